Background: an optimization exercise with open tools, aiming at a short achievable clock period and few clock cycles per item. Do not read the settings as production practice.
At most, simulation tests tie the RTL to the original design; equivalence was not proved.
Runs are listed by start time; runs that overlapped did not see each other's results, and the first one shown may already differ from the original design.
The series may have gaps, and a smaller design here may also do less where the tests do not look.
Function not checked in runs 4 to 8, 10 to 12, 14, 16 to 18, 21 and 22: the RTL went through the layout flow alone.

--- flow/design.v ---
package lc4_pkg;
  typedef enum logic [3:0] {
    OP_BR    = 4'h0,
    OP_ARITH = 4'h1,
    OP_LOGIC = 4'h5,
    OP_LDR   = 4'h6,
    OP_STR   = 4'h7,
    OP_CONST = 4'h9,
    OP_JMP   = 4'hc
  } opcode_e;
  typedef enum logic [2:0] {
    ALU_ADD,       
    ALU_SUB,
    ALU_AND,
    ALU_PASS_IMM,  
    ALU_ADDR       
  } alu_op_e;
  typedef struct packed {
    logic [2:0] rd;
    logic [2:0] rs;
    logic [2:0] rt;
    logic       rs_re;
    logic       rt_re;      
    logic       rf_we;      
    logic       is_load;
    logic       is_store;
    logic       is_branch;
    logic       is_jump;
    alu_op_e    alu_op;
    logic [2:0] br_nzp;
  } ctrl_t;
  typedef struct packed {
    logic        valid;
    logic [15:0] pc;
    logic [15:0] insn;
    ctrl_t       ctrl;
    logic [15:0] imm;
    logic [15:0] rs_data;
    logic [15:0] rt_data;
  } dx_t;
  typedef struct packed {
    logic        valid;
    logic [15:0] pc;
    logic [15:0] insn;
    ctrl_t       ctrl;
    logic [15:0] result;      
    logic [2:0]  nzp;
    logic [15:0] store_data;
  } xm_t;
  typedef struct packed {
    logic        valid;
    logic [15:0] pc;
    logic [15:0] insn;
    ctrl_t       ctrl;
    logic [15:0] result;      
    logic [2:0]  nzp;         
  } mw_t;
  typedef struct packed {
    logic        we;
    logic [15:0] addr;
    logic [15:0] wdata;
  } dmem_req_t;
  typedef struct packed {
    logic        valid;
    logic [15:0] pc;
    logic [15:0] insn;
    logic        rf_we;
    logic [2:0]  wsel;
    logic [15:0] wdata;
    logic        nzp_we;
    logic [2:0]  nzp;
  } trace_t;
  function automatic logic [2:0] nzp_of(input logic [15:0] value);
    nzp_of = {value[15], value == 16'h0000, !value[15] && (value != 16'h0000)};
  endfunction
endpackage
`timescale 1ns/1ps
module lc4_decoder (
  input  logic [15:0]    i_insn,
  output lc4_pkg::ctrl_t o_ctrl,
  output logic [15:0]    o_imm
);
  always_comb begin
    o_ctrl        = '0;             
    o_ctrl.alu_op = lc4_pkg::ALU_ADD;
    o_ctrl.rd     = i_insn[11:9];
    o_ctrl.rs     = i_insn[8:6];
    o_ctrl.rt     = i_insn[2:0];
    o_imm         = '0;
    case (i_insn[15:12])
      lc4_pkg::OP_BR: begin
        o_ctrl.is_branch = 1'b1;
        o_ctrl.br_nzp    = i_insn[11:9];               
        o_imm            = {{7{i_insn[8]}}, i_insn[8:0]};
      end
      lc4_pkg::OP_ARITH: begin
        if (i_insn[5]) begin                           
          o_ctrl.rs_re = 1'b1;
          o_ctrl.rf_we = 1'b1;
          o_imm        = {{11{i_insn[4]}}, i_insn[4:0]};
        end else if (i_insn[5:3] == 3'b000 || i_insn[5:3] == 3'b010) begin
          o_ctrl.rs_re  = 1'b1;
          o_ctrl.rt_re  = 1'b1;
          o_ctrl.rf_we  = 1'b1;
          o_ctrl.alu_op = i_insn[4] ? lc4_pkg::ALU_SUB : lc4_pkg::ALU_ADD;
        end
      end
      lc4_pkg::OP_LOGIC: begin
        if (i_insn[5]) begin                           
          o_ctrl.rs_re  = 1'b1;
          o_ctrl.rf_we  = 1'b1;
          o_ctrl.alu_op = lc4_pkg::ALU_AND;
          o_imm         = {{11{i_insn[4]}}, i_insn[4:0]};
        end else if (i_insn[5:3] == 3'b000) begin
          o_ctrl.rs_re  = 1'b1;
          o_ctrl.rt_re  = 1'b1;
          o_ctrl.rf_we  = 1'b1;
          o_ctrl.alu_op = lc4_pkg::ALU_AND;
        end
      end
      lc4_pkg::OP_LDR: begin
        o_ctrl.rs_re   = 1'b1;                         
        o_ctrl.rf_we   = 1'b1;
        o_ctrl.is_load = 1'b1;
        o_ctrl.alu_op  = lc4_pkg::ALU_ADDR;
        o_imm          = {{10{i_insn[5]}}, i_insn[5:0]};
      end
      lc4_pkg::OP_STR: begin
        o_ctrl.rs_re    = 1'b1;
        o_ctrl.rt_re    = 1'b1;
        o_ctrl.rt       = i_insn[11:9];                
        o_ctrl.is_store = 1'b1;
        o_ctrl.alu_op   = lc4_pkg::ALU_ADDR;
        o_imm           = {{10{i_insn[5]}}, i_insn[5:0]};
      end
      lc4_pkg::OP_CONST: begin
        o_ctrl.rf_we  = 1'b1;
        o_ctrl.alu_op = lc4_pkg::ALU_PASS_IMM;
        o_imm         = {{7{i_insn[8]}}, i_insn[8:0]};
      end
      lc4_pkg::OP_JMP: begin
        if (i_insn[11]) begin                          
          o_ctrl.is_jump = 1'b1;
          o_imm          = {{5{i_insn[10]}}, i_insn[10:0]};
        end
      end
      default: ;
    endcase
  end
endmodule
`timescale 1ns/1ps
module lc4_regfile (
  input  logic                   gwe,
  input  logic                   i_reset,
  input  logic [2:0]             i_rs_sel,
  input  logic [2:0]             i_rt_sel,
  output logic [16-1:0] o_rs_data,
  output logic [16-1:0] o_rt_data,
  input  logic [2:0]             i_wsel,
  input  logic [16-1:0] i_wdata,
  input  logic                   i_we,
  input  logic [2:0]             i_nzp,
  input  logic                   i_nzp_we,
  output logic [2:0]             o_nzp
);
  logic [16-1:0] regs [8];
  logic [2:0]             nzp_q;
  always_ff @(posedge gwe) begin
    if (i_reset) begin
      for (int i = 0; i < 8; i++) regs[i] <= '0;
    end else if (i_we) begin
      regs[i_wsel] <= i_wdata;
    end
  end
  always_ff @(posedge gwe) begin
    if (i_reset) begin
      nzp_q <= 3'b000;
    end else if (i_nzp_we) begin
      nzp_q <= i_nzp;
    end
  end
  assign o_rs_data = (i_we && i_wsel == i_rs_sel) ? i_wdata : regs[i_rs_sel];
  assign o_rt_data = (i_we && i_wsel == i_rt_sel) ? i_wdata : regs[i_rt_sel];
  assign o_nzp     = nzp_q;
endmodule
`timescale 1ns/1ps
module lc4_execute (
  input  lc4_pkg::dx_t           i_dx,
  input  lc4_pkg::xm_t           i_xm,         
  input  logic [2:0]             i_mw_wsel,
  input  logic                   i_mw_we,
  input  logic [16-1:0] i_mw_result,
  input  logic [2:0]             i_mw_nzp,
  input  logic [2:0]             i_nzp,        
  output logic [16-1:0] o_result,
  output logic [2:0]             o_nzp,
  output logic [16-1:0] o_store_data,
  output logic                   o_redirect,
  output logic [16-1:0] o_target
);
  logic                   m_we;
  logic [16-1:0] a_op;
  logic [16-1:0] rt_val;
  logic [16-1:0] b_op;
  logic [2:0]             br_src;
  logic                   taken;
  function automatic logic [16-1:0] pick(input logic [2:0] sel,
                                                  input logic [16-1:0] rdata);
    if (m_we && i_xm.ctrl.rd == sel) begin
      pick = i_xm.result;
    end else if (i_mw_we && i_mw_wsel == sel) begin
      pick = i_mw_result;
    end else begin
      pick = rdata;
    end
  endfunction
  assign m_we   = i_xm.valid && i_xm.ctrl.rf_we;
  always_comb begin
    a_op   = pick(i_dx.ctrl.rs, i_dx.rs_data);
    rt_val = pick(i_dx.ctrl.rt, i_dx.rt_data);
  end
  assign b_op   = i_dx.ctrl.rt_re ? rt_val : i_dx.imm;    
  always_comb begin
    case (i_dx.ctrl.alu_op)
      lc4_pkg::ALU_SUB:      o_result = a_op - b_op;
      lc4_pkg::ALU_AND:      o_result = a_op & b_op;
      lc4_pkg::ALU_PASS_IMM: o_result = i_dx.imm;
      lc4_pkg::ALU_ADDR:     o_result = a_op + i_dx.imm;    
      default:               o_result = a_op + b_op;
    endcase
  end
  assign o_nzp        = lc4_pkg::nzp_of(o_result);
  assign o_store_data = rt_val;                             
  always_comb begin
    if (m_we) begin
      br_src = i_xm.nzp;
    end else if (i_mw_we) begin
      br_src = i_mw_nzp;
    end else begin
      br_src = i_nzp;
    end
  end
  assign taken      = |(i_dx.ctrl.br_nzp & br_src);
  assign o_redirect = i_dx.valid && ((i_dx.ctrl.is_branch && taken) || i_dx.ctrl.is_jump);
  assign o_target   = i_dx.pc + 16'd1 + i_dx.imm;           
endmodule
`timescale 1ns/1ps
module lc4_core (
  input  logic                   gwe,
  input  logic                   i_reset,
  output logic [16-1:0] o_imem_addr,
  input  logic [16-1:0] i_imem_data,
  output logic                   o_dmem_we,
  output logic [16-1:0] o_dmem_addr,
  output logic [16-1:0] o_dmem_wdata,
  input  logic [16-1:0] i_dmem_rdata,
  output logic                   o_trace_valid,
  output logic [16-1:0] o_trace_pc,
  output logic [16-1:0] o_trace_insn,
  output logic                   o_trace_rf_we,
  output logic [2:0]             o_trace_wsel,
  output logic [16-1:0] o_trace_wdata,
  output logic                   o_trace_nzp_we,
  output logic [2:0]             o_trace_nzp
);
  logic [16-1:0] pc_q;
  logic [16-1:0] pc_next;
  logic                   fd_valid;
  logic [16-1:0] fd_pc;
  logic [16-1:0] fd_insn;
  lc4_pkg::ctrl_t         d_ctrl;
  logic [16-1:0] d_imm;
  logic [16-1:0] d_rs_data;
  logic [16-1:0] d_rt_data;
  logic [2:0]             rf_nzp;
  logic                   ld_stall;
  lc4_pkg::dx_t           dx_d, dx_q;
  lc4_pkg::xm_t           xm_d, xm_q, m_fwd;
  lc4_pkg::mw_t           mw_d, mw_q;
  logic [16-1:0] x_result;
  logic [2:0]             x_nzp;
  logic [16-1:0] x_store_data;
  logic                   x_redirect;
  logic [16-1:0] x_target;
  logic                   w_we;
  logic [2:0]             w_nzp;
  assign o_imem_addr = pc_q;
  assign pc_next = x_redirect ? x_target : (ld_stall ? pc_q : pc_q + 16'd1);
  always_ff @(posedge gwe) begin
    if (i_reset) begin
      pc_q     <= 16'h8200;
      fd_valid <= 1'b0;
    end else begin
      pc_q <= pc_next;
      if (x_redirect) begin
        fd_valid <= 1'b0;                     
      end else if (!ld_stall) begin
        fd_valid <= 1'b1;
      end
    end
  end
  always_ff @(posedge gwe) begin
    if (i_reset) begin
      fd_pc   <= '0;
      fd_insn <= '0;
    end else if (!ld_stall) begin             
      fd_pc   <= pc_q;
      fd_insn <= i_imem_data;
    end
  end
  lc4_decoder u_decoder (
    .i_insn (fd_insn),
    .o_ctrl (d_ctrl),
    .o_imm  (d_imm)
  );
  lc4_regfile u_regfile (
    .gwe       (gwe),
    .i_reset   (i_reset),
    .i_rs_sel  (d_ctrl.rs),
    .i_rt_sel  (d_ctrl.rt),
    .o_rs_data (d_rs_data),
    .o_rt_data (d_rt_data),
    .i_wsel    (mw_q.ctrl.rd),
    .i_wdata   (mw_q.result),
    .i_we      (w_we),
    .i_nzp     (w_nzp),
    .i_nzp_we  (w_we),                        
    .o_nzp     (rf_nzp)
  );
  assign ld_stall = fd_valid && dx_q.valid && dx_q.ctrl.is_load &&
                    ((d_ctrl.rs_re && d_ctrl.rs == dx_q.ctrl.rd) ||
                     (d_ctrl.rt_re && d_ctrl.rt == dx_q.ctrl.rd));
  always_comb begin
    dx_d.valid   = fd_valid && !x_redirect && !ld_stall;    
    dx_d.pc      = fd_pc;
    dx_d.insn    = fd_insn;
    dx_d.ctrl    = d_ctrl;
    dx_d.imm     = d_imm;
    dx_d.rs_data = d_rs_data;
    dx_d.rt_data = d_rt_data;
  end
  lc4_execute u_execute (
    .i_dx         (dx_q),
    .i_xm         (m_fwd),
    .i_mw_wsel    (mw_q.ctrl.rd),
    .i_mw_we      (w_we),
    .i_mw_result  (mw_q.result),
    .i_mw_nzp     (w_nzp),
    .i_nzp        (rf_nzp),
    .o_result     (x_result),
    .o_nzp        (x_nzp),
    .o_store_data (x_store_data),
    .o_redirect   (x_redirect),
    .o_target     (x_target)
  );
  always_comb begin
    xm_d.valid      = dx_q.valid;
    xm_d.pc         = dx_q.pc;
    xm_d.insn       = dx_q.insn;
    xm_d.ctrl       = dx_q.ctrl;
    xm_d.result     = x_result;
    xm_d.nzp        = x_nzp;
    xm_d.store_data = x_store_data;
  end
  assign o_dmem_we    = xm_q.valid && xm_q.ctrl.is_store;
  assign o_dmem_addr  = xm_q.result;
  assign o_dmem_wdata = xm_q.store_data;
  always_comb begin
    m_fwd = xm_q;
    if (xm_q.ctrl.is_load) begin
      m_fwd.result = i_dmem_rdata;
      m_fwd.nzp    = lc4_pkg::nzp_of(i_dmem_rdata);
    end
  end
  always_comb begin
    mw_d.valid  = xm_q.valid;
    mw_d.pc     = xm_q.pc;
    mw_d.insn   = xm_q.insn;
    mw_d.ctrl   = xm_q.ctrl;
    mw_d.result = m_fwd.result;
    mw_d.nzp    = xm_q.nzp;
  end
  always_ff @(posedge gwe) begin
    if (i_reset) begin
      dx_q <= '0;
      xm_q <= '0;
      mw_q <= '0;
    end else begin
      dx_q <= dx_d;
      xm_q <= xm_d;
      mw_q <= mw_d;
    end
  end
  assign w_we  = mw_q.valid && mw_q.ctrl.rf_we;
  assign w_nzp = mw_q.ctrl.is_load ? lc4_pkg::nzp_of(mw_q.result) : mw_q.nzp;
  always_comb begin
    o_trace_valid  = mw_q.valid;
    o_trace_pc     = mw_q.pc;
    o_trace_insn   = mw_q.insn;
    o_trace_rf_we  = w_we;
    o_trace_wsel   = mw_q.ctrl.rd;
    o_trace_wdata  = mw_q.result;
    o_trace_nzp_we = w_we;
    o_trace_nzp    = w_nzp;
  end
endmodule
--- flow/run.sh ---
#!/bin/bash
# synth_recipe.tcl (not shown) runs the flow's synth.tcl, then flattens the netlist and writes it again
# the make line also repeats each setting of config.mk as NAME=value (left out here)
make -C /OpenROAD-flow-scripts/flow DESIGN_CONFIG=/design/flow/config.mk WORK_HOME=/design/flow/orfs CLKGATE_MAP_FILE= SYNTH_SCRIPT=/design/flow/synth_recipe.tcl finish
--- flow/config.mk ---
export PLATFORM = sky130hd
export DESIGN_NAME = lc4_core
export DESIGN_NICKNAME = lc4_core
export VERILOG_FILES = /design/flow/design.v
export SDC_FILE = /design/flow/constraint.sdc
export NUM_CORES = 4
export LEC_CHECK = 0
export CAP_MARGIN = 20
export CORE_MARGIN = 2
export CORE_UTILIZATION = 40
export SLEW_MARGIN = 20
--- flow/constraint.sdc ---
create_clock -name core_clock -period 7.5 [get_ports {gwe}]
set_input_delay 1.5000 -clock core_clock [delete_from_list [all_inputs] [get_ports {gwe}]]
set_output_delay 1.5000 -clock core_clock [all_outputs]
set_load 0.01 [all_outputs]
==> flow_summary.ini, run 1 <==
[placed_design]
routabilityCongestion = 0.953
dp_hpwl_mm = 38.0
portBuffers = 139

[clocking]
cts.path.max_buffers = 3
cts_buffers = 43
post_cts_buffers = 0
cts_tree = done
htree_levels = 2
holdBufCountCts = 0
cts_root_buffer = clkbuf_16
path_clk_slew_ns = 0.06
clk_latency_ns = 0.57
cts.sinks = 395
cts-resized-gates = 0

[global_routing]
grt_pass1_wl_mm = 84.9
grt_max_degree = 104
grt_overflow_total = 0
grt_antenna_before_repair = 0
first_global_vias = 14100
grt_use_total_pct = 21.9

[setup_path]
cp.required_ns = 7.96
slowest_delay_ns = 0.59
reg2regPathDepth = 18
cp_cell_sequence = xnor2_2 -> nand4_2 -> a221o_2 -> a31o_2 -> inv_1 -> ha_1 -> a221oi_1 -> inv_1 -> ha_1 -> a21oi_1 -> o211ai_1 -> o41ai_1 -> o2111ai_1 -> a31oi_1 -> o21bai_1 -> a21oi_1 -> xnor3_1 -> a2111oi_1
crit_slowest_cell = xnor2_2
cp.buffers_inverters = 2
worstSetupPathDepth = 18
crit_family = compound AO/OA/AOI/OAI gates
end_kind = flop
crit_type = flop to flop
critPathLaunch = mw_q[50]$_SDFF_PP0_
path_max_fanout = 18
timing.rr.start = mw_q[50]$_SDFF_PP0_
worstPathArrival_ns = 6.83
cp-start-kind = flop

[finish]
syn2layout_area_growth_pct = 14.5
layout_common_cells = 266 x dfxtp_1, 195 x nand2_1, 176 x nor2_1
drive_gt1_share_pct = 9.80
layout_commonest_cell = dfxtp_1
antenna_cells = 0
nets = 2076

[route]
wl_per_cell_um = 21.0
ant_nets = 0
num_vias = 14600
viasPerCell = 5.48
first_pass_iters = 5
first_iter_violations = 1047
drc = 0
wirelength_mm = 56.0

[logic_synthesis]
synth-seq-cells = 395
async_flop_share_pct = 0
seq_area_frac_synth_pct = 46.9
synthFlopType = dfxtp_1
synth_area_um2 = 19600
synth_edf_count = 128
synthDistinctLibCells = 82
netlist_instances = 1993
syn-mean-instance-area_um2 = 9.83
yosys_warnings = 4

[timing]
period_minus_slack_ns = 6.38
period_share_pct = 85.0
setup_viol = 0
skew_ns = 0.0282
max_freq_mhz = 157
rsz0062_at_grt = false
tightest_slew_ns = 1.10
maxSlewHeadroom_pct = 26.5
hold_viol = 0
tns_ns = 0
maxSlewViolCount = 0

[hold_path]
hold_path_class = flop to flop
hold_depth = 1
hold_start = xm_q[87]$_SDFF_PP0_

[die]
dieArea_um2 = 50800
io_pins = 140
num_rows = 81
core_area_um2 = 48600
fp.dieW_um = 225
start_util_pct = 40.3
die_h_um = 225

[job]
maxCapViolCount = 0

[outcome]
status = complete, no violations
## metrics by stage
stage | setup WS (ns) | std cells | hold slack [ns] | utilization, % | instance area, um^2
4_1_cts | 1.14 | 2663 | 0.438 | 46.1 | 22400
2_1_floorplan | 2.02 | 1993 | 0.414 | - | 19600
5_1_grt | 0.596 | 2663 | 0.448 | 46.1 | 22400
3_5_place_dp | 0.782 | 2585 | 0.424 | 43.2 | 21000
6_report | 1.12 | 2663 | 0.427 | 46.1 | 22400
3_3_place_gp | 0.903 | 2585 | 0.420 | 43.2 | 21000
## worst paths after layout
kind / endpoint / slack [ns]
setup / recovery: xm_q[16]$_SDFF_PP0_ / 1.12
hold / removal: mw_q[71]$_SDFF_PP0_ / 0.43
setup reg to reg: xm_q[16]$_SDFF_PP0_ / 1.12
hold reg to reg: mw_q[71]$_SDFF_PP0_ / 0.43
## cell usage after synthesis, types with 3 or more instances
cell,count,area (um^2)
a31o_2,9,78.8
nor2b_1,115,719
or3_1,10,62.6
o21ai_0,36,180
a311oi_1,17,149
o211ai_1,10,75.1
nand3_1,62,310
buf_2,8,40.0
or2_2,7,43.8
mux2_2,16,180
a21o_1,5,37.5
nand2b_1,11,68.8
nand4_1,8,50.1
and3_1,48,300
a221oi_1,3,26.3
nor2_1,176,661
nand2_1,195,732
a211oi_1,46,345
a221o_2,8,90.1
ha_1,32,400
a31oi_1,30,188
xor2_1,36,315
xnor2_2,3,48.8
a221o_1,4,40.0
mux4_2,32,721
a21oi_1,60,300
and4_1,3,26.3
a22oi_1,13,97.6
mux2i_1,80,801
buf_6,5,56.3
xnor2_1,37,324
and2_1,147,920
clkbuf_1,101,379
nor4_1,15,93.8
edfxtp_1,128,3840
buf_1,17,63.8
buf_4,72,541
dfxtp_1,267,5350
o31a_1,4,35.0
o2111ai_1,3,26.3
inv_1,25,93.8
o221ai_1,7,61.3
o21a_1,8,60.1
nor3_1,24,120
## cell families after synthesis
group | after synthesis | synth area share (%)
AND/OR/NAND/NOR | 838 | 21.8
flip-flops | 395 | 46.9
buffers and inverters | 230 | 6.03
XOR/XNOR | 77 | 3.63
multiplexers | 129 | 8.75
adder cells (fa/ha/maj) | 34 | 2.25
AO/OA/AOI/OAI | 290 | 10.6
## layer usage
| layer | part of all wire, % | routed length [um] | up-vias | track usage, % |
|---|---|---|---|---|
| li1 | - | - | 6983 | - |
| met1 | 43 | 24100 | 7029 | 29.1 |
| met2 | 47 | 26500 | 481 | 36.4 |
| met3 | 6.8 | 3820 | 97 | 3.32 |
| met4 | 2.9 | 1610 | 0 | 7.63 |
| met5 | 0 | 0 | - | 0 |
## layout make-up
| type | instances | area (um^2) |
|---|---|---|
| Sequential cell | 395 | 9190 |
| Timing Repair Buffer | 173 | 1650 |
| Clock inverter | 20 | 230 |
| Clock buffer | 58 | 1140 |
| Multi-Input combinational cell | 1368 | 9330 |
| Inverter | 27 | 101 |
| Tap cell | 622 | 778 |
| Fill cell | 4574 | 26200 |
## state kept, by name, summed over array words and instances, names as in the netlist
signal and count:
xm_q 70, mw_q 54, u_regfile.nzp_q 3, fd_valid 1, fd_pc 16, u_regfile.regs 128
pc_q 16, fd_insn 16, dx_q 91
Testbench counts, summed over its fixed seeds: cycles 27,659, insns 20,801.
Power of run 1 is not shown: the default activity estimate is doubtful for this run.
==> run 2, diff against run 1 <==
--- a/flow/design.v
+++ b/flow/design.v
@@ -264,27 +264,85 @@
   output logic [2:0]             o_trace_nzp
 );
-  logic [16-1:0] pc_q;
-  logic [16-1:0] pc_next;
-  logic                   fd_valid;
-  logic [16-1:0] fd_pc;
-  logic [16-1:0] fd_insn;
-  lc4_pkg::ctrl_t         d_ctrl;
-  logic [16-1:0] d_imm;
-  logic [16-1:0] d_rs_data;
-  logic [16-1:0] d_rt_data;
-  logic [2:0]             rf_nzp;
-  logic                   ld_stall;
-  lc4_pkg::dx_t           dx_d, dx_q;
-  lc4_pkg::xm_t           xm_d, xm_q, m_fwd;
-  lc4_pkg::mw_t           mw_d, mw_q;
-  logic [16-1:0] x_result;
-  logic [2:0]             x_nzp;
-  logic [16-1:0] x_store_data;
-  logic                   x_redirect;
-  logic [16-1:0] x_target;
-  logic                   w_we;
-  logic [2:0]             w_nzp;
+  function automatic logic [2:0] nzp_of(input logic [15:0] v);
+    nzp_of = {v[15], v == 16'h0000, !v[15] && (v != 16'h0000)};
+  endfunction
+  logic [15:0] pc_q;
+  logic        btb_v   [32];
+  logic [10:0] btb_tag [32];
+  logic [15:0] btb_tgt [32];
+  logic [1:0]  btb_ctr [32];
+  logic        u_en;
+  logic [4:0]  u_idx;
+  logic        u_alloc;
+  logic [10:0] u_tag;
+  logic [15:0] u_tgt;
+  logic [1:0]  u_ctr;
+  logic        fd_valid;
+  logic [15:0] fd_pc;
+  logic [15:0] fd_insn;
+  logic        fd_pt;        
+  logic        fd_tagok;     
+  logic [1:0]  fd_ctr;
+  logic        dx_valid;
+  logic [15:0] dx_pc;
+  logic [15:0] dx_insn;
+  logic [2:0]  dx_rd;
+  logic        dx_we;        
+  logic        dx_ld;
+  logic        dx_sub;
+  logic        dx_and;
+  logic        dx_const;
+  logic        dx_rt_re;
+  logic        dx_fwd_a;     
+  logic        dx_fwd_b;     
+  logic [15:0] dx_rs;
+  logic [15:0] dx_rt;
+  logic [15:0] dx_imm;
+  logic        dx_mwe;       
+  logic [15:0] dx_addr;
+  logic [15:0] dx_wdata;
+  logic        dx_br;        
+  logic        dx_jmp;       
+  logic [2:0]  dx_mask;
+  logic        dx_pt;        
+  logic        dx_tagok;
+  logic [1:0]  dx_ctr;
+  logic [15:0] dx_target;
+  logic [15:0] dx_pc1;
+  logic        w_valid;
+  logic        w_wr;
+  logic [2:0]  w_rd;
+  logic [15:0] w_res;
+  logic [15:0] w_pc;
+  logic [15:0] w_insn;
+  logic [15:0] rf [8];
+  logic [2:0]  nzp_q;
+  logic        t_valid;
+  logic [15:0] t_pc;
+  logic [15:0] t_insn;
+  logic        t_we;
+  logic [2:0]  t_rd;
+  logic [15:0] t_res;
+  logic [2:0]  t_nzp;
+  logic [4:0]  f_idx;
+  logic        f_pt;
+  logic        f_tagok;
+  logic [15:0] pc_next;
+  logic        x_mispred;
+  logic [15:0] x_fix_pc;
+  logic        d_redir;
+  logic [15:0] d_redir_pc;
+  logic        d_stall;
   assign o_imem_addr = pc_q;
-  assign pc_next = x_redirect ? x_target : (ld_stall ? pc_q : pc_q + 16'd1);
+  assign f_idx   = pc_q[4:0];
+  assign f_pt    = btb_ctr[f_idx][1];
+  assign f_tagok = btb_v[f_idx] && (btb_tag[f_idx] == pc_q[15:5]);
+  always_comb begin
+    if (x_mispred)     pc_next = x_fix_pc;
+    else if (d_redir)  pc_next = d_redir_pc;
+    else if (d_stall)  pc_next = pc_q;
+    else if (f_pt)     pc_next = btb_tgt[f_idx];
+    else               pc_next = pc_q + 16'd1;
+  end
   always_ff @(posedge gwe) begin
     if (i_reset) begin
@@ -293,114 +351,200 @@
     end else begin
       pc_q <= pc_next;
-      if (x_redirect) begin
-        fd_valid <= 1'b0;                     
-      end else if (!ld_stall) begin
-        fd_valid <= 1'b1;
-      end
+      if (x_mispred || d_redir) fd_valid <= 1'b0;
+      else if (!d_stall)        fd_valid <= 1'b1;
+    end
+  end
+  always_ff @(posedge gwe) begin
+    if (!d_stall) begin
+      fd_pc    <= pc_q;
+      fd_insn  <= i_imem_data;
+      fd_pt    <= f_pt;
+      fd_tagok <= f_tagok;
+      fd_ctr   <= btb_ctr[f_idx];
     end
   end
   always_ff @(posedge gwe) begin
     if (i_reset) begin
-      fd_pc   <= '0;
-      fd_insn <= '0;
-    end else if (!ld_stall) begin             
-      fd_pc   <= pc_q;
-      fd_insn <= i_imem_data;
-    end
-  end
-  lc4_decoder u_decoder (
-    .i_insn (fd_insn),
-    .o_ctrl (d_ctrl),
-    .o_imm  (d_imm)
-  );
-  lc4_regfile u_regfile (
-    .gwe       (gwe),
-    .i_reset   (i_reset),
-    .i_rs_sel  (d_ctrl.rs),
-    .i_rt_sel  (d_ctrl.rt),
-    .o_rs_data (d_rs_data),
-    .o_rt_data (d_rt_data),
-    .i_wsel    (mw_q.ctrl.rd),
-    .i_wdata   (mw_q.result),
-    .i_we      (w_we),
-    .i_nzp     (w_nzp),
-    .i_nzp_we  (w_we),                        
-    .o_nzp     (rf_nzp)
-  );
-  assign ld_stall = fd_valid && dx_q.valid && dx_q.ctrl.is_load &&
-                    ((d_ctrl.rs_re && d_ctrl.rs == dx_q.ctrl.rd) ||
-                     (d_ctrl.rt_re && d_ctrl.rt == dx_q.ctrl.rd));
-  always_comb begin
-    dx_d.valid   = fd_valid && !x_redirect && !ld_stall;    
-    dx_d.pc      = fd_pc;
-    dx_d.insn    = fd_insn;
-    dx_d.ctrl    = d_ctrl;
-    dx_d.imm     = d_imm;
-    dx_d.rs_data = d_rs_data;
-    dx_d.rt_data = d_rt_data;
-  end
-  lc4_execute u_execute (
-    .i_dx         (dx_q),
-    .i_xm         (m_fwd),
-    .i_mw_wsel    (mw_q.ctrl.rd),
-    .i_mw_we      (w_we),
-    .i_mw_result  (mw_q.result),
-    .i_mw_nzp     (w_nzp),
-    .i_nzp        (rf_nzp),
-    .o_result     (x_result),
-    .o_nzp        (x_nzp),
-    .o_store_data (x_store_data),
-    .o_redirect   (x_redirect),
-    .o_target     (x_target)
-  );
-  always_comb begin
-    xm_d.valid      = dx_q.valid;
-    xm_d.pc         = dx_q.pc;
-    xm_d.insn       = dx_q.insn;
-    xm_d.ctrl       = dx_q.ctrl;
-    xm_d.result     = x_result;
-    xm_d.nzp        = x_nzp;
-    xm_d.store_data = x_store_data;
-  end
-  assign o_dmem_we    = xm_q.valid && xm_q.ctrl.is_store;
-  assign o_dmem_addr  = xm_q.result;
-  assign o_dmem_wdata = xm_q.store_data;
-  always_comb begin
-    m_fwd = xm_q;
-    if (xm_q.ctrl.is_load) begin
-      m_fwd.result = i_dmem_rdata;
-      m_fwd.nzp    = lc4_pkg::nzp_of(i_dmem_rdata);
+      for (int i = 0; i < 32; i++) begin
+        btb_v[i]   <= 1'b0;
+        btb_ctr[i] <= 2'b00;
+      end
+    end else if (u_en) begin
+      btb_ctr[u_idx] <= u_ctr;
+      if (u_alloc) btb_v[u_idx] <= 1'b1;
     end
   end
+  always_ff @(posedge gwe) begin
+    if (u_en && u_alloc) begin
+      btb_tag[u_idx] <= u_tag;
+      btb_tgt[u_idx] <= u_tgt;
+    end
+  end
+  logic [3:0]  d_op;
+  logic        d_br_any, d_jmp_any;
+  logic        d_add_rr, d_sub_rr, d_add_ri, d_and_rr, d_and_ri;
+  logic        d_ld, d_st, d_const;
+  logic        d_we, d_rs_re, d_rt_re;
+  logic [2:0]  d_rs, d_rt, d_rd;
+  logic [15:0] d_imm;
+  logic [15:0] d_rs_val, d_rt_val;
+  logic        d_br, d_jmp;
+  logic        d_want;
+  logic [15:0] d_pc1, d_target, d_off;
+  assign d_op      = fd_insn[15:12];
+  assign d_br_any  = (d_op == 4'h0);
+  assign d_jmp_any = (d_op == 4'hc) && fd_insn[11];
+  assign d_add_rr  = (d_op == 4'h1) && (fd_insn[5:3] == 3'b000);
+  assign d_sub_rr  = (d_op == 4'h1) && (fd_insn[5:3] == 3'b010);
+  assign d_add_ri  = (d_op == 4'h1) && fd_insn[5];
+  assign d_and_rr  = (d_op == 4'h5) && (fd_insn[5:3] == 3'b000);
+  assign d_and_ri  = (d_op == 4'h5) && fd_insn[5];
+  assign d_ld      = (d_op == 4'h6);
+  assign d_st      = (d_op == 4'h7);
+  assign d_const   = (d_op == 4'h9);
+  assign d_we      = d_add_rr || d_sub_rr || d_add_ri || d_and_rr || d_and_ri || d_ld || d_const;
+  assign d_rt_re   = d_add_rr || d_sub_rr || d_and_rr;
+  assign d_rs_re   = d_rt_re || d_add_ri || d_and_ri || d_ld || d_st;
+  assign d_rd      = fd_insn[11:9];
+  assign d_rs      = fd_insn[8:6];
+  assign d_rt      = d_st ? fd_insn[11:9] : fd_insn[2:0];
   always_comb begin
-    mw_d.valid  = xm_q.valid;
-    mw_d.pc     = xm_q.pc;
-    mw_d.insn   = xm_q.insn;
-    mw_d.ctrl   = xm_q.ctrl;
-    mw_d.result = m_fwd.result;
-    mw_d.nzp    = xm_q.nzp;
+    if (d_const)           d_imm = {{7{fd_insn[8]}}, fd_insn[8:0]};
+    else if (d_ld || d_st) d_imm = {{10{fd_insn[5]}}, fd_insn[5:0]};
+    else                   d_imm = {{11{fd_insn[4]}}, fd_insn[4:0]};
   end
+  assign d_rs_val = (w_wr && w_rd == d_rs) ? w_res : rf[d_rs];
+  assign d_rt_val = (w_wr && w_rd == d_rt) ? w_res : rf[d_rt];
+  assign d_stall = fd_valid && dx_valid && dx_we &&
+                   (((d_ld || d_st) && dx_rd == d_rs) || (d_st && dx_rd == fd_insn[11:9]));
+  assign d_br   = d_br_any && (fd_insn[11:9] != 3'b000) && (fd_insn[8:0] != 9'h000);
+  assign d_jmp  = d_jmp_any && (fd_insn[10:0] != 11'h000);
+  assign d_off  = d_jmp_any ? {{5{fd_insn[10]}}, fd_insn[10:0]} : {{7{fd_insn[8]}}, fd_insn[8:0]};
+  assign d_pc1  = fd_pc + 16'd1;
+  assign d_target = d_pc1 + d_off;
+  logic d_btb_good;
+  assign d_btb_good = fd_pt && fd_tagok;
+  assign d_want     = d_jmp || (d_br && fd_insn[8]);
+  assign d_redir    = fd_valid && !d_stall && !d_btb_good && (d_want || fd_pt);
+  assign d_redir_pc = d_want ? d_target : d_pc1;
   always_ff @(posedge gwe) begin
     if (i_reset) begin
-      dx_q <= '0;
-      xm_q <= '0;
-      mw_q <= '0;
+      dx_valid <= 1'b0;
+      dx_mwe   <= 1'b0;
+      dx_we    <= 1'b0;
     end else begin
-      dx_q <= dx_d;
-      xm_q <= xm_d;
-      mw_q <= mw_d;
+      dx_valid <= fd_valid && !x_mispred && !d_stall;
+      dx_mwe   <= fd_valid && !x_mispred && !d_stall && d_st;
+      dx_we    <= fd_valid && !x_mispred && !d_stall && d_we;
     end
   end
-  assign w_we  = mw_q.valid && mw_q.ctrl.rf_we;
-  assign w_nzp = mw_q.ctrl.is_load ? lc4_pkg::nzp_of(mw_q.result) : mw_q.nzp;
+  always_ff @(posedge gwe) begin
+    dx_pc     <= fd_pc;
+    dx_insn   <= fd_insn;
+    dx_rd     <= d_rd;
+    dx_ld     <= d_ld;
+    dx_sub    <= d_sub_rr;
+    dx_and    <= d_and_rr || d_and_ri;
+    dx_const  <= d_const;
+    dx_rt_re  <= d_rt_re;
+    dx_fwd_a  <= dx_valid && dx_we && (dx_rd == d_rs);
+    dx_fwd_b  <= dx_valid && dx_we && (dx_rd == d_rt);
+    dx_rs     <= d_rs_val;
+    dx_rt     <= d_rt_val;
+    dx_imm    <= d_imm;
+    dx_addr   <= d_rs_val + d_imm;
+    dx_wdata  <= d_rt_val;
+    dx_br     <= d_br;
+    dx_jmp    <= d_jmp;
+    dx_mask   <= fd_insn[11:9];
+    dx_pt     <= d_btb_good || d_want;
+    dx_tagok  <= fd_tagok;
+    dx_ctr    <= fd_ctr;
+    dx_target <= d_target;
+    dx_pc1    <= d_pc1;
+  end
+  logic [15:0] x_a, x_b, x_sum, x_result;
+  logic [2:0]  x_nzp;
+  logic        x_taken;
+  assign x_a   = dx_fwd_a ? w_res : dx_rs;
+  assign x_b   = dx_rt_re ? (dx_fwd_b ? w_res : dx_rt) : dx_imm;
+  assign x_sum = x_a + (dx_sub ? ~x_b : x_b) + {15'd0, dx_sub};
   always_comb begin
-    o_trace_valid  = mw_q.valid;
-    o_trace_pc     = mw_q.pc;
-    o_trace_insn   = mw_q.insn;
-    o_trace_rf_we  = w_we;
-    o_trace_wsel   = mw_q.ctrl.rd;
-    o_trace_wdata  = mw_q.result;
-    o_trace_nzp_we = w_we;
-    o_trace_nzp    = w_nzp;
+    if (dx_ld)         x_result = i_dmem_rdata;
+    else if (dx_const) x_result = dx_imm;
+    else if (dx_and)   x_result = x_a & x_b;
+    else               x_result = x_sum;
+  end
+  assign x_nzp     = w_wr ? nzp_of(w_res) : nzp_q;
+  assign x_taken   = |(dx_mask & x_nzp);
+  assign x_mispred = dx_valid && dx_br && (x_taken != dx_pt);
+  assign x_fix_pc  = x_taken ? dx_target : dx_pc1;
+  assign o_dmem_we    = dx_mwe;
+  assign o_dmem_addr  = dx_addr;
+  assign o_dmem_wdata = dx_wdata;
+  always_ff @(posedge gwe) begin
+    if (i_reset) begin
+      u_en <= 1'b0;
+    end else begin
+      u_en <= dx_valid && (dx_jmp || (dx_br && (x_taken || dx_tagok)));
+    end
+  end
+  always_ff @(posedge gwe) begin
+    u_idx   <= dx_pc[4:0];
+    u_tag   <= dx_pc[15:5];
+    u_tgt   <= dx_target;
+    u_alloc <= dx_jmp || x_taken;
+    if (dx_jmp)
+      u_ctr <= 2'b11;
+    else if (x_taken)
+      u_ctr <= !dx_tagok ? 2'b10 : (dx_ctr == 2'b11 ? 2'b11 : dx_ctr + 2'd1);
+    else
+      u_ctr <= (dx_ctr == 2'b00) ? 2'b00 : dx_ctr - 2'd1;
+  end
+  always_ff @(posedge gwe) begin
+    if (i_reset) begin
+      w_valid <= 1'b0;
+      w_wr    <= 1'b0;
+    end else begin
+      w_valid <= dx_valid;
+      w_wr    <= dx_valid && dx_we;
+    end
+  end
+  always_ff @(posedge gwe) begin
+    w_rd   <= dx_rd;
+    w_res  <= x_result;
+    w_pc   <= dx_pc;
+    w_insn <= dx_insn;
+  end
+  always_ff @(posedge gwe) begin
+    if (w_wr && !i_reset) rf[w_rd] <= w_res;
+  end
+  always_ff @(posedge gwe) begin
+    if (i_reset)   nzp_q <= 3'b000;
+    else if (w_wr) nzp_q <= nzp_of(w_res);
+  end
+  always_ff @(posedge gwe) begin
+    if (i_reset) begin
+      t_valid <= 1'b0;
+      t_we    <= 1'b0;
+    end else begin
+      t_valid <= w_valid;
+      t_we    <= w_wr;
+    end
+  end
+  always_ff @(posedge gwe) begin
+    t_pc   <= w_pc;
+    t_insn <= w_insn;
+    t_rd   <= w_rd;
+    t_res  <= w_res;
+    t_nzp  <= nzp_of(w_res);
   end
+  assign o_trace_valid  = t_valid;
+  assign o_trace_pc     = t_pc;
+  assign o_trace_insn   = t_insn;
+  assign o_trace_rf_we  = t_we;
+  assign o_trace_wsel   = t_rd;
+  assign o_trace_wdata  = t_res;
+  assign o_trace_nzp_we = t_we;
+  assign o_trace_nzp    = t_nzp;
 endmodule
--- a/flow/config.mk
+++ b/flow/config.mk
@@ -6,6 +6,8 @@
 export NUM_CORES = 4
 export LEC_CHECK = 0
+export ABC_CLOCK_PERIOD_IN_PS = 2500
 export CAP_MARGIN = 20
 export CORE_MARGIN = 2
 export CORE_UTILIZATION = 40
+export SETUP_SLACK_MARGIN = 5
 export SLEW_MARGIN = 20
==> run 2 against run 1 <==
- clock-buffer cell count increased by 149
- utilization increased by 4.5 points
- still clean on timing, DRC and antenna
- critical path depth is 6 lower
- cell count grew 110%
- largest cell class is now flip-flops and latches
- maximum frequency grew 89%
- die area rose to 2.8 times the previous value
- wire length increased to 3.0 times the previous value
- critical endpoint is now dx_addr[14]$_DFF_P_
- non-clock buffer count rose by 326
==> flow_summary.ini, run 2 <==
[logic_synthesis]
synth_edf_count = 1091
seq_area_frac_synth_pct = 69.9
synth_area_um2 = 55800
netlist_instances = 3160
yosysMostFrequentCell = edfxtp_1
synth.top_cell.area_share_pct = 58.7
synthFlopType = edfxtp_1
netlist_top_cells_count = 1091 x edfxtp_1, 352 x mux4_2, 314 x dfxtp_1
synth-seq-cells = 1405
yosys_warnings = 1
yosys-top-cells-area = edfxtp_1 59%, mux4_2 14%, dfxtp_1 11%
syn-mean-instance-area_um2 = 17.7
async_flop_share_pct = 0
yosysTopAreaCell = edfxtp_1
synthDistinctLibCells = 80

[timing]
rsz0062_at_grt = true
setup_viol = 0
period_share_pct = 45.0
max_freq_mhz = 296
period_minus_slack_ns = 3.38
maxSlewViolCount = 0
hold_viol = 0
maxSlewHeadroom_pct = 24.4
tightest_slew_ns = 1.13
skew_ns = 0.0268
tns_ns = 0

[setup_path]
path_max_fanout = 16
worstPathArrival_ns = 4.09
slowest_delay_ns = 0.52
cp-start-kind = flop
cp.buffers_inverters = 3
crit_family = simple AND/OR/NAND/NOR gates
reg2regPathDepth = 12
reg2reg_slack_ns = 4.12
cp.required_ns = 8.21
crit_type = flop to flop
end_kind = flop
cp_common_cell = a21oi_1
r2r-end = dx_addr[14]$_DFF_P_
cp_cell_sequence = buf_6 -> buf_4 -> bufbuf_16 -> mux4_2 -> mux2i_1 -> a21oi_1 -> ha_1 -> or2_2 -> a21oi_1 -> o21ba_4 -> or4b_4 -> nand3_2
crit_slowest_cell = mux4_2

[clocking]
htree_levels = 4
cts_root_buffer = clkbuf_16
clk_latency_ns = 0.79
holdBufCountCts = 0
path_clk_slew_ns = 0.06
cts.sinks = 1405
cts_buffers = 146
cts.path.max_buffers = 3
cts_tree = done

[outcome]
status = complete, no violations

[finish]
syn2layout_area_growth_pct = 25.9
layout_commonest_cell = edfxtp_1
nets = 3722
reg.largest.list = btb_tgt: 512 flops, btb_tag: 352 flops, rf: 128 flops
layout_common_cells = 1091 x edfxtp_1, 359 x mux4_2, 223 x nor2_1
largest_register_ffs = 512
largest-register = btb_tgt
drive_gt1_share_pct = 39.7

[route]
wl_per_cell_um = 29.5
ant_nets = 0
wirelength_mm = 166
drc = 0
first_pass_iters = 5
viasPerCell = 5.75
first_iter_violations = 3793
num_vias = 32400

[die]
start_util_pct = 40.2
fp.dieW_um = 378
die_h_um = 378
dieArea_um2 = 143000
core_area_um2 = 139000
num_rows = 137
io_pins = 140

[placed_design]
routabilityCongestion = 0.831
dp_hpwl_mm = 84.2
portBuffers = 139

[global_routing]
grt_pass1_wl_mm = 229
grt_overflow_total = 0
grt_antenna_before_repair = 2
grt_max_degree = 61
grt_use_total_pct = 22.8
first_global_vias = 31100

[hold_path]
hold_start = w_insn[1]$_DFF_P_
hold_path_class = flop to flop
hold_depth = 0
holdPathEnd = t_insn[1]$_DFF_P_

[job]
maxCapViolCount = 0
[run 2: worst max path at each step]
stage | start | cells after the start | endpoint
after floorplan | flop | 18 | dx_addr[14]$_DFF_P_
after global placement | i_reset | 5 | btb_ctr[24][1]$_SDFFCE_PN0P_
after detailed placement | i_reset | 5 | btb_ctr[26][0]$_SDFFCE_PN0P_
after CTS | fd_insn[13]$_DFFE_PN_ | 9 | dx_addr[14]$_DFF_P_
after global routing | flop | 17 | dx_addr[13]$_DFF_P_
final | flop | 12 | dx_addr[14]$_DFF_P_
[run 2: worst register-to-register path: cells and delay by family (launching register included)]
kind	cells	cell delay [ns]
AOI/OAI and AO/OA	3	0.49
buffers and inverters	3	0.56
muxes	2	0.70
DFF	1	0.36
adders and majority gates	1	0.35
and+or+nand+nor	3	0.87
[run 2: logic make-up after synthesis]
kind of cell	Yosys count	share of synthesized area, %
adder cells (fa/ha/maj)	49	1.14
buffers and inverters	217	1.93
multiplexers	494	17.2
AO/OA/AOI/OAI	317	3.62
flip-flops	1405	69.9
AND/OR/NAND/NOR	573	4.57
XOR/XNOR	105	1.65
[run 2: metrics by stage]
step | hold slack (ns) | cell area [um^2] | std cells | util (%) | setup slack, ns
floorplan | 0.310 | 56700 | 3160 | - | 4.22
global placement | 0.312 | 60000 | 5081 | 43.1 | 3.34
detailed placement | 0.312 | 60000 | 5081 | 43.1 | 3.27
CTS | 0.317 | 68300 | 5541 | 49.1 | 4.09
global route | 0.329 | 70300 | 5641 | 50.6 | 4.00
finish | 0.320 | 70300 | 5643 | 50.6 | 4.12
[run 2: final cells by class]
cell class | count | area, um^2
Sequential cell | 1405 | 39300
Clock inverter | 67 | 832
Timing Repair Buffer | 499 | 5620
Antenna cell | 2 | 5.00
Tap cell | 1876 | 2350
Inverter | 47 | 189
Fill cell | 11200 | 68700
Multi-Input combinational cell | 1540 | 17900
Clock buffer | 207 | 4140
[run 2: timing repair]
item,in CTS,in global routing
gates cloned,22,12
setup buffers,164,88
gates resized for setup,918,237
setup endpoints to repair,1295,575
pin swaps,93,102
[run 2: metal layers]
metal  share of wire [%]  GRT usage (%)  wire length, um  up-vias
li1                    -              -                -    13500
met1                  40           30.9            66700    17000
met2                  47           36.2            78700     1646
met3                 8.8           4.56            14600      305
met4                 3.8           8.70             6340        2
met5              0.0078              0               13        -
Testbench counts for the RTL of run 2, summed over its fixed seeds: cycles 22,502, insns 20,801.
Power of run 2 is not shown: the default activity estimate is doubtful for this run.
==> run 3, diff against run 2 <==
--- a/flow/config.mk
+++ b/flow/config.mk
@@ -6,8 +6,9 @@
 export NUM_CORES = 4
 export LEC_CHECK = 0
-export ABC_CLOCK_PERIOD_IN_PS = 2500
+export ABC_CLOCK_PERIOD_IN_PS = 2000
 export CAP_MARGIN = 20
 export CORE_MARGIN = 2
-export CORE_UTILIZATION = 40
-export SETUP_SLACK_MARGIN = 5
+export CORE_UTILIZATION = 30
+export SETUP_SLACK_MARGIN = 4.5
 export SLEW_MARGIN = 20
+export TNS_END_PERCENT = 100
==> run 3 against run 2 <==
- wire length rose by 1.4%
- final area shrank 1.3%
- utilization shrank 13 points
- critical path depth increased by 5
- sequential share of layout area grew 0.60 points
- maximum frequency fell by 1.4%
- register-to-register slack lost 0.05 ns
- non-clock buffer count decreased by 61
- die area is 33% higher
- area after synthesis is the same
- flip-flop and latch count is the same
- critical path type unchanged
==> flow_summary.ini, run 3 <==
[outcome]
status = complete, no violations

[timing]
setup_viol = 0
tns_ns = 0
period_share_pct = 45.7
maxSlewHeadroom_pct = 28.2
maxSlewViolCount = 0
skew_ns = 0.0440
tightest_slew_ns = 1.08
period_minus_slack_ns = 3.42
max_freq_mhz = 292
rsz0062_at_grt = true
hold_viol = 0

[clocking]
htree_levels = 4
cts.path.max_buffers = 3
cts.sinks = 1405
clk_latency_ns = 0.78
cts_root_buffer = clkbuf_16
path_clk_slew_ns = 0.07
cts_buffers = 142
cts_tree = done

[logic_synthesis]
yosys_warnings = 1
yosys-top-cells-area = edfxtp_1 59%, mux4_2 14%, dfxtp_1 11%
seq_area_frac_synth_pct = 69.9
yosysTopAreaCell = edfxtp_1
synth_edf_count = 1091
synthDistinctLibCells = 80
yosysMostFrequentCell = edfxtp_1
synth.top_cell.area_share_pct = 58.7
syn-mean-instance-area_um2 = 17.7
netlist_instances = 3160
synth-seq-cells = 1405
synthFlopType = edfxtp_1
async_flop_share_pct = 0
netlist_top_cells_count = 1091 x edfxtp_1, 352 x mux4_2, 314 x dfxtp_1
synth_area_um2 = 55800

[global_routing]
first_global_vias = 31200
grt_antenna_before_repair = 13
grt_overflow_total = 0
grt_use_total_pct = 17.1
grt_max_degree = 65
grt_pass1_wl_mm = 234

[route]
ant_nets = 0
first_pass_iters = 6
first_iter_violations = 3842
viasPerCell = 5.23
drc = 0
wl_per_cell_um = 27.3
wirelength_mm = 169
num_vias = 32300

[setup_path]
r2r-end = dx_addr[14]$_DFF_P_
crit_slowest_cell = mux4_2
cp-start-kind = flop
reg2regPathDepth = 17
cp.required_ns = 8.22
cp.buffers_inverters = 2
worstPathArrival_ns = 4.15
crit_family = compound AO/OA/AOI/OAI gates
cp_cell_sequence = buf_12 -> mux4_2 -> mux2i_2 -> a21oi_2 -> ha_2 -> inv_2 -> fa_2 -> nor2b_1 -> o21ai_2 -> a21boi_2 -> o21ai_2 -> a21oi_2 -> o21ai_2 -> a21oi_2 -> o21ba_4 -> or4b_4 -> nand3_2
worstSetupPathDepth = 17
reg2reg_slack_ns = 4.08
path_max_fanout = 4
crit_type = flop to flop
end_kind = flop
slowest_delay_ns = 0.50
critPathCapture = dx_addr[14]$_DFF_P_

[finish]
antenna_cells = 0
layout_common_cells = 1091 x edfxtp_1, 356 x mux4_2, 248 x dfxtp_1
final_util_pct = 37.5
largest-register = btb_tgt
drive_gt1_share_pct = 33.8
layout_commonest_cell = edfxtp_1
largest_register_ffs = 512
nets = 3656
syn2layout_area_growth_pct = 24.3
reg.largest.list = btb_tgt: 512 flops, btb_tag: 352 flops, rf: 128 flops

[die]
core_area_um2 = 185000
num_rows = 158
fp.dieW_um = 435
start_util_pct = 30.2
die_h_um = 435
io_pins = 140
dieArea_um2 = 190000

[placed_design]
dp_hpwl_mm = 91.0
routabilityCongestion = 0.836
portBuffers = 139

[job]
maxCapViolCount = 0

[hold_path]
hold_path_class = flop to flop
-- run 3: worst reg2reg max path, cell delays in order (launching register included) --
cell      delay, ns
dfxtp_4        0.39
buf_12         0.12
mux4_2         0.50
mux2i_2        0.20
a21oi_2        0.09
ha_2           0.19
inv_2          0.05
fa_2           0.18
nor2b_1        0.06
o21ai_2        0.18
a21boi_2       0.10
o21ai_2        0.16
a21oi_2        0.08
o21ai_2        0.19
a21oi_2        0.10
o21ba_4        0.23
or4b_4         0.48
nand3_2        0.07
-- run 3: cell type report --
| type | instances | area [um^2] |
|---|---|---|
| Timing Repair Buffer | 438 | 4660 |
| Clock inverter | 58 | 714 |
| Inverter | 47 | 180 |
| Tap cell | 2480 | 3100 |
| Multi-Input combinational cell | 1539 | 17500 |
| Sequential cell | 1405 | 39200 |
| Clock buffer | 201 | 4050 |
| Fill cell | 16900 | 116000 |
-- run 3: repair_timing --
| item | CTS | global route |
|---|---|---|
| endpoints found under the setup margin | 487 | 86 |
| pin swaps | 67 | 105 |
| gates cloned | 15 | 12 |
| hold buffers | 0 | 0 |
| gates resized for setup | 470 | 173 |
| setup buffers | 140 | 50 |
| hold endpoints to repair | 0 | 0 |
-- run 3: layer usage --
layer / routed length, um / part of all wire [%] / track usage, %
met4: 5420 / 3.2 / 5.63
met5: 75 / 0.044 / 0
met1: 67500 / 40 / 23.1
met3: 14100 / 8.4 / 2.75
met2: 81600 / 48 / 28.1
-- run 3: cell families (layout without fill, tap and decap cells) --
group	Yosys count	in the layout	synth area share [%]
buffers and inverters	217	744	1.93
adder cells (fa/ha/maj)	49	49	1.14
flip-flops	1405	1405	69.9
multiplexers	494	494	17.2
XOR/XNOR	105	105	1.65
AO/OA/AOI/OAI	317	318	3.62
AND/OR/NAND/NOR	573	573	4.57
-- run 3: stage by stage --
step	instances	hold slack (ns)	cell area (um^2)	setup WS, ns
after floorplan	3160	0.310	56000	4.17
after global placement	5692	0.311	60500	2.97
after detailed placement	5692	0.312	60500	3.03
after CTS	6106	0.314	68000	4.04
after global routing	6168	0.320	69400	3.98
final	6168	0.311	69400	4.08
-- run 3: worst min path at each step --
stage | start | endpoint | slack, ns | depth (start not counted)
after detailed placement | dx_pc[6]$_DFF_P_ | u_tag[1]$_DFF_P_ | 0.31 | 0
final | dx_pc[1]$_DFF_P_ | u_idx[1]$_DFF_P_ | 0.31 | 0
after floorplan | w_insn[0]$_DFF_P_ | t_insn[0]$_DFF_P_ | 0.31 | 0
after global placement | dx_pc[0]$_DFF_P_ | u_idx[0]$_DFF_P_ | 0.31 | 0
after CTS | dx_pc[1]$_DFF_P_ | u_idx[1]$_DFF_P_ | 0.31 | 0
after global routing | dx_pc[1]$_DFF_P_ | u_idx[1]$_DFF_P_ | 0.32 | 0
Power of run 3 is not shown: the default activity estimate is doubtful for this run.
==> run 4, diff against run 3 <==
--- a/flow/design.v
+++ b/flow/design.v
@@ -284,4 +284,7 @@
   logic        fd_tagok;     
   logic [1:0]  fd_ctr;
+  logic [15:0] fd_pc1;
+  logic [15:0] fd_rsv;       
+  logic [15:0] fd_rtv;
   logic        dx_valid;
   logic [15:0] dx_pc;
@@ -329,4 +332,7 @@
   logic        f_tagok;
   logic [15:0] pc_next;
+  logic [15:0] f_pc1;
+  logic [2:0]  f_rs, f_rt;
+  logic [15:0] d_rs_val, d_rt_val;
   logic        x_mispred;
   logic [15:0] x_fix_pc;
@@ -334,5 +340,11 @@
   logic [15:0] d_redir_pc;
   logic        d_stall;
+  logic [15:0] x_a, x_b, x_sum, x_result;
+  logic [2:0]  x_nzp;
+  logic        x_taken;
   assign o_imem_addr = pc_q;
+  lc4_add16 u_pc_inc (.i_a(pc_q), .i_b(16'd0), .i_c(1'b1), .o_s(f_pc1));
+  assign f_rs = i_imem_data[8:6];
+  assign f_rt = (i_imem_data[15:12] == 4'h7) ? i_imem_data[11:9] : i_imem_data[2:0];
   assign f_idx   = pc_q[4:0];
   assign f_pt    = btb_ctr[f_idx][1];
@@ -343,5 +355,5 @@
     else if (d_stall)  pc_next = pc_q;
     else if (f_pt)     pc_next = btb_tgt[f_idx];
-    else               pc_next = pc_q + 16'd1;
+    else               pc_next = f_pc1;
   end
   always_ff @(posedge gwe) begin
@@ -362,7 +374,12 @@
       fd_tagok <= f_tagok;
       fd_ctr   <= btb_ctr[f_idx];
+      fd_pc1   <= f_pc1;
     end
   end
   always_ff @(posedge gwe) begin
+    fd_rsv <= d_stall ? d_rs_val : rf[f_rs];
+    fd_rtv <= d_stall ? d_rt_val : rf[f_rt];
+  end
+  always_ff @(posedge gwe) begin
     if (i_reset) begin
       for (int i = 0; i < 32; i++) begin
@@ -388,8 +405,7 @@
   logic [2:0]  d_rs, d_rt, d_rd;
   logic [15:0] d_imm;
-  logic [15:0] d_rs_val, d_rt_val;
   logic        d_br, d_jmp;
   logic        d_want;
-  logic [15:0] d_pc1, d_target, d_off;
+  logic [15:0] d_pc1, d_target, d_off, d_addr;
   assign d_op      = fd_insn[15:12];
   assign d_br_any  = (d_op == 4'h0);
@@ -414,18 +430,29 @@
     else                   d_imm = {{11{fd_insn[4]}}, fd_insn[4:0]};
   end
-  assign d_rs_val = (w_wr && w_rd == d_rs) ? w_res : rf[d_rs];
-  assign d_rt_val = (w_wr && w_rd == d_rt) ? w_res : rf[d_rt];
-  assign d_stall = fd_valid && dx_valid && dx_we &&
-                   (((d_ld || d_st) && dx_rd == d_rs) || (d_st && dx_rd == fd_insn[11:9]));
+  always_comb begin
+    if (w_wr && w_rd == d_rs)      d_rs_val = w_res;
+    else if (t_we && t_rd == d_rs) d_rs_val = t_res;
+    else                           d_rs_val = fd_rsv;
+    if (w_wr && w_rd == d_rt)      d_rt_val = w_res;
+    else if (t_we && t_rd == d_rt) d_rt_val = t_res;
+    else                           d_rt_val = fd_rtv;
+  end
+  logic d_fwd_st;
+  assign d_stall  = fd_valid && dx_we && (d_ld || d_st) && (dx_rd == d_rs);
+  assign d_fwd_st = dx_we && (dx_rd == d_rt);
   assign d_br   = d_br_any && (fd_insn[11:9] != 3'b000) && (fd_insn[8:0] != 9'h000);
   assign d_jmp  = d_jmp_any && (fd_insn[10:0] != 11'h000);
   assign d_off  = d_jmp_any ? {{5{fd_insn[10]}}, fd_insn[10:0]} : {{7{fd_insn[8]}}, fd_insn[8:0]};
-  assign d_pc1  = fd_pc + 16'd1;
-  assign d_target = d_pc1 + d_off;
-  logic d_btb_good;
+  assign d_pc1  = fd_pc1;
+  lc4_add16 u_target (.i_a(fd_pc1), .i_b(d_off), .i_c(1'b0), .o_s(d_target));
+  logic d_btb_good, d_known, d_taken, d_pt;
   assign d_btb_good = fd_pt && fd_tagok;
+  assign d_known    = !dx_we;
+  assign d_taken    = |(fd_insn[11:9] & x_nzp);
   assign d_want     = d_jmp || (d_br && fd_insn[8]);
-  assign d_redir    = fd_valid && !d_stall && !d_btb_good && (d_want || fd_pt);
-  assign d_redir_pc = d_want ? d_target : d_pc1;
+  assign d_pt       = (d_br && d_known) ? d_taken : (d_btb_good || d_want);
+  assign d_redir    = fd_valid && !d_stall && (d_pt ? !d_btb_good : fd_pt);
+  assign d_redir_pc = d_pt ? d_target : d_pc1;
+  lc4_add16 u_agu (.i_a(d_rs_val), .i_b(d_imm), .i_c(1'b0), .o_s(d_addr));
   always_ff @(posedge gwe) begin
     if (i_reset) begin
@@ -453,10 +480,10 @@
     dx_rt     <= d_rt_val;
     dx_imm    <= d_imm;
-    dx_addr   <= d_rs_val + d_imm;
-    dx_wdata  <= d_rt_val;
+    dx_addr   <= d_addr;
+    dx_wdata  <= d_fwd_st ? x_result : d_rt_val;
     dx_br     <= d_br;
     dx_jmp    <= d_jmp;
     dx_mask   <= fd_insn[11:9];
-    dx_pt     <= d_btb_good || d_want;
+    dx_pt     <= d_pt;
     dx_tagok  <= fd_tagok;
     dx_ctr    <= fd_ctr;
@@ -464,10 +491,7 @@
     dx_pc1    <= d_pc1;
   end
-  logic [15:0] x_a, x_b, x_sum, x_result;
-  logic [2:0]  x_nzp;
-  logic        x_taken;
   assign x_a   = dx_fwd_a ? w_res : dx_rs;
   assign x_b   = dx_rt_re ? (dx_fwd_b ? w_res : dx_rt) : dx_imm;
-  assign x_sum = x_a + (dx_sub ? ~x_b : x_b) + {15'd0, dx_sub};
+  lc4_add16 u_alu (.i_a(x_a), .i_b(dx_sub ? ~x_b : x_b), .i_c(dx_sub), .o_s(x_sum));
   always_comb begin
     if (dx_ld)         x_result = i_dmem_rdata;
@@ -549,2 +573,36 @@
   assign o_trace_nzp    = t_nzp;
 endmodule
+module lc4_add16 (
+  input  logic [15:0] i_a,
+  input  logic [15:0] i_b,
+  input  logic        i_c,
+  output logic [15:0] o_s
+);
+  logic [15:0] p0, g0;
+  logic [15:0] p1, g1, p2, g2, p3, g3, p4, g4;
+  logic [15:0] c;
+  always_comb begin
+    p0 = i_a ^ i_b;
+    g0 = i_a & i_b;
+    g0[0] = (i_a[0] & i_b[0]) | (p0[0] & i_c);
+    for (int i = 0; i < 16; i++) begin
+      if (i >= 1) begin g1[i] = g0[i] | (p0[i] & g0[i-1]); p1[i] = p0[i] & p0[i-1]; end
+      else        begin g1[i] = g0[i];                      p1[i] = p0[i]; end
+    end
+    for (int i = 0; i < 16; i++) begin
+      if (i >= 2) begin g2[i] = g1[i] | (p1[i] & g1[i-2]); p2[i] = p1[i] & p1[i-2]; end
+      else        begin g2[i] = g1[i];                      p2[i] = p1[i]; end
+    end
+    for (int i = 0; i < 16; i++) begin
+      if (i >= 4) begin g3[i] = g2[i] | (p2[i] & g2[i-4]); p3[i] = p2[i] & p2[i-4]; end
+      else        begin g3[i] = g2[i];                      p3[i] = p2[i]; end
+    end
+    for (int i = 0; i < 16; i++) begin
+      if (i >= 8) begin g4[i] = g3[i] | (p3[i] & g3[i-8]); p4[i] = p3[i] & p3[i-8]; end
+      else        begin g4[i] = g3[i];                      p4[i] = p3[i]; end
+    end
+    c[0] = i_c;
+    for (int i = 1; i < 16; i++) c[i] = g4[i-1];
+    o_s = p0 ^ c;
+  end
+endmodule
--- a/flow/config.mk
+++ b/flow/config.mk
@@ -9,6 +9,6 @@
 export CAP_MARGIN = 20
 export CORE_MARGIN = 2
-export CORE_UTILIZATION = 30
-export SETUP_SLACK_MARGIN = 4.5
+export CORE_UTILIZATION = 35
+export SETUP_SLACK_MARGIN = 5
 export SLEW_MARGIN = 20
 export TNS_END_PERCENT = 100
==> run 4 against run 3 <==
- still clean
- register-to-register slack got worse by 0.04 ns
- area after synthesis rose by 4.1%
- wire length rose by 2.7%
- non-clock buffer count rose by 95
- worst hold slack got worse by 0.012 ns
- critical path type unchanged
==> flow_summary.ini, run 4 <==
[outcome]
status = complete, no violations

[setup_path]
cp.buffers_inverters = 2
worstPathArrival_ns = 4.16
timing.rr.start = fd_insn[15]$_DFFE_PN_
slowest_delay_ns = 0.52
crit_type = flop to flop
cp.required_ns = 8.19
cp_cell_sequence = buf_6 -> and3_4 -> and3_4 -> nor2_4 -> inv_4 -> ha_4 -> or3_4 -> a2111o_1 -> and4b_1 -> a311oi_4 -> nand2_1 -> xnor2_1 -> mux2i_1 -> a221oi_1
reg2reg_slack_ns = 4.04
end_kind = flop
crit_family = simple AND/OR/NAND/NOR gates
r2r-end = pc_q[15]$_SDFFE_PP1N_
reg2regPathDepth = 14
cp-start-kind = flop
cp_common_cell = and3_4
crit_slowest_cell = edfxtp_1
path_max_fanout = 6

[logic_synthesis]
netlist_top_cells_count = 1107 x edfxtp_1, 359 x dfxtp_1, 315 x mux4_2
synthDistinctLibCells = 85
synth-seq-cells = 1466
yosys-top-cells-area = edfxtp_1 57%, dfxtp_1 12%, mux4_2 12%
yosysMostFrequentCell = edfxtp_1
yosys_warnings = 2
yosysTopAreaCell = edfxtp_1
synth.top_cell.area_share_pct = 57.2
syn-mean-instance-area_um2 = 16.9
seq_area_frac_synth_pct = 69.6
synthFlopType = edfxtp_1
synth_area_um2 = 58100
synth_edf_count = 1107
async_flop_share_pct = 0
netlist_instances = 3436

[job]
maxCapViolCount = 0

[die]
dieArea_um2 = 169000
fp.dieW_um = 411
start_util_pct = 35.2
num_rows = 149
core_area_um2 = 165000
die_h_um = 411
io_pins = 140

[finish]
design_area_um2 = 73400
multiInputGateArea_um2 = 18600
reg.largest.list = btb_tgt: 512 flops, btb_tag: 352 flops, rf: 128 flops
syn2layout_area_growth_pct = 26.2
final_util_pct = 44.5
regArea_um2 = 40700
fillCellCount = 14100
largest_register_ffs = 512
largest-register = btb_tgt
layout_commonest_cell = edfxtp_1
drive_gt1_share_pct = 37.1
layout_common_cells = 1107 x edfxtp_1, 315 x mux4_2, 253 x dfxtp_1
nets = 4022

[global_routing]
grt_antenna_before_repair = 7
grt_use_total_pct = 20.0
first_global_vias = 33900
grt_max_degree = 67
grt_pass1_wl_mm = 244
grt_overflow_total = 0

[hold_path]
hold_depth = 0
hold_path_class = flop to flop
holdPathEnd = u_idx[2]$_DFF_P_
hold_start = dx_pc[2]$_DFF_P_

[timing]
period_share_pct = 46.2
setup_viol = 0
tightest_slew_ns = 1.09
max_freq_mhz = 289
tns_ns = 0
rsz0062_at_grt = true
skew_ns = 0.0619
hold_viol = 0
maxSlewHeadroom_pct = 27.3
maxSlewViolCount = 0
setup_ws_ns = 4.04
period_minus_slack_ns = 3.46

[placed_design]
dp_slack_ns = 2.47
dp_hpwl_mm = 88.4
routabilityCongestion = 0.829
placed_area_um2 = 62700
portBuffers = 139

[clocking]
clk_latency_ns = 0.80
cts.path.max_buffers = 3
htree_levels = 4
holdBufCountCts = 0
cts_buffers = 151
cts.sinks = 1466
path_clk_slew_ns = 0.06
cts_root_buffer = clkbuf_16
cts_tree = done

[route]
first_iter_violations = 4054
num_vias = 34200
wirelength_mm = 173
first_pass_iters = 27
drc = 0
viasPerCell = 5.46
wl_per_cell_um = 27.7
ant_nets = 0
-- run 4: cell count changes after synthesis, moves of 16 or more --
cell | previous run | this run
buf_2 | 31 | 51
a221oi_1 | 0 | 24
mux2i_1 | 101 | 178
edfxtp_1 | 1091 | 1107
o21a_1 | 6 | 22
dfxtp_1 | 314 | 359
o21ai_0 | 70 | 98
mux4_2 | 352 | 315
nand2_1 | 127 | 154
-- run 4: area by class of cell --
cell class | instances | share of cell area (%)
antenna | 2 | 0.00682
clock buffer | 201 | 5.70
clock inverter | 80 | 1.16
inverter | 59 | 0.370
multi-input combinational | 1726 | 25.3
sequential | 1466 | 55.4
tap | 2189 | 3.73
timing repair buffer | 533 | 8.26
timing repair inverter | 2 | 0.0239
-- run 4: logic make-up (layout without fill, tap and decap cells) --
family,Yosys count,after routing,share of synthesized area (%)
AOI/OAI and AO/OA,430,432,5.05
xor gates and xnor gates,92,92,1.39
adders and majority gates,49,49,1.09
buffers and inverters,247,875,1.97
DFF,1466,1466,69.6
muxes,536,536,16.1
other,0,2,0
and+or+nand+nor,616,617,4.81
-- run 4: worst register-to-register path, stage by stage (launching register included) --
cell and delay (ns):
edfxtp_1 0.52, buf_6 0.19, and3_4 0.16, and3_4 0.20
nor2_4 0.11, inv_4 0.08, ha_4 0.19, or3_4 0.33
a2111o_1 0.41, and4b_1 0.23, a311oi_4 0.36, nand2_1 0.12
xnor2_1 0.14, mux2i_1 0.09, a221oi_1 0.26
-- run 4: stage by stage --
stage	hold WS, ns	cells
after floorplan	0.310	3436
after global placement	0.310	5654
after detailed placement	0.312	5654
after CTS	0.304	6202
after global routing	0.316	6256
final	0.299	6258
-- run 4: timing repair --
item                                    in CTS  in global routing
gates resized for setup                   1025                144
cloned                                      33                  3
setup buffers                              234                 50
endpoints found under the setup margin    1247                391
pin swaps                                  107                 74
-- run 4: metal layers --
layer	global-route usage, %	share of wire (%)	up-vias
met3	4.39	8.8	308
met5	0	0.017	-
met2	32.5	48	1547
li1	-	-	14500
met4	6.70	3.4	6
met1	26.7	40	17800
-- run 4: worst max-delay path by stage --
stage,start,cells past startpoint,endpoint,slack (ns)
2_1_floorplan,i_imem_data[15],7,fd_rtv[5]$_DFF_P_,4.14
3_3_place_gp,i_imem_data[15],8,fd_rtv[14]$_DFF_P_,2.50
3_5_place_dp,i_imem_data[15],8,fd_rtv[3]$_DFF_P_,2.47
4_1_cts,fd_insn[6]$_DFFE_PN_,18,dx_addr[15]$_DFF_P_,4.08
5_1_grt,fd_insn[7]$_DFFE_PN_,16,pc_q[15]$_SDFFE_PP1N_,3.87
6_report,fd_insn[15]$_DFFE_PN_,14,pc_q[15]$_SDFFE_PP1N_,4.04
Power of run 4 is not shown: the default activity estimate is doubtful for this run.
==> run 5, diff against run 4 <==
--- a/flow/design.v
+++ b/flow/design.v
@@ -328,4 +328,6 @@
   logic [15:0] t_res;
   logic [2:0]  t_nzp;
+  logic rst_q;
+  always_ff @(posedge gwe) rst_q <= i_reset;
   logic [4:0]  f_idx;
   logic        f_pt;
@@ -382,5 +384,5 @@
   end
   always_ff @(posedge gwe) begin
-    if (i_reset) begin
+    if (rst_q) begin
       for (int i = 0; i < 32; i++) begin
         btb_v[i]   <= 1'b0;
@@ -456,15 +458,17 @@
   lc4_add16 u_agu (.i_a(d_rs_val), .i_b(d_imm), .i_c(1'b0), .o_s(d_addr));
   always_ff @(posedge gwe) begin
-    if (i_reset) begin
+    if (rst_q) begin
       dx_valid <= 1'b0;
-      dx_mwe   <= 1'b0;
       dx_we    <= 1'b0;
     end else begin
       dx_valid <= fd_valid && !x_mispred && !d_stall;
-      dx_mwe   <= fd_valid && !x_mispred && !d_stall && d_st;
       dx_we    <= fd_valid && !x_mispred && !d_stall && d_we;
     end
   end
   always_ff @(posedge gwe) begin
+    if (i_reset) dx_mwe <= 1'b0;
+    else         dx_mwe <= fd_valid && !x_mispred && !d_stall && d_st;
+  end
+  always_ff @(posedge gwe) begin
     dx_pc     <= fd_pc;
     dx_insn   <= fd_insn;
@@ -508,5 +512,5 @@
   assign o_dmem_wdata = dx_wdata;
   always_ff @(posedge gwe) begin
-    if (i_reset) begin
+    if (rst_q) begin
       u_en <= 1'b0;
     end else begin
@@ -527,5 +531,5 @@
   end
   always_ff @(posedge gwe) begin
-    if (i_reset) begin
+    if (rst_q) begin
       w_valid <= 1'b0;
       w_wr    <= 1'b0;
@@ -542,18 +546,17 @@
   end
   always_ff @(posedge gwe) begin
-    if (w_wr && !i_reset) rf[w_rd] <= w_res;
+    if (w_wr) rf[w_rd] <= w_res;
   end
   always_ff @(posedge gwe) begin
-    if (i_reset)   nzp_q <= 3'b000;
+    if (rst_q)     nzp_q <= 3'b000;
     else if (w_wr) nzp_q <= nzp_of(w_res);
   end
   always_ff @(posedge gwe) begin
-    if (i_reset) begin
-      t_valid <= 1'b0;
-      t_we    <= 1'b0;
-    end else begin
-      t_valid <= w_valid;
-      t_we    <= w_wr;
-    end
+    if (i_reset) t_valid <= 1'b0;
+    else         t_valid <= w_valid;
+  end
+  always_ff @(posedge gwe) begin
+    if (rst_q) t_we <= 1'b0;
+    else       t_we <= w_wr;
   end
   always_ff @(posedge gwe) begin
--- a/flow/config.mk
+++ b/flow/config.mk
@@ -10,4 +10,6 @@
 export CORE_MARGIN = 2
 export CORE_UTILIZATION = 35
+export CTS_CLUSTER_DIAMETER = 100
+export CTS_CLUSTER_SIZE = 30
 export SETUP_SLACK_MARGIN = 5
 export SLEW_MARGIN = 20
==> run 5 against run 4 <==
- sequential share of layout area is 2.8 points higher
- utilization is 1.9 points lower
- still clean
- worst hold slack better by 0.0097 ns
- maximum frequency is 3.0% lower
- wire length is 2.3% lower
==> flow_summary.ini, run 5 <==
[setup_path]
cp.required_ns = 8.16
critPathLaunch = fd_insn[6]$_DFFE_PN_
timing.rr.start = fd_insn[6]$_DFFE_PN_
cp.buffers_inverters = 4
cp_common_cell = a21oi_2
cp-start-kind = flop
worstPathArrival_ns = 4.24
slowest_delay_ns = 0.51
cp_cell_sequence = xnor2_2 -> nand4_1 -> buf_12 -> buf_12 -> mux2i_1 -> nand2_1 -> o21ai_4 -> inv_2 -> ha_4 -> a21o_1 -> a21oi_2 -> o21ai_2 -> a21oi_2 -> o21a_1 -> o21ai_2 -> o41ai_4 -> buf_4 -> o2111ai_2 -> a21oi_2 -> xnor2_1
end_kind = flop
critPathCapture = dx_addr[15]$_DFF_P_
reg2reg_slack_ns = 3.93
crit_type = flop to flop
crit_family = compound AO/OA/AOI/OAI gates
crit_slowest_cell = edfxtp_1
r2r-end = dx_addr[15]$_DFF_P_
path_max_fanout = 4
reg2regPathDepth = 20
worstSetupPathDepth = 20

[timing]
maxSlewViolCount = 0
max_freq_mhz = 280
maxSlewHeadroom_pct = 27.2
skew_ns = 0.0722
period_share_pct = 47.6
period_minus_slack_ns = 3.57
worst_hold_slack_ns = 0.308
rsz0062_at_grt = true
hold_viol = 0
setup_viol = 0
tns_ns = 0
tightest_slew_ns = 1.09

[placed_design]
routabilityCongestion = 0.842
dp_hpwl_mm = 91.2
portBuffers = 139

[finish]
drive_gt1_share_pct = 35.7
layout_common_cells = 1107 x edfxtp_1, 316 x mux4_2, 260 x buf_4
largest-register = btb_tgt
syn2layout_area_growth_pct = 21.1
layout_commonest_cell = edfxtp_1
largest_register_ffs = 512
reg.largest.list = btb_tgt: 512 flops, btb_tag: 352 flops, rf: 128 flops
nets = 3933
final_util_pct = 42.6

[global_routing]
grtUsageMet3_pct = 2.53
grt_util_met1_pct = 26.6
grt_antenna_before_repair = 7
grt_max_degree = 76
grt_pass1_wl_mm = 236
first_global_vias = 32200
grt_use_total_pct = 19.4
met2_usage_pct = 32.7
grt_overflow_total = 0
busiest_layer = met2

[die]
num_rows = 149
io_pins = 140
fp.dieW_um = 410
start_util_pct = 35.2
core_area_um2 = 164000
dieArea_um2 = 168000
die_h_um = 410

[clocking]
cts.path.max_buffers = 3
cts_root_buffer = clkbuf_16
cts_tree = done
cts_buffers = 57
htree_levels = 2
clk_latency_ns = 0.77
cts.sinks = 1467
path_clk_slew_ns = 0.12
holdBufCountCts = 0

[logic_synthesis]
synth_edf_count = 1107
synthFlopType = edfxtp_1
yosys-top-cells-area = edfxtp_1 57%, dfxtp_1 12%, mux4_2 12%
synthDistinctLibCells = 78
yosysTopAreaCell = edfxtp_1
yosysMostFrequentCell = edfxtp_1
synth-seq-cells = 1467
synth.top_cell.area_share_pct = 57.5
seq_area_frac_synth_pct = 70.0
netlist_top_cells_count = 1107 x edfxtp_1, 360 x dfxtp_1, 316 x mux4_2
synth_area_um2 = 57800
yosys_warnings = 2
netlist_instances = 3408
syn-mean-instance-area_um2 = 17.0
async_flop_share_pct = 0

[route]
first_pass_iters = 5
ant_nets = 0
drc = 0
viasPerCell = 5.47
wl_per_cell_um = 27.8
num_vias = 33300
first_iter_violations = 3647
wirelength_mm = 169

[hold_path]
hold_path_class = flop to flop

[outcome]
status = complete, no violations

[job]
maxCapViolCount = 0
run 5: changes by cell type in the layout (fill, tap and decap cells not counted), sizes merged, moves of 11 or more:
cell	delta
a21oi	-17
buf	+29
clkbuf	-98
clkinv	-51
inv	-18
nand2	+26
o21a	-11
o21ai	+24
run 5: worst min path at each step:
stage	depth (start not counted)	slack, ns	start	endpoint
after global placement	0	0.31	dx_pc[5]$_DFF_P_	u_tag[0]$_DFF_P_
after CTS	0	0.31	w_insn[14]$_DFF_P_	t_insn[14]$_DFF_P_
after global routing	0	0.31	w_insn[14]$_DFF_P_	t_insn[14]$_DFF_P_
after floorplan	0	0.31	w_insn[0]$_DFF_P_	t_insn[0]$_DFF_P_
final	0	0.31	w_insn[14]$_DFF_P_	t_insn[14]$_DFF_P_
after detailed placement	0	0.31	dx_insn[12]$_DFF_P_	w_insn[12]$_DFF_P_
run 5: logic make-up (layout without fill, tap and decap cells):
logic type,Yosys count,in the layout,synth area share (%)
multiplexers,547,547,16.4
AO/OA/AOI/OAI,402,402,4.59
buffers and inverters,234,722,1.79
adder cells (fa/ha/maj),49,49,1.10
flip-flops,1467,1467,70.0
XOR/XNOR,94,94,1.42
AND/OR/NAND/NOR,615,618,4.73
other,0,2,0
run 5: through the flow:
stage               area [um^2]  setup slack [ns]  cells
floorplan                 58800              3.96   3408
global placement          62400              2.47   5635
detailed placement        62400              2.52   5635
CTS                       68500              3.90   6005
global route              70000              3.77   6088
finish                    70000              3.93   6090
run 5: routing by layer:
layer | vias up | part of all wire (%)
met5 | - | 0.0077
met4 | 2 | 2.6
met3 | 208 | 6.8
met2 | 1319 | 49
met1 | 17600 | 41
li1 | 14100 | -
run 5: repair_timing:
action	4_1_cts	5_1_grt
gates cloned	18	9
endpoints found under the setup margin	1007	339
gates resized for setup	1033	174
setup buffers	244	74
pin swaps	143	100
run 5: layout make-up:
| type | count | area [um^2] |
|---|---|---|
| antenna | 2 | 5.00 |
| clock buffer | 97 | 1600 |
| clock inverter | 11 | 214 |
| fill | 14500 | 94400 |
| inverter | 50 | 206 |
| multi-input combinational | 1710 | 18300 |
| sequential | 1467 | 40700 |
| tap | 2189 | 2740 |
| timing repair buffer | 564 | 6200 |
Power of run 5 is not shown: the default activity estimate is doubtful for this run.
==> run 6, diff against run 5 <==
--- a/flow/design.v
+++ b/flow/design.v
@@ -268,23 +268,26 @@
   endfunction
   logic [15:0] pc_q;
-  logic        btb_v   [32];
-  logic [10:0] btb_tag [32];
-  logic [15:0] btb_tgt [32];
-  logic [1:0]  btb_ctr [32];
+  localparam int NB = 8;
+  logic        btb_v   [NB];
+  logic [15:0] btb_tag [NB];
+  logic [15:0] btb_tgt [NB];
+  logic [1:0]  btb_ctr [NB];
+  logic [2:0]  btb_ptr;
   logic        u_en;
-  logic [4:0]  u_idx;
-  logic        u_alloc;
-  logic [10:0] u_tag;
+  logic        u_taken;
+  logic        u_jmp;
+  logic [15:0] u_pc;
   logic [15:0] u_tgt;
-  logic [1:0]  u_ctr;
   logic        fd_valid;
   logic [15:0] fd_pc;
   logic [15:0] fd_insn;
   logic        fd_pt;        
-  logic        fd_tagok;     
-  logic [1:0]  fd_ctr;
   logic [15:0] fd_pc1;
   logic [15:0] fd_rsv;       
-  logic [15:0] fd_rtv;
+  logic [15:0] fd_rtv;       
+  logic [15:0] fd_rdv;
+  logic        fd_aw, fd_at;   
+  logic        fd_bw, fd_bt;
+  logic        fd_cw, fd_ct;
   logic        dx_valid;
   logic [15:0] dx_pc;
@@ -309,6 +312,4 @@
   logic [2:0]  dx_mask;
   logic        dx_pt;        
-  logic        dx_tagok;
-  logic [1:0]  dx_ctr;
   logic [15:0] dx_target;
   logic [15:0] dx_pc1;
@@ -330,10 +331,10 @@
   logic rst_q;
   always_ff @(posedge gwe) rst_q <= i_reset;
-  logic [4:0]  f_idx;
   logic        f_pt;
-  logic        f_tagok;
+  logic [15:0] f_tgt;
   logic [15:0] pc_next;
   logic [15:0] f_pc1;
-  logic [2:0]  f_rs, f_rt;
+  logic [2:0]  f_rs, f_rt, f_rd;
+  logic [15:0] d_a, d_b, d_c;
   logic [15:0] d_rs_val, d_rt_val;
   logic        x_mispred;
@@ -348,13 +349,21 @@
   lc4_add16 u_pc_inc (.i_a(pc_q), .i_b(16'd0), .i_c(1'b1), .o_s(f_pc1));
   assign f_rs = i_imem_data[8:6];
-  assign f_rt = (i_imem_data[15:12] == 4'h7) ? i_imem_data[11:9] : i_imem_data[2:0];
-  assign f_idx   = pc_q[4:0];
-  assign f_pt    = btb_ctr[f_idx][1];
-  assign f_tagok = btb_v[f_idx] && (btb_tag[f_idx] == pc_q[15:5]);
+  assign f_rt = i_imem_data[2:0];
+  assign f_rd = i_imem_data[11:9];
+  always_comb begin
+    f_pt  = 1'b0;
+    f_tgt = 16'h0000;
+    for (int i = 0; i < NB; i++) begin
+      if (btb_v[i] && btb_ctr[i][1] && btb_tag[i] == pc_q) begin
+        f_pt  = 1'b1;
+        f_tgt = f_tgt | btb_tgt[i];
+      end
+    end
+  end
   always_comb begin
     if (x_mispred)     pc_next = x_fix_pc;
     else if (d_redir)  pc_next = d_redir_pc;
     else if (d_stall)  pc_next = pc_q;
-    else if (f_pt)     pc_next = btb_tgt[f_idx];
+    else if (f_pt)     pc_next = f_tgt;
     else               pc_next = f_pc1;
   end
@@ -374,28 +383,61 @@
       fd_insn  <= i_imem_data;
       fd_pt    <= f_pt;
-      fd_tagok <= f_tagok;
-      fd_ctr   <= btb_ctr[f_idx];
       fd_pc1   <= f_pc1;
     end
   end
   always_ff @(posedge gwe) begin
-    fd_rsv <= d_stall ? d_rs_val : rf[f_rs];
-    fd_rtv <= d_stall ? d_rt_val : rf[f_rt];
+    if (d_stall) begin
+      fd_rsv <= d_a;
+      fd_rtv <= d_b;
+      fd_rdv <= d_c;
+      fd_aw  <= dx_we && (dx_rd == fd_insn[8:6]);
+      fd_bw  <= dx_we && (dx_rd == fd_insn[2:0]);
+      fd_cw  <= dx_we && (dx_rd == fd_insn[11:9]);
+      fd_at  <= 1'b0;
+      fd_bt  <= 1'b0;
+      fd_ct  <= 1'b0;
+    end else begin
+      fd_rsv <= rf[f_rs];
+      fd_rtv <= rf[f_rt];
+      fd_rdv <= rf[f_rd];
+      fd_aw  <= dx_we && (dx_rd == f_rs);
+      fd_bw  <= dx_we && (dx_rd == f_rt);
+      fd_cw  <= dx_we && (dx_rd == f_rd);
+      fd_at  <= w_wr && (w_rd == f_rs);
+      fd_bt  <= w_wr && (w_rd == f_rt);
+      fd_ct  <= w_wr && (w_rd == f_rd);
+    end
+  end
+  logic [NB-1:0] u_hit;
+  always_ff @(posedge gwe) begin
+    for (int i = 0; i < NB; i++) u_hit[i] <= btb_v[i] && (btb_tag[i] == dx_pc);
   end
   always_ff @(posedge gwe) begin
     if (rst_q) begin
-      for (int i = 0; i < 32; i++) begin
+      for (int i = 0; i < NB; i++) begin
         btb_v[i]   <= 1'b0;
         btb_ctr[i] <= 2'b00;
       end
+      btb_ptr <= '0;
     end else if (u_en) begin
-      btb_ctr[u_idx] <= u_ctr;
-      if (u_alloc) btb_v[u_idx] <= 1'b1;
+      if (|u_hit) begin
+        for (int i = 0; i < NB; i++) begin
+          if (u_hit[i]) begin
+            if (u_jmp)                                btb_ctr[i] <= 2'b11;
+            else if (u_taken && btb_ctr[i] != 2'b11)  btb_ctr[i] <= btb_ctr[i] + 2'd1;
+            else if (!u_taken && btb_ctr[i] != 2'b00) btb_ctr[i] <= btb_ctr[i] - 2'd1;
+          end
+        end
+      end else if (u_taken) begin
+        btb_v[btb_ptr]   <= 1'b1;
+        btb_ctr[btb_ptr] <= u_jmp ? 2'b11 : 2'b10;
+        btb_ptr          <= btb_ptr + 3'd1;
+      end
     end
   end
   always_ff @(posedge gwe) begin
-    if (u_en && u_alloc) begin
-      btb_tag[u_idx] <= u_tag;
-      btb_tgt[u_idx] <= u_tgt;
+    if (u_en && !(|u_hit) && u_taken) begin
+      btb_tag[btb_ptr] <= u_pc;
+      btb_tgt[btb_ptr] <= u_tgt;
     end
   end
@@ -433,11 +475,10 @@
   end
   always_comb begin
-    if (w_wr && w_rd == d_rs)      d_rs_val = w_res;
-    else if (t_we && t_rd == d_rs) d_rs_val = t_res;
-    else                           d_rs_val = fd_rsv;
-    if (w_wr && w_rd == d_rt)      d_rt_val = w_res;
-    else if (t_we && t_rd == d_rt) d_rt_val = t_res;
-    else                           d_rt_val = fd_rtv;
+    d_a = fd_aw ? w_res : (fd_at ? t_res : fd_rsv);
+    d_b = fd_bw ? w_res : (fd_bt ? t_res : fd_rtv);
+    d_c = fd_cw ? w_res : (fd_ct ? t_res : fd_rdv);
   end
+  assign d_rs_val = d_a;
+  assign d_rt_val = d_st ? d_c : d_b;
   logic d_fwd_st;
   assign d_stall  = fd_valid && dx_we && (d_ld || d_st) && (dx_rd == d_rs);
@@ -449,5 +490,5 @@
   lc4_add16 u_target (.i_a(fd_pc1), .i_b(d_off), .i_c(1'b0), .o_s(d_target));
   logic d_btb_good, d_known, d_taken, d_pt;
-  assign d_btb_good = fd_pt && fd_tagok;
+  assign d_btb_good = fd_pt;
   assign d_known    = !dx_we;
   assign d_taken    = |(fd_insn[11:9] & x_nzp);
@@ -490,6 +531,4 @@
     dx_mask   <= fd_insn[11:9];
     dx_pt     <= d_pt;
-    dx_tagok  <= fd_tagok;
-    dx_ctr    <= fd_ctr;
     dx_target <= d_target;
     dx_pc1    <= d_pc1;
@@ -515,18 +554,12 @@
       u_en <= 1'b0;
     end else begin
-      u_en <= dx_valid && (dx_jmp || (dx_br && (x_taken || dx_tagok)));
+      u_en <= dx_valid && (dx_jmp || dx_br);
     end
   end
   always_ff @(posedge gwe) begin
-    u_idx   <= dx_pc[4:0];
-    u_tag   <= dx_pc[15:5];
+    u_pc    <= dx_pc;
     u_tgt   <= dx_target;
-    u_alloc <= dx_jmp || x_taken;
-    if (dx_jmp)
-      u_ctr <= 2'b11;
-    else if (x_taken)
-      u_ctr <= !dx_tagok ? 2'b10 : (dx_ctr == 2'b11 ? 2'b11 : dx_ctr + 2'd1);
-    else
-      u_ctr <= (dx_ctr == 2'b00) ? 2'b00 : dx_ctr - 2'd1;
+    u_jmp   <= dx_jmp;
+    u_taken <= dx_jmp || x_taken;
   end
   always_ff @(posedge gwe) begin
==> flow/flow/run.sh (new file) <==
#!/bin/bash
# The standard layout, with Yosys's full-adder extraction turned off so
# that ABC maps the adders' carry logic itself instead of chaining full- and
# half-adder cells. Everything else, synthesis included, is the standard flow.
set -euo pipefail
bash standard.sh ADDER_MAP_FILE= finish > flow_standard.log 2>&1
==> flow/standard.sh (new file) <==
#!/bin/bash
# synth_recipe.tcl (not shown) runs the flow's synth.tcl, then flattens the netlist and writes it again
# the make line also repeats each setting of config.mk as NAME=value (left out here)
make -C /OpenROAD-flow-scripts/flow DESIGN_CONFIG=/design/flow/config.mk WORK_HOME=/design/flow/orfs CLKGATE_MAP_FILE= SYNTH_SCRIPT=/design/flow/synth_recipe.tcl "${@:-finish}"
==> flow/config.mk (replaced) <==
export PLATFORM = sky130hd
export DESIGN_NAME = lc4_core
export DESIGN_NICKNAME = lc4_core
export VERILOG_FILES = /design/flow/design.v
export SDC_FILE = /design/flow/constraint.sdc
export NUM_CORES = 4
export LEC_CHECK = 0
export CAP_MARGIN = 20
export CORE_MARGIN = 2
export CORE_UTILIZATION = 40
export SETUP_SLACK_MARGIN = 4.6
export SLEW_MARGIN = 20
export TNS_END_PERCENT = 100
removed: flow/run.sh
==> run 6 against run 5 <==
- still clean on timing, DRC and antenna
- synthesized cell count down 14%
- critical path depth decreased by 4
- utilization increased by 8.3 points
- critical path type unchanged
- critical endpoint is now dx_wdata[7]$_DFF_P_
- highest routed layer unchanged
==> flow_summary.ini, run 6 <==
[logic_synthesis]
netlist_instances = 2927
yosysMostFrequentCell = edfxtp_1
synth-seq-cells = 809
synth.top_cell.area_share_pct = 36.7
async_flop_share_pct = 0
yosys-top-cells-area = edfxtp_1 37%, dfxtp_1 20%, mux4_2 6.0%
synthDistinctLibCells = 86
syn-mean-instance-area_um2 = 12.3
yosysTopAreaCell = edfxtp_1
seq_area_frac_synth_pct = 57.1
synth_edf_count = 441
yosys_warnings = 2
synth_area_um2 = 36100
netlist_top_cells_count = 441 x edfxtp_1, 368 x dfxtp_1, 211 x xnor2_1
synthFlopType = edfxtp_1

[timing]
setup_viol = 0
skew_ns = 0.0254
tns_ns = 0
max_freq_mhz = 274
maxSlewViolCount = 0
maxSlewHeadroom_pct = 23.8
rsz0062_at_grt = true
period_minus_slack_ns = 3.64
hold_viol = 0
tightest_slew_ns = 1.14
period_share_pct = 48.6

[setup_path]
cp-start-kind = flop
worstPathArrival_ns = 4.18
crit_type = flop to flop
path_max_fanout = 5
cp.required_ns = 8.03
timing.rr.start = dx_fwd_b$_DFF_P_
r2r-end = dx_wdata[7]$_DFF_P_
reg2reg_slack_ns = 3.86
end_kind = flop
reg2regPathDepth = 16

[clocking]
path_clk_slew_ns = 0.06
clk_latency_ns = 0.66
holdBufCountCts = 0
htree_levels = 3
cts.path.max_buffers = 3
cts_tree = done
cts.sinks = 809
cts_root_buffer = clkbuf_16
cts_buffers = 87

[route]
wirelength_mm = 123
ant_nets = 0
viasPerCell = 5.95
num_vias = 26900
first_pass_iters = 5
first_iter_violations = 2631
wl_per_cell_um = 27.1
drc = 0

[finish]
layout_common_cells = 441 x edfxtp_1, 313 x dfxtp_1, 200 x xnor2_1
layout_commonest_cell = edfxtp_1
drive_gt1_share_pct = 25.3
nets = 3299
syn2layout_area_growth_pct = 26.5
design_area_um2 = 45700
reg.largest.list = btb_tag: 128 flops, btb_tgt: 128 flops, rf: 128 flops
fillCellCount = 7562

[hold_path]
hold_start = dx_insn[14]$_DFF_P_
hold_path_class = flop to flop
holdPathEnd = w_insn[14]$_DFF_P_
hold_depth = 0

[global_routing]
grt_overflow_total = 0
grt_max_degree = 74
grt_use_total_pct = 25.7
first_global_vias = 26500
grt_pass1_wl_mm = 177
grt_antenna_before_repair = 7

[placed_design]
dp_hpwl_mm = 75.1
portBuffers = 139
placed_area_um2 = 39100
routabilityCongestion = 0.924

[outcome]
status = complete, no violations

[die]
num_rows = 110
io_pins = 140
fp.dieW_um = 304
start_util_pct = 40.2
core_area_um2 = 89700
dieArea_um2 = 92700
die_h_um = 304

[job]
maxCapViolCount = 0
## run 6: changes by cell type after synthesis, sizes merged, moves of 49 or more
cell,delta
xor2,+126
xnor2,+156
mux4,-220
a21oi,+88
nor2,-92
edfxtp,-666
nor4,+49
## run 6: area by class of cell
class,instances,area (um^2),area share [%]
timing repair buffer,426,4180,9.15
multi-input combinational,1908,16200,35.4
clock inverter,42,422,0.923
sequential,809,20800,45.5
antenna,1,2.50,0.00548
inverter,33,126,0.277
tap,1176,1470,3.22
clock buffer,121,2530,5.54
## run 6: worst max path at each step
stage / startpoint / to / slack [ns] / cells past startpoint
6_report: dx_fwd_b$_DFF_P_ / dx_wdata[7]$_DFF_P_ / 3.86 / 16
5_1_grt: dx_fwd_b$_DFF_P_ / dx_wdata[14]$_DFF_P_ / 3.78 / 14
4_1_cts: dx_fwd_a$_DFF_P_ / dx_wdata[14]$_DFF_P_ / 4.01 / 15
3_5_place_dp: dx_rt_re$_DFF_P_ / dx_wdata[13]$_DFF_P_ / 3.29 / 12
3_3_place_gp: dx_fwd_b$_DFF_P_ / dx_wdata[13]$_DFF_P_ / 3.28 / 11
2_1_floorplan: fd_at$_SDFF_PP0_ / dx_addr[15]$_DFF_P_ / 4.24 / 13
## run 6: per-stage QoR
stage | std cells | utilization (%) | hold WS (ns) | worst slack [ns]
final | 4516 | 50.9 | 0.326 | 3.86
after global routing | 4515 | 50.9 | 0.327 | 3.78
after CTS | 4469 | 50.1 | 0.326 | 4.01
after detailed placement | 4123 | 43.6 | 0.312 | 3.29
after global placement | 4123 | 43.6 | 0.311 | 3.28
after floorplan | 2927 | - | 0.310 | 4.24
## run 6: worst max-delay path, stage by stage (launching register included)
cell	delay, ns
dfxtp_4	0.39
buf_12	0.14
mux2i_4	0.20
buf_4	0.16
a2111oi_4	0.39
o221ai_1	0.17
o211ai_1	0.22
a221oi_4	0.07
buf_12	0.16
buf_8	0.13
o22ai_4	0.10
a21oi_2	0.08
o32ai_2	0.33
mux2i_1	0.27
o211ai_1	0.17
a22o_1	0.28
mux2_4	0.29
## run 6: cells by family after synthesis
family,after synthesis,share of synthesized area [%]
AOI/OAI and AO/OA,556,10.4
xor gates and xnor gates,376,9.12
adders and majority gates,17,0.489
buffers and inverters,215,2.39
DFF,809,57.1
muxes,284,11.4
and+or+nand+nor,670,9.15
## run 6: what timing repair did
item	4_1_cts	5_1_grt
cloned	9	2
setup endpoints to repair	225	78
setup buffers	174	44
pin swaps	83	68
endpoints found under the hold margin	0	0
resized for setup	448	68
## run 6: metal layers
layer,vias up,track usage [%],wire length (um)
li1,11700,-,-
met1,13600,34.7,50200
met2,1335,41.3,57400
met3,298,3.90,9690
met4,4,10.8,5310
met5,-,0,27
Power of run 6 is not shown: the default activity estimate is doubtful for this run.
==> run 7, diff against run 6 <==
==> flow/run.sh (new file) <==
#!/bin/bash
# synth_recipe.tcl (not shown) runs the flow's synth.tcl, then flattens the netlist and writes it again
# the make line also repeats each setting of config.mk as NAME=value (left out here)
make -C /OpenROAD-flow-scripts/flow DESIGN_CONFIG=/design/flow/config.mk WORK_HOME=/design/flow/orfs CLKGATE_MAP_FILE= SYNTH_SCRIPT=/design/flow/synth_recipe.tcl finish
removed: flow/flow/run.sh
removed: flow/standard.sh
==> run 7 against run 6 <==
- highest routed layer is now met4
- critical path depth down 3
- sequential share of layout area grew 1.6 points
- still clean on timing, DRC and antenna
- cell count down 4.0%
- utilization is 1.1 points lower
- maximum frequency grew 8.4%
- flip-flop and latch count unchanged
- die area fell by 0.87%
- via count fell by 7.7%
- synthesized cell count down 4.4%
- setup slack improved by 0.28 ns
- area after synthesis decreased by 0.88%
==> flow_summary.ini, run 7 <==
[logic_synthesis]
yosys-top-cells-area = edfxtp_1 37%, dfxtp_1 21%, mux4_2 6.0%
async_flop_share_pct = 0
yosysMostFrequentCell = edfxtp_1
syn-mean-instance-area_um2 = 12.8
netlist_instances = 2798
synth_area_um2 = 35800
synthDistinctLibCells = 85
synth-seq-cells = 809
yosysTopAreaCell = edfxtp_1
synthFlopType = edfxtp_1
yosys_warnings = 2
seq_area_frac_synth_pct = 57.6
netlist_top_cells_count = 441 x edfxtp_1, 368 x dfxtp_1, 245 x xnor2_1
synth_edf_count = 441
synth.top_cell.area_share_pct = 37.0

[clocking]
clk_latency_ns = 0.66
path_clk_slew_ns = 0.06
htree_levels = 3
cts_root_buffer = clkbuf_16
cts_buffers = 88
cts_tree = done
cts.path.max_buffers = 3
cts.sinks = 809

[global_routing]
grt_pass1_wl_mm = 167
first_global_vias = 24800
grt_overflow_total = 0
grt_max_degree = 98
grt_antenna_before_repair = 4
grt_use_total_pct = 24.9

[setup_path]
worstSetupPathDepth = 13
crit_slowest_cell = dfxtp_4
cp-start-kind = flop
worstPathArrival_ns = 3.90
cp_cell_sequence = buf_4 -> mux2i_2 -> nand2_1 -> o21ai_1 -> xnor2_1 -> ha_2 -> a21o_1 -> a21o_1 -> o41a_1 -> a221oi_2 -> xnor2_1 -> o21ai_1 -> mux2_2
end_kind = flop
cp.buffers_inverters = 1
crit_type = flop to flop
cp.required_ns = 8.04
slowest_delay_ns = 0.45
path_max_fanout = 7
crit_family = compound AO/OA/AOI/OAI gates
reg2regPathDepth = 13

[route]
num_vias = 24800
drc = 0
wl_met3_mm = 6.89
wirelength_mm = 116
wl_met1_mm = 48.0
top_layer = met4
first_pass_iters = 6
first_iter_violations = 2214
wl_per_cell_um = 26.8
met2_length_mm = 56.6
ant_nets = 0
viasPerCell = 5.72

[timing]
hold_viol = 0
period_share_pct = 44.8
max_freq_mhz = 297
setup_viol = 0
period_minus_slack_ns = 3.36
skew_ns = 0.0316
maxSlewViolCount = 0
tightest_slew_ns = 0.906
maxSlewHeadroom_pct = 37.9
tns_ns = 0
rsz0062_at_grt = true

[hold_path]
hold_path_class = flop to flop
hold_depth = 0

[job]
maxCapViolCount = 0

[die]
start_util_pct = 40.4
dieArea_um2 = 91900
num_rows = 109
core_area_um2 = 88500
fp.dieW_um = 303
io_pins = 140
die_h_um = 303

[finish]
layout_commonest_cell = edfxtp_1
layout_common_cells = 441 x edfxtp_1, 317 x dfxtp_1, 236 x xnor2_1
drive_gt1_share_pct = 24.3
nets = 3196
fillCellCount = 7585
reg.largest.list = btb_tag: 128 flops, btb_tgt: 128 flops, rf: 128 flops
syn2layout_area_growth_pct = 23.2
final_cells = 4336

[placed_design]
dp.cells = 4009
routabilityCongestion = 0.900
portBuffers = 139
dp_hpwl_mm = 72.1

[outcome]
status = complete, no violations
run 7: layout make-up:
class,count,area (um^2),area share [%]
flip-flops and latches,809,20700,47.0
multi-input cells,1757,15200,34.5
repair buffers,372,3550,8.05
clock buffers,113,2400,5.44
well taps,1165,1460,3.31
clock inverters,50,494,1.12
inverters,69,264,0.599
diodes,1,2.50,0.00568
run 7: worst reg2reg max path, cell delays in order (launching register included):
cell	delay (ns)
dfxtp_4	0.45
buf_4	0.21
mux2i_2	0.26
nand2_1	0.08
o21ai_1	0.14
xnor2_1	0.16
ha_2	0.32
a21o_1	0.16
a21o_1	0.22
o41a_1	0.45
a221oi_2	0.31
xnor2_1	0.15
o21ai_1	0.10
mux2_2	0.26
run 7: repair_timing:
item / 4_1_cts / 5_1_grt
pin swaps: 66 / 94
gates resized for setup: 376 / 150
setup buffers: 111 / 47
hold buffers: 0 / 0
setup endpoints to repair: 248 / 58
gates cloned: 4 / 1
run 7: path summary, 6_finish.rpt:
check / slack [ns] / from / to
worst min-delay path: 0.32 / dx_target[4]$_DFF_P_ / u_tgt[4]$_DFF_P_
worst max register to register: 4.14 / dx_fwd_b$_DFF_P_ / dx_wdata[14]$_DFF_P_
worst min register to register: 0.32 / dx_target[4]$_DFF_P_ / u_tgt[4]$_DFF_P_
worst max-delay path: 4.14 / dx_fwd_b$_DFF_P_ / dx_wdata[14]$_DFF_P_
run 7: metal layers:
layer	GRT usage (%)	vias up
met2	41.9	998
met3	3.68	211
met4	9.42	0
li1	-	11000
met1	32.6	12600
met5	0	-
run 7: cells by family after synthesis:
group                      count (synthesis)  share of synthesized area, %
DFF                                      809                          57.6
and+or+nand+nor                          595                          8.60
AOI/OAI and AO/OA                        477                          9.04
xor gates and xnor gates                 347                          8.51
muxes                                    270                          11.0
buffers and inverters                    235                          2.88
adders and majority gates                 65                          2.34
run 7: per-stage QoR:
stage                     instance area, um^2  util (%)  hold WS [ns]  setup slack, ns
after floorplan                         36100         -         0.310             4.40
after global placement                  38600      43.6         0.309             3.20
after detailed placement                38600      43.6         0.312             3.45
after CTS                               43100      48.7         0.322             4.15
after global routing                    44100      49.8         0.330             3.94
final                                   44100      49.8         0.321             4.14
Power of run 7 is not shown: the default activity estimate is doubtful for this run.
==> run 8, diff against run 7 <==
--- a/flow/design.v
+++ b/flow/design.v
@@ -298,11 +298,8 @@
   logic        dx_sub;
   logic        dx_and;
-  logic        dx_const;
-  logic        dx_rt_re;
   logic        dx_fwd_a;     
   logic        dx_fwd_b;     
-  logic [15:0] dx_rs;
-  logic [15:0] dx_rt;
-  logic [15:0] dx_imm;
+  logic [15:0] dx_a;         
+  logic [15:0] dx_b;         
   logic        dx_mwe;       
   logic [15:0] dx_addr;
@@ -347,5 +344,5 @@
   logic        x_taken;
   assign o_imem_addr = pc_q;
-  lc4_add16 u_pc_inc (.i_a(pc_q), .i_b(16'd0), .i_c(1'b1), .o_s(f_pc1));
+  assign f_pc1 = pc_q + 16'd1;
   assign f_rs = i_imem_data[8:6];
   assign f_rt = i_imem_data[2:0];
@@ -481,12 +478,11 @@
   assign d_rs_val = d_a;
   assign d_rt_val = d_st ? d_c : d_b;
-  logic d_fwd_st;
-  assign d_stall  = fd_valid && dx_we && (d_ld || d_st) && (dx_rd == d_rs);
-  assign d_fwd_st = dx_we && (dx_rd == d_rt);
+  assign d_stall = fd_valid && dx_we &&
+                   (((d_ld || d_st) && (dx_rd == d_rs)) || (d_st && (dx_rd == fd_insn[11:9])));
   assign d_br   = d_br_any && (fd_insn[11:9] != 3'b000) && (fd_insn[8:0] != 9'h000);
   assign d_jmp  = d_jmp_any && (fd_insn[10:0] != 11'h000);
   assign d_off  = d_jmp_any ? {{5{fd_insn[10]}}, fd_insn[10:0]} : {{7{fd_insn[8]}}, fd_insn[8:0]};
   assign d_pc1  = fd_pc1;
-  lc4_add16 u_target (.i_a(fd_pc1), .i_b(d_off), .i_c(1'b0), .o_s(d_target));
+  lc4_ks16 u_target (.i_a(fd_pc1), .i_b(d_off), .i_c(1'b0), .o_s(d_target));
   logic d_btb_good, d_known, d_taken, d_pt;
   assign d_btb_good = fd_pt;
@@ -497,5 +493,5 @@
   assign d_redir    = fd_valid && !d_stall && (d_pt ? !d_btb_good : fd_pt);
   assign d_redir_pc = d_pt ? d_target : d_pc1;
-  lc4_add16 u_agu (.i_a(d_rs_val), .i_b(d_imm), .i_c(1'b0), .o_s(d_addr));
+  lc4_ks16 u_agu (.i_a(d_rs_val), .i_b({{10{fd_insn[5]}}, fd_insn[5:0]}), .i_c(1'b0), .o_s(d_addr));
   always_ff @(posedge gwe) begin
     if (rst_q) begin
@@ -518,13 +514,10 @@
     dx_sub    <= d_sub_rr;
     dx_and    <= d_and_rr || d_and_ri;
-    dx_const  <= d_const;
-    dx_rt_re  <= d_rt_re;
-    dx_fwd_a  <= dx_valid && dx_we && (dx_rd == d_rs);
-    dx_fwd_b  <= dx_valid && dx_we && (dx_rd == d_rt);
-    dx_rs     <= d_rs_val;
-    dx_rt     <= d_rt_val;
-    dx_imm    <= d_imm;
+    dx_fwd_a  <= dx_we && d_rs_re && (dx_rd == d_rs);
+    dx_fwd_b  <= dx_we && d_rt_re && (dx_rd == d_rt);
+    dx_a      <= d_const ? 16'h0000 : d_rs_val;
+    dx_b      <= (d_rt_re ? d_rt_val : d_imm) ^ {16{d_sub_rr}};
     dx_addr   <= d_addr;
-    dx_wdata  <= d_fwd_st ? x_result : d_rt_val;
+    dx_wdata  <= d_rt_val;
     dx_br     <= d_br;
     dx_jmp    <= d_jmp;
@@ -534,12 +527,11 @@
     dx_pc1    <= d_pc1;
   end
-  assign x_a   = dx_fwd_a ? w_res : dx_rs;
-  assign x_b   = dx_rt_re ? (dx_fwd_b ? w_res : dx_rt) : dx_imm;
-  lc4_add16 u_alu (.i_a(x_a), .i_b(dx_sub ? ~x_b : x_b), .i_c(dx_sub), .o_s(x_sum));
+  assign x_a   = dx_fwd_a ? w_res : dx_a;
+  assign x_b   = dx_fwd_b ? (w_res ^ {16{dx_sub}}) : dx_b;
+  lc4_ks16 u_alu (.i_a(x_a), .i_b(x_b), .i_c(dx_sub), .o_s(x_sum));
   always_comb begin
-    if (dx_ld)         x_result = i_dmem_rdata;
-    else if (dx_const) x_result = dx_imm;
-    else if (dx_and)   x_result = x_a & x_b;
-    else               x_result = x_sum;
+    if (dx_ld)       x_result = i_dmem_rdata;
+    else if (dx_and) x_result = x_a & x_b;
+    else             x_result = x_sum;
   end
   assign x_nzp     = w_wr ? nzp_of(w_res) : nzp_q;
@@ -609,5 +601,5 @@
   assign o_trace_nzp    = t_nzp;
 endmodule
-module lc4_add16 (
+module lc4_ks16 (
   input  logic [15:0] i_a,
   input  logic [15:0] i_b,
@@ -616,29 +608,61 @@
 );
   logic [15:0] p0, g0;
-  logic [15:0] p1, g1, p2, g2, p3, g3, p4, g4;
-  logic [15:0] c;
-  always_comb begin
-    p0 = i_a ^ i_b;
-    g0 = i_a & i_b;
-    g0[0] = (i_a[0] & i_b[0]) | (p0[0] & i_c);
-    for (int i = 0; i < 16; i++) begin
-      if (i >= 1) begin g1[i] = g0[i] | (p0[i] & g0[i-1]); p1[i] = p0[i] & p0[i-1]; end
-      else        begin g1[i] = g0[i];                      p1[i] = p0[i]; end
-    end
-    for (int i = 0; i < 16; i++) begin
-      if (i >= 2) begin g2[i] = g1[i] | (p1[i] & g1[i-2]); p2[i] = p1[i] & p1[i-2]; end
-      else        begin g2[i] = g1[i];                      p2[i] = p1[i]; end
-    end
-    for (int i = 0; i < 16; i++) begin
-      if (i >= 4) begin g3[i] = g2[i] | (p2[i] & g2[i-4]); p3[i] = p2[i] & p2[i-4]; end
-      else        begin g3[i] = g2[i];                      p3[i] = p2[i]; end
-    end
-    for (int i = 0; i < 16; i++) begin
-      if (i >= 8) begin g4[i] = g3[i] | (p3[i] & g3[i-8]); p4[i] = p3[i] & p3[i-8]; end
-      else        begin g4[i] = g3[i];                      p4[i] = p3[i]; end
+  logic [15:0] g [5];
+  logic [15:0] p [5];
+  for (genvar i = 0; i < 16; i++) begin : g_bit
+    lc4_xor2 u_p (.i_a(i_a[i]), .i_b(i_b[i]), .o_y(p0[i]));
+    lc4_and2 u_g (.i_a(i_a[i]), .i_b(i_b[i]), .o_y(g0[i]));
+  end
+  lc4_g u_c0 (.i_gh(g0[0]), .i_ph(p0[0]), .i_gl(i_c), .o_g(g[0][0]));
+  assign p[0][0] = 1'b0;
+  assign g[0][15:1] = g0[15:1];
+  assign p[0][15:1] = p0[15:1];
+  for (genvar l = 0; l < 4; l++) begin : g_lvl
+    for (genvar i = 0; i < 16; i++) begin : g_node
+      if (i >= (1 << l)) begin : g_comb
+        lc4_gp u_gp (.i_gh(g[l][i]), .i_ph(p[l][i]), .i_gl(g[l][i - (1 << l)]),
+                     .i_pl(p[l][i - (1 << l)]), .o_g(g[l+1][i]), .o_p(p[l+1][i]));
+      end else begin : g_pass
+        assign g[l+1][i] = g[l][i];
+        assign p[l+1][i] = p[l][i];
+      end
     end
-    c[0] = i_c;
-    for (int i = 1; i < 16; i++) c[i] = g4[i-1];
-    o_s = p0 ^ c;
   end
+  assign o_s[0] = p0[0] ^ i_c;
+  for (genvar i = 1; i < 16; i++) begin : g_sum
+    lc4_xor2 u_s (.i_a(p0[i]), .i_b(g[4][i-1]), .o_y(o_s[i]));
+  end
+endmodule
+module lc4_xor2 (
+  input  logic i_a,
+  input  logic i_b,
+  output logic o_y
+);
+  assign o_y = i_a ^ i_b;
+endmodule
+module lc4_and2 (
+  input  logic i_a,
+  input  logic i_b,
+  output logic o_y
+);
+  assign o_y = i_a & i_b;
+endmodule
+module lc4_g (
+  input  logic i_gh,
+  input  logic i_ph,
+  input  logic i_gl,
+  output logic o_g
+);
+  assign o_g = i_gh | (i_ph & i_gl);
+endmodule
+module lc4_gp (
+  input  logic i_gh,
+  input  logic i_ph,
+  input  logic i_gl,
+  input  logic i_pl,
+  output logic o_g,
+  output logic o_p
+);
+  assign o_g = i_gh | (i_ph & i_gl);
+  assign o_p = i_ph & i_pl;
 endmodule
--- a/flow/config.mk
+++ b/flow/config.mk
@@ -11,3 +11,4 @@
 export SETUP_SLACK_MARGIN = 4.6
 export SLEW_MARGIN = 20
+export SYNTH_HIERARCHICAL = 1
 export TNS_END_PERCENT = 100
==> run 8 against run 7 <==
- still clean on timing, DRC and antenna
- die area up 1.8%
- cell count up 2.9%
- utilization down 1.4 points
- critical path type unchanged
- critical endpoint is now pc_q[14]$_SDFFE_PP0P_
- largest cell class unchanged
==> flow_summary.ini, run 8 <==
[outcome]
status = complete, no violations

[placed_design]
dp_slack_ns = 3.58
dp_hpwl_mm = 77.5
portBuffers = 139
routabilityCongestion = 0.923

[setup_path]
crit_type = flop to flop
end_kind = flop
cp_common_cell = a21o_1
slowest_delay_ns = 0.45
cp_cell_sequence = nor2_2 -> nand4_1 -> buf_6 -> mux2_4 -> and2_1 -> a21o_1 -> a21o_1 -> a21o_1 -> a21o_1 -> xor2_2 -> buf_4 -> nor3b_4 -> nor3_2 -> a221oi_2 -> a221oi_1
path_max_fanout = 6
cp-start-kind = flop
cp.required_ns = 8.02
crit_slowest_cell = edfxtp_1
worstPathArrival_ns = 3.73

[finish]
syn2layout_area_growth_pct = 19.7
layout_commonest_cell = edfxtp_1
nets = 3264
reg.largest.list = btb_tag: 128 flops, btb_tgt: 128 flops, rf: 128 flops
antenna_cells = 0
final_util_pct = 48.4
drive_gt1_share_pct = 18.8
fillCellCount = 7885
layout_common_cells = 441 x edfxtp_1, 301 x dfxtp_1, 218 x xnor2_1

[logic_synthesis]
netlist_instances = 2985
syn-mean-instance-area_um2 = 12.2
yosys_warnings = 12
synth_area_um2 = 36400

[die]
core_area_um2 = 90100
num_rows = 110
start_util_pct = 40.4
io_pins = 140
fp.dieW_um = 306
die_h_um = 306
dieArea_um2 = 93500

[route]
num_vias = 26300
first_pass_iters = 6
drc = 0
wl_per_cell_um = 27.6
wirelength_mm = 123
viasPerCell = 5.89
ant_nets = 0
first_iter_violations = 2853

[clocking]
cts_buffers = 86
cts.sinks = 803
path_clk_slew_ns = 0.06
htree_levels = 3
clk_latency_ns = 0.66
cts.path.max_buffers = 3
cts_tree = done
holdBufCountCts = 0
cts_root_buffer = clkbuf_16

[global_routing]
grt_antenna_before_repair = 7
first_global_vias = 26100
grtUsageMet3_pct = 4.33
grt_use_total_pct = 25.8
grt_util_met1_pct = 32.2
busiest_layer = met2
grt_pass1_wl_mm = 178
met2_usage_pct = 43.5
grt_max_degree = 85
grt_overflow_total = 0

[timing]
rsz0062_at_grt = true
maxSlewViolCount = 0
max_freq_mhz = 312
maxSlewHeadroom_pct = 32.1
setup_ws_ns = 4.29
period_share_pct = 42.7
tns_ns = 0
period_minus_slack_ns = 3.21
tightest_slew_ns = 1.02
setup_viol = 0
skew_ns = 0.0318
hold_viol = 0

[job]
maxCapViolCount = 0

[hold_path]
hold_path_class = flop to flop
==> run 8: per-layer routing <==
layer	routed length [um]	vias up
met5	44	-
met4	6560	6
met3	8950	335
met2	59300	1381
met1	48100	13200
li1	-	11400
==> run 8: path summary, 6_finish.rpt <==
path	end	cells after the start	slack [ns]	start
worst max register to register	pc_q[14]$_SDFFE_PP0P_	15	4.29	fd_insn[13]$_DFFE_PN_
worst min register to register	t_insn[7]$_DFF_P_	0	0.31	w_insn[7]$_DFF_P_
worst max-delay path	pc_q[14]$_SDFFE_PP0P_	15	4.29	fd_insn[13]$_DFFE_PN_
worst min-delay path	t_insn[7]$_DFF_P_	0	0.31	w_insn[7]$_DFF_P_
==> run 8: per-stage QoR <==
stage	hold slack (ns)	cells	area, um^2
final	0.314	4462	43600
after global routing	0.315	4462	43600
after CTS	0.309	4433	43100
after detailed placement	0.312	4202	39100
after global placement	0.312	4201	39100
after floorplan	0.310	2988	36600
==> run 8: what timing repair did <==
item / 4_1_cts / 5_1_grt
cloned: 4 / 1
setup buffers: 65 / 28
pin swaps: 10 / 15
endpoints found under the setup margin: 219 / 92
resized for setup: 330 / 76
==> run 8: critical path: cells and delay by family, from the launching register on <==
family	cells	cell delay, ns
AO/OA/AOI/OAI	6	1.00
XOR/XNOR	1	0.17
buffers and inverters	2	0.33
flip-flops	1	0.45
multiplexers	1	0.40
AND/OR/NAND/NOR	5	0.73
==> run 8: area by class of cell <==
cell class	instances	area [um^2]	area share (%)
Clock inverter	45	409	0.938
Sequential cell	803	20600	47.3
Tap cell	1176	1470	3.37
Multi-Input combinational cell	1981	15700	36.0
Inverter	46	178	0.407
Timing Repair Buffer	294	2780	6.37
Clock buffer	117	2460	5.65
Power of run 8 is not shown: the default activity estimate is doubtful for this run.
==> run 9, diff against run 8 <==
--- a/flow/design.v
+++ b/flow/design.v
@@ -298,8 +298,11 @@
   logic        dx_sub;
   logic        dx_and;
+  logic        dx_const;
+  logic        dx_rt_re;
   logic        dx_fwd_a;     
   logic        dx_fwd_b;     
-  logic [15:0] dx_a;         
-  logic [15:0] dx_b;         
+  logic [15:0] dx_rs;
+  logic [15:0] dx_rt;
+  logic [15:0] dx_imm;
   logic        dx_mwe;       
   logic [15:0] dx_addr;
@@ -478,6 +481,7 @@
   assign d_rs_val = d_a;
   assign d_rt_val = d_st ? d_c : d_b;
-  assign d_stall = fd_valid && dx_we &&
-                   (((d_ld || d_st) && (dx_rd == d_rs)) || (d_st && (dx_rd == fd_insn[11:9])));
+  logic d_fwd_st;
+  assign d_stall  = fd_valid && dx_we && (d_ld || d_st) && (dx_rd == d_rs);
+  assign d_fwd_st = dx_we && (dx_rd == d_rt);
   assign d_br   = d_br_any && (fd_insn[11:9] != 3'b000) && (fd_insn[8:0] != 9'h000);
   assign d_jmp  = d_jmp_any && (fd_insn[10:0] != 11'h000);
@@ -493,5 +497,5 @@
   assign d_redir    = fd_valid && !d_stall && (d_pt ? !d_btb_good : fd_pt);
   assign d_redir_pc = d_pt ? d_target : d_pc1;
-  lc4_ks16 u_agu (.i_a(d_rs_val), .i_b({{10{fd_insn[5]}}, fd_insn[5:0]}), .i_c(1'b0), .o_s(d_addr));
+  lc4_ks16 u_agu (.i_a(d_rs_val), .i_b(d_imm), .i_c(1'b0), .o_s(d_addr));
   always_ff @(posedge gwe) begin
     if (rst_q) begin
@@ -514,10 +518,13 @@
     dx_sub    <= d_sub_rr;
     dx_and    <= d_and_rr || d_and_ri;
-    dx_fwd_a  <= dx_we && d_rs_re && (dx_rd == d_rs);
-    dx_fwd_b  <= dx_we && d_rt_re && (dx_rd == d_rt);
-    dx_a      <= d_const ? 16'h0000 : d_rs_val;
-    dx_b      <= (d_rt_re ? d_rt_val : d_imm) ^ {16{d_sub_rr}};
+    dx_const  <= d_const;
+    dx_rt_re  <= d_rt_re;
+    dx_fwd_a  <= dx_valid && dx_we && (dx_rd == d_rs);
+    dx_fwd_b  <= dx_valid && dx_we && (dx_rd == d_rt);
+    dx_rs     <= d_rs_val;
+    dx_rt     <= d_rt_val;
+    dx_imm    <= d_imm;
     dx_addr   <= d_addr;
-    dx_wdata  <= d_rt_val;
+    dx_wdata  <= d_fwd_st ? x_result : d_rt_val;
     dx_br     <= d_br;
     dx_jmp    <= d_jmp;
@@ -527,11 +534,12 @@
     dx_pc1    <= d_pc1;
   end
-  assign x_a   = dx_fwd_a ? w_res : dx_a;
-  assign x_b   = dx_fwd_b ? (w_res ^ {16{dx_sub}}) : dx_b;
-  lc4_ks16 u_alu (.i_a(x_a), .i_b(x_b), .i_c(dx_sub), .o_s(x_sum));
+  assign x_a   = dx_fwd_a ? w_res : dx_rs;
+  assign x_b   = dx_rt_re ? (dx_fwd_b ? w_res : dx_rt) : dx_imm;
+  lc4_ks16 u_alu (.i_a(x_a), .i_b(dx_sub ? ~x_b : x_b), .i_c(dx_sub), .o_s(x_sum));
   always_comb begin
-    if (dx_ld)       x_result = i_dmem_rdata;
-    else if (dx_and) x_result = x_a & x_b;
-    else             x_result = x_sum;
+    if (dx_ld)         x_result = i_dmem_rdata;
+    else if (dx_const) x_result = dx_imm;
+    else if (dx_and)   x_result = x_a & x_b;
+    else               x_result = x_sum;
   end
   assign x_nzp     = w_wr ? nzp_of(w_res) : nzp_q;
==> run 9 against run 8 <==
- highest routed layer is now met4
- sequential share of layout area is 1.1 points lower
- critical path depth did not move
- critical path type unchanged
- worst hold slack improved by 0.0073 ns
==> flow_summary.ini, run 9 <==
[route]
drc = 0
wl_per_cell_um = 26.7
num_vias = 26000
first_iter_violations = 2444
viasPerCell = 5.79
wirelength_mm = 120
first_pass_iters = 7
ant_nets = 0

[timing]
period_share_pct = 41.3
setup_viol = 0
max_freq_mhz = 323
period_minus_slack_ns = 3.10
maxSlewViolCount = 0
rsz0062_at_grt = true
setup_ws_ns = 4.40
tightest_slew_ns = 1.16
skew_ns = 0.0305
hold_viol = 0
tns_ns = 0
maxSlewHeadroom_pct = 22.7

[clocking]
cts.sinks = 809
cts.path.max_buffers = 3
path_clk_slew_ns = 0.06
htree_levels = 3
cts_root_buffer = clkbuf_16
cts_tree = done
cts_buffers = 85
clk_latency_ns = 0.66

[hold_path]
hold_start = dx_insn[14]$_DFF_P_
hold_path_class = flop to flop
holdPathEnd = w_insn[14]$_DFF_P_
hold_depth = 0

[finish]
syn2layout_area_growth_pct = 22.4
layout_common_cells = 441 x edfxtp_1, 306 x dfxtp_1, 194 x xnor2_1
drive_gt1_share_pct = 22.0
nets = 3283
reg.largest.list = btb_tag: 128 flops, btb_tgt: 128 flops, rf: 128 flops
design_area_um2 = 44900
layout_commonest_cell = edfxtp_1
fillCellCount = 7961

[die]
dieArea_um2 = 94200
io_pins = 140
start_util_pct = 40.2
fp.dieW_um = 307
die_h_um = 307
core_area_um2 = 91200
num_rows = 111

[setup_path]
cp-start-kind = flop
path_max_fanout = 5
cp.required_ns = 8.02
reg2reg_slack_ns = 4.40
crit_type = flop to flop
worstPathArrival_ns = 3.62
reg2regPathDepth = 15
timing.rr.start = dx_fwd_b$_DFF_P_
end_kind = flop
cp_cell_sequence = buf_4 -> mux2i_1 -> nand2_1 -> o21ai_2 -> xnor2_1 -> xor2_2 -> and2_4 -> a21o_1 -> a21o_1 -> a21o_1 -> xor2_1 -> a21oi_1 -> o21ai_1 -> a22o_1 -> mux2_2
cp.buffers_inverters = 1
r2r-end = dx_wdata[13]$_DFF_P_
crit_family = compound AO/OA/AOI/OAI gates
cp_common_cell = a21o_1
crit_slowest_cell = dfxtp_4
slowest_delay_ns = 0.43

[global_routing]
grt_use_total_pct = 24.9
grt_pass1_wl_mm = 173
grt_overflow_total = 0
grt_antenna_before_repair = 4
first_global_vias = 26000
grt_max_degree = 97

[placed_design]
routabilityCongestion = 0.885
portBuffers = 139
dp_hpwl_mm = 77.3
dp_slack_ns = 3.73
placed_area_um2 = 39400

[logic_synthesis]
synth_area_um2 = 36700
yosys_warnings = 12
netlist_instances = 2955
syn-mean-instance-area_um2 = 12.4

[outcome]
status = complete, no violations

[job]
maxCapViolCount = 0
==> run 9: worst reg2reg max path: stages (launching register included) <==
cell and delay, ns:
dfxtp_4 0.43, buf_4 0.14, mux2i_1 0.18, nand2_1 0.10
o21ai_2 0.09, xnor2_1 0.21, xor2_2 0.16, and2_4 0.19
a21o_1 0.18, a21o_1 0.17, a21o_1 0.22, xor2_1 0.15
a21oi_1 0.15, o21ai_1 0.12, a22o_1 0.23, mux2_2 0.26
==> run 9: how the worst max path moves through the flow <==
stage / startpoint / to / cells after the start
2_1_floorplan: u_hit[4]$_DFF_P_ / btb_ctr[0][0]$_DFFE_PP_ / 8
3_3_place_gp: dx_fwd_b$_DFF_P_ / dx_wdata[8]$_DFF_P_ / 14
3_5_place_dp: dx_fwd_b$_DFF_P_ / dx_wdata[8]$_DFF_P_ / 14
4_1_cts: dx_fwd_b$_DFF_P_ / dx_wdata[8]$_DFF_P_ / 15
5_1_grt: dx_fwd_b$_DFF_P_ / dx_wdata[13]$_DFF_P_ / 15
6_report: dx_fwd_b$_DFF_P_ / dx_wdata[13]$_DFF_P_ / 15
==> run 9: layout make-up <==
| class | instances | area (um^2) | share of cell area, % |
|---|---|---|---|
| antenna | 3 | 7.51 | 0.0167 |
| clock buffer | 121 | 2470 | 5.50 |
| clock inverter | 38 | 479 | 1.07 |
| inverter | 34 | 174 | 0.387 |
| multi-input combinational | 1951 | 16200 | 36.2 |
| sequential | 809 | 20700 | 46.2 |
| tap | 1186 | 1480 | 3.30 |
| timing repair buffer | 350 | 3310 | 7.38 |
==> run 9: layer usage <==
| metal | global-route usage (%) | vias up | part of all wire [%] |
|---|---|---|---|
| met5 | 0 | - | 0 |
| met4 | 10.3 | 0 | 4.9 |
| met3 | 3.76 | 280 | 7.2 |
| met2 | 42.8 | 1232 | 49 |
| met1 | 31.2 | 13100 | 39 |
| li1 | - | 11400 | - |
==> run 9: metrics by stage <==
stage / hold WS [ns] / cells / util [%]
3_5_place_dp: 0.312 / 4186 / 43.2
2_1_floorplan: 0.310 / 2958 / -
6_report: 0.321 / 4492 / 49.2
5_1_grt: 0.330 / 4489 / 49.2
4_1_cts: 0.320 / 4442 / 48.1
3_3_place_gp: 0.314 / 4186 / 43.2
==> run 9: what timing repair did <==
| item | 4_1_cts | 5_1_grt |
|---|---|---|
| pin swaps | 65 | 68 |
| resized for setup | 351 | 148 |
| cloned | 3 | 1 |
| hold buffers | 0 | 0 |
| setup buffers | 94 | 46 |
| setup endpoints to repair | 501 | 249 |
Testbench counts for the RTL of run 9, summed over its fixed seeds: cycles 22,231, insns 20,801.
Power of run 9 is not shown: the default activity estimate is doubtful for this run.
==> run 10, diff against run 9 <==
--- a/flow/design.v
+++ b/flow/design.v
@@ -284,4 +284,6 @@
   logic        fd_pt;        
   logic [15:0] fd_pc1;
+  logic [15:0] fd_tgt9;      
+  logic [15:0] fd_tgt11;     
   logic [15:0] fd_rsv;       
   logic [15:0] fd_rtv;       
@@ -298,11 +300,8 @@
   logic        dx_sub;
   logic        dx_and;
-  logic        dx_const;
-  logic        dx_rt_re;
   logic        dx_fwd_a;     
   logic        dx_fwd_b;     
-  logic [15:0] dx_rs;
-  logic [15:0] dx_rt;
-  logic [15:0] dx_imm;
+  logic [15:0] dx_a;         
+  logic [15:0] dx_b;         
   logic        dx_mwe;       
   logic [15:0] dx_addr;
@@ -334,4 +333,5 @@
   logic [15:0] f_tgt;
   logic [15:0] pc_next;
+  logic [15:0] f_tgt9, f_tgt11;
   logic [15:0] f_pc1;
   logic [2:0]  f_rs, f_rt, f_rd;
@@ -348,4 +348,8 @@
   assign o_imem_addr = pc_q;
   assign f_pc1 = pc_q + 16'd1;
+  lc4_ks16 u_tgt9 (.i_a(pc_q), .i_b({{7{i_imem_data[8]}}, i_imem_data[8:0]}), .i_c(1'b1),
+                   .o_s(f_tgt9));
+  lc4_ks16 u_tgt11 (.i_a(pc_q), .i_b({{5{i_imem_data[10]}}, i_imem_data[10:0]}), .i_c(1'b1),
+                    .o_s(f_tgt11));
   assign f_rs = i_imem_data[8:6];
   assign f_rt = i_imem_data[2:0];
@@ -384,4 +388,6 @@
       fd_pt    <= f_pt;
       fd_pc1   <= f_pc1;
+      fd_tgt9  <= f_tgt9;
+      fd_tgt11 <= f_tgt11;
     end
   end
@@ -451,5 +457,5 @@
   logic        d_br, d_jmp;
   logic        d_want;
-  logic [15:0] d_pc1, d_target, d_off, d_addr;
+  logic [15:0] d_pc1, d_target, d_addr;
   assign d_op      = fd_insn[15:12];
   assign d_br_any  = (d_op == 4'h0);
@@ -481,12 +487,10 @@
   assign d_rs_val = d_a;
   assign d_rt_val = d_st ? d_c : d_b;
-  logic d_fwd_st;
-  assign d_stall  = fd_valid && dx_we && (d_ld || d_st) && (dx_rd == d_rs);
-  assign d_fwd_st = dx_we && (dx_rd == d_rt);
+  assign d_stall = fd_valid && dx_we &&
+                   (((d_ld || d_st) && (dx_rd == d_rs)) || (d_st && (dx_rd == fd_insn[11:9])));
   assign d_br   = d_br_any && (fd_insn[11:9] != 3'b000) && (fd_insn[8:0] != 9'h000);
   assign d_jmp  = d_jmp_any && (fd_insn[10:0] != 11'h000);
-  assign d_off  = d_jmp_any ? {{5{fd_insn[10]}}, fd_insn[10:0]} : {{7{fd_insn[8]}}, fd_insn[8:0]};
-  assign d_pc1  = fd_pc1;
-  lc4_ks16 u_target (.i_a(fd_pc1), .i_b(d_off), .i_c(1'b0), .o_s(d_target));
+  assign d_pc1    = fd_pc1;
+  assign d_target = d_jmp_any ? fd_tgt11 : fd_tgt9;
   logic d_btb_good, d_known, d_taken, d_pt;
   assign d_btb_good = fd_pt;
@@ -497,5 +501,5 @@
   assign d_redir    = fd_valid && !d_stall && (d_pt ? !d_btb_good : fd_pt);
   assign d_redir_pc = d_pt ? d_target : d_pc1;
-  lc4_ks16 u_agu (.i_a(d_rs_val), .i_b(d_imm), .i_c(1'b0), .o_s(d_addr));
+  lc4_ks16 u_agu (.i_a(d_rs_val), .i_b({{10{fd_insn[5]}}, fd_insn[5:0]}), .i_c(1'b0), .o_s(d_addr));
   always_ff @(posedge gwe) begin
     if (rst_q) begin
@@ -518,13 +522,10 @@
     dx_sub    <= d_sub_rr;
     dx_and    <= d_and_rr || d_and_ri;
-    dx_const  <= d_const;
-    dx_rt_re  <= d_rt_re;
-    dx_fwd_a  <= dx_valid && dx_we && (dx_rd == d_rs);
-    dx_fwd_b  <= dx_valid && dx_we && (dx_rd == d_rt);
-    dx_rs     <= d_rs_val;
-    dx_rt     <= d_rt_val;
-    dx_imm    <= d_imm;
+    dx_fwd_a  <= dx_we && d_rs_re && (dx_rd == d_rs);
+    dx_fwd_b  <= dx_we && d_rt_re && (dx_rd == d_rt);
+    dx_a      <= d_const ? 16'h0000 : d_rs_val;
+    dx_b      <= (d_rt_re ? d_rt_val : d_imm) ^ {16{d_sub_rr}};
     dx_addr   <= d_addr;
-    dx_wdata  <= d_fwd_st ? x_result : d_rt_val;
+    dx_wdata  <= d_rt_val;
     dx_br     <= d_br;
     dx_jmp    <= d_jmp;
@@ -534,12 +535,11 @@
     dx_pc1    <= d_pc1;
   end
-  assign x_a   = dx_fwd_a ? w_res : dx_rs;
-  assign x_b   = dx_rt_re ? (dx_fwd_b ? w_res : dx_rt) : dx_imm;
-  lc4_ks16 u_alu (.i_a(x_a), .i_b(dx_sub ? ~x_b : x_b), .i_c(dx_sub), .o_s(x_sum));
+  assign x_a   = dx_fwd_a ? w_res : dx_a;
+  assign x_b   = dx_fwd_b ? (w_res ^ {16{dx_sub}}) : dx_b;
+  lc4_ks16 u_alu (.i_a(x_a), .i_b(x_b), .i_c(dx_sub), .o_s(x_sum));
   always_comb begin
-    if (dx_ld)         x_result = i_dmem_rdata;
-    else if (dx_const) x_result = dx_imm;
-    else if (dx_and)   x_result = x_a & x_b;
-    else               x_result = x_sum;
+    if (dx_ld)       x_result = i_dmem_rdata;
+    else if (dx_and) x_result = x_a & x_b;
+    else             x_result = x_sum;
   end
   assign x_nzp     = w_wr ? nzp_of(w_res) : nzp_q;
==> run 10 against run 9 <==
- wire length up 5.0%
- still clean on timing, DRC and antenna
- sequential share of layout area up 0.98 points
- utilization down 1.1 points
==> flow_summary.ini, run 10 <==
[placed_design]
dp_slack_ns = 3.37
routabilityCongestion = 0.915
dp_hpwl_mm = 79.8
dp.cells = 4451
portBuffers = 139

[global_routing]
grt_max_degree = 53
grt_pass1_wl_mm = 181
grt_use_total_pct = 25.1
grt_antenna_before_repair = 7
grt_overflow_total = 0
first_global_vias = 26500

[setup_path]
timing.rr.start = pc_q[9]$_SDFFE_PP1P_
reg2regPathDepth = 11
cp-start-kind = flop
cp_common_cell = buf_4
crit_slowest_cell = or4_4
worstPathArrival_ns = 3.48
end_kind = flop
cp.required_ns = 8.05
critPathLaunch = pc_q[9]$_SDFFE_PP1P_
r2r-end = pc_q[15]$_SDFFE_PP1P_
reg2reg_slack_ns = 4.58
cp_cell_sequence = buf_12 -> buf_4 -> buf_4 -> xor2_1 -> nor4_4 -> buf_8 -> and2_1 -> a32o_1 -> or4_4 -> a211oi_1 -> o21ai_1
crit_type = flop to flop
path_max_fanout = 17
slowest_delay_ns = 0.52

[hold_path]
hold_path_class = flop to flop
holdPathEnd = t_insn[0]$_DFF_P_
hold_start = w_insn[0]$_DFF_P_
hold_depth = 0

[clocking]
cts_buffers = 89
cts.path.max_buffers = 3
cts_tree = done
cts.sinks = 835
htree_levels = 3
holdBufCountCts = 0
cts_root_buffer = clkbuf_16
path_clk_slew_ns = 0.07
clk_latency_ns = 0.67

[timing]
tightest_slew_ns = 1.11
maxSlewViolCount = 0
setup_ws_ns = 4.58
period_minus_slack_ns = 2.92
max_freq_mhz = 342
setup_viol = 0
skew_ns = 0.0399
maxSlewHeadroom_pct = 25.6
tns_ns = 0
hold_viol = 0
period_share_pct = 39.0
rsz0062_at_grt = true
worst_hold_slack_ns = 0.320

[finish]
nets = 3426
drive_gt1_share_pct = 17.7
fillCellCount = 8461
final_cells = 4715
reg.largest.list = btb_tag: 128 flops, btb_tgt: 128 flops, rf: 128 flops
layout_common_cells = 473 x edfxtp_1, 308 x dfxtp_1, 235 x xor2_1
layout_commonest_cell = edfxtp_1
antenna_cells = 0
syn2layout_area_growth_pct = 19.0

[route]
drc = 0
wl_per_cell_um = 26.7
viasPerCell = 5.71
ant_nets = 0
wirelength_mm = 126
first_iter_violations = 2498
first_pass_iters = 5
num_vias = 26900

[die]
dieArea_um2 = 98700
fp.dieW_um = 314
die_h_um = 314
num_rows = 113
start_util_pct = 40.4
core_area_um2 = 95200
io_pins = 140

[logic_synthesis]
netlist_instances = 3144
yosys_warnings = 12
syn-mean-instance-area_um2 = 12.2
synth_area_um2 = 38500

[job]
maxCapViolCount = 0

[outcome]
status = complete, no violations
[run 10: how the worst max path moves through the flow]
stage,end,slack (ns),cells after the start
after floorplan,btb_ctr[3][0]$_DFFE_PP_,4.44,8
after global placement,pc_q[5]$_SDFFE_PP0P_,3.47,9
after detailed placement,pc_q[13]$_SDFFE_PP0P_,3.37,9
after CTS,pc_q[15]$_SDFFE_PP1P_,4.58,11
after global routing,pc_q[15]$_SDFFE_PP1P_,4.51,11
final,pc_q[15]$_SDFFE_PP1P_,4.58,11
[run 10: layout make-up]
| class | count | area, um^2 | share of cell area (%) |
|---|---|---|---|
| Sequential cell | 835 | 21600 | 47.2 |
| Multi-Input combinational cell | 2093 | 16500 | 36.1 |
| Timing Repair Buffer | 300 | 2880 | 6.29 |
| Clock buffer | 126 | 2610 | 5.71 |
| Tap cell | 1265 | 1580 | 3.46 |
| Clock inverter | 41 | 378 | 0.826 |
| Inverter | 54 | 219 | 0.478 |
| Timing Repair inverter | 1 | 8.76 | 0.0191 |
[run 10: worst max-delay path, delay by kind of cell (launching register included)]
kind,cells,cell delay (ns)
AND/OR/NAND/NOR,3,0.77
buffers and inverters,4,0.62
AO/OA/AOI/OAI,3,0.58
XOR/XNOR,1,0.47
flip-flops,1,0.33
[run 10: layer usage]
layer / vias to the layer above / wire [um] / GRT usage, % / part of all wire, %
met5: - / 59 / 0 / 0.047
li1: 11900 / - / - / -
met3: 314 / 8950 / 4.22 / 7.1
met4: 8 / 6380 / 12.0 / 5.1
met2: 1247 / 60500 / 41.8 / 48
met1: 13400 / 50200 / 31.7 / 40
[run 10: stage by stage]
stage | util (%) | cell area, um^2
after floorplan | - | 38600
after global placement | 43.4 | 41300
after detailed placement | 43.4 | 41300
after CTS | 47.5 | 45200
after global routing | 48.1 | 45800
final | 48.1 | 45800
[run 10: repair_timing]
action / 4_1_cts / 5_1_grt
cloned: 4 / 1
setup buffers: 58 / 34
endpoints found under the setup margin: 570 / 194
resized for setup: 323 / 68
hold endpoints to repair: 0 / 0
pin swaps: 5 / 13
Power of run 10 is not shown: the default activity estimate is doubtful for this run.
==> run 11, diff against run 10 <==
--- a/flow/design.v
+++ b/flow/design.v
@@ -264,6 +264,6 @@
   output logic [2:0]             o_trace_nzp
 );
-  function automatic logic [2:0] nzp_of(input logic [15:0] v);
-    nzp_of = {v[15], v == 16'h0000, !v[15] && (v != 16'h0000)};
+  function automatic logic [2:0] nzp_z(input logic n, input logic z);
+    nzp_z = {n, z, !n && !z};
   endfunction
   logic [15:0] pc_q;
@@ -317,4 +317,5 @@
   logic [2:0]  w_rd;
   logic [15:0] w_res;
+  logic        w_z;          
   logic [15:0] w_pc;
   logic [15:0] w_insn;
@@ -543,5 +544,13 @@
     else             x_result = x_sum;
   end
-  assign x_nzp     = w_wr ? nzp_of(w_res) : nzp_q;
+  logic [15:0] x_zc;
+  logic        x_z;
+  assign x_zc = {x_a[14:0] | x_b[14:0], dx_sub};
+  always_comb begin
+    if (dx_ld)       x_z = (i_dmem_rdata == 16'h0000);
+    else if (dx_and) x_z = ((x_a & x_b) == 16'h0000);
+    else             x_z = ((x_a ^ x_b) == x_zc);
+  end
+  assign x_nzp     = w_wr ? nzp_z(w_res[15], w_z) : nzp_q;
   assign x_taken   = |(dx_mask & x_nzp);
   assign x_mispred = dx_valid && dx_br && (x_taken != dx_pt);
@@ -575,4 +584,5 @@
     w_rd   <= dx_rd;
     w_res  <= x_result;
+    w_z    <= x_z;
     w_pc   <= dx_pc;
     w_insn <= dx_insn;
@@ -583,5 +593,5 @@
   always_ff @(posedge gwe) begin
     if (rst_q)     nzp_q <= 3'b000;
-    else if (w_wr) nzp_q <= nzp_of(w_res);
+    else if (w_wr) nzp_q <= nzp_z(w_res[15], w_z);
   end
   always_ff @(posedge gwe) begin
@@ -598,5 +608,5 @@
     t_rd   <= w_rd;
     t_res  <= w_res;
-    t_nzp  <= nzp_of(w_res);
+    t_nzp  <= nzp_z(w_res[15], w_z);
   end
   assign o_trace_valid  = t_valid;
--- a/flow/config.mk
+++ b/flow/config.mk
@@ -9,5 +9,5 @@
 export CORE_MARGIN = 2
 export CORE_UTILIZATION = 40
-export SETUP_SLACK_MARGIN = 4.6
+export SETUP_SLACK_MARGIN = 4.8
 export SLEW_MARGIN = 20
 export SYNTH_HIERARCHICAL = 1
==> run 11 against run 10 <==
- setup slack better by 0.16 ns
- flip-flop and latch count is 1 higher
- via count is 4.8% higher
- clock skew is 0.017 ns lower
- utilization is 1.3 points higher
- critical path depth is 9 lower
- critical path type is now flop to output port
==> flow_summary.ini, run 11 <==
[outcome]
status = complete, no violations

[finish]
design_area_um2 = 48400
layout_commonest_cell = edfxtp_1
syn2layout_area_growth_pct = 22.6
regArea_um2 = 21700
nets = 3700
multiInputGateArea_um2 = 18200
reg.largest.list = btb_tag: 128 flops, btb_tgt: 128 flops, rf: 128 flops
antenna_cells = 0
drive_gt1_share_pct = 23.0
fillCellCount = 8652
layout_common_cells = 473 x edfxtp_1, 298 x dfxtp_1, 296 x xor2_1

[logic_synthesis]
synth_area_um2 = 39500
yosys_warnings = 12
netlist_instances = 3324
syn-mean-instance-area_um2 = 11.9

[timing]
maxSlewHeadroom_pct = 28.9
hold_viol = 0
period_minus_slack_ns = 2.77
tns_ns = 0
setup_viol = 0
skew_ns = 0.0227
maxSlewViolCount = 0
period_share_pct = 36.9
tightest_slew_ns = 1.07
max_freq_mhz = 361
rsz0062_at_grt = true

[clocking]
htree_levels = 3
cts_root_buffer = clkbuf_16
cts_buffers = 90
cts_tree = done
path_clk_slew_ns = 0.06
cts.path.max_buffers = 3
cts.sinks = 836
clk_latency_ns = 0.66

[global_routing]
grt_antenna_before_repair = 11
grt_overflow_total = 0
grt_max_degree = 53
first_global_vias = 27400
grt_pass1_wl_mm = 184
grt_use_total_pct = 24.4

[route]
viasPerCell = 5.67
wirelength_mm = 128
ant_nets = 0
wl_per_cell_um = 25.8
num_vias = 28200
first_pass_iters = 6
first_iter_violations = 2938
drc = 0

[hold_path]
hold_start = w_insn[5]$_DFF_P_
holdPathEnd = t_insn[5]$_DFF_P_
hold_path_class = flop to flop
hold_depth = 0

[die]
die_h_um = 318
num_rows = 115
dieArea_um2 = 101000
start_util_pct = 40.3
core_area_um2 = 98100
io_pins = 140
fp.dieW_um = 318

[setup_path]
end_kind = output port
crit_slowest_cell = dfxtp_4
crit_type = flop to output port
timing.rr.start = pc_q[10]$_SDFFE_PP0P_
slowest_delay_ns = 0.36
cp-start-kind = flop
path_max_fanout = 3
cp.buffers_inverters = 2
reg2regPathDepth = 12
reg2reg_slack_ns = 4.76
r2r-end = pc_q[9]$_SDFFE_PP1P_
cp.required_ns = 6.00
cp_cell_sequence = buf_12 -> buf_6
crit_family = flip-flops
worstPathArrival_ns = 1.27

[job]
maxCapViolCount = 0

[placed_design]
routabilityCongestion = 0.884
placed_area_um2 = 42700
portBuffers = 139
dp_hpwl_mm = 80.9
==> run 11: cell count changes in the layout (fill, tap and decap cells not counted), sizes merged, moves of 52 or more <==
cell         previous run  this run
nand2                  67       166
inv                    61       113
dlygate4sd2            84         0
xor2                  243       337
buf                   179       319
xnor2                 215       134
nand3                 128        15
==> run 11: metal layers <==
| metal | up-vias | global-route usage, % | wire length [um] |
|---|---|---|---|
| met5 | - | 0 | 16 |
| met4 | 2 | 9.69 | 5320 |
| met3 | 288 | 4.24 | 10900 |
| met2 | 1360 | 39.8 | 59800 |
| met1 | 13900 | 32.4 | 52300 |
| li1 | 12600 | - | - |
==> run 11: worst register-to-register path: stages, from the launching register on <==
cell and delay, ns:
dfxtp_4 0.35, buf_12 0.14, buf_12 0.13, buf_16 0.14
xnor2_1 0.12, nand4_1 0.09, and4b_1 0.20, a32o_2 0.28
or4_4 0.64, buf_4 0.21, nor2b_1 0.14, nor3_2 0.07
a22oi_1 0.15
==> run 11: cell type report <==
cell class / instances / share of cell area, %
flip-flops and latches: 836 / 44.7
multi-input cells: 2222 / 37.6
repair buffers: 355 / 7.18
clock buffers: 140 / 5.61
well taps: 1287 / 3.33
inverters: 112 / 0.907
clock inverters: 28 / 0.636
==> run 11: how the worst max path moves through the flow <==
stage / from / to / slack, ns / cells past startpoint
floorplan: u_hit[5]$_DFF_P_ / btb_ctr[1][0]$_DFFE_PP_ / 4.65 / 6
global placement: dx_mask[0]$_DFF_P_ / pc_q[9]$_SDFFE_PP1P_ / 3.36 / 11
detailed placement: dx_mask[0]$_DFF_P_ / pc_q[9]$_SDFFE_PP1P_ / 3.33 / 11
CTS: pc_q[8]$_SDFFE_PP0P_ / o_imem_addr[8] / 4.70 / 2
global route: fd_insn[11]$_DFFE_PN_ / pc_q[9]$_SDFFE_PP1P_ / 4.67 / 11
finish: pc_q[8]$_SDFFE_PP0P_ / o_imem_addr[8] / 4.73 / 2
==> run 11: timing repair <==
| action | in CTS | in global routing |
|---|---|---|
| gates resized for setup | 715 | 157 |
| pin swaps | 19 | 34 |
| gates cloned | 7 | 4 |
| hold buffers | 0 | 0 |
| setup buffers | 82 | 51 |
| endpoints found under the setup margin | 449 | 213 |
==> run 11: stage by stage <==
step	hold slack [ns]	setup slack, ns	std cells	utilization, %
CTS	0.319	4.70	4925	48.2
floorplan	0.310	4.65	3328	-
detailed placement	0.312	3.33	4668	43.6
global placement	0.312	3.36	4668	43.6
global route	0.326	4.67	4980	49.4
finish	0.318	4.73	4980	49.4
Power of run 11 is not shown: the default activity estimate is doubtful for this run.
==> run 12, diff against run 11 <==
--- a/flow/design.v
+++ b/flow/design.v
@@ -268,5 +268,6 @@
   endfunction
   logic [15:0] pc_q;
-  localparam int NB = 8;
+  logic [15:0] pc_b;         
+  localparam int NB = 6;
   logic        btb_v   [NB];
   logic [15:0] btb_tag [NB];
@@ -360,5 +361,5 @@
     f_tgt = 16'h0000;
     for (int i = 0; i < NB; i++) begin
-      if (btb_v[i] && btb_ctr[i][1] && btb_tag[i] == pc_q) begin
+      if (btb_v[i] && btb_ctr[i][1] && btb_tag[i] == pc_b) begin
         f_pt  = 1'b1;
         f_tgt = f_tgt | btb_tgt[i];
@@ -373,4 +374,5 @@
     else               pc_next = f_pc1;
   end
+  lc4_pcreg u_pcb (.gwe(gwe), .i_reset(i_reset), .i_d(pc_next), .o_q(pc_b));
   always_ff @(posedge gwe) begin
     if (i_reset) begin
@@ -439,5 +441,5 @@
         btb_v[btb_ptr]   <= 1'b1;
         btb_ctr[btb_ptr] <= u_jmp ? 2'b11 : 2'b10;
-        btb_ptr          <= btb_ptr + 3'd1;
+        btb_ptr          <= (btb_ptr == 3'(NB - 1)) ? 3'd0 : btb_ptr + 3'd1;
       end
     end
@@ -685,2 +687,13 @@
   assign o_p = i_ph & i_pl;
 endmodule
+module lc4_pcreg (
+  input  logic        gwe,
+  input  logic        i_reset,
+  input  logic [15:0] i_d,
+  output logic [15:0] o_q
+);
+  always_ff @(posedge gwe) begin
+    if (i_reset) o_q <= 16'h8200;
+    else         o_q <= i_d;
+  end
+endmodule
--- a/flow/config.mk
+++ b/flow/config.mk
@@ -9,5 +9,5 @@
 export CORE_MARGIN = 2
 export CORE_UTILIZATION = 40
-export SETUP_SLACK_MARGIN = 4.8
+export SETUP_SLACK_MARGIN = 4.9
 export SLEW_MARGIN = 20
 export SYNTH_HIERARCHICAL = 1
==> run 12 against run 11 <==
- worst hold slack gained 0.0014 ns
- synthesized cell count fell by 11%
- area after synthesis down 8.8%
- critical path type is now flop to flop
- die area down 8.7%
- clock-buffer cell count fell by 19
- sequential share of layout area fell by 0.87 points
- maximum frequency shrank 0.41%
- utilization is 1.6 points higher
- critical path depth is 10 higher
- clock skew up 0.0051 ns
- critical endpoint is now u_pcb.o_q[11]$_SDFF_PP0_
- final area shrank 5.7%
- global-route usage grew 0.26 points
==> flow_summary.ini, run 12 <==
[timing]
tns_ns = 0
period_share_pct = 37.1
max_freq_mhz = 360
skew_ns = 0.0278
period_minus_slack_ns = 2.78
tightest_slew_ns = 1.07
maxSlewHeadroom_pct = 28.6
hold_viol = 0
setup_viol = 0
maxSlewViolCount = 0
rsz0062_at_grt = true

[setup_path]
cp-start-kind = flop
crit_slowest_cell = or4_4
timing.rr.start = fd_insn[13]$_DFFE_PN_
cp.required_ns = 8.02
reg2regPathDepth = 12
crit_type = flop to flop
reg2reg_slack_ns = 4.72
worstPathArrival_ns = 3.30
slowest_delay_ns = 0.61
path_max_fanout = 7
cp_cell_sequence = or4_4 -> a211oi_2 -> nand4_1 -> nand2_1 -> nand4_1 -> buf_6 -> buf_12 -> buf_12 -> o21a_1 -> a21oi_2 -> a21oi_1 -> nor2b_1
critPathLaunch = fd_insn[13]$_DFFE_PN_
r2r-end = u_pcb.o_q[11]$_SDFF_PP0_
end_kind = flop

[die]
num_rows = 110
die_h_um = 304
dieArea_um2 = 92500
start_util_pct = 40.2
fp.dieW_um = 304
core_area_um2 = 89600
io_pins = 140

[hold_path]
holdPathEnd = t_insn[4]$_DFF_P_
hold_path_class = flop to flop
hold_start = w_insn[4]$_DFF_P_
hold_depth = 0

[global_routing]
grt_use_total_pct = 24.7
first_global_vias = 25600
grt_antenna_before_repair = 1
grt_overflow_total = 0
grt_max_degree = 54
grt_pass1_wl_mm = 170

[outcome]
status = complete, no violations

[placed_design]
portBuffers = 139
dp.cells = 4181
dp_hpwl_mm = 76.7
placed_area_um2 = 39100
routabilityCongestion = 0.951

[clocking]
cts.path.max_buffers = 3
path_clk_slew_ns = 0.06
clk_latency_ns = 0.66
cts_tree = done
cts_buffers = 83
cts.sinks = 780
htree_levels = 3
cts_root_buffer = clkbuf_16

[logic_synthesis]
synth_area_um2 = 36000
netlist_instances = 2964
syn-mean-instance-area_um2 = 12.2
yosys_warnings = 13

[job]
maxCapViolCount = 0

[finish]
reg.largest.list = rf: 128 flops, btb_tag: 96 flops, btb_tgt: 96 flops
drive_gt1_share_pct = 28.7
design_area_um2 = 45700
fillCellCount = 7650
nets = 3348
final_cells = 4519
largest-register = rf
syn2layout_area_growth_pct = 26.8
final_util_pct = 51.0
largest_register_ffs = 128
layout_common_cells = 413 x edfxtp_1, 250 x dfxtp_1, 195 x xor2_1
layout_commonest_cell = edfxtp_1

[route]
wl_per_cell_um = 26.2
viasPerCell = 5.66
first_pass_iters = 8
wirelength_mm = 118
drc = 0
num_vias = 25600
ant_nets = 0
first_iter_violations = 2295
## run 12: cell count changes in the layout (fill, tap and decap cells not counted), sizes merged, moves of 17 or more
cell	previous run	this run
buf	319	338
clkbuf	146	127
edfxtp	473	413
inv	113	87
nand2	166	81
nor2	171	124
nor3	66	21
nor4	78	44
o21ai	54	71
o22ai	48	9
xnor2	134	165
xor2	337	242
## run 12: cell type report
type,count,area (um^2),area share [%]
Timing Repair inverter,2,17.5,0.0383
Tap cell,1176,1470,3.22
Antenna cell,2,5.00,0.0110
Timing Repair Buffer,369,3870,8.48
Clock inverter,35,473,1.04
Clock buffer,121,2430,5.33
Multi-Input combinational cell,1951,17100,37.3
Inverter,83,324,0.709
Sequential cell,780,20000,43.9
## run 12: what timing repair did
| item | 4_1_cts | 5_1_grt |
|---|---|---|
| endpoints found under the hold margin | 0 | 0 |
| setup buffers | 104 | 58 |
| gates resized for setup | 853 | 216 |
| endpoints found under the setup margin | 452 | 301 |
| hold buffers | 0 | 0 |
| gates cloned | 12 | 6 |
| pin swaps | 56 | 70 |
## run 12: worst max-delay path by stage
stage	endpoint	depth (start not counted)
floorplan	btb_ctr[1][0]$_DFFE_PP_	6
global placement	u_pcb.o_q[3]$_SDFF_PP0_	9
detailed placement	fd_rdv[10]$_DFF_P_	6
CTS	o_imem_addr[7]	1
global route	u_pcb.o_q[11]$_SDFF_PP0_	12
finish	u_pcb.o_q[11]$_SDFF_PP0_	12
## run 12: per-stage QoR
step / hold slack [ns] / setup slack (ns)
after floorplan: 0.310 / 4.64
after global placement: 0.311 / 3.12
after detailed placement: 0.314 / 3.62
after CTS: 0.321 / 4.69
after global routing: 0.321 / 4.63
final: 0.320 / 4.72
## run 12: routing by layer
| layer | routed length [um] | part of all wire (%) | vias up | GRT usage (%) |
|---|---|---|---|---|
| li1 | - | - | 11400 | - |
| met1 | 47900 | 40 | 12900 | 31.6 |
| met2 | 57300 | 48 | 1108 | 42.1 |
| met3 | 7800 | 6.6 | 267 | 3.51 |
| met4 | 5480 | 4.6 | 0 | 9.85 |
| met5 | 0 | 0 | - | 0 |
## run 12: worst max-delay path, delay by kind of cell, from the launching register on
kind | cells | cell delay, ns
flip-flops | 1 | 0.47
AO/OA/AOI/OAI | 4 | 0.55
AND/OR/NAND/NOR | 5 | 1.18
buffers and inverters | 3 | 0.45
Power of run 12 is not shown: the default activity estimate is doubtful for this run.
==> run 13, diff against run 12 <==
--- a/flow/design.v
+++ b/flow/design.v
@@ -268,5 +268,4 @@
   endfunction
   logic [15:0] pc_q;
-  logic [15:0] pc_b;         
   localparam int NB = 6;
   logic        btb_v   [NB];
@@ -361,5 +360,5 @@
     f_tgt = 16'h0000;
     for (int i = 0; i < NB; i++) begin
-      if (btb_v[i] && btb_ctr[i][1] && btb_tag[i] == pc_b) begin
+      if (btb_v[i] && btb_ctr[i][1] && btb_tag[i] == pc_q) begin
         f_pt  = 1'b1;
         f_tgt = f_tgt | btb_tgt[i];
@@ -374,5 +373,4 @@
     else               pc_next = f_pc1;
   end
-  lc4_pcreg u_pcb (.gwe(gwe), .i_reset(i_reset), .i_d(pc_next), .o_q(pc_b));
   always_ff @(posedge gwe) begin
     if (i_reset) begin
@@ -687,13 +685,2 @@
   assign o_p = i_ph & i_pl;
 endmodule
-module lc4_pcreg (
-  input  logic        gwe,
-  input  logic        i_reset,
-  input  logic [15:0] i_d,
-  output logic [15:0] o_q
-);
-  always_ff @(posedge gwe) begin
-    if (i_reset) o_q <= 16'h8200;
-    else         o_q <= i_d;
-  end
-endmodule
--- a/flow/config.mk
+++ b/flow/config.mk
@@ -9,5 +9,5 @@
 export CORE_MARGIN = 2
 export CORE_UTILIZATION = 40
-export SETUP_SLACK_MARGIN = 4.9
+export SETUP_SLACK_MARGIN = 4.8
 export SLEW_MARGIN = 20
 export SYNTH_HIERARCHICAL = 1
==> run 13 against run 12 <==
- setup slack better by 0.0011 ns
- largest cell class unchanged
- synthesized cell count up 2.7%
- clock-buffer cell count down 3
- highest routed layer unchanged
- die area up 0.48%
- via count down 0.16%
==> flow_summary.ini, run 13 <==
[placed_design]
portBuffers = 139
placed_area_um2 = 39200
dp_hpwl_mm = 77.1
routabilityCongestion = 0.907
dp_slack_ns = 3.55

[timing]
maxSlewHeadroom_pct = 47.1
maxSlewViolCount = 0
tns_ns = 0
period_minus_slack_ns = 2.78
skew_ns = 0.0363
hold_viol = 0
tightest_slew_ns = 0.787
max_freq_mhz = 360
rsz0062_at_grt = true
setup_viol = 0
setup_ws_ns = 4.72
period_share_pct = 37.0

[route]
first_pass_iters = 5
num_vias = 25600
met2_length_mm = 58.2
wl_met3_mm = 6.10
wl_met1_mm = 45.6
first_iter_violations = 2204
wirelength_mm = 116
top_layer = met4
drc = 0
ant_nets = 0
wl_per_cell_um = 25.4
viasPerCell = 5.60

[die]
core_area_um2 = 89900
dieArea_um2 = 93000
start_util_pct = 40.3
die_h_um = 305
num_rows = 110
fp.dieW_um = 305
io_pins = 140

[clocking]
path_clk_slew_ns = 0.06
cts.sinks = 764
cts.path.max_buffers = 3
cts_buffers = 85
clk_latency_ns = 0.67
cts_root_buffer = clkbuf_16
holdBufCountCts = 0
htree_levels = 3
cts_tree = done

[outcome]
status = complete, no violations

[hold_path]
hold_path_class = flop to flop
hold_depth = 0

[logic_synthesis]
syn-mean-instance-area_um2 = 11.9
netlist_instances = 3044
synth_area_um2 = 36200
yosys_warnings = 12

[setup_path]
cp.buffers_inverters = 2
reg2regPathDepth = 11
crit_slowest_cell = dfxtp_4
end_kind = output port
crit_type = flop to output port
path_max_fanout = 2
worstSetupPathDepth = 2
cp.required_ns = 6.00
worstPathArrival_ns = 1.28
cp-start-kind = flop
slowest_delay_ns = 0.37
crit_family = flip-flops
cp_cell_sequence = buf_12 -> buf_6

[global_routing]
grt_antenna_before_repair = 0
first_global_vias = 26100
grt_pass1_wl_mm = 169
grt_max_degree = 96
grt_use_total_pct = 24.2
grt_overflow_total = 0

[finish]
regArea_um2 = 19600
fillCellCount = 7910
drive_gt1_share_pct = 23.4
nets = 3389
layout_common_cells = 413 x edfxtp_1, 274 x dfxtp_1, 191 x xor2_1
multiInputGateArea_um2 = 16700
final_util_pct = 49.2
design_area_um2 = 44200
syn2layout_area_growth_pct = 22.1
layout_commonest_cell = edfxtp_1
reg.largest.list = rf: 128 flops, btb_tag: 96 flops, btb_tgt: 96 flops
largest_register_ffs = 128
largest-register = rf

[job]
maxCapViolCount = 0
## run 13: worst register-to-register path, delay by kind of cell (launching register included)
| family | cells | cell delay [ns] |
|---|---|---|
| AOI/OAI and AO/OA | 3 | 0.42 |
| xor gates and xnor gates | 1 | 0.15 |
| buffers and inverters | 4 | 0.92 |
| DFF | 1 | 0.38 |
| and+or+nand+nor | 3 | 0.68 |
## run 13: path summary, 6_finish.rpt
kind | endpoint | from | slack (ns)
max reg2reg | pc_q[9]$_SDFFE_PP1P_ | pc_q[12]$_SDFFE_PP0P_ | 4.82
min | w_insn[1]$_DFF_P_ | dx_insn[1]$_DFF_P_ | 0.32
min reg2reg | w_insn[1]$_DFF_P_ | dx_insn[1]$_DFF_P_ | 0.32
max | o_imem_addr[4] | pc_q[4]$_SDFFE_PP0P_ | 4.72
## run 13: through the flow
step           hold WS (ns)  instances
2_1_floorplan         0.310       3048
4_1_cts               0.326       4514
3_5_place_dp          0.312       4266
6_report              0.323       4561
3_3_place_gp          0.313       4266
5_1_grt               0.327       4560
## run 13: metal layers
metal | track usage [%] | up-vias
li1 | - | 11600
met1 | 29.6 | 12800
met2 | 42.2 | 895
met3 | 3.73 | 251
met4 | 11.1 | 0
met5 | 0 | -
## run 13: repair_timing
action / 4_1_cts / 5_1_grt
endpoints found under the setup margin: 497 / 137
pin swaps: 11 / 17
setup buffers: 85 / 42
gates resized for setup: 667 / 125
cloned: 3 / 4
## run 13: cell type report
class                      instances  share of cell area [%]
sequential                       764                    44.4
multi-input combinational       2006                    37.7
timing repair buffer             330                    6.74
clock buffer                     118                    5.63
tap                             1176                    3.33
clock inverter                    42                    1.15
inverter                         123                    1.06
timing repair inverter             1                  0.0170
antenna                            1                 0.00566
Testbench counts for the RTL of run 13, summed over its fixed seeds: cycles 22,381, insns 20,801.
Power of run 13 is not shown: the default activity estimate is doubtful for this run.
==> run 14, diff against run 13 <==
--- a/flow/design.v
+++ b/flow/design.v
@@ -268,4 +268,6 @@
   endfunction
   logic [15:0] pc_q;
+  logic [15:0] pc_b;         
+  logic [15:0] pc_o;         
   localparam int NB = 6;
   logic        btb_v   [NB];
@@ -273,4 +275,7 @@
   logic [15:0] btb_tgt [NB];
   logic [1:0]  btb_ctr [NB];
+  logic [3:0]  btb_cnt [NB];    
+  logic [3:0]  btb_trip[NB];    
+  logic        btb_tv  [NB];    
   logic [2:0]  btb_ptr;
   logic        u_en;
@@ -283,7 +288,23 @@
   logic [15:0] fd_insn;
   logic        fd_pt;        
+  logic        fd_hit;       
   logic [15:0] fd_pc1;
   logic [15:0] fd_tgt9;      
   logic [15:0] fd_tgt11;     
+  typedef struct packed {
+    logic jmp_any;    
+    logic jmp;        
+    logic br;         
+    logic want;       
+    logic sub;
+    logic andop;
+    logic ld;
+    logic st;
+    logic cnst;
+    logic we;
+    logic rt_re;
+    logic rs_re;
+  } dec_t;
+  dec_t        fd_dec;
   logic [15:0] fd_rsv;       
   logic [15:0] fd_rtv;       
@@ -332,7 +353,9 @@
   always_ff @(posedge gwe) rst_q <= i_reset;
   logic        f_pt;
+  logic        f_hit;
   logic [15:0] f_tgt;
   logic [15:0] pc_next;
   logic [15:0] f_tgt9, f_tgt11;
+  dec_t        f_dec;
   logic [15:0] f_pc1;
   logic [2:0]  f_rs, f_rt, f_rd;
@@ -347,6 +370,28 @@
   logic [2:0]  x_nzp;
   logic        x_taken;
-  assign o_imem_addr = pc_q;
+  assign o_imem_addr = pc_o;
   assign f_pc1 = pc_q + 16'd1;
+  logic [3:0] f_op;
+  logic       f_add_rr, f_sub_rr, f_add_ri, f_and_rr, f_and_ri;
+  assign f_op     = i_imem_data[15:12];
+  assign f_add_rr = (f_op == 4'h1) && (i_imem_data[5:3] == 3'b000);
+  assign f_sub_rr = (f_op == 4'h1) && (i_imem_data[5:3] == 3'b010);
+  assign f_add_ri = (f_op == 4'h1) && i_imem_data[5];
+  assign f_and_rr = (f_op == 4'h5) && (i_imem_data[5:3] == 3'b000);
+  assign f_and_ri = (f_op == 4'h5) && i_imem_data[5];
+  always_comb begin
+    f_dec.jmp_any = (f_op == 4'hc) && i_imem_data[11];
+    f_dec.jmp     = f_dec.jmp_any && (i_imem_data[10:0] != 11'h000);
+    f_dec.br      = (f_op == 4'h0) && (i_imem_data[11:9] != 3'b000) && (i_imem_data[8:0] != 9'h000);
+    f_dec.want    = f_dec.jmp || (f_dec.br && i_imem_data[8]);
+    f_dec.sub     = f_sub_rr;
+    f_dec.andop   = f_and_rr || f_and_ri;
+    f_dec.ld      = (f_op == 4'h6);
+    f_dec.st      = (f_op == 4'h7);
+    f_dec.cnst    = (f_op == 4'h9);
+    f_dec.rt_re   = f_add_rr || f_sub_rr || f_and_rr;
+    f_dec.rs_re   = f_dec.rt_re || f_add_ri || f_and_ri || f_dec.ld || f_dec.st;
+    f_dec.we      = f_dec.rt_re || f_add_ri || f_and_ri || f_dec.ld || f_dec.cnst;
+  end
   lc4_ks16 u_tgt9 (.i_a(pc_q), .i_b({{7{i_imem_data[8]}}, i_imem_data[8:0]}), .i_c(1'b1),
                    .o_s(f_tgt9));
@@ -358,9 +403,13 @@
   always_comb begin
     f_pt  = 1'b0;
+    f_hit = 1'b0;
     f_tgt = 16'h0000;
     for (int i = 0; i < NB; i++) begin
-      if (btb_v[i] && btb_ctr[i][1] && btb_tag[i] == pc_q) begin
-        f_pt  = 1'b1;
-        f_tgt = f_tgt | btb_tgt[i];
+      if (btb_v[i] && btb_tag[i] == pc_b) begin
+        f_hit = 1'b1;
+        if (btb_ctr[i][1] && !(btb_tv[i] && btb_cnt[i] == btb_trip[i])) begin
+          f_pt  = 1'b1;
+          f_tgt = f_tgt | btb_tgt[i];
+        end
       end
     end
@@ -373,4 +422,6 @@
     else               pc_next = f_pc1;
   end
+  lc4_pcreg u_pcb (.gwe(gwe), .i_reset(i_reset), .i_d(pc_next), .o_q(pc_b));
+  lc4_pcreg u_pco (.gwe(gwe), .i_reset(i_reset), .i_d(pc_next), .o_q(pc_o));
   always_ff @(posedge gwe) begin
     if (i_reset) begin
@@ -388,7 +439,9 @@
       fd_insn  <= i_imem_data;
       fd_pt    <= f_pt;
+      fd_hit   <= f_hit;
       fd_pc1   <= f_pc1;
       fd_tgt9  <= f_tgt9;
       fd_tgt11 <= f_tgt11;
+      fd_dec   <= f_dec;
     end
   end
@@ -445,11 +498,24 @@
   always_ff @(posedge gwe) begin
     if (u_en && !(|u_hit) && u_taken) begin
-      btb_tag[btb_ptr] <= u_pc;
-      btb_tgt[btb_ptr] <= u_tgt;
+      btb_tag[btb_ptr]  <= u_pc;
+      btb_tgt[btb_ptr]  <= u_tgt;
+      btb_cnt[btb_ptr]  <= 4'd1;
+      btb_tv[btb_ptr]   <= 1'b0;
+    end else if (u_en && !u_jmp) begin
+      for (int i = 0; i < NB; i++) begin
+        if (u_hit[i]) begin
+          if (u_taken) begin
+            if (btb_cnt[i] != 4'hf) btb_cnt[i] <= btb_cnt[i] + 4'd1;
+          end else begin
+            btb_trip[i] <= btb_cnt[i];
+            btb_tv[i]   <= (btb_cnt[i] != 4'hf);
+            btb_cnt[i]  <= 4'd0;
+          end
+        end
+      end
     end
   end
-  logic [3:0]  d_op;
-  logic        d_br_any, d_jmp_any;
-  logic        d_add_rr, d_sub_rr, d_add_ri, d_and_rr, d_and_ri;
+  logic        d_jmp_any;
+  logic        d_sub_rr;
   logic        d_ld, d_st, d_const;
   logic        d_we, d_rs_re, d_rt_re;
@@ -459,18 +525,12 @@
   logic        d_want;
   logic [15:0] d_pc1, d_target, d_addr;
-  assign d_op      = fd_insn[15:12];
-  assign d_br_any  = (d_op == 4'h0);
-  assign d_jmp_any = (d_op == 4'hc) && fd_insn[11];
-  assign d_add_rr  = (d_op == 4'h1) && (fd_insn[5:3] == 3'b000);
-  assign d_sub_rr  = (d_op == 4'h1) && (fd_insn[5:3] == 3'b010);
-  assign d_add_ri  = (d_op == 4'h1) && fd_insn[5];
-  assign d_and_rr  = (d_op == 4'h5) && (fd_insn[5:3] == 3'b000);
-  assign d_and_ri  = (d_op == 4'h5) && fd_insn[5];
-  assign d_ld      = (d_op == 4'h6);
-  assign d_st      = (d_op == 4'h7);
-  assign d_const   = (d_op == 4'h9);
-  assign d_we      = d_add_rr || d_sub_rr || d_add_ri || d_and_rr || d_and_ri || d_ld || d_const;
-  assign d_rt_re   = d_add_rr || d_sub_rr || d_and_rr;
-  assign d_rs_re   = d_rt_re || d_add_ri || d_and_ri || d_ld || d_st;
+  assign d_jmp_any = fd_dec.jmp_any;
+  assign d_sub_rr  = fd_dec.sub;
+  assign d_ld      = fd_dec.ld;
+  assign d_st      = fd_dec.st;
+  assign d_const   = fd_dec.cnst;
+  assign d_we      = fd_dec.we;
+  assign d_rt_re   = fd_dec.rt_re;
+  assign d_rs_re   = fd_dec.rs_re;
   assign d_rd      = fd_insn[11:9];
   assign d_rs      = fd_insn[8:6];
@@ -490,6 +550,6 @@
   assign d_stall = fd_valid && dx_we &&
                    (((d_ld || d_st) && (dx_rd == d_rs)) || (d_st && (dx_rd == fd_insn[11:9])));
-  assign d_br   = d_br_any && (fd_insn[11:9] != 3'b000) && (fd_insn[8:0] != 9'h000);
-  assign d_jmp  = d_jmp_any && (fd_insn[10:0] != 11'h000);
+  assign d_br   = fd_dec.br;
+  assign d_jmp  = fd_dec.jmp;
   assign d_pc1    = fd_pc1;
   assign d_target = d_jmp_any ? fd_tgt11 : fd_tgt9;
@@ -498,6 +558,6 @@
   assign d_known    = !dx_we;
   assign d_taken    = |(fd_insn[11:9] & x_nzp);
-  assign d_want     = d_jmp || (d_br && fd_insn[8]);
-  assign d_pt       = (d_br && d_known) ? d_taken : (d_btb_good || d_want);
+  assign d_want     = fd_dec.want;
+  assign d_pt       = (d_br && d_known) ? d_taken : (fd_hit ? fd_pt : d_want);
   assign d_redir    = fd_valid && !d_stall && (d_pt ? !d_btb_good : fd_pt);
   assign d_redir_pc = d_pt ? d_target : d_pc1;
@@ -522,5 +582,5 @@
     dx_ld     <= d_ld;
     dx_sub    <= d_sub_rr;
-    dx_and    <= d_and_rr || d_and_ri;
+    dx_and    <= fd_dec.andop;
     dx_fwd_a  <= dx_we && d_rs_re && (dx_rd == d_rs);
     dx_fwd_b  <= dx_we && d_rt_re && (dx_rd == d_rt);
@@ -685,2 +745,13 @@
   assign o_p = i_ph & i_pl;
 endmodule
+module lc4_pcreg (
+  input  logic        gwe,
+  input  logic        i_reset,
+  input  logic [15:0] i_d,
+  output logic [15:0] o_q
+);
+  always_ff @(posedge gwe) begin
+    if (i_reset) o_q <= 16'h8200;
+    else         o_q <= i_d;
+  end
+endmodule
==> run 14 against run 13 <==
- die area grew 9.7%
- sequential share of layout area grew 1.6 points
- first-iteration DRC count shrank 0.86%
- cell count grew 7.1%
- critical path depth grew 6
- non-clock buffer count shrank 24
- final area grew 9.5%
- clock skew grew 0.011 ns
- setup slack lost 0.013 ns
- global-route usage shrank 1.6 points
==> flow_summary.ini, run 14 <==
[setup_path]
crit_family = simple AND/OR/NAND/NOR gates
crit_type = flop to flop
end_kind = flop
worstSetupPathDepth = 8
reg2regPathDepth = 8
cp.buffers_inverters = 4
slowest_delay_ns = 0.54
worstPathArrival_ns = 3.17
cp_cell_sequence = or4_4 -> or4_4 -> or2_1 -> or3_4 -> buf_12 -> clkinvlp_4 -> buf_6 -> buf_12
path_max_fanout = 6
crit_slowest_cell = or4_4
cp-start-kind = flop
cp.required_ns = 7.88

[finish]
final_util_pct = 49.2
syn2layout_area_growth_pct = 21.6
final_cells = 4884
fillCellCount = 8645
layout_common_cells = 476 x edfxtp_1, 296 x dfxtp_1, 215 x xor2_1
layout_commonest_cell = edfxtp_1
largest_register_ffs = 128
reg.largest.list = rf: 128 flops, btb_tag: 96 flops, btb_tgt: 96 flops
drive_gt1_share_pct = 23.9
largest-register = rf
nets = 3598

[global_routing]
grt_max_degree = 99
grt_overflow_total = 0
busiest_layer = met2
grtUsageMet3_pct = 3.91
grt_antenna_before_repair = 4
grt_pass1_wl_mm = 172
met2_usage_pct = 38.0
grt_use_total_pct = 22.6
grt_util_met1_pct = 29.4
first_global_vias = 26600

[route]
ant_nets = 0
wl_per_cell_um = 24.5
num_vias = 26900
drc = 0
wirelength_mm = 120
viasPerCell = 5.51
first_iter_violations = 2185
first_pass_iters = 6

[logic_synthesis]
yosys_warnings = 14
netlist_instances = 3261
syn-mean-instance-area_um2 = 12.2
synth_area_um2 = 39800

[timing]
setup_viol = 0
maxSlewViolCount = 0
period_share_pct = 37.2
period_minus_slack_ns = 2.79
tightest_slew_ns = 1.01
skew_ns = 0.0473
worst_hold_slack_ns = 0.314
maxSlewHeadroom_pct = 32.2
tns_ns = 0
hold_viol = 0
max_freq_mhz = 358
rsz0062_at_grt = true

[die]
io_pins = 140
start_util_pct = 40.4
core_area_um2 = 98400
fp.dieW_um = 319
num_rows = 115
dieArea_um2 = 102000
die_h_um = 319

[clocking]
cts.sinks = 863
cts_root_buffer = clkbuf_16
clk_latency_ns = 0.69
cts_buffers = 93
cts_tree = done
cts.path.max_buffers = 3
path_clk_slew_ns = 0.06
htree_levels = 3

[job]
maxCapViolCount = 0

[hold_path]
hold_depth = 0
hold_path_class = flop to flop

[outcome]
status = complete, no violations

[placed_design]
dp.cells = 4574
portBuffers = 139
dp_hpwl_mm = 78.1
routabilityCongestion = 0.884
## run 14: per-stage QoR
stage / area (um^2) / setup WS, ns
after floorplan: 40400 / 4.70
final: 48400 / 4.71
after global routing: 48400 / 4.66
after CTS: 47400 / 4.74
after global placement: 42700 / 3.55
after detailed placement: 42700 / 3.53
## run 14: layer usage
metal  part of all wire (%)  vias to the layer above
li1                       -                    12300
met4                    3.6                        2
met2                     48                      930
met1                     42                    13400
met5                  0.011                        -
met3                    6.4                      223
## run 14: final timing paths
kind / from / end / slack (ns)
max: u_hit[0]$_DFF_P_ / btb_tgt[0][7]$_DFFE_PP_ / 4.71
max reg2reg: u_hit[0]$_DFF_P_ / btb_tgt[0][7]$_DFFE_PP_ / 4.71
min reg2reg: dx_insn[13]$_DFF_P_ / w_insn[13]$_DFF_P_ / 0.31
min: dx_insn[13]$_DFF_P_ / w_insn[13]$_DFF_P_ / 0.31
## run 14: area by class of cell
| cell class | instances | area [um^2] | area share (%) |
|---|---|---|---|
| diodes | 2 | 5.00 | 0.0103 |
| clock buffers | 132 | 2760 | 5.69 |
| clock inverters | 44 | 453 | 0.936 |
| inverters | 111 | 448 | 0.925 |
| multi-input cells | 2132 | 17900 | 36.9 |
| flip-flops and latches | 863 | 22300 | 46.0 |
| well taps | 1287 | 1610 | 3.33 |
| repair buffers | 306 | 2930 | 6.04 |
| repair inverters | 7 | 55.1 | 0.114 |
## run 14: repair_timing
| item | 4_1_cts | 5_1_grt |
|---|---|---|
| pin swaps | 23 | 39 |
| hold buffers | 0 | 0 |
| resized for setup | 695 | 156 |
| endpoints found under the setup margin | 535 | 185 |
| gates cloned | 12 | 8 |
| setup buffers | 83 | 29 |
Power of run 14 is not shown: the default activity estimate is doubtful for this run.
==> run 15, diff against run 14 <==
--- a/flow/design.v
+++ b/flow/design.v
@@ -292,19 +292,4 @@
   logic [15:0] fd_tgt9;      
   logic [15:0] fd_tgt11;     
-  typedef struct packed {
-    logic jmp_any;    
-    logic jmp;        
-    logic br;         
-    logic want;       
-    logic sub;
-    logic andop;
-    logic ld;
-    logic st;
-    logic cnst;
-    logic we;
-    logic rt_re;
-    logic rs_re;
-  } dec_t;
-  dec_t        fd_dec;
   logic [15:0] fd_rsv;       
   logic [15:0] fd_rtv;       
@@ -357,5 +342,4 @@
   logic [15:0] pc_next;
   logic [15:0] f_tgt9, f_tgt11;
-  dec_t        f_dec;
   logic [15:0] f_pc1;
   logic [2:0]  f_rs, f_rt, f_rd;
@@ -372,26 +356,4 @@
   assign o_imem_addr = pc_o;
   assign f_pc1 = pc_q + 16'd1;
-  logic [3:0] f_op;
-  logic       f_add_rr, f_sub_rr, f_add_ri, f_and_rr, f_and_ri;
-  assign f_op     = i_imem_data[15:12];
-  assign f_add_rr = (f_op == 4'h1) && (i_imem_data[5:3] == 3'b000);
-  assign f_sub_rr = (f_op == 4'h1) && (i_imem_data[5:3] == 3'b010);
-  assign f_add_ri = (f_op == 4'h1) && i_imem_data[5];
-  assign f_and_rr = (f_op == 4'h5) && (i_imem_data[5:3] == 3'b000);
-  assign f_and_ri = (f_op == 4'h5) && i_imem_data[5];
-  always_comb begin
-    f_dec.jmp_any = (f_op == 4'hc) && i_imem_data[11];
-    f_dec.jmp     = f_dec.jmp_any && (i_imem_data[10:0] != 11'h000);
-    f_dec.br      = (f_op == 4'h0) && (i_imem_data[11:9] != 3'b000) && (i_imem_data[8:0] != 9'h000);
-    f_dec.want    = f_dec.jmp || (f_dec.br && i_imem_data[8]);
-    f_dec.sub     = f_sub_rr;
-    f_dec.andop   = f_and_rr || f_and_ri;
-    f_dec.ld      = (f_op == 4'h6);
-    f_dec.st      = (f_op == 4'h7);
-    f_dec.cnst    = (f_op == 4'h9);
-    f_dec.rt_re   = f_add_rr || f_sub_rr || f_and_rr;
-    f_dec.rs_re   = f_dec.rt_re || f_add_ri || f_and_ri || f_dec.ld || f_dec.st;
-    f_dec.we      = f_dec.rt_re || f_add_ri || f_and_ri || f_dec.ld || f_dec.cnst;
-  end
   lc4_ks16 u_tgt9 (.i_a(pc_q), .i_b({{7{i_imem_data[8]}}, i_imem_data[8:0]}), .i_c(1'b1),
                    .o_s(f_tgt9));
@@ -443,5 +405,4 @@
       fd_tgt9  <= f_tgt9;
       fd_tgt11 <= f_tgt11;
-      fd_dec   <= f_dec;
     end
   end
@@ -516,6 +477,7 @@
     end
   end
-  logic        d_jmp_any;
-  logic        d_sub_rr;
+  logic [3:0]  d_op;
+  logic        d_br_any, d_jmp_any;
+  logic        d_add_rr, d_sub_rr, d_add_ri, d_and_rr, d_and_ri;
   logic        d_ld, d_st, d_const;
   logic        d_we, d_rs_re, d_rt_re;
@@ -525,12 +487,18 @@
   logic        d_want;
   logic [15:0] d_pc1, d_target, d_addr;
-  assign d_jmp_any = fd_dec.jmp_any;
-  assign d_sub_rr  = fd_dec.sub;
-  assign d_ld      = fd_dec.ld;
-  assign d_st      = fd_dec.st;
-  assign d_const   = fd_dec.cnst;
-  assign d_we      = fd_dec.we;
-  assign d_rt_re   = fd_dec.rt_re;
-  assign d_rs_re   = fd_dec.rs_re;
+  assign d_op      = fd_insn[15:12];
+  assign d_br_any  = (d_op == 4'h0);
+  assign d_jmp_any = (d_op == 4'hc) && fd_insn[11];
+  assign d_add_rr  = (d_op == 4'h1) && (fd_insn[5:3] == 3'b000);
+  assign d_sub_rr  = (d_op == 4'h1) && (fd_insn[5:3] == 3'b010);
+  assign d_add_ri  = (d_op == 4'h1) && fd_insn[5];
+  assign d_and_rr  = (d_op == 4'h5) && (fd_insn[5:3] == 3'b000);
+  assign d_and_ri  = (d_op == 4'h5) && fd_insn[5];
+  assign d_ld      = (d_op == 4'h6);
+  assign d_st      = (d_op == 4'h7);
+  assign d_const   = (d_op == 4'h9);
+  assign d_we      = d_add_rr || d_sub_rr || d_add_ri || d_and_rr || d_and_ri || d_ld || d_const;
+  assign d_rt_re   = d_add_rr || d_sub_rr || d_and_rr;
+  assign d_rs_re   = d_rt_re || d_add_ri || d_and_ri || d_ld || d_st;
   assign d_rd      = fd_insn[11:9];
   assign d_rs      = fd_insn[8:6];
@@ -550,6 +518,6 @@
   assign d_stall = fd_valid && dx_we &&
                    (((d_ld || d_st) && (dx_rd == d_rs)) || (d_st && (dx_rd == fd_insn[11:9])));
-  assign d_br   = fd_dec.br;
-  assign d_jmp  = fd_dec.jmp;
+  assign d_br   = d_br_any && (fd_insn[11:9] != 3'b000) && (fd_insn[8:0] != 9'h000);
+  assign d_jmp  = d_jmp_any && (fd_insn[10:0] != 11'h000);
   assign d_pc1    = fd_pc1;
   assign d_target = d_jmp_any ? fd_tgt11 : fd_tgt9;
@@ -558,5 +526,5 @@
   assign d_known    = !dx_we;
   assign d_taken    = |(fd_insn[11:9] & x_nzp);
-  assign d_want     = fd_dec.want;
+  assign d_want     = d_jmp || (d_br && fd_insn[8]);
   assign d_pt       = (d_br && d_known) ? d_taken : (fd_hit ? fd_pt : d_want);
   assign d_redir    = fd_valid && !d_stall && (d_pt ? !d_btb_good : fd_pt);
@@ -582,5 +550,5 @@
     dx_ld     <= d_ld;
     dx_sub    <= d_sub_rr;
-    dx_and    <= fd_dec.andop;
+    dx_and    <= d_and_rr || d_and_ri;
     dx_fwd_a  <= dx_we && d_rs_re && (dx_rd == d_rs);
     dx_fwd_b  <= dx_we && d_rt_re && (dx_rd == d_rt);
--- a/flow/config.mk
+++ b/flow/config.mk
@@ -9,5 +9,5 @@
 export CORE_MARGIN = 2
 export CORE_UTILIZATION = 40
-export SETUP_SLACK_MARGIN = 4.8
+export SETUP_SLACK_MARGIN = 4.9
 export SLEW_MARGIN = 20
 export SYNTH_HIERARCHICAL = 1
==> run 15 against run 14 <==
- still clean
- register-to-register slack gained 0.15 ns
- via count grew 3.4%
- utilization grew 2.0 points
- worst hold slack gained 0.011 ns
- non-clock buffer count grew 109
- area after synthesis shrank 0.52%
==> flow_summary.ini, run 15 <==
[finish]
reg.largest.list = rf: 128 flops, btb_tag: 96 flops, btb_tgt: 96 flops
largest_register_ffs = 128
nets = 3725
regArea_um2 = 22000
layout_common_cells = 464 x edfxtp_1, 249 x dfxtp_1, 196 x buf_4
largest-register = rf
multiInputGateArea_um2 = 18600
layout_commonest_cell = edfxtp_1
fillCellCount = 8385
drive_gt1_share_pct = 29.9
syn2layout_area_growth_pct = 27.0
final_cells = 5007

[job]
maxCapViolCount = 0

[placed_design]
dp_slack_ns = 3.43
dp.cells = 4597
portBuffers = 139
routabilityCongestion = 0.879
dp_hpwl_mm = 77.7

[logic_synthesis]
yosys_warnings = 14
synth_area_um2 = 39600
netlist_instances = 3295
syn-mean-instance-area_um2 = 12.0

[setup_path]
slowest_delay_ns = 0.40
crit_type = flop to output port
crit_slowest_cell = dfxtp_4
cp.required_ns = 6.00
end_kind = output port
cp-start-kind = flop
crit_family = flip-flops
reg2regPathDepth = 12
worstPathArrival_ns = 1.19
cp.buffers_inverters = 1
cp_cell_sequence = buf_6
worstSetupPathDepth = 1
path_max_fanout = 1

[timing]
max_freq_mhz = 371
period_minus_slack_ns = 2.69
period_share_pct = 35.9
rsz0062_at_grt = true
setup_viol = 0
tightest_slew_ns = 1.07
maxSlewViolCount = 0
skew_ns = 0.0208
maxSlewHeadroom_pct = 28.4
tns_ns = 0
setup_ws_ns = 4.81
hold_viol = 0

[die]
die_h_um = 319
core_area_um2 = 98300
start_util_pct = 40.3
fp.dieW_um = 319
dieArea_um2 = 101000
io_pins = 140
num_rows = 115

[clocking]
clk_latency_ns = 0.68
cts_tree = done
cts.path.max_buffers = 3
path_clk_slew_ns = 0.06
cts.sinks = 851
htree_levels = 3
cts_root_buffer = clkbuf_16
holdBufCountCts = 0
cts_buffers = 92

[route]
viasPerCell = 5.56
drc = 0
ant_nets = 0
num_vias = 27800
wl_per_cell_um = 25.2
first_pass_iters = 6
wirelength_mm = 126
first_iter_violations = 2719

[hold_path]
hold_path_class = flop to flop
hold_depth = 0

[global_routing]
grt_overflow_total = 0
grt_antenna_before_repair = 5
grt_pass1_wl_mm = 178
first_global_vias = 26900
grt_use_total_pct = 23.5
grt_max_degree = 83

[outcome]
status = complete, no violations
run 15: metrics by stage:
stage	util, %	hold slack (ns)	instance area (um^2)
3_3_place_gp	43.2	0.312	42400
5_1_grt	51.2	0.328	50300
2_1_floorplan	-	0.310	40100
3_5_place_dp	43.2	0.312	42400
4_1_cts	48.6	0.321	47700
6_report	51.2	0.325	50300
run 15: per-layer routing:
layer  vias up  global-route usage (%)  part of all wire, %
met5         -                       0                0.017
met4         4                    9.36                  4.3
met3       265                    4.46                  7.2
met2      1141                    39.8                   48
met1     13800                    29.7                   40
li1      12600                       -                    -
run 15: worst paths after layout:
check | from | to | slack, ns
worst max-delay path | t_insn[15]$_DFF_P_ | o_trace_insn[15] | 4.81
worst min-delay path | w_insn[4]$_DFF_P_ | t_insn[4]$_DFF_P_ | 0.32
worst max register to register | btb_cnt[2][0]$_SDFFCE_PN1P_ | u_pcb.o_q[15]$_SDFF_PP1_ | 4.86
worst min register to register | w_insn[4]$_DFF_P_ | t_insn[4]$_DFF_P_ | 0.32
run 15: layout make-up:
type	count	area share [%]
Clock buffer	128	5.45
Antenna cell	1	0.00498
Sequential cell	851	43.8
Timing Repair inverter	5	0.0796
Multi-Input combinational cell	2186	37.0
Timing Repair Buffer	415	8.81
Inverter	90	0.739
Tap cell	1287	3.20
Clock inverter	44	0.931
run 15: what timing repair did:
action,4_1_cts,5_1_grt
endpoints found under the setup margin,512,325
gates cloned,11,10
setup buffers,99,117
gates resized for setup,879,289
pin swaps,37,71
endpoints found under the hold margin,0,0
Testbench counts for the RTL of run 15, summed over its fixed seeds: cycles 22,110, insns 20,801.
Power of run 15 is not shown: the default activity estimate is doubtful for this run.
==> run 16, diff against run 15 <==
--- a/flow/design.v
+++ b/flow/design.v
@@ -292,4 +292,19 @@
   logic [15:0] fd_tgt9;      
   logic [15:0] fd_tgt11;     
+  typedef struct packed {
+    logic jmp_any;    
+    logic jmp;        
+    logic br;         
+    logic want;       
+    logic sub;
+    logic andop;
+    logic ld;
+    logic st;
+    logic cnst;
+    logic we;
+    logic rt_re;
+    logic rs_re;
+  } dec_t;
+  dec_t        fd_dec;
   logic [15:0] fd_rsv;       
   logic [15:0] fd_rtv;       
@@ -342,4 +357,5 @@
   logic [15:0] pc_next;
   logic [15:0] f_tgt9, f_tgt11;
+  dec_t        f_dec;
   logic [15:0] f_pc1;
   logic [2:0]  f_rs, f_rt, f_rd;
@@ -356,4 +372,26 @@
   assign o_imem_addr = pc_o;
   assign f_pc1 = pc_q + 16'd1;
+  logic [3:0] f_op;
+  logic       f_add_rr, f_sub_rr, f_add_ri, f_and_rr, f_and_ri;
+  assign f_op     = i_imem_data[15:12];
+  assign f_add_rr = (f_op == 4'h1) && (i_imem_data[5:3] == 3'b000);
+  assign f_sub_rr = (f_op == 4'h1) && (i_imem_data[5:3] == 3'b010);
+  assign f_add_ri = (f_op == 4'h1) && i_imem_data[5];
+  assign f_and_rr = (f_op == 4'h5) && (i_imem_data[5:3] == 3'b000);
+  assign f_and_ri = (f_op == 4'h5) && i_imem_data[5];
+  always_comb begin
+    f_dec.jmp_any = (f_op == 4'hc) && i_imem_data[11];
+    f_dec.jmp     = f_dec.jmp_any && (i_imem_data[10:0] != 11'h000);
+    f_dec.br      = (f_op == 4'h0) && (i_imem_data[11:9] != 3'b000) && (i_imem_data[8:0] != 9'h000);
+    f_dec.want    = f_dec.jmp || (f_dec.br && i_imem_data[8]);
+    f_dec.sub     = f_sub_rr;
+    f_dec.andop   = f_and_rr || f_and_ri;
+    f_dec.ld      = (f_op == 4'h6);
+    f_dec.st      = (f_op == 4'h7);
+    f_dec.cnst    = (f_op == 4'h9);
+    f_dec.rt_re   = f_add_rr || f_sub_rr || f_and_rr;
+    f_dec.rs_re   = f_dec.rt_re || f_add_ri || f_and_ri || f_dec.ld || f_dec.st;
+    f_dec.we      = f_dec.rt_re || f_add_ri || f_and_ri || f_dec.ld || f_dec.cnst;
+  end
   lc4_ks16 u_tgt9 (.i_a(pc_q), .i_b({{7{i_imem_data[8]}}, i_imem_data[8:0]}), .i_c(1'b1),
                    .o_s(f_tgt9));
@@ -405,4 +443,5 @@
       fd_tgt9  <= f_tgt9;
       fd_tgt11 <= f_tgt11;
+      fd_dec   <= f_dec;
     end
   end
@@ -430,7 +469,23 @@
     end
   end
+  logic [NB-1:0] x_hit;
+  logic          x_alloc;
   logic [NB-1:0] u_hit;
+  logic [NB-1:0] u_we;       
+  always_comb begin
+    for (int i = 0; i < NB; i++) x_hit[i] = btb_v[i] && (btb_tag[i] == dx_pc);
+  end
+  assign x_alloc = dx_valid && (dx_jmp || (dx_br && x_taken)) && !(|x_hit);
   always_ff @(posedge gwe) begin
-    for (int i = 0; i < NB; i++) u_hit[i] <= btb_v[i] && (btb_tag[i] == dx_pc);
+    u_hit <= x_hit;
+  end
+  always_ff @(posedge gwe) begin
+    if (rst_q) begin
+      u_we    <= '0;
+      btb_ptr <= '0;
+    end else begin
+      for (int i = 0; i < NB; i++) u_we[i] <= x_alloc && (btb_ptr == 3'(i));
+      if (x_alloc) btb_ptr <= (btb_ptr == 3'(NB - 1)) ? 3'd0 : btb_ptr + 3'd1;
+    end
   end
   always_ff @(posedge gwe) begin
@@ -440,44 +495,37 @@
         btb_ctr[i] <= 2'b00;
       end
-      btb_ptr <= '0;
-    end else if (u_en) begin
-      if (|u_hit) begin
-        for (int i = 0; i < NB; i++) begin
-          if (u_hit[i]) begin
-            if (u_jmp)                                btb_ctr[i] <= 2'b11;
-            else if (u_taken && btb_ctr[i] != 2'b11)  btb_ctr[i] <= btb_ctr[i] + 2'd1;
-            else if (!u_taken && btb_ctr[i] != 2'b00) btb_ctr[i] <= btb_ctr[i] - 2'd1;
-          end
+    end else begin
+      for (int i = 0; i < NB; i++) begin
+        if (u_we[i]) begin
+          btb_v[i]   <= 1'b1;
+          btb_ctr[i] <= u_jmp ? 2'b11 : 2'b10;
+        end else if (u_en && u_hit[i]) begin
+          if (u_jmp)                                btb_ctr[i] <= 2'b11;
+          else if (u_taken && btb_ctr[i] != 2'b11)  btb_ctr[i] <= btb_ctr[i] + 2'd1;
+          else if (!u_taken && btb_ctr[i] != 2'b00) btb_ctr[i] <= btb_ctr[i] - 2'd1;
         end
-      end else if (u_taken) begin
-        btb_v[btb_ptr]   <= 1'b1;
-        btb_ctr[btb_ptr] <= u_jmp ? 2'b11 : 2'b10;
-        btb_ptr          <= (btb_ptr == 3'(NB - 1)) ? 3'd0 : btb_ptr + 3'd1;
       end
     end
   end
   always_ff @(posedge gwe) begin
-    if (u_en && !(|u_hit) && u_taken) begin
-      btb_tag[btb_ptr]  <= u_pc;
-      btb_tgt[btb_ptr]  <= u_tgt;
-      btb_cnt[btb_ptr]  <= 4'd1;
-      btb_tv[btb_ptr]   <= 1'b0;
-    end else if (u_en && !u_jmp) begin
-      for (int i = 0; i < NB; i++) begin
-        if (u_hit[i]) begin
-          if (u_taken) begin
-            if (btb_cnt[i] != 4'hf) btb_cnt[i] <= btb_cnt[i] + 4'd1;
-          end else begin
-            btb_trip[i] <= btb_cnt[i];
-            btb_tv[i]   <= (btb_cnt[i] != 4'hf);
-            btb_cnt[i]  <= 4'd0;
-          end
+    for (int i = 0; i < NB; i++) begin
+      if (u_we[i]) begin
+        btb_tag[i] <= u_pc;
+        btb_tgt[i] <= u_tgt;
+        btb_cnt[i] <= 4'd1;
+        btb_tv[i]  <= 1'b0;
+      end else if (u_en && !u_jmp && u_hit[i]) begin
+        if (u_taken) begin
+          if (btb_cnt[i] != 4'hf) btb_cnt[i] <= btb_cnt[i] + 4'd1;
+        end else begin
+          btb_trip[i] <= btb_cnt[i];
+          btb_tv[i]   <= (btb_cnt[i] != 4'hf);
+          btb_cnt[i]  <= 4'd0;
         end
       end
     end
   end
-  logic [3:0]  d_op;
-  logic        d_br_any, d_jmp_any;
-  logic        d_add_rr, d_sub_rr, d_add_ri, d_and_rr, d_and_ri;
+  logic        d_jmp_any;
+  logic        d_sub_rr;
   logic        d_ld, d_st, d_const;
   logic        d_we, d_rs_re, d_rt_re;
@@ -487,18 +535,12 @@
   logic        d_want;
   logic [15:0] d_pc1, d_target, d_addr;
-  assign d_op      = fd_insn[15:12];
-  assign d_br_any  = (d_op == 4'h0);
-  assign d_jmp_any = (d_op == 4'hc) && fd_insn[11];
-  assign d_add_rr  = (d_op == 4'h1) && (fd_insn[5:3] == 3'b000);
-  assign d_sub_rr  = (d_op == 4'h1) && (fd_insn[5:3] == 3'b010);
-  assign d_add_ri  = (d_op == 4'h1) && fd_insn[5];
-  assign d_and_rr  = (d_op == 4'h5) && (fd_insn[5:3] == 3'b000);
-  assign d_and_ri  = (d_op == 4'h5) && fd_insn[5];
-  assign d_ld      = (d_op == 4'h6);
-  assign d_st      = (d_op == 4'h7);
-  assign d_const   = (d_op == 4'h9);
-  assign d_we      = d_add_rr || d_sub_rr || d_add_ri || d_and_rr || d_and_ri || d_ld || d_const;
-  assign d_rt_re   = d_add_rr || d_sub_rr || d_and_rr;
-  assign d_rs_re   = d_rt_re || d_add_ri || d_and_ri || d_ld || d_st;
+  assign d_jmp_any = fd_dec.jmp_any;
+  assign d_sub_rr  = fd_dec.sub;
+  assign d_ld      = fd_dec.ld;
+  assign d_st      = fd_dec.st;
+  assign d_const   = fd_dec.cnst;
+  assign d_we      = fd_dec.we;
+  assign d_rt_re   = fd_dec.rt_re;
+  assign d_rs_re   = fd_dec.rs_re;
   assign d_rd      = fd_insn[11:9];
   assign d_rs      = fd_insn[8:6];
@@ -518,6 +560,6 @@
   assign d_stall = fd_valid && dx_we &&
                    (((d_ld || d_st) && (dx_rd == d_rs)) || (d_st && (dx_rd == fd_insn[11:9])));
-  assign d_br   = d_br_any && (fd_insn[11:9] != 3'b000) && (fd_insn[8:0] != 9'h000);
-  assign d_jmp  = d_jmp_any && (fd_insn[10:0] != 11'h000);
+  assign d_br   = fd_dec.br;
+  assign d_jmp  = fd_dec.jmp;
   assign d_pc1    = fd_pc1;
   assign d_target = d_jmp_any ? fd_tgt11 : fd_tgt9;
@@ -526,5 +568,5 @@
   assign d_known    = !dx_we;
   assign d_taken    = |(fd_insn[11:9] & x_nzp);
-  assign d_want     = d_jmp || (d_br && fd_insn[8]);
+  assign d_want     = fd_dec.want;
   assign d_pt       = (d_br && d_known) ? d_taken : (fd_hit ? fd_pt : d_want);
   assign d_redir    = fd_valid && !d_stall && (d_pt ? !d_btb_good : fd_pt);
@@ -550,5 +592,5 @@
     dx_ld     <= d_ld;
     dx_sub    <= d_sub_rr;
-    dx_and    <= d_and_rr || d_and_ri;
+    dx_and    <= fd_dec.andop;
     dx_fwd_a  <= dx_we && d_rs_re && (dx_rd == d_rs);
     dx_fwd_b  <= dx_we && d_rt_re && (dx_rd == d_rt);
==> run 16 against run 15 <==
- critical path depth grew 10
- register-to-register slack lost 0.38 ns
- largest cell class unchanged
- die area shrank 0.80%
- sequential share of layout area grew 1.4 points
- wire length decreased by 6.7%
==> flow_summary.ini, run 16 <==
[placed_design]
dp_hpwl_mm = 75.4
routabilityCongestion = 0.933
placed_area_um2 = 42300
portBuffers = 139

[route]
num_vias = 26700
ant_nets = 0
met2_length_mm = 56.3
wl_met1_mm = 49.9
first_iter_violations = 2464
wl_per_cell_um = 24.2
wl_met3_mm = 7.89
top_layer = met5
wirelength_mm = 118
viasPerCell = 5.49
drc = 0
first_pass_iters = 5

[finish]
fillCellCount = 8392
drive_gt1_share_pct = 26.8
largest_register_ffs = 128
layout_commonest_cell = edfxtp_1
syn2layout_area_growth_pct = 24.0
nets = 3585
design_area_um2 = 48700
reg.largest.list = rf: 128 flops, btb_tag: 96 flops, btb_tgt: 96 flops
largest-register = rf
layout_common_cells = 438 x edfxtp_1, 318 x dfxtp_1, 213 x xnor2_1

[timing]
max_freq_mhz = 331
tightest_slew_ns = 1.13
skew_ns = 0.0311
hold_viol = 0
maxSlewHeadroom_pct = 24.3
period_share_pct = 40.2
maxSlewViolCount = 0
period_minus_slack_ns = 3.02
rsz0062_at_grt = true
tns_ns = 0
setup_viol = 0
worst_hold_slack_ns = 0.319

[setup_path]
end_kind = flop
r2r-end = u_pco.o_q[9]$_SDFF_PP1_
path_max_fanout = 6
critPathLaunch = u_pcb.o_q[10]$_SDFF_PP0_
critPathCapture = u_pco.o_q[9]$_SDFF_PP1_
crit_type = flop to flop
cp.required_ns = 8.05
reg2regPathDepth = 11
cp_cell_sequence = xnor2_1 -> nand4_1 -> or4_1 -> o32ai_2 -> nor4_4 -> buf_6 -> and2_4 -> o21ai_4 -> o211ai_1 -> buf_4 -> or2_1
cp-start-kind = flop
worstPathArrival_ns = 3.56
timing.rr.start = u_pcb.o_q[10]$_SDFF_PP0_
crit_slowest_cell = or4_1
reg2reg_slack_ns = 4.48
slowest_delay_ns = 0.67

[logic_synthesis]
netlist_instances = 3229
syn-mean-instance-area_um2 = 12.2
yosys_warnings = 20
synth_area_um2 = 39300

[global_routing]
grt_max_degree = 57
grt_use_total_pct = 22.1
grt_overflow_total = 0
grt_pass1_wl_mm = 166
grt_antenna_before_repair = 7
first_global_vias = 25500

[clocking]
cts.sinks = 869
cts_root_buffer = clkbuf_16
cts_buffers = 92
cts.path.max_buffers = 3
clk_latency_ns = 0.68
path_clk_slew_ns = 0.06
cts_tree = done
htree_levels = 3

[die]
dieArea_um2 = 101000
io_pins = 140
core_area_um2 = 97000
num_rows = 114
die_h_um = 317
fp.dieW_um = 317
start_util_pct = 40.5

[job]
maxCapViolCount = 0

[outcome]
status = complete, no violations

[hold_path]
hold_path_class = flop to flop
run 16: timing repair:
action / CTS / global route
gates cloned: 5 / 14
pin swaps: 35 / 97
gates resized for setup: 715 / 276
hold buffers: 0 / 0
setup buffers: 61 / 78
setup endpoints to repair: 334 / 225
run 16: layer usage:
| metal | vias up | track usage (%) |
|---|---|---|
| met5 | - | 0 |
| met4 | 2 | 6.86 |
| met3 | 228 | 3.52 |
| met2 | 912 | 36.5 |
| met1 | 13300 | 30.0 |
| li1 | 12300 | - |
run 16: metrics by stage:
step / setup WS [ns] / util (%) / cells
6_report: 4.48 / 50.2 / 4870
5_1_grt: 4.41 / 50.2 / 4864
4_1_cts: 4.44 / 48.0 / 4772
3_5_place_dp: 3.62 / 43.6 / 4536
3_3_place_gp: 3.62 / 43.6 / 4536
2_1_floorplan: 4.71 / - / 3233
run 16: how the worst min path moves through the flow:
stage	start	end	slack (ns)	cells past startpoint
finish	fd_pc[4]$_DFFE_PN_	dx_pc[4]$_DFF_P_	0.32	0
CTS	fd_pc[13]$_DFFE_PN_	dx_pc[13]$_DFF_P_	0.32	0
detailed placement	dx_insn[13]$_DFF_P_	w_insn[13]$_DFF_P_	0.31	0
global placement	w_insn[14]$_DFF_P_	t_insn[14]$_DFF_P_	0.31	0
floorplan	w_insn[0]$_DFF_P_	t_insn[0]$_DFF_P_	0.31	0
global route	dx_insn[1]$_DFF_P_	w_insn[1]$_DFF_P_	0.33	0
run 16: layout make-up:
type | count | area [um^2] | share of cell area [%]
antenna | 6 | 15.0 | 0.0309
timing repair inverter | 2 | 22.5 | 0.0463
clock inverter | 40 | 455 | 0.936
inverter | 66 | 290 | 0.596
multi-input combinational | 2129 | 18000 | 37.1
sequential | 869 | 22000 | 45.2
tap | 1276 | 1600 | 3.28
clock buffer | 130 | 2670 | 5.49
timing repair buffer | 352 | 3560 | 7.31
run 16: worst max-delay path, delay by kind of cell (launching register included):
| kind | cells | cell delay (ns) |
|---|---|---|
| xor gates and xnor gates | 1 | 0.21 |
| buffers and inverters | 2 | 0.35 |
| DFF | 1 | 0.50 |
| and+or+nand+nor | 5 | 1.29 |
| AOI/OAI and AO/OA | 3 | 0.54 |
Power of run 16 is not shown: the default activity estimate is doubtful for this run.
==> run 17, diff against run 16 <==
--- a/flow/design.v
+++ b/flow/design.v
@@ -401,25 +401,36 @@
   assign f_rt = i_imem_data[2:0];
   assign f_rd = i_imem_data[11:9];
+  logic [NB-1:0]    e_v, e_pt;
+  logic [NB*16-1:0] e_tag, e_tgt;
   always_comb begin
-    f_pt  = 1'b0;
-    f_hit = 1'b0;
-    f_tgt = 16'h0000;
     for (int i = 0; i < NB; i++) begin
-      if (btb_v[i] && btb_tag[i] == pc_b) begin
-        f_hit = 1'b1;
-        if (btb_ctr[i][1] && !(btb_tv[i] && btb_cnt[i] == btb_trip[i])) begin
-          f_pt  = 1'b1;
-          f_tgt = f_tgt | btb_tgt[i];
-        end
-      end
-    end
-  end
-  always_comb begin
-    if (x_mispred)     pc_next = x_fix_pc;
-    else if (d_redir)  pc_next = d_redir_pc;
-    else if (d_stall)  pc_next = pc_q;
-    else if (f_pt)     pc_next = f_tgt;
-    else               pc_next = f_pc1;
-  end
+      e_v[i]               = btb_v[i];
+      e_pt[i]              = btb_ctr[i][1] && !(btb_tv[i] && btb_cnt[i] == btb_trip[i]);
+      e_tag[i*16 +: 16]    = btb_tag[i];
+      e_tgt[i*16 +: 16]    = btb_tgt[i];
+    end
+  end
+  lc4_btb_lookup u_lookup (
+    .i_pc  (pc_b),
+    .i_v   (e_v),
+    .i_pt  (e_pt),
+    .i_tag (e_tag),
+    .i_tgt (e_tgt),
+    .o_hit (f_hit),
+    .o_pt  (f_pt),
+    .o_tgt (f_tgt)
+  );
+  lc4_pc_next u_pc_next (
+    .i_x_mispred (x_mispred),
+    .i_x_fix_pc  (x_fix_pc),
+    .i_d_redir   (d_redir),
+    .i_d_pc      (d_redir_pc),
+    .i_d_stall   (d_stall),
+    .i_pc        (pc_q),
+    .i_f_pt      (f_pt),
+    .i_f_tgt     (f_tgt),
+    .i_f_pc1     (f_pc1),
+    .o_pc_next   (pc_next)
+  );
   lc4_pcreg u_pcb (.gwe(gwe), .i_reset(i_reset), .i_d(pc_next), .o_q(pc_b));
   lc4_pcreg u_pco (.gwe(gwe), .i_reset(i_reset), .i_d(pc_next), .o_q(pc_o));
@@ -766,2 +777,45 @@
   end
 endmodule
+module lc4_btb_lookup (
+  input  logic [15:0]    i_pc,
+  input  logic [5:0]     i_v,
+  input  logic [5:0]     i_pt,
+  input  logic [95:0]    i_tag,
+  input  logic [95:0]    i_tgt,
+  output logic           o_hit,
+  output logic           o_pt,
+  output logic [15:0]    o_tgt
+);
+  localparam int NB = 6;    
+  logic [NB-1:0] hit, sel;
+  always_comb begin
+    o_tgt = 16'h0000;
+    for (int i = 0; i < NB; i++) begin
+      hit[i] = i_v[i] && (i_tag[i*16 +: 16] == i_pc);
+      sel[i] = hit[i] && i_pt[i];
+      o_tgt  = o_tgt | ({16{sel[i]}} & i_tgt[i*16 +: 16]);
+    end
+  end
+  assign o_hit = |hit;
+  assign o_pt  = |sel;
+endmodule
+module lc4_pc_next (
+  input  logic        i_x_mispred,
+  input  logic [15:0] i_x_fix_pc,
+  input  logic        i_d_redir,
+  input  logic [15:0] i_d_pc,
+  input  logic        i_d_stall,
+  input  logic [15:0] i_pc,
+  input  logic        i_f_pt,
+  input  logic [15:0] i_f_tgt,
+  input  logic [15:0] i_f_pc1,
+  output logic [15:0] o_pc_next
+);
+  always_comb begin
+    if (i_x_mispred)    o_pc_next = i_x_fix_pc;
+    else if (i_d_redir) o_pc_next = i_d_pc;
+    else if (i_d_stall) o_pc_next = i_pc;
+    else if (i_f_pt)    o_pc_next = i_f_tgt;
+    else                o_pc_next = i_f_pc1;
+  end
+endmodule
==> run 17 against run 16 <==
- still clean
- maximum frequency up 5.1%
- final area up 1.8%
- worst hold slack improved by 0.0035 ns
- register-to-register slack better by 0.15 ns
- first-iteration DRC count shrank 3.3%
- critical path type unchanged
- critical endpoint is now pc_q[13]$_SDFF_PP0_
- highest routed layer unchanged
==> flow_summary.ini, run 17 <==
[outcome]
status = complete, no violations

[clocking]
cts.sinks = 869
cts_root_buffer = clkbuf_16
htree_levels = 3
path_clk_slew_ns = 0.06
cts.path.max_buffers = 3
cts_tree = done
clk_latency_ns = 0.72
cts_buffers = 96

[timing]
rsz0062_at_grt = true
setup_ws_ns = 4.63
hold_viol = 0
skew_ns = 0.0516
period_share_pct = 38.3
setup_viol = 0
period_minus_slack_ns = 2.87
tightest_slew_ns = 1.06
max_freq_mhz = 348
maxSlewHeadroom_pct = 29.3
tns_ns = 0
maxSlewViolCount = 0

[hold_path]
hold_path_class = flop to flop
holdPathEnd = w_insn[6]$_DFF_P_
hold_depth = 0
hold_start = dx_insn[6]$_DFF_P_

[setup_path]
reg2regPathDepth = 13
slowest_delay_ns = 0.49
crit_type = flop to flop
cp.buffers_inverters = 4
reg2reg_slack_ns = 4.63
cp-start-kind = flop
crit_family = buffers and inverters
crit_slowest_cell = dfxtp_2
cp.required_ns = 8.07
r2r-end = pc_q[13]$_SDFF_PP0_
path_max_fanout = 17
end_kind = flop
timing.rr.start = u_pcb.o_q[3]$_SDFF_PP0_
worstPathArrival_ns = 3.44
cp_cell_sequence = xnor2_1 -> nand4_1 -> buf_4 -> nor2_1 -> a32oi_2 -> nand3_4 -> buf_12 -> buf_16 -> buf_6 -> mux2_4 -> o22ai_2 -> a21oi_2 -> nor2b_1

[route]
wirelength_mm = 123
first_pass_iters = 5
drc = 0
wl_per_cell_um = 24.7
num_vias = 27600
viasPerCell = 5.55
ant_nets = 0
first_iter_violations = 2382

[finish]
syn2layout_area_growth_pct = 23.8
layout_common_cells = 438 x edfxtp_1, 304 x dfxtp_1, 201 x xnor2_1
drive_gt1_share_pct = 28.8
final_cells = 4983
nets = 3671
final_util_pct = 49.7
largest-register = rf
layout_commonest_cell = edfxtp_1
fillCellCount = 8711
regArea_um2 = 22100
multiInputGateArea_um2 = 18600
largest_register_ffs = 128
reg.largest.list = rf: 128 flops, btb_tag: 96 flops, btb_tgt: 96 flops

[placed_design]
routabilityCongestion = 0.951
dp.cells = 4637
portBuffers = 139
dp_hpwl_mm = 78.2
dp_slack_ns = 3.53

[job]
maxCapViolCount = 0

[global_routing]
grt_overflow_total = 0
grt_antenna_before_repair = 4
grt_max_degree = 91
grt_use_total_pct = 22.9
first_global_vias = 27200
grt_pass1_wl_mm = 175

[logic_synthesis]
synth_area_um2 = 40000
netlist_instances = 3310
syn-mean-instance-area_um2 = 12.1
yosys_warnings = 22

[die]
die_h_um = 320
dieArea_um2 = 103000
core_area_um2 = 99700
fp.dieW_um = 320
num_rows = 116
start_util_pct = 40.1
io_pins = 140
## run 17: cell types whose count changed in the layout (fill, tap and decap cells not counted), sizes merged, moves of 13 or more
cell | previous run | this run
a211oi | 62 | 6
a21oi | 200 | 129
a222oi | 15 | 0
a32oi | 0 | 35
mux2 | 20 | 122
mux2i | 132 | 104
nand2 | 57 | 143
nand4 | 51 | 64
nor2b | 75 | 44
o21ai | 51 | 70
o22ai | 1 | 33
or3 | 18 | 4
xnor2 | 226 | 211
## run 17: cell type report
| type | count | area share, % |
|---|---|---|
| Clock buffer | 138 | 5.56 |
| Multi-Input combinational cell | 2192 | 37.5 |
| Sequential cell | 869 | 44.5 |
| Inverter | 82 | 0.631 |
| Clock inverter | 44 | 1.16 |
| Antenna cell | 2 | 0.0101 |
| Tap cell | 1298 | 3.28 |
| Timing Repair Buffer | 358 | 7.28 |
## run 17: per-layer routing
metal | GRT usage (%) | vias to the layer above | share of wire [%]
li1 | - | 12500 | -
met1 | 28.3 | 13800 | 40
met2 | 39.8 | 1029 | 49
met3 | 3.07 | 295 | 5.6
met4 | 10.6 | 4 | 5.0
met5 | 0 | - | 0.021
## run 17: metrics by stage
| step | cell area [um^2] | hold slack, ns |
|---|---|---|
| after floorplan | 40900 | 0.310 |
| after global placement | 43300 | 0.312 |
| after detailed placement | 43300 | 0.312 |
| after CTS | 48300 | 0.326 |
| after global routing | 49500 | 0.327 |
| final | 49500 | 0.322 |
## run 17: worst max path at each step
stage | cells after the start | from | endpoint | slack, ns
6_report | 13 | u_pcb.o_q[3]$_SDFF_PP0_ | pc_q[13]$_SDFF_PP0_ | 4.63
5_1_grt | 15 | btb_trip[4][3]$_DFFE_PP_ | pc_q[13]$_SDFF_PP0_ | 4.57
4_1_cts | 2 | t_rd[0]$_DFF_P_ | o_trace_wsel[0] | 4.64
3_5_place_dp | 7 | i_imem_data[4] | fd_tgt11[14]$_DFFE_PN_ | 3.53
3_3_place_gp | 8 | i_imem_data[0] | fd_tgt11[12]$_DFFE_PN_ | 3.55
2_1_floorplan | 5 | i_imem_data[11] | fd_rdv[10]$_DFF_P_ | 4.70
## run 17: worst register-to-register path, delay by kind of cell, from the launching register on
family / cells / cell delay, ns
muxes: 1 / 0.29
DFF: 1 / 0.49
xor gates and xnor gates: 1 / 0.17
AOI/OAI and AO/OA: 3 / 0.48
buffers and inverters: 4 / 0.74
and+or+nand+nor: 4 / 0.55
## run 17: repair_timing
action                     4_1_cts  5_1_grt
gates cloned                     6       12
hold buffers                     0        0
setup endpoints to repair      345      203
setup buffers                   99       45
resized for setup              792      141
pin swaps                       38       44
Power of run 17 is not shown: the default activity estimate is doubtful for this run.
==> run 18, diff against run 17 <==
--- a/flow/config.mk
+++ b/flow/config.mk
@@ -9,5 +9,5 @@
 export CORE_MARGIN = 2
 export CORE_UTILIZATION = 40
-export SETUP_SLACK_MARGIN = 4.9
+export SETUP_SLACK_MARGIN = 4.8
 export SLEW_MARGIN = 20
 export SYNTH_HIERARCHICAL = 1
==> run 18 against run 17 <==
- final area is 2.4% lower
- first-iteration DRC count up 11%
- via count shrank 1.3%
- register-to-register slack improved by 0.13 ns
- synthesized cell count is the same
- clock-buffer cell count fell by 1
- highest routed layer unchanged
- critical path depth decreased by 2
- wire length shrank 0.35%
- area after synthesis stayed put
- maximum frequency up 4.6%
==> flow_summary.ini, run 18 <==
[outcome]
status = complete, no violations

[setup_path]
timing.rr.start = btb_tag[1][3]$_DFFE_PP_
cp.required_ns = 8.08
crit_type = flop to flop
crit_slowest_cell = edfxtp_1
reg2reg_slack_ns = 4.75
reg2regPathDepth = 11
cp-start-kind = flop
slowest_delay_ns = 0.46
r2r-end = u_pco.o_q[9]$_SDFF_PP1_
cp_cell_sequence = xnor2_1 -> nand4_1 -> buf_6 -> nor2_1 -> a32oi_2 -> nand3_4 -> buf_12 -> mux2_4 -> o22ai_4 -> a21oi_2 -> or2_1
worstPathArrival_ns = 3.32
path_max_fanout = 17
end_kind = flop

[clocking]
cts_buffers = 95
holdBufCountCts = 0
htree_levels = 3
cts_root_buffer = clkbuf_16
cts.sinks = 869
clk_latency_ns = 0.69
cts.path.max_buffers = 3
cts_tree = done
path_clk_slew_ns = 0.06

[finish]
antenna_cells = 0
largest_register_ffs = 128
layout_common_cells = 438 x edfxtp_1, 328 x dfxtp_1, 206 x xnor2_1
final_util_pct = 48.5
syn2layout_area_growth_pct = 20.8
drive_gt1_share_pct = 26.1
layout_commonest_cell = edfxtp_1
nets = 3616
reg.largest.list = rf: 128 flops, btb_tag: 96 flops, btb_tgt: 96 flops
largest-register = rf

[die]
core_area_um2 = 99700
io_pins = 140
num_rows = 116
die_h_um = 320
fp.dieW_um = 320
start_util_pct = 40.1
dieArea_um2 = 103000

[hold_path]
hold_start = w_insn[8]$_DFF_P_
hold_depth = 0
holdPathEnd = t_insn[8]$_DFF_P_
hold_path_class = flop to flop

[placed_design]
dp_hpwl_mm = 80.0
routabilityCongestion = 0.914
portBuffers = 139

[timing]
max_freq_mhz = 364
hold_viol = 0
period_minus_slack_ns = 2.75
maxSlewViolCount = 0
rsz0062_at_grt = true
setup_viol = 0
period_share_pct = 36.6
maxSlewHeadroom_pct = 26.6
tns_ns = 0
tightest_slew_ns = 1.09
skew_ns = 0.0216

[route]
drc = 0
wl_per_cell_um = 24.9
viasPerCell = 5.54
ant_nets = 0
num_vias = 27300
first_pass_iters = 7
first_iter_violations = 2644
wirelength_mm = 123

[logic_synthesis]
netlist_instances = 3310
synth_area_um2 = 40000
yosys_warnings = 22
syn-mean-instance-area_um2 = 12.1

[job]
maxCapViolCount = 0

[global_routing]
grt_use_total_pct = 23.4
grt_pass1_wl_mm = 178
first_global_vias = 26800
grt_antenna_before_repair = 4
grt_max_degree = 77
grt_overflow_total = 0
## run 18: critical path, delay by kind of cell, from the launching register on
| kind | cells | cell delay, ns |
|---|---|---|
| AOI/OAI and AO/OA | 3 | 0.46 |
| xor gates and xnor gates | 1 | 0.20 |
| and+or+nand+nor | 4 | 0.73 |
| buffers and inverters | 2 | 0.45 |
| DFF | 1 | 0.46 |
| muxes | 1 | 0.30 |
## run 18: how the worst max path moves through the flow
stage,endpoint,slack [ns],from,cells after the start
final,u_pco.o_q[9]$_SDFF_PP1_,4.75,btb_tag[1][3]$_DFFE_PP_,11
after global routing,u_pco.o_q[9]$_SDFF_PP1_,4.67,btb_trip[2][1]$_DFFE_PP_,13
after CTS,pc_q[15]$_SDFF_PP1_,4.72,u_pcb.o_q[10]$_SDFF_PP0_,10
after detailed placement,pc_q[15]$_SDFF_PP1_,3.42,u_pcb.o_q[8]$_SDFF_PP0_,9
after global placement,pc_q[15]$_SDFF_PP1_,3.54,u_pcb.o_q[1]$_SDFF_PP0_,10
after floorplan,fd_rsv[10]$_DFF_P_,4.66,i_imem_data[8],5
## run 18: metrics by stage
stage	instances	setup WS (ns)	hold slack, ns	instance area [um^2]
finish	4925	4.75	0.322	48300
global route	4925	4.67	0.330	48300
global placement	4625	3.54	0.311	43100
detailed placement	4625	3.42	0.312	43100
floorplan	3314	4.66	0.310	40800
CTS	4880	4.72	0.320	47500
## run 18: layer usage
metal	share of wire, %	routed length (um)	up-vias	track usage (%)
li1	-	-	12400	-
met1	40	49400	13500	29.3
met2	49	59500	1057	40.1
met3	7.0	8550	260	4.34
met4	4.2	5190	6	9.23
met5	0.033	40	-	0
## run 18: layout make-up
cell class / instances / area (um^2)
Multi-Input combinational cell: 2191 / 18400
Fill cell: 8787 / 51400
Tap cell: 1298 / 1620
Clock inverter: 43 / 493
Timing Repair Buffer: 305 / 2700
Sequential cell: 869 / 22000
Inverter: 82 / 313
Clock buffer: 137 / 2740
## run 18: timing repair
| item | CTS | global route |
|---|---|---|
| setup buffers | 70 | 42 |
| pin swaps | 47 | 51 |
| cloned | 5 | 3 |
| gates resized for setup | 728 | 97 |
| endpoints found under the setup margin | 360 | 105 |
Power of run 18 is not shown: the default activity estimate is doubtful for this run.
==> run 19, diff against run 18 <==
==> flow/design.v: back to that of run 15 <==
--- a/flow/config.mk
+++ b/flow/config.mk
@@ -9,5 +9,5 @@
 export CORE_MARGIN = 2
 export CORE_UTILIZATION = 40
-export SETUP_SLACK_MARGIN = 4.8
+export SETUP_SLACK_MARGIN = 5.0
 export SLEW_MARGIN = 20
 export SYNTH_HIERARCHICAL = 1
==> run 19 against run 18 <==
- still clean on timing, DRC and antenna
- clock-buffer cell count shrank 17
- global-route usage grew 1.3 points
- via count up 3.7%
- sequential share of layout area shrank 2.7 points
- worst hold slack worse by 0.0066 ns
- area after synthesis fell by 1.1%
- setup slack gained 0.054 ns
- flip-flop and latch count down 18
- largest cell class unchanged
==> flow_summary.ini, run 19 <==
[clocking]
cts_buffers = 90
htree_levels = 3
cts_root_buffer = clkbuf_16
path_clk_slew_ns = 0.06
cts.sinks = 851
cts.path.max_buffers = 3
cts_tree = done
clk_latency_ns = 0.67

[setup_path]
critPathLaunch = u_pco.o_q[13]$_SDFF_PP0_
slowest_delay_ns = 0.40
cp_cell_sequence = buf_6
cp-start-kind = flop
end_kind = output port
cp.required_ns = 6.00
reg2regPathDepth = 12
path_max_fanout = 1
timing.rr.start = btb_tag[4][10]$_DFFE_PP_
crit_family = flip-flops
worstPathArrival_ns = 1.19
crit_type = flop to output port
cp.buffers_inverters = 1
crit_slowest_cell = dfxtp_4
reg2reg_slack_ns = 4.84
r2r-end = u_pcb.o_q[2]$_SDFF_PP0_

[timing]
period_minus_slack_ns = 2.69
tns_ns = 0
maxSlewHeadroom_pct = 38.0
skew_ns = 0.0256
hold_viol = 0
max_freq_mhz = 372
period_share_pct = 35.9
tightest_slew_ns = 0.930
setup_viol = 0
maxSlewViolCount = 0
rsz0062_at_grt = true
worst_hold_slack_ns = 0.315
setup_ws_ns = 4.81

[global_routing]
busiest_layer = met2
grt_antenna_before_repair = 4
grt_overflow_total = 0
first_global_vias = 28000
grt_max_degree = 86
grt_pass1_wl_mm = 186
grt_util_met1_pct = 31.9
met2_usage_pct = 40.5
grtUsageMet3_pct = 3.80
grt_use_total_pct = 24.7

[route]
num_vias = 28300
viasPerCell = 5.61
ant_nets = 0
drc = 0
first_pass_iters = 6
wl_per_cell_um = 25.4
wirelength_mm = 128
first_iter_violations = 2681

[die]
fp.dieW_um = 319
die_h_um = 319
num_rows = 115
dieArea_um2 = 101000
io_pins = 140
core_area_um2 = 98300
start_util_pct = 40.3

[placed_design]
routabilityCongestion = 0.901
portBuffers = 139
dp_slack_ns = 3.23
dp_hpwl_mm = 78.2

[hold_path]
hold_depth = 0
hold_path_class = flop to flop
hold_start = dx_insn[8]$_DFF_P_
holdPathEnd = w_insn[8]$_DFF_P_

[job]
maxCapViolCount = 0

[finish]
drive_gt1_share_pct = 32.7
nets = 3760
reg.largest.list = rf: 128 flops, btb_tag: 96 flops, btb_tgt: 96 flops
syn2layout_area_growth_pct = 29.6
largest-register = rf
layout_common_cells = 464 x edfxtp_1, 256 x dfxtp_1, 213 x buf_4
fillCellCount = 8293
multiInputGateArea_um2 = 19200
final_util_pct = 52.2
regArea_um2 = 22000
largest_register_ffs = 128
layout_commonest_cell = edfxtp_1

[logic_synthesis]
synth_area_um2 = 39600
yosys_warnings = 14
syn-mean-instance-area_um2 = 12.0
netlist_instances = 3295

[outcome]
status = complete, no violations
==> run 19: changes by cell type in the layout (fill, tap and decap cells not counted), sizes merged, moves of 29 or more <==
cell,delta
buf,+145
a32oi,-34
nor2b,+45
nor3,-30
a21oi,+52
nand2,-49
a211oi,+43
dfxtp,-44
mux2,-102
xor2,+29
==> run 19: worst max-delay path by stage <==
stage,to,slack [ns],cells past startpoint
floorplan,fd_tgt11[12]$_DFFE_PN_,4.73,6
CTS,o_imem_addr[13],4.78,1
global route,u_pcb.o_q[8]$_SDFF_PP0_,4.75,11
detailed placement,fd_tgt9[12]$_DFFE_PN_,3.23,8
global placement,fd_tgt9[12]$_DFFE_PN_,3.24,8
finish,o_imem_addr[13],4.81,1
==> run 19: cell type report <==
class,instances,share of cell area [%]
Inverter,90,0.744
Antenna cell,1,0.00488
Sequential cell,851,42.9
Clock buffer,120,5.01
Clock inverter,49,1.02
Timing Repair Buffer,450,9.58
Tap cell,1287,3.14
Multi-Input combinational cell,2185,37.4
Timing Repair inverter,8,0.158
==> run 19: through the flow <==
step	instance area, um^2	std cells
3_3_place_gp	42400	4599
5_1_grt	51300	5040
2_1_floorplan	40100	3299
6_report	51300	5041
4_1_cts	49500	4972
3_5_place_dp	42400	4599
==> run 19: layer usage <==
metal,up-vias,part of all wire (%)
met5,-,0.019
met4,4,5.5
met3,302,7.0
met2,1221,47
met1,14100,41
li1,12600,-
==> run 19: timing repair <==
item	in CTS	in global routing
gates resized for setup	1032	275
gates cloned	26	1
setup buffers	178	66
hold buffers	0	0
endpoints found under the hold margin	0	0
setup endpoints to repair	490	388
pin swaps	108	143
Testbench counts for the RTL of run 19, summed over its fixed seeds: cycles 22,110, insns 20,801.
Power of run 19 is not shown: the default activity estimate is doubtful for this run.
==> run 20, diff against run 19 <==
--- a/flow/config.mk
+++ b/flow/config.mk
@@ -8,6 +8,6 @@
 export CAP_MARGIN = 20
 export CORE_MARGIN = 2
-export CORE_UTILIZATION = 40
-export SETUP_SLACK_MARGIN = 5.0
+export CORE_UTILIZATION = 55
+export SETUP_SLACK_MARGIN = 4.9
 export SLEW_MARGIN = 20
 export SYNTH_HIERARCHICAL = 1
==> run 20 against run 19 <==
- register-to-register slack lost 0.13 ns
- worst hold slack lost 0.00090 ns
- final area shrank 4.0%
- utilization grew 17 points
- critical path depth grew 12
- clock-buffer cell count grew 15
- non-clock buffer count shrank 38
- die area shrank 27%
- cell count shrank 7.5%
- setup slack lost 0.096 ns
- critical path type is now flop to flop
- largest cell class unchanged
==> flow_summary.ini, run 20 <==
[finish]
fillCellCount = 5168
regArea_um2 = 21900
largest-register = rf
syn2layout_area_growth_pct = 24.5
multiInputGateArea_um2 = 18400
nets = 3719
layout_common_cells = 464 x edfxtp_1, 272 x dfxtp_1, 201 x xor2_1
layout_commonest_cell = edfxtp_1
drive_gt1_share_pct = 27.7
largest_register_ffs = 128
reg.largest.list = rf: 128 flops, btb_tag: 96 flops, btb_tgt: 96 flops

[job]
maxCapViolCount = 0

[route]
num_vias = 28400
wl_per_cell_um = 27.2
first_pass_iters = 6
first_iter_violations = 3090
viasPerCell = 6.08
ant_nets = 0
drc = 0
wirelength_mm = 127

[die]
die_h_um = 272
start_util_pct = 55.5
dieArea_um2 = 74100
io_pins = 140
fp.dieW_um = 272
core_area_um2 = 71400
num_rows = 98

[setup_path]
timing.rr.start = btb_tag[4][0]$_DFFE_PP_
cp-start-kind = flop
path_max_fanout = 6
worstPathArrival_ns = 3.35
cp.required_ns = 8.06
crit_type = flop to flop
reg2regPathDepth = 13
reg2reg_slack_ns = 4.71
r2r-end = u_pco.o_q[4]$_SDFF_PP0_
end_kind = flop

[timing]
max_freq_mhz = 359
maxSlewHeadroom_pct = 23.5
period_share_pct = 37.2
setup_viol = 0
tns_ns = 0
maxSlewViolCount = 0
period_minus_slack_ns = 2.79
hold_viol = 0
skew_ns = 0.0254
worst_hold_slack_ns = 0.315
rsz0062_at_grt = true
setup_ws_ns = 4.71
tightest_slew_ns = 1.15

[placed_design]
dp_hpwl_mm = 78.6
portBuffers = 139
routabilityCongestion = 0.914
dp_slack_ns = 3.60

[logic_synthesis]
yosys_warnings = 14
synth_area_um2 = 39600
netlist_instances = 3295
syn-mean-instance-area_um2 = 12.0

[clocking]
cts.path.max_buffers = 3
cts_tree = done
clk_latency_ns = 0.66
cts_root_buffer = clkbuf_16
htree_levels = 3
cts_buffers = 91
cts.sinks = 851
path_clk_slew_ns = 0.06

[global_routing]
grt_use_total_pct = 33.1
met2_usage_pct = 55.9
grt_overflow_total = 0
grt_antenna_before_repair = 0
grt_util_met1_pct = 42.2
grt_max_degree = 63
grt_pass1_wl_mm = 182
grtUsageMet3_pct = 4.68
first_global_vias = 28100
busiest_layer = met2

[outcome]
status = complete, no violations

[hold_path]
hold_start = w_insn[15]$_DFF_P_
hold_path_class = flop to flop
hold_depth = 0
holdPathEnd = t_insn[15]$_DFF_P_
run 20: cell count changes in the layout (fill, tap and decap cells not counted), sizes merged:
cell           before  now
clkdlybuf4s15       0    2
clkbuf            122  146
buf               421  374
bufbuf              7    5
bufinv              8    2
and2              199  198
inv                99   93
clkinv             31   28
run 20: critical path, stage by stage (launching register included):
cell	delay (ns)
edfxtp_1	0.46
xor2_2	0.20
nor4_4	0.25
buf_4	0.19
nand3_1	0.13
nor4b_4	0.27
buf_4	0.17
buf_12	0.14
buf_12	0.13
a222oi_1	0.08
nand3_1	0.16
o22ai_2	0.12
o21ai_4	0.22
nor2b_2	0.21
run 20: worst max-delay path by stage:
stage / startpoint / end / cells past startpoint
final: btb_tag[4][0]$_DFFE_PP_ / u_pco.o_q[4]$_SDFF_PP0_ / 13
after global routing: fd_insn[8]$_DFFE_PN_ / u_pcb.o_q[7]$_SDFF_PP0_ / 10
after CTS: btb_tag[4][3]$_DFFE_PP_ / u_pco.o_q[4]$_SDFF_PP0_ / 12
after detailed placement: i_imem_data[0] / fd_rtv[0]$_DFF_P_ / 6
after global placement: u_pcb.o_q[10]$_SDFF_PP0_ / u_pco.o_q[4]$_SDFF_PP0_ / 10
after floorplan: i_imem_data[2] / fd_tgt11[13]$_DFFE_PN_ / 6
run 20: area by class of cell:
cell class	count	share of cell area [%]
Antenna cell	1	0.00508
Timing Repair Buffer	412	9.00
Tap cell	950	2.41
Clock buffer	135	5.24
Inverter	90	0.767
Sequential cell	851	44.5
Clock inverter	37	0.658
Multi-Input combinational cell	2184	37.3
Timing Repair inverter	5	0.0965
run 20: metal layers:
layer  vias up  routed length [um]
met1     14100               49200
met3       327                9360
li1      12500                   -
met5         -                   0
met4         0                6890
met2      1358               61400
run 20: per-stage QoR:
stage / util [%] / instances / area, um^2
after floorplan: - / 3299 / 40100
after global placement: 58.8 / 4257 / 42000
after detailed placement: 58.8 / 4257 / 42000
after CTS: 66.6 / 4572 / 47500
after global routing: 69.1 / 4664 / 49300
final: 69.1 / 4665 / 49300
run 20: what timing repair did:
| item | 4_1_cts | 5_1_grt |
|---|---|---|
| cloned | 15 | 7 |
| pin swaps | 74 | 60 |
| hold buffers | 0 | 0 |
| endpoints found under the setup margin | 494 | 309 |
| hold endpoints to repair | 0 | 0 |
| setup buffers | 128 | 85 |
| gates resized for setup | 890 | 162 |
Power of run 20 is not shown: the default activity estimate is doubtful for this run.
==> run 21, diff against run 20 <==
--- a/flow/design.v
+++ b/flow/design.v
@@ -341,4 +341,6 @@
   logic [15:0] f_tgt;
   logic [15:0] pc_next;
+  logic        pc_use_early;
+  logic [15:0] pc_early, pc_pred;
   logic [15:0] f_tgt9, f_tgt11;
   logic [15:0] f_pc1;
@@ -378,18 +380,19 @@
   end
   always_comb begin
-    if (x_mispred)     pc_next = x_fix_pc;
-    else if (d_redir)  pc_next = d_redir_pc;
-    else if (d_stall)  pc_next = pc_q;
-    else if (f_pt)     pc_next = f_tgt;
-    else               pc_next = f_pc1;
-  end
-  lc4_pcreg u_pcb (.gwe(gwe), .i_reset(i_reset), .i_d(pc_next), .o_q(pc_b));
-  lc4_pcreg u_pco (.gwe(gwe), .i_reset(i_reset), .i_d(pc_next), .o_q(pc_o));
+    if (i_reset)        pc_early = 16'h8200;
+    else if (x_mispred) pc_early = x_fix_pc;
+    else if (d_redir)   pc_early = d_redir_pc;
+    else                pc_early = pc_q;
+  end
+  assign pc_use_early = i_reset || x_mispred || d_redir || d_stall;
+  assign pc_pred      = f_tgt | (f_pc1 & {16{!f_pt}});
+  assign pc_next      = pc_use_early ? pc_early : pc_pred;
+  lc4_pcreg u_pcb (.gwe(gwe), .i_d(pc_next), .o_q(pc_b));
+  lc4_pcreg u_pco (.gwe(gwe), .i_d(pc_next), .o_q(pc_o));
   always_ff @(posedge gwe) begin
+    pc_q <= pc_next;                
     if (i_reset) begin
-      pc_q     <= 16'h8200;
       fd_valid <= 1'b0;
     end else begin
-      pc_q <= pc_next;
       if (x_mispred || d_redir) fd_valid <= 1'b0;
       else if (!d_stall)        fd_valid <= 1'b1;
@@ -715,11 +718,7 @@
 module lc4_pcreg (
   input  logic        gwe,
-  input  logic        i_reset,
   input  logic [15:0] i_d,
   output logic [15:0] o_q
 );
-  always_ff @(posedge gwe) begin
-    if (i_reset) o_q <= 16'h8200;
-    else         o_q <= i_d;
-  end
+  always_ff @(posedge gwe) o_q <= i_d;
 endmodule
--- a/flow/config.mk
+++ b/flow/config.mk
@@ -8,5 +8,5 @@
 export CAP_MARGIN = 20
 export CORE_MARGIN = 2
-export CORE_UTILIZATION = 55
+export CORE_UTILIZATION = 40
 export SETUP_SLACK_MARGIN = 4.9
 export SLEW_MARGIN = 20
==> run 21 against run 20 <==
- utilization decreased by 19 points
- global-route usage decreased by 9.6 points
- via count decreased by 5.6%
- area after synthesis decreased by 2.0%
- setup slack improved by 0.046 ns
- clock skew increased by 0.0059 ns
- critical path type unchanged
==> flow_summary.ini, run 21 <==
[logic_synthesis]
netlist_instances = 3209
yosys_warnings = 14
synth_area_um2 = 38800
syn-mean-instance-area_um2 = 12.1

[timing]
period_minus_slack_ns = 2.74
skew_ns = 0.0313
period_share_pct = 36.5
hold_viol = 0
tightest_slew_ns = 0.948
setup_viol = 0
maxSlewViolCount = 0
tns_ns = 0
max_freq_mhz = 365
rsz0062_at_grt = true
maxSlewHeadroom_pct = 36.7

[finish]
largest-register = rf
drive_gt1_share_pct = 28.3
layout_commonest_cell = edfxtp_1
layout_common_cells = 464 x edfxtp_1, 265 x dfxtp_1, 210 x nand2_1
largest_register_ffs = 128
syn2layout_area_growth_pct = 25.5
nets = 3603
reg.largest.list = rf: 128 flops, btb_tag: 96 flops, btb_tgt: 96 flops

[setup_path]
end_kind = flop
reg2regPathDepth = 9
crit_type = flop to flop
cp.required_ns = 8.06
path_max_fanout = 8
worstPathArrival_ns = 3.30
cp-start-kind = flop

[route]
num_vias = 26800
drc = 0
wl_per_cell_um = 24.7
first_pass_iters = 5
wirelength_mm = 120
ant_nets = 0
first_iter_violations = 2507
viasPerCell = 5.50

[hold_path]
hold_depth = 0
hold_path_class = flop to flop

[placed_design]
routabilityCongestion = 0.904
portBuffers = 139
dp_hpwl_mm = 75.8

[die]
dieArea_um2 = 99500
io_pins = 140
num_rows = 114
start_util_pct = 40.2
fp.dieW_um = 315
core_area_um2 = 96400
die_h_um = 315

[clocking]
cts.sinks = 851
holdBufCountCts = 0
htree_levels = 3
cts_root_buffer = clkbuf_16
cts_buffers = 89
clk_latency_ns = 0.69
cts_tree = done
cts.path.max_buffers = 3
path_clk_slew_ns = 0.06

[global_routing]
grt_use_total_pct = 23.5
grt_overflow_total = 0
first_global_vias = 26200
grt_pass1_wl_mm = 172
grt_max_degree = 81
grt_antenna_before_repair = 6

[outcome]
status = complete, no violations

[job]
maxCapViolCount = 0
==> run 21: cell count changes in the layout (fill, tap and decap cells not counted), sizes merged, moves of 20 or more <==
cell / delta
mux2: +45
nand2: +121
a211oi: -47
a21oi: -73
buf: -38
mux2i: -20
nor2b: -83
==> run 21: timing repair <==
item	4_1_cts	5_1_grt
cloned	15	6
setup endpoints to repair	470	237
pin swaps	33	68
setup buffers	74	96
resized for setup	844	188
==> run 21: layout make-up <==
| class | count | area (um^2) |
|---|---|---|
| flip-flops and latches | 851 | 22000 |
| inverters | 99 | 425 |
| diodes | 2 | 5.00 |
| fillers | 8364 | 47700 |
| well taps | 1276 | 1600 |
| clock inverters | 35 | 308 |
| multi-input cells | 2107 | 17900 |
| clock buffers | 133 | 2620 |
| repair inverters | 5 | 38.8 |
| repair buffers | 366 | 3790 |
==> run 21: worst max-delay path, cell delays in order (launching register included) <==
cell and delay, ns:
edfxtp_1 0.49, nor4_4 0.36, and4_4 0.29, o221a_4 0.18, o21a_4 0.18, clkinv_8 0.09
mux2i_4 0.20, buf_6 0.16, a31o_4 0.33, o32ai_2 0.34
==> run 21: through the flow <==
step                util, %  std cells  worst slack [ns]  cell area [um^2]  hold slack, ns
finish                 50.5       4874              4.76             48700           0.323
CTS                    48.8       4770              4.73             47000           0.326
global placement       43.7       4513              3.12             42100           0.311
floorplan                 -       3213              4.73             39700           0.310
global route           50.5       4872              4.70             48700           0.326
detailed placement     43.7       4513              2.98             42100           0.312
==> run 21: final timing paths <==
| path | startpoint | slack [ns] | to |
|---|---|---|---|
| hold reg to reg | dx_insn[3]$_DFF_P_ | 0.32 | w_insn[3]$_DFF_P_ |
| setup / recovery | fd_insn[2]$_DFFE_PN_ | 4.76 | u_pco.o_q[7]$_DFF_P_ |
| setup reg to reg | fd_insn[2]$_DFFE_PN_ | 4.76 | u_pco.o_q[7]$_DFF_P_ |
| hold / removal | dx_insn[3]$_DFF_P_ | 0.32 | w_insn[3]$_DFF_P_ |
==> run 21: routing by layer <==
metal / wire length, um / global-route usage, %
met1: 49200 / 30.5
met2: 58900 / 40.0
met3: 8180 / 3.63
met4: 4180 / 7.87
met5: 22 / 0
Power of run 21 is not shown: the default activity estimate is doubtful for this run.
==> run 22, diff against run 21 <==
--- a/flow/design.v
+++ b/flow/design.v
@@ -292,4 +292,19 @@
   logic [15:0] fd_tgt9;      
   logic [15:0] fd_tgt11;     
+  typedef struct packed {
+    logic jmp_any;    
+    logic jmp;        
+    logic br;         
+    logic want;       
+    logic sub;
+    logic andop;
+    logic ld;
+    logic st;
+    logic cnst;
+    logic we;
+    logic rt_re;
+    logic rs_re;
+  } dec_t;
+  dec_t        fd_dec;
   logic [15:0] fd_rsv;       
   logic [15:0] fd_rtv;       
@@ -344,4 +359,5 @@
   logic [15:0] pc_early, pc_pred;
   logic [15:0] f_tgt9, f_tgt11;
+  dec_t        f_dec;
   logic [15:0] f_pc1;
   logic [2:0]  f_rs, f_rt, f_rd;
@@ -358,4 +374,26 @@
   assign o_imem_addr = pc_o;
   assign f_pc1 = pc_q + 16'd1;
+  logic [3:0] f_op;
+  logic       f_add_rr, f_sub_rr, f_add_ri, f_and_rr, f_and_ri;
+  assign f_op     = i_imem_data[15:12];
+  assign f_add_rr = (f_op == 4'h1) && (i_imem_data[5:3] == 3'b000);
+  assign f_sub_rr = (f_op == 4'h1) && (i_imem_data[5:3] == 3'b010);
+  assign f_add_ri = (f_op == 4'h1) && i_imem_data[5];
+  assign f_and_rr = (f_op == 4'h5) && (i_imem_data[5:3] == 3'b000);
+  assign f_and_ri = (f_op == 4'h5) && i_imem_data[5];
+  always_comb begin
+    f_dec.jmp_any = (f_op == 4'hc) && i_imem_data[11];
+    f_dec.jmp     = f_dec.jmp_any && (i_imem_data[10:0] != 11'h000);
+    f_dec.br      = (f_op == 4'h0) && (i_imem_data[11:9] != 3'b000) && (i_imem_data[8:0] != 9'h000);
+    f_dec.want    = f_dec.jmp || (f_dec.br && i_imem_data[8]);
+    f_dec.sub     = f_sub_rr;
+    f_dec.andop   = f_and_rr || f_and_ri;
+    f_dec.ld      = (f_op == 4'h6);
+    f_dec.st      = (f_op == 4'h7);
+    f_dec.cnst    = (f_op == 4'h9);
+    f_dec.rt_re   = f_add_rr || f_sub_rr || f_and_rr;
+    f_dec.rs_re   = f_dec.rt_re || f_add_ri || f_and_ri || f_dec.ld || f_dec.st;
+    f_dec.we      = f_dec.rt_re || f_add_ri || f_and_ri || f_dec.ld || f_dec.cnst;
+  end
   lc4_ks16 u_tgt9 (.i_a(pc_q), .i_b({{7{i_imem_data[8]}}, i_imem_data[8:0]}), .i_c(1'b1),
                    .o_s(f_tgt9));
@@ -408,4 +446,5 @@
       fd_tgt9  <= f_tgt9;
       fd_tgt11 <= f_tgt11;
+      fd_dec   <= f_dec;
     end
   end
@@ -433,7 +472,23 @@
     end
   end
+  logic [NB-1:0] x_hit;
+  logic          x_alloc;
   logic [NB-1:0] u_hit;
+  logic [NB-1:0] u_we;       
+  always_comb begin
+    for (int i = 0; i < NB; i++) x_hit[i] = btb_v[i] && (btb_tag[i] == dx_pc);
+  end
+  assign x_alloc = dx_valid && (dx_jmp || (dx_br && x_taken)) && !(|x_hit);
   always_ff @(posedge gwe) begin
-    for (int i = 0; i < NB; i++) u_hit[i] <= btb_v[i] && (btb_tag[i] == dx_pc);
+    u_hit <= x_hit;
+  end
+  always_ff @(posedge gwe) begin
+    if (rst_q) begin
+      u_we    <= '0;
+      btb_ptr <= '0;
+    end else begin
+      for (int i = 0; i < NB; i++) u_we[i] <= x_alloc && (btb_ptr == 3'(i));
+      if (x_alloc) btb_ptr <= (btb_ptr == 3'(NB - 1)) ? 3'd0 : btb_ptr + 3'd1;
+    end
   end
   always_ff @(posedge gwe) begin
@@ -443,44 +498,37 @@
         btb_ctr[i] <= 2'b00;
       end
-      btb_ptr <= '0;
-    end else if (u_en) begin
-      if (|u_hit) begin
-        for (int i = 0; i < NB; i++) begin
-          if (u_hit[i]) begin
-            if (u_jmp)                                btb_ctr[i] <= 2'b11;
-            else if (u_taken && btb_ctr[i] != 2'b11)  btb_ctr[i] <= btb_ctr[i] + 2'd1;
-            else if (!u_taken && btb_ctr[i] != 2'b00) btb_ctr[i] <= btb_ctr[i] - 2'd1;
-          end
+    end else begin
+      for (int i = 0; i < NB; i++) begin
+        if (u_we[i]) begin
+          btb_v[i]   <= 1'b1;
+          btb_ctr[i] <= u_jmp ? 2'b11 : 2'b10;
+        end else if (u_en && u_hit[i]) begin
+          if (u_jmp)                                btb_ctr[i] <= 2'b11;
+          else if (u_taken && btb_ctr[i] != 2'b11)  btb_ctr[i] <= btb_ctr[i] + 2'd1;
+          else if (!u_taken && btb_ctr[i] != 2'b00) btb_ctr[i] <= btb_ctr[i] - 2'd1;
         end
-      end else if (u_taken) begin
-        btb_v[btb_ptr]   <= 1'b1;
-        btb_ctr[btb_ptr] <= u_jmp ? 2'b11 : 2'b10;
-        btb_ptr          <= (btb_ptr == 3'(NB - 1)) ? 3'd0 : btb_ptr + 3'd1;
       end
     end
   end
   always_ff @(posedge gwe) begin
-    if (u_en && !(|u_hit) && u_taken) begin
-      btb_tag[btb_ptr]  <= u_pc;
-      btb_tgt[btb_ptr]  <= u_tgt;
-      btb_cnt[btb_ptr]  <= 4'd1;
-      btb_tv[btb_ptr]   <= 1'b0;
-    end else if (u_en && !u_jmp) begin
-      for (int i = 0; i < NB; i++) begin
-        if (u_hit[i]) begin
-          if (u_taken) begin
-            if (btb_cnt[i] != 4'hf) btb_cnt[i] <= btb_cnt[i] + 4'd1;
-          end else begin
-            btb_trip[i] <= btb_cnt[i];
-            btb_tv[i]   <= (btb_cnt[i] != 4'hf);
-            btb_cnt[i]  <= 4'd0;
-          end
+    for (int i = 0; i < NB; i++) begin
+      if (u_we[i]) begin
+        btb_tag[i] <= u_pc;
+        btb_tgt[i] <= u_tgt;
+        btb_cnt[i] <= 4'd1;
+        btb_tv[i]  <= 1'b0;
+      end else if (u_en && !u_jmp && u_hit[i]) begin
+        if (u_taken) begin
+          if (btb_cnt[i] != 4'hf) btb_cnt[i] <= btb_cnt[i] + 4'd1;
+        end else begin
+          btb_trip[i] <= btb_cnt[i];
+          btb_tv[i]   <= (btb_cnt[i] != 4'hf);
+          btb_cnt[i]  <= 4'd0;
         end
       end
     end
   end
-  logic [3:0]  d_op;
-  logic        d_br_any, d_jmp_any;
-  logic        d_add_rr, d_sub_rr, d_add_ri, d_and_rr, d_and_ri;
+  logic        d_jmp_any;
+  logic        d_sub_rr;
   logic        d_ld, d_st, d_const;
   logic        d_we, d_rs_re, d_rt_re;
@@ -490,18 +538,12 @@
   logic        d_want;
   logic [15:0] d_pc1, d_target, d_addr;
-  assign d_op      = fd_insn[15:12];
-  assign d_br_any  = (d_op == 4'h0);
-  assign d_jmp_any = (d_op == 4'hc) && fd_insn[11];
-  assign d_add_rr  = (d_op == 4'h1) && (fd_insn[5:3] == 3'b000);
-  assign d_sub_rr  = (d_op == 4'h1) && (fd_insn[5:3] == 3'b010);
-  assign d_add_ri  = (d_op == 4'h1) && fd_insn[5];
-  assign d_and_rr  = (d_op == 4'h5) && (fd_insn[5:3] == 3'b000);
-  assign d_and_ri  = (d_op == 4'h5) && fd_insn[5];
-  assign d_ld      = (d_op == 4'h6);
-  assign d_st      = (d_op == 4'h7);
-  assign d_const   = (d_op == 4'h9);
-  assign d_we      = d_add_rr || d_sub_rr || d_add_ri || d_and_rr || d_and_ri || d_ld || d_const;
-  assign d_rt_re   = d_add_rr || d_sub_rr || d_and_rr;
-  assign d_rs_re   = d_rt_re || d_add_ri || d_and_ri || d_ld || d_st;
+  assign d_jmp_any = fd_dec.jmp_any;
+  assign d_sub_rr  = fd_dec.sub;
+  assign d_ld      = fd_dec.ld;
+  assign d_st      = fd_dec.st;
+  assign d_const   = fd_dec.cnst;
+  assign d_we      = fd_dec.we;
+  assign d_rt_re   = fd_dec.rt_re;
+  assign d_rs_re   = fd_dec.rs_re;
   assign d_rd      = fd_insn[11:9];
   assign d_rs      = fd_insn[8:6];
@@ -521,6 +563,6 @@
   assign d_stall = fd_valid && dx_we &&
                    (((d_ld || d_st) && (dx_rd == d_rs)) || (d_st && (dx_rd == fd_insn[11:9])));
-  assign d_br   = d_br_any && (fd_insn[11:9] != 3'b000) && (fd_insn[8:0] != 9'h000);
-  assign d_jmp  = d_jmp_any && (fd_insn[10:0] != 11'h000);
+  assign d_br   = fd_dec.br;
+  assign d_jmp  = fd_dec.jmp;
   assign d_pc1    = fd_pc1;
   assign d_target = d_jmp_any ? fd_tgt11 : fd_tgt9;
@@ -529,5 +571,5 @@
   assign d_known    = !dx_we;
   assign d_taken    = |(fd_insn[11:9] & x_nzp);
-  assign d_want     = d_jmp || (d_br && fd_insn[8]);
+  assign d_want     = fd_dec.want;
   assign d_pt       = (d_br && d_known) ? d_taken : (fd_hit ? fd_pt : d_want);
   assign d_redir    = fd_valid && !d_stall && (d_pt ? !d_btb_good : fd_pt);
@@ -553,5 +595,5 @@
     dx_ld     <= d_ld;
     dx_sub    <= d_sub_rr;
-    dx_and    <= d_and_rr || d_and_ri;
+    dx_and    <= fd_dec.andop;
     dx_fwd_a  <= dx_we && d_rs_re && (dx_rd == d_rs);
     dx_fwd_b  <= dx_we && d_rt_re && (dx_rd == d_rt);
==> run 22 against run 21 <==
- wire length is 5.0% lower
- die area is 0.46% higher
- worst hold slack worse by 0.0042 ns
- via count is 2.4% lower
- flip-flop and latch count is 18 higher
- area after synthesis is 0.46% higher
- critical path depth is 8 lower
- utilization is 0.59 points lower
- critical path type is now flop to output port
- maximum frequency is 2.2% higher
- critical endpoint is now o_imem_addr[12]
- non-clock buffer count is 33 lower
- still clean
- synthesized cell count is 0.19% higher
- final area is 0.88% lower
==> flow_summary.ini, run 22 <==
[outcome]
status = complete, no violations

[global_routing]
busiest_layer = met2
first_global_vias = 25300
grt_overflow_total = 0
met2_usage_pct = 35.3
grt_max_degree = 79
grt_use_total_pct = 21.8
grt_util_met1_pct = 30.2
grt_antenna_before_repair = 2
grt_pass1_wl_mm = 162
grtUsageMet3_pct = 4.05

[hold_path]
hold_depth = 0
hold_start = dx_insn[14]$_DFF_P_
hold_path_class = flop to flop
holdPathEnd = w_insn[14]$_DFF_P_

[clocking]
cts.path.max_buffers = 3
clk_latency_ns = 0.68
holdBufCountCts = 0
cts.sinks = 869
htree_levels = 3
cts_buffers = 92
path_clk_slew_ns = 0.06
cts_tree = done
cts_root_buffer = clkbuf_16

[timing]
maxSlewViolCount = 0
tns_ns = 0
tightest_slew_ns = 0.986
period_minus_slack_ns = 2.68
rsz0062_at_grt = true
maxSlewHeadroom_pct = 34.0
skew_ns = 0.0234
hold_viol = 0
period_share_pct = 35.8
setup_viol = 0
max_freq_mhz = 373

[setup_path]
timing.rr.start = w_wr$_SDFF_PP0_
path_max_fanout = 1
cp_cell_sequence = buf_6
worstPathArrival_ns = 1.18
crit_slowest_cell = dfxtp_4
crit_type = flop to output port
cp-start-kind = flop
reg2regPathDepth = 11
slowest_delay_ns = 0.40
end_kind = output port
r2r-end = pc_q[4]$_DFF_P_
reg2reg_slack_ns = 4.86
cp.required_ns = 6.00
crit_family = flip-flops
cp.buffers_inverters = 1

[finish]
largest-register = rf
nets = 3551
layout_commonest_cell = edfxtp_1
drive_gt1_share_pct = 26.5
reg.largest.list = rf: 128 flops, btb_tag: 96 flops, btb_tgt: 96 flops
syn2layout_area_growth_pct = 23.8
antenna_cells = 0
largest_register_ffs = 128
layout_common_cells = 438 x edfxtp_1, 292 x dfxtp_1, 214 x xnor2_1

[route]
first_iter_violations = 2135
viasPerCell = 5.41
wl_per_cell_um = 23.7
first_pass_iters = 5
drc = 0
wirelength_mm = 114
num_vias = 26100
ant_nets = 0

[job]
maxCapViolCount = 0

[logic_synthesis]
synth_area_um2 = 39000
netlist_instances = 3215
syn-mean-instance-area_um2 = 12.1
yosys_warnings = 20

[placed_design]
routabilityCongestion = 0.884
portBuffers = 139
dp_hpwl_mm = 73.7

[die]
dieArea_um2 = 100000
io_pins = 140
fp.dieW_um = 316
core_area_um2 = 96700
start_util_pct = 40.3
num_rows = 114
die_h_um = 316
==> run 22: cell count changes in the layout (fill, tap and decap cells not counted), sizes merged, moves of 26 or more <==
| cell | delta |
|---|---|
| a21oi | +61 |
| nand2 | -133 |
| edfxtp | -26 |
| o21ai | -66 |
| mux2 | -39 |
| dfxtp | +44 |
| nor2b | +53 |
| buf | -39 |
| nand3 | -45 |
| xnor2 | +26 |
| a211oi | +67 |
| nor2 | +32 |
| nor3 | +48 |
==> run 22: per-stage QoR <==
stage | util (%) | hold slack, ns | cells | area (um^2) | setup WS (ns)
6_report | 49.9 | 0.319 | 4834 | 48300 | 4.82
5_1_grt | 49.9 | 0.323 | 4834 | 48300 | 4.77
4_1_cts | 48.1 | 0.318 | 4742 | 46600 | 4.78
2_1_floorplan | - | 0.310 | 3219 | 39800 | 4.47
3_3_place_gp | 43.5 | 0.313 | 4510 | 42100 | 3.26
3_5_place_dp | 43.5 | 0.312 | 4510 | 42100 | 3.10
==> run 22: timing repair <==
item / in CTS / in global routing
endpoints found under the hold margin: 0 / 0
setup endpoints to repair: 381 / 256
pin swaps: 13 / 54
gates cloned: 10 / 14
setup buffers: 48 / 77
gates resized for setup: 758 / 194
==> run 22: area by class of cell <==
class / instances / area, um^2
repair inverters: 1 / 5.00
well taps: 1276 / 1600
repair buffers: 333 / 3460
inverters: 80 / 310
clock buffers: 128 / 2630
fillers: 8461 / 48400
flip-flops and latches: 869 / 22100
multi-input cells: 2101 / 17500
clock inverters: 46 / 686
==> run 22: how the worst max path moves through the flow <==
stage,startpoint,end,cells past startpoint
3_3_place_gp,w_res[15]$_DFF_P_,pc_q[6]$_DFF_P_,8
5_1_grt,t_we$_SDFF_PP0_,o_trace_rf_we,1
2_1_floorplan,dx_mask[1]$_DFF_P_,fd_dec[0]$_DFFE_PN_,8
3_5_place_dp,w_res[15]$_DFF_P_,u_pcb.o_q[8]$_DFF_P_,8
6_report,u_pco.o_q[12]$_DFF_P_,o_imem_addr[12],1
4_1_cts,t_we$_SDFF_PP0_,o_trace_rf_we,1
==> run 22: layer usage <==
layer  vias up  wire (um)
met5         -         14
met4         2       3070
met3       162       7590
met2       823      53900
met1     13000      49800
li1      12200          -
Power of run 22 is not shown: the default activity estimate is doubtful for this run.

==> what the ideal ports hide <==
No port has a modelled driver above. Below, the same layouts with a new extraction and two added sets of constraints.
Step 1 assumes that a clkbuf_16 drives the clock port and a buf_2 every other input.
Step 2 times the ports against the registers' clock, not the clock port: input delays grow and output delays shrink by t, the midpoint of the rising clock arrivals with the driver on.
Three values: ideal, step 1, step 2; two values: the first two.
run	shift t [ns]	slack for setup (ns)	slew at the worst register clock pin (ns)	worst slew at a driven data input, ns
run 1	0.609	1.123 / 1.123 / 0.737	0.07 / 0.07	0.04
run 2	0.846	4.123 / 4.123 / 4.123	0.07 / 0.07	0.09
run 3	0.839	4.075 / 4.075 / 3.892	0.07 / 0.07	0.16
run 4	0.851	4.037 / 4.037 / 3.918	0.07 / 0.07	0.10
run 5	0.811	3.929 / 3.929 / 3.929	0.12 / 0.12	0.13
run 6	0.720	3.856 / 3.856 / 3.856	0.07 / 0.07	0.06
run 7	0.711	4.137 / 4.137 / 4.070	0.07 / 0.07	0.08
run 8	0.710	4.294 / 4.294 / 3.977	0.07 / 0.07	0.06
run 9	0.710	4.401 / 4.401 / 3.964	0.07 / 0.07	0.06
run 10	0.720	4.576 / 4.562 / 3.975	0.07 / 0.07	0.05
run 11	0.714	4.732 / 4.664 / 4.175	0.07 / 0.07	0.06
run 12	0.710	4.721 / 4.687 / 4.218	0.07 / 0.07	0.06
run 13	0.724	4.722 / 4.650 / 4.176	0.07 / 0.07	0.07
run 14	0.742	4.709 / 4.709 / 4.179	0.07 / 0.07	0.13
run 15	0.738	4.806 / 4.737 / 4.203	0.07 / 0.07	0.11
run 16	0.734	4.482 / 4.482 / 4.228	0.07 / 0.07	0.09
run 17	0.764	4.628 / 4.628 / 4.170	0.07 / 0.07	0.13
run 18	0.748	4.754 / 4.719 / 4.091	0.07 / 0.07	0.12
run 19	0.726	4.809 / 4.741 / 4.186	0.07 / 0.07	0.16
run 20	0.717	4.713 / 4.713 / 4.153	0.07 / 0.07	0.20
run 21	0.736	4.759 / 4.746 / 4.143	0.07 / 0.07	0.15
run 22	0.740	4.818 / 4.749 / 4.217	0.07 / 0.07	0.08
After both steps setup and hold are still met in every run listed. The setup slack of run 18, which loses most, moves by -0.035 ns with the drivers and by -0.663 ns with both steps.
